This design comes from an exercise in tuning for small area, a short achievable clock period and few clock cycles per item on the open sky130 flow, not from production work. Only simulation tests tie the RTL to the original design; equivalence was not proved. The runs stand in the order in which they began. Some may have run side by side, so a run need not build on the results above it, and the first need not be the original design. Some runs may be left out. An edit can pass the tests and still lose a function that they never use.

**flow/config.mk**
```make
export PLATFORM = sky130hd
export DESIGN_NAME = mains_rms_and_frequency_monitor
export DESIGN_NICKNAME = mains_rms_and_frequency_monitor
export VERILOG_FILES = /design/flow/design.v
export SDC_FILE = /design/flow/constraint.sdc
export NUM_CORES = 4
export LEC_CHECK = 0
export CAP_MARGIN = 20
export CORE_MARGIN = 2
export CORE_UTILIZATION = 40
export SLEW_MARGIN = 20
```
**flow/constraint.sdc**
```tcl
create_clock -name core_clock -period 10.0 [get_ports {aclk}]
set_input_delay 2.0000 -clock core_clock [delete_from_list [all_inputs] [get_ports {aclk}]]
set_output_delay 2.0000 -clock core_clock [all_outputs]
set_load 0.01 [all_outputs]
```
**flow/design.v**
```verilog
`timescale 1ns / 1ps
package mrfm_pkg;
    localparam int SAMPLE_W = 12;
    localparam int GAIN_W   = 16;
    localparam int THR_W    = 20;
    localparam int WLEN_W   = 10;
    localparam int RATE_W   = 17;
    localparam int MINP_W   = 16;
    localparam int CNT_W    = 16;
    localparam int FREQ_W   = 24;
    localparam int SUM_W    = 40;
    localparam int FRAC_W   = 16;
    localparam int MS_W     = SUM_W + FRAC_W;
    localparam int ROOT_W   = MS_W / 2;
    localparam int DIV_DW   = 16;
    localparam int MUL_AW   = ROOT_W;
    localparam int MUL_BW   = GAIN_W;
    localparam int PROD_W   = MUL_AW + MUL_BW;
    localparam int DIV_CNT_W  = $clog2(MS_W);
    localparam int SQRT_CNT_W = $clog2(ROOT_W);
    localparam int MUL_CNT_W  = $clog2(MUL_BW);
    localparam int APB_AW = 5;
    localparam int APB_DW = 32;
    localparam logic [2:0] REG_OFFSET   = 3'd0;
    localparam logic [2:0] REG_GAIN     = 3'd1;
    localparam logic [2:0] REG_LOW_THR  = 3'd2;
    localparam logic [2:0] REG_HIGH_THR = 3'd3;
    localparam logic [2:0] REG_WIN_LEN  = 3'd4;
    localparam logic [2:0] REG_RATE     = 3'd5;
    localparam logic [2:0] REG_MIN_PER  = 3'd6;
    localparam logic [SAMPLE_W-1:0] OFFSET_RST   = 12'd1497;
    localparam logic [GAIN_W-1:0]   GAIN_RST     = 16'd8579;
    localparam logic [THR_W-1:0]    LOW_THR_RST  = 20'd12800;
    localparam logic [THR_W-1:0]    HIGH_THR_RST = 20'd62720;
    localparam logic [WLEN_W-1:0]   WIN_LEN_RST  = 10'd333;
    localparam logic [RATE_W-1:0]   RATE_RST     = 17'd20000;
    localparam logic [MINP_W-1:0]   MIN_PER_RST  = 16'd250;
    typedef struct packed {
        logic [THR_W-1:0]  rms_volts_q8;
        logic              blackout;
        logic              surge;
        logic [FREQ_W-1:0] frequency_centihz;
    } result_t;
endpackage
`timescale 1ns / 1ps
import mrfm_pkg::*;
module mrfm_serial_mul (
    input  logic              aclk,
    input  logic              aresetn,
    input  logic              start,
    input  logic [MUL_AW-1:0] a_in,
    input  logic [MUL_BW-1:0] b_in,
    output logic              busy,
    output logic [PROD_W-1:0] product
);
    localparam logic [MUL_CNT_W-1:0] LAST = MUL_CNT_W'(MUL_BW - 1);
    logic                 busy_reg;
    logic [MUL_CNT_W-1:0] cnt_reg;
    logic [MUL_AW-1:0]    a_reg;
    logic [MUL_AW-1:0]    acc_reg;
    logic [MUL_BW-1:0]    lo_reg;
    logic [MUL_AW:0]      sum;
    assign sum = {1'b0, acc_reg} + (lo_reg[0] ? {1'b0, a_reg} : '0);
    always_ff @(posedge aclk) begin
        if (!aresetn) begin
            busy_reg <= 1'b0;
            cnt_reg  <= '0;
        end else if (start) begin
            busy_reg <= 1'b1;
            cnt_reg  <= '0;
        end else if (busy_reg) begin
            cnt_reg <= cnt_reg + 1'b1;
            if (cnt_reg == LAST) begin
                busy_reg <= 1'b0;
            end
        end
    end
    always_ff @(posedge aclk) begin
        if (start) begin
            a_reg   <= a_in;
            acc_reg <= '0;
            lo_reg  <= b_in;
        end else if (busy_reg) begin
            acc_reg <= sum[MUL_AW:1];
            lo_reg  <= {sum[0], lo_reg[MUL_BW-1:1]};
        end
    end
    assign busy    = busy_reg;
    assign product = {acc_reg, lo_reg};
endmodule
`timescale 1ns / 1ps
import mrfm_pkg::*;
module mrfm_serial_div (
    input  logic              aclk,
    input  logic              aresetn,
    input  logic              start,
    input  logic [MS_W-1:0]   num_in,
    input  logic [DIV_DW-1:0] den_in,
    output logic              busy,
    output logic [MS_W-1:0]   quotient
);
    localparam logic [DIV_CNT_W-1:0] LAST = DIV_CNT_W'(MS_W - 1);
    logic                 busy_reg;
    logic [DIV_CNT_W-1:0] cnt_reg;
    logic [MS_W-1:0]      num_reg;
    logic [DIV_DW-1:0]    den_reg;
    logic [DIV_DW-1:0]    rem_reg;
    logic [DIV_DW:0]      rem_shift;
    logic [DIV_DW+1:0]    diff;
    logic                 ge;
    assign rem_shift = {rem_reg, num_reg[MS_W-1]};
    assign diff      = {1'b0, rem_shift} - {2'b00, den_reg};
    assign ge        = !diff[DIV_DW+1];
    always_ff @(posedge aclk) begin
        if (!aresetn) begin
            busy_reg <= 1'b0;
            cnt_reg  <= '0;
        end else if (start) begin
            busy_reg <= 1'b1;
            cnt_reg  <= '0;
        end else if (busy_reg) begin
            cnt_reg <= cnt_reg + 1'b1;
            if (cnt_reg == LAST) begin
                busy_reg <= 1'b0;
            end
        end
    end
    always_ff @(posedge aclk) begin
        if (start) begin
            num_reg <= num_in;
            den_reg <= den_in;
            rem_reg <= '0;
        end else if (busy_reg) begin
            num_reg <= {num_reg[MS_W-2:0], ge};
            rem_reg <= ge ? diff[DIV_DW-1:0] : rem_shift[DIV_DW-1:0];
        end
    end
    assign busy     = busy_reg;
    assign quotient = num_reg;
endmodule
`timescale 1ns / 1ps
import mrfm_pkg::*;
module mrfm_serial_sqrt (
    input  logic              aclk,
    input  logic              aresetn,
    input  logic              start,
    input  logic [MS_W-1:0]   rad_in,
    output logic              busy,
    output logic [ROOT_W-1:0] root
);
    localparam logic [SQRT_CNT_W-1:0] LAST = SQRT_CNT_W'(ROOT_W - 1);
    logic                  busy_reg;
    logic [SQRT_CNT_W-1:0] cnt_reg;
    logic [MS_W-1:0]       rad_reg;
    logic [ROOT_W+1:0]     rem_reg;
    logic [ROOT_W-1:0]     root_reg;
    logic [ROOT_W+1:0]     rem_shift;
    logic [ROOT_W+1:0]     trial;
    logic [ROOT_W+2:0]     diff;
    logic                  ge;
    assign rem_shift = {rem_reg[ROOT_W-1:0], rad_reg[MS_W-1:MS_W-2]};
    assign trial     = {root_reg, 2'b01};
    assign diff      = {1'b0, rem_shift} - {1'b0, trial};
    assign ge        = !diff[ROOT_W+2];
    always_ff @(posedge aclk) begin
        if (!aresetn) begin
            busy_reg <= 1'b0;
            cnt_reg  <= '0;
        end else if (start) begin
            busy_reg <= 1'b1;
            cnt_reg  <= '0;
        end else if (busy_reg) begin
            cnt_reg <= cnt_reg + 1'b1;
            if (cnt_reg == LAST) begin
                busy_reg <= 1'b0;
            end
        end
    end
    always_ff @(posedge aclk) begin
        if (start) begin
            rad_reg  <= rad_in;
            rem_reg  <= '0;
            root_reg <= '0;
        end else if (busy_reg) begin
            rad_reg  <= {rad_reg[MS_W-3:0], 2'b00};
            rem_reg  <= ge ? diff[ROOT_W+1:0] : rem_shift;
            root_reg <= {root_reg[ROOT_W-2:0], ge};
        end
    end
    assign busy = busy_reg;
    assign root = root_reg;
endmodule
`timescale 1ns / 1ps
import mrfm_pkg::*;
module mains_rms_and_frequency_monitor #(
    parameter int WINDOW_BITS = 10
) (
    input  logic                aclk,
    input  logic                aresetn,
    input  logic                s_valid,
    output logic                s_ready,
    input  logic [SAMPLE_W-1:0] s_sample_mv,
    input  logic                s_sample_valid,
    output logic                m_valid,
    input  logic                m_ready,
    output logic [THR_W-1:0]    m_rms_volts_q8,
    output logic                m_blackout,
    output logic                m_surge,
    output logic [FREQ_W-1:0]   m_frequency_centihz,
    input  logic                psel,
    input  logic                penable,
    input  logic                pwrite,
    input  logic [APB_AW-1:0]   paddr,
    input  logic [APB_DW-1:0]   pwdata,
    output logic [APB_DW-1:0]   prdata,
    output logic                pready
);
    localparam int WIN_CAP = (1 << WINDOW_BITS) - 1;
    localparam logic [2:0] S_IDLE = 3'd0;
    localparam logic [2:0] S_ACC  = 3'd1;
    localparam logic [2:0] S_MS   = 3'd2;
    localparam logic [2:0] S_RT   = 3'd3;
    localparam logic [2:0] S_GM   = 3'd4;
    logic [SAMPLE_W-1:0] offset_reg;
    logic [GAIN_W-1:0]   gain_reg;
    logic [THR_W-1:0]    low_thr_reg;
    logic [THR_W-1:0]    high_thr_reg;
    logic [WLEN_W-1:0]   win_len_reg;
    logic [RATE_W-1:0]   rate_reg;
    logic [MINP_W-1:0]   min_per_reg;
    logic                cfg_wr;
    assign cfg_wr = psel && penable && pwrite;
    assign pready = 1'b1;
    always_ff @(posedge aclk) begin
        if (!aresetn) begin
            offset_reg   <= OFFSET_RST;
            gain_reg     <= GAIN_RST;
            low_thr_reg  <= LOW_THR_RST;
            high_thr_reg <= HIGH_THR_RST;
            win_len_reg  <= WIN_LEN_RST;
            rate_reg     <= RATE_RST;
            min_per_reg  <= MIN_PER_RST;
        end else if (cfg_wr) begin
            unique case (paddr[4:2])
                REG_OFFSET:   offset_reg   <= pwdata[SAMPLE_W-1:0];
                REG_GAIN:     gain_reg     <= pwdata[GAIN_W-1:0];
                REG_LOW_THR:  low_thr_reg  <= pwdata[THR_W-1:0];
                REG_HIGH_THR: high_thr_reg <= pwdata[THR_W-1:0];
                REG_WIN_LEN:  win_len_reg  <= pwdata[WLEN_W-1:0];
                REG_RATE:     rate_reg     <= pwdata[RATE_W-1:0];
                REG_MIN_PER:  min_per_reg  <= pwdata[MINP_W-1:0];
                default: ;
            endcase
        end
    end
    always_comb begin
        unique case (paddr[4:2])
            REG_OFFSET:   prdata = APB_DW'(offset_reg);
            REG_GAIN:     prdata = APB_DW'(gain_reg);
            REG_LOW_THR:  prdata = APB_DW'(low_thr_reg);
            REG_HIGH_THR: prdata = APB_DW'(high_thr_reg);
            REG_WIN_LEN:  prdata = APB_DW'(win_len_reg);
            REG_RATE:     prdata = APB_DW'(rate_reg);
            REG_MIN_PER:  prdata = APB_DW'(min_per_reg);
            default:      prdata = '0;
        endcase
    end
    logic [2:0]             state_reg;
    logic [WINDOW_BITS-1:0] win_cnt_reg;
    logic [SUM_W-1:0]       sum_reg;
    logic                   prev_np_reg;
    logic [CNT_W-1:0]       cross_cnt_reg;
    logic [FREQ_W-1:0]      freq_reg;
    logic                   freq_pend_reg;
    logic                   out_valid_reg;
    mrfm_pkg::result_t      out_reg;
    logic                   accept;
    logic                   take;
    logic signed [SAMPLE_W:0] dev;
    logic                   positive;
    logic [SAMPLE_W-1:0]    mag;
    logic [CNT_W-1:0]       cnt_inc;
    logic                   cross_hit;
    logic [FREQ_W-1:0]      rate100;
    logic [WINDOW_BITS-1:0] n_eff;
    logic [WINDOW_BITS-1:0] win_inc;
    logic                   win_end;
    logic [SUM_W-1:0]       sum_next;
    logic                   acc_done;
    logic [MUL_AW-1:0]      scaled;
    logic [THR_W-1:0]       rms;
    logic                   out_free;
    logic                   out_load;
    logic                   mul_start, mul_busy;
    logic [MUL_AW-1:0]      mul_a;
    logic [MUL_BW-1:0]      mul_b;
    logic [PROD_W-1:0]      mul_p;
    logic                   div_start, div_busy;
    logic [MS_W-1:0]        div_num;
    logic [DIV_DW-1:0]      div_den;
    logic [MS_W-1:0]        div_q;
    logic                   sqrt_start, sqrt_busy;
    logic [ROOT_W-1:0]      sqrt_root;
    assign s_ready  = (state_reg == S_IDLE);
    assign accept   = s_valid && s_ready;
    assign take     = accept && s_sample_valid;
    assign dev      = $signed({1'b0, s_sample_mv}) - $signed({1'b0, offset_reg});
    assign positive = !dev[SAMPLE_W] && (dev != '0);
    assign mag      = dev[SAMPLE_W] ? SAMPLE_W'(-dev) : dev[SAMPLE_W-1:0];
    assign cnt_inc   = (cross_cnt_reg == '1) ? cross_cnt_reg : cross_cnt_reg + 1'b1;
    assign cross_hit = prev_np_reg && positive && (cnt_inc > min_per_reg);
    assign rate100   = (FREQ_W'(rate_reg) << 6) + (FREQ_W'(rate_reg) << 5)
                     + (FREQ_W'(rate_reg) << 2);
    always_comb begin
        if (win_len_reg == '0) begin
            n_eff = WINDOW_BITS'(1);
        end else if (32'(win_len_reg) > 32'(WIN_CAP)) begin
            n_eff = WINDOW_BITS'(WIN_CAP);
        end else begin
            n_eff = WINDOW_BITS'(win_len_reg);
        end
    end
    assign win_inc  = win_cnt_reg + 1'b1;
    assign win_end  = (win_inc >= n_eff);
    assign sum_next = sum_reg + SUM_W'(mul_p[2*SAMPLE_W-1:0]);
    assign acc_done = (state_reg == S_ACC) && !mul_busy && !div_busy;
    assign scaled   = mul_p[PROD_W-1:FRAC_W];
    assign rms      = (|scaled[MUL_AW-1:THR_W]) ? '1 : scaled[THR_W-1:0];
    assign out_free = !out_valid_reg || m_ready;
    assign out_load = (state_reg == S_GM) && !mul_busy && out_free;
    assign mul_start  = take || ((state_reg == S_RT) && !sqrt_busy);
    assign mul_a      = (state_reg == S_IDLE) ? MUL_AW'(mag) : sqrt_root;
    assign mul_b      = (state_reg == S_IDLE) ? MUL_BW'(mag) : gain_reg;
    assign div_start  = (take && cross_hit) || (acc_done && win_end);
    assign div_num    = (state_reg == S_IDLE) ? MS_W'(rate100) : {sum_next, FRAC_W'(0)};
    assign div_den    = (state_reg == S_IDLE) ? cnt_inc : DIV_DW'(n_eff);
    assign sqrt_start = (state_reg == S_MS) && !div_busy;
    mrfm_serial_mul u_mul (
        .aclk    (aclk),
        .aresetn (aresetn),
        .start   (mul_start),
        .a_in    (mul_a),
        .b_in    (mul_b),
        .busy    (mul_busy),
        .product (mul_p)
    );
    mrfm_serial_div u_div (
        .aclk     (aclk),
        .aresetn  (aresetn),
        .start    (div_start),
        .num_in   (div_num),
        .den_in   (div_den),
        .busy     (div_busy),
        .quotient (div_q)
    );
    mrfm_serial_sqrt u_sqrt (
        .aclk    (aclk),
        .aresetn (aresetn),
        .start   (sqrt_start),
        .rad_in  (div_q),
        .busy    (sqrt_busy),
        .root    (sqrt_root)
    );
    always_ff @(posedge aclk) begin
        if (!aresetn) begin
            out_valid_reg <= 1'b0;
        end else if (out_load) begin
            out_valid_reg <= 1'b1;
        end else if (out_valid_reg && m_ready) begin
            out_valid_reg <= 1'b0;
        end
    end
    always_ff @(posedge aclk) begin
        if (!aresetn) begin
            state_reg     <= S_IDLE;
            win_cnt_reg   <= '0;
            sum_reg       <= '0;
            prev_np_reg   <= 1'b1;
            cross_cnt_reg <= '0;
            freq_reg      <= '0;
            freq_pend_reg <= 1'b0;
        end else begin
            unique case (state_reg)
                S_IDLE: begin
                    if (take) begin
                        cross_cnt_reg <= cross_hit ? '0 : cnt_inc;
                        freq_pend_reg <= cross_hit;
                        prev_np_reg   <= !positive;
                        state_reg     <= S_ACC;
                    end
                end
                S_ACC: begin
                    if (acc_done) begin
                        if (freq_pend_reg) begin
                            freq_reg <= div_q[FREQ_W-1:0];
                        end
                        freq_pend_reg <= 1'b0;
                        if (win_end) begin
                            win_cnt_reg <= '0;
                            sum_reg     <= '0;
                            state_reg   <= S_MS;
                        end else begin
                            win_cnt_reg <= win_inc;
                            sum_reg     <= sum_next;
                            state_reg   <= S_IDLE;
                        end
                    end
                end
                S_MS: begin
                    if (!div_busy) begin
                        state_reg <= S_RT;
                    end
                end
                S_RT: begin
                    if (!sqrt_busy) begin
                        state_reg <= S_GM;
                    end
                end
                S_GM: begin
                    if (out_load) begin
                        state_reg <= S_IDLE;
                    end
                end
                default: state_reg <= S_IDLE;
            endcase
        end
    end
    always_ff @(posedge aclk) begin
        if (out_load) begin
            out_reg.rms_volts_q8      <= rms;
            out_reg.blackout          <= (rms < low_thr_reg);
            out_reg.surge             <= (rms > high_thr_reg);
            out_reg.frequency_centihz <= freq_reg;
        end
    end
    assign m_valid             = out_valid_reg;
    assign m_rms_volts_q8      = out_reg.rms_volts_q8;
    assign m_blackout          = out_reg.blackout;
    assign m_surge             = out_reg.surge;
    assign m_frequency_centihz = out_reg.frequency_centihz;
endmodule
```
**flow/run.sh**
```bash
#!/bin/bash
# synth_recipe.tcl (not shown) runs the flow's synth.tcl, then flattens the netlist and writes it again
# the make line also repeats each setting of config.mk as NAME=value (left out here)
make -C /OpenROAD-flow-scripts/flow DESIGN_CONFIG=/design/flow/config.mk WORK_HOME=/design/flow/orfs CLKGATE_MAP_FILE= SYNTH_SCRIPT=/design/flow/synth_recipe.tcl finish
```
==> results.sh, run 1 <==
export IMPL_drtIter0Drc=2122
export IMPL_num_fill_cells=7752
export IMPL_wl_met3_um=4320
export IMPL_min_period_over_period_pct=68.3
export IMPL_cts_made_buffers=66
export IMPL_area_growth_pct=13.4
export IMPL_skew_ns=0.0357
export IMPL_cp_top_family="buffers and inverters"
export IMPL_drt_pre_antenna_iters=5
export IMPL_cp_start_kind="input port"
export IMPL_num_rows=103
export IMPL_cp_slowest_cell="nor2b_1"
export IMPL_ys_seq_elements=543
export IMPL_routabilityCongestion=0.861
export IMPL_async_flop_share_pct=0
export IMPL_hp_start="freq_reg[7]$_SDFFE_PN0P_"
export IMPL_area_sequential_sq_mm=0.0131
export IMPL_grt_antenna_before_repair=0
export IMPL_syn_avg_cell_area_sq_um=8.95
export IMPL_criticalPathCategory="in -> out"
export IMPL_clkLatencyLatePin_ns=0.62
export IMPL_ys_warn_count=4
export IMPL_hold_viol_final=0
export IMPL_dp_hpwl_um=59600
export IMPL_cts_sinks=543
export IMPL_drtAntennaViolNets=0
export IMPL_cts_root_buf="clkbuf_16"
export IMPL_cts_setup_buffers=0
export IMPL_ctsHoldBuffers=0
export IMPL_cp_max_fo=37
export IMPL_post_synth_num_cell_types=82
export IMPL_synth_flop_cell="dfxtp_1"
export IMPL_setup_tns_ns=0
export IMPL_critPathCaptureType="primary output"
export IMPL_avgViaCountPerCell=5.40
export IMPL_max_cap_viol_count=0
export IMPL_path_buf_inv=2
export IMPL_fmax_ghz=0.146
export IMPL_die_area_sq_mm=0.0812
export IMPL_cts_tree="built"
export IMPL_wirelength_um=85500
export IMPL_n_antenna_cell=0
export IMPL_min_to="out_reg[7]$_DFFE_PP_"
export IMPL_worstPathCellList="buf_2 -> nor2b_1 -> a22oi_1 -> nor2_1 -> a31oi_1 -> o21ai_0 -> clkdlybuf4s50_1"
export IMPL_wl_per_cell_um=18.3
export IMPL_routed_top_layer="met4"
export IMPL_path_clk_slew_ns=0.06
export IMPL_wl_met2_um=37900
export IMPL_critPathRequiredTime_ns=8.00
export IMPL_synth_enable_flop_cells=218
export IMPL_grt_first_pass_wirelength_um=136000
export IMPL_worst_slew_pin_transition_ns=1.16
export IMPL_slowest_delay_ns=0.88
export IMPL_htree_levels=3
export IMPL_initial_core_util_pct=40.2
export IMPL_slew_viol_final=0
export IMPL_io_buffers=110
export IMPL_grt_usage_pct=20.8
export IMPL_drive_above_1_share_pct=7.11
export IMPL_slew_headroom_pct=22.6
export IMPL_die_h_um=285
export IMPL_grt_max_degree=118
export IMPL_io_pins=138
export IMPL_r2r_cells=20
export IMPL_postSynthCellCount=3528
export IMPL_r2r_slack_ns=3.87
export IMPL_grt_overflow=0
export IMPL_rsz0062_at_grt="false"
export IMPL_cts_resized=0
export IMPL_r2r_end="u_div.num_reg[41]$_DFFE_PP_"
export IMPL_via_count=25195
export IMPL_core_sq_mm=0.0786
export IMPL_hold_path_class="reg -> reg"
export IMPL_reg2reg_from="cross_cnt_reg[4]$_SDFFE_PN0P_"
export IMPL_arrival_ns=4.83
export IMPL_cts_max_path_buffers=3
export IMPL_hold_path_depth=0
export IMPL_setup_viol=0
export IMPL_grt_pass1_vias=23631
export IMPL_seq_area_frac_synth_pct=41.3
export IMPL_synth_cell_area_sq_mm=0.0316
export IMPL_multi_input_area_sq_mm=0.0171
export IMPL_drcViolationCount=0
export IMPL_final_nets=3840
export IMPL_met1_length_um=40700
export IMPL_finalWorstPathRequiredPeriod_ns=6.83
export IMPL_status="no timing/DRC/antenna violations"
export IMPL_dieWidth_um=285
[stage by stage]
step / util, % / area (sq um) / std cells / setup WS [ns] / hold slack, ns
finish: 45.6 / 35800 / 4666 / 3.17 / 0.427
global route: 45.6 / 35800 / 4666 / 3.08 / 0.434
CTS: 45.6 / 35800 / 4666 / 3.19 / 0.429
detailed placement: 42.7 / 33500 / 4545 / 3.04 / 0.414
floorplan: - / 31600 / 3539 / 3.85 / 0.408
global placement: 42.7 / 33500 / 4545 / 3.07 / 0.415
[worst reg2reg max path, delay by kind of cell (launching register included)]
kind / cells / cell delay (ns)
compound gates: 4 / 1.33
xor+xnor: 1 / 0.33
fa+ha+maj: 1 / 0.30
buf+inv: 3 / 0.93
flops: 1 / 0.43
simple gates: 11 / 2.40
[cells in the mapped netlist (all sizes together) (39+ instances only)]
library cell | n | area share (%)
and2 | 49 | 0.97
a21oi | 140 | 2.2
inv | 194 | 2.3
mux2 | 48 | 2.0
xor2 | 70 | 1.9
clkbuf | 142 | 1.7
buf | 44 | 0.81
a21o | 56 | 1.3
nor2 | 246 | 2.9
a21boi | 129 | 3.1
nand2b | 43 | 0.85
nand3 | 82 | 1.3
nand2 | 604 | 7.2
edfxtp | 218 | 21
xnor2 | 67 | 1.9
o211ai | 53 | 1.3
o21ai | 196 | 3.1
nor3 | 57 | 0.90
ha | 202 | 8.0
mux2i | 98 | 3.1
dfxtp | 325 | 21
a211oi | 39 | 0.93
[per-layer routing]
layer	track usage (%)	vias to the layer above
li1	-	12480
met1	30.0	11904
met2	32.6	672
met3	2.19	139
met4	6.49	0
met5	0	-
[logic make-up (layout without fill, tap and decap cells)]
| kind of cell | count (synthesis) | after routing | synth area share (%) |
|---|---|---|---|
| other | 2 | 13 | 0.0238 |
| adder cells (fa/ha/maj) | 220 | 220 | 9.14 |
| buffers and inverters | 381 | 458 | 4.82 |
| AO/OA/AOI/OAI | 806 | 806 | 16.9 |
| multiplexers | 153 | 153 | 5.59 |
| XOR/XNOR | 137 | 137 | 3.80 |
| flip-flops | 543 | 543 | 41.3 |
| AND/OR/NAND/NOR | 1286 | 1286 | 18.4 |
[how the worst max path moves through the flow]
stage	from	endpoint	slack (ns)	depth (start not counted)
2_1_floorplan	s_sample_mv[1]	u_div.num_reg[0]$_SDFFCE_PP0P_	3.85	12
3_3_place_gp	s_sample_mv[1]	u_div.num_reg[40]$_DFFE_PP_	3.07	13
3_5_place_dp	s_sample_mv[1]	u_div.num_reg[2]$_DFFE_PP_	3.04	13
4_1_cts	paddr[3]	prdata[5]	3.19	7
5_1_grt	paddr[3]	prdata[5]	3.08	7
6_report	paddr[3]	prdata[5]	3.17	7
[final cells by class]
| type | count | area share, % |
|---|---|---|
| inverters | 195 | 2.04 |
| clock buffers | 85 | 5.27 |
| clock inverters | 36 | 1.10 |
| well taps | 1050 | 3.67 |
| multi-input cells | 2615 | 47.8 |
| flip-flops and latches | 543 | 36.5 |
| repair buffers | 142 | 3.72 |
[cells in the final DEF, fill, tap and decap left out, types with 80 or more instances in the layout]
cell type	synthesis	layout
nand2_1	604	603
dfxtp_1	325	322
nor2_1	246	245
edfxtp_1	218	218
ha_1	202	202
o21ai_0	194	194
inv_1	194	192
a21oi_1	139	138
a21boi_0	128	128
clkdlybuf4s50_1	0	107
mux2i_1	98	98
nand3_1	80	80
Testbench counts, summed over its fixed seeds: cycles 351,072, items 19,252.
Power of run 1 is not shown: the default activity estimate is doubtful for this run.
==> run 2: changes to the inputs <==
--- a/flow/design.v
+++ b/flow/design.v
@@ -215,12 +215,6 @@
     output logic [APB_DW-1:0]   prdata,
     output logic                pready
 );
-    localparam int WIN_CAP = (1 << WINDOW_BITS) - 1;
-    localparam logic [2:0] S_IDLE = 3'd0;
-    localparam logic [2:0] S_ACC  = 3'd1;
-    localparam logic [2:0] S_MS   = 3'd2;
-    localparam logic [2:0] S_RT   = 3'd3;
-    localparam logic [2:0] S_GM   = 3'd4;
     logic [SAMPLE_W-1:0] offset_reg;
     logic [GAIN_W-1:0]   gain_reg;
     logic [THR_W-1:0]    low_thr_reg;
@@ -241,7 +235,7 @@
             rate_reg     <= RATE_RST;
             min_per_reg  <= MIN_PER_RST;
         end else if (cfg_wr) begin
-            unique case (paddr[4:2])
+            case (paddr[4:2])
                 REG_OFFSET:   offset_reg   <= pwdata[SAMPLE_W-1:0];
                 REG_GAIN:     gain_reg     <= pwdata[GAIN_W-1:0];
                 REG_LOW_THR:  low_thr_reg  <= pwdata[THR_W-1:0];
@@ -254,7 +248,7 @@
         end
     end
     always_comb begin
-        unique case (paddr[4:2])
+        case (paddr[4:2])
             REG_OFFSET:   prdata = APB_DW'(offset_reg);
             REG_GAIN:     prdata = APB_DW'(gain_reg);
             REG_LOW_THR:  prdata = APB_DW'(low_thr_reg);
@@ -265,177 +259,234 @@
             default:      prdata = '0;
         endcase
     end
-    logic [2:0]             state_reg;
-    logic [WINDOW_BITS-1:0] win_cnt_reg;
-    logic [SUM_W-1:0]       sum_reg;
-    logic                   prev_np_reg;
-    logic [CNT_W-1:0]       cross_cnt_reg;
-    logic [FREQ_W-1:0]      freq_reg;
-    logic                   freq_pend_reg;
-    logic                   out_valid_reg;
-    mrfm_pkg::result_t      out_reg;
-    logic                   accept;
-    logic                   take;
+    logic [WLEN_W-1:0] n_eff;
+    assign n_eff = (win_len_reg == '0) ? WLEN_W'(1) : win_len_reg;
+    logic                     a_vld;
+    logic [SAMPLE_W-1:0]      a_mag;
+    logic                     a_pos;
+    logic                     a_stall;
     logic signed [SAMPLE_W:0] dev;
-    logic                   positive;
-    logic [SAMPLE_W-1:0]    mag;
-    logic [CNT_W-1:0]       cnt_inc;
-    logic                   cross_hit;
-    logic [FREQ_W-1:0]      rate100;
-    logic [WINDOW_BITS-1:0] n_eff;
-    logic [WINDOW_BITS-1:0] win_inc;
-    logic                   win_end;
-    logic [SUM_W-1:0]       sum_next;
-    logic                   acc_done;
-    logic [MUL_AW-1:0]      scaled;
-    logic [THR_W-1:0]       rms;
-    logic                   out_free;
-    logic                   out_load;
-    logic                   mul_start, mul_busy;
-    logic [MUL_AW-1:0]      mul_a;
-    logic [MUL_BW-1:0]      mul_b;
-    logic [PROD_W-1:0]      mul_p;
-    logic                   div_start, div_busy;
-    logic [MS_W-1:0]        div_num;
-    logic [DIV_DW-1:0]      div_den;
-    logic [MS_W-1:0]        div_q;
-    logic                   sqrt_start, sqrt_busy;
-    logic [ROOT_W-1:0]      sqrt_root;
-    assign s_ready  = (state_reg == S_IDLE);
-    assign accept   = s_valid && s_ready;
-    assign take     = accept && s_sample_valid;
-    assign dev      = $signed({1'b0, s_sample_mv}) - $signed({1'b0, offset_reg});
-    assign positive = !dev[SAMPLE_W] && (dev != '0);
-    assign mag      = dev[SAMPLE_W] ? SAMPLE_W'(-dev) : dev[SAMPLE_W-1:0];
-    assign cnt_inc   = (cross_cnt_reg == '1) ? cross_cnt_reg : cross_cnt_reg + 1'b1;
-    assign cross_hit = prev_np_reg && positive && (cnt_inc > min_per_reg);
-    assign rate100   = (FREQ_W'(rate_reg) << 6) + (FREQ_W'(rate_reg) << 5)
-                     + (FREQ_W'(rate_reg) << 2);
-    always_comb begin
-        if (win_len_reg == '0) begin
-            n_eff = WINDOW_BITS'(1);
-        end else if (32'(win_len_reg) > 32'(WIN_CAP)) begin
-            n_eff = WINDOW_BITS'(WIN_CAP);
+    assign dev     = $signed({1'b0, s_sample_mv}) - $signed({1'b0, offset_reg});
+    assign s_ready = !(a_vld && a_stall);
+    always_ff @(posedge aclk) begin
+        if (!aresetn) begin
+            a_vld <= 1'b0;
+        end else if (s_ready) begin
+            a_vld <= s_valid && s_sample_valid;
+        end
+    end
+    always_ff @(posedge aclk) begin
+        if (s_ready) begin
+            a_mag <= dev[SAMPLE_W] ? SAMPLE_W'(-dev) : dev[SAMPLE_W-1:0];
+            a_pos <= !dev[SAMPLE_W] && (dev != '0);
+        end
+    end
+    localparam int SW = 34;    
+    logic [SW-1:0]     sum_reg;
+    logic [WLEN_W-1:0] k_reg;
+    logic              k_last;      
+    logic              k_over;      
+    logic [CNT_W-1:0]  c_reg;
+    logic              c_gt;        
+    logic              np_reg;
+    logic              proc;
+    logic              hit;
+    logic              close;
+    logic [CNT_W-1:0]  c_inc;
+    logic [CNT_W-1:0]  c_next;
+    logic [WLEN_W-1:0] k_next;
+    logic [23:0]       sq;
+    logic [SW-1:0]     ssum;
+    logic              f_busy;
+    logic              e_busy;
+    assign hit     = np_reg && a_pos && c_gt;
+    assign close   = k_last;
+    assign a_stall = (hit && f_busy) || (close && e_busy);
+    assign proc    = a_vld && !a_stall;
+    assign c_inc   = (c_reg == '1) ? c_reg : c_reg + 1'b1;
+    assign c_next  = proc ? (hit ? '0 : c_inc) : c_reg;
+    assign k_next  = proc ? (close ? '0 : k_reg + 1'b1) : k_reg;
+    assign sq      = a_mag * a_mag;
+    assign ssum    = sum_reg + SW'(sq);
+    always_ff @(posedge aclk) begin
+        if (!aresetn) begin
+            sum_reg <= '0;
+            k_reg   <= '0;
+            k_last  <= 1'b0;
+            k_over  <= 1'b0;
+            c_reg   <= '0;
+            c_gt    <= 1'b0;
+            np_reg  <= 1'b1;
         end else begin
-            n_eff = WINDOW_BITS'(win_len_reg);
+            if (proc) begin
+                sum_reg <= close ? '0 : ssum;
+                np_reg  <= !a_pos;
+            end
+            k_reg  <= k_next;
+            c_reg  <= c_next;
+            k_last <= ({1'b0, k_next} + 1'b1) >= {1'b0, n_eff};
+            k_over <= ({1'b0, k_next} + 1'b1) >  {1'b0, n_eff};
+            c_gt   <= (min_per_reg != '1) && (c_next >= min_per_reg);
         end
     end
-    assign win_inc  = win_cnt_reg + 1'b1;
-    assign win_end  = (win_inc >= n_eff);
-    assign sum_next = sum_reg + SUM_W'(mul_p[2*SAMPLE_W-1:0]);
-    assign acc_done = (state_reg == S_ACC) && !mul_busy && !div_busy;
-    assign scaled   = mul_p[PROD_W-1:FRAC_W];
-    assign rms      = (|scaled[MUL_AW-1:THR_W]) ? '1 : scaled[THR_W-1:0];
-    assign out_free = !out_valid_reg || m_ready;
-    assign out_load = (state_reg == S_GM) && !mul_busy && out_free;
-    assign mul_start  = take || ((state_reg == S_RT) && !sqrt_busy);
-    assign mul_a      = (state_reg == S_IDLE) ? MUL_AW'(mag) : sqrt_root;
-    assign mul_b      = (state_reg == S_IDLE) ? MUL_BW'(mag) : gain_reg;
-    assign div_start  = (take && cross_hit) || (acc_done && win_end);
-    assign div_num    = (state_reg == S_IDLE) ? MS_W'(rate100) : {sum_next, FRAC_W'(0)};
-    assign div_den    = (state_reg == S_IDLE) ? cnt_inc : DIV_DW'(n_eff);
-    assign sqrt_start = (state_reg == S_MS) && !div_busy;
-    mrfm_serial_mul u_mul (
-        .aclk    (aclk),
-        .aresetn (aresetn),
-        .start   (mul_start),
-        .a_in    (mul_a),
-        .b_in    (mul_b),
-        .busy    (mul_busy),
-        .product (mul_p)
-    );
-    mrfm_serial_div u_div (
-        .aclk     (aclk),
-        .aresetn  (aresetn),
-        .start    (div_start),
-        .num_in   (div_num),
-        .den_in   (div_den),
-        .busy     (div_busy),
-        .quotient (div_q)
-    );
-    mrfm_serial_sqrt u_sqrt (
-        .aclk    (aclk),
-        .aresetn (aresetn),
-        .start   (sqrt_start),
-        .rad_in  (div_q),
-        .busy    (sqrt_busy),
-        .root    (sqrt_root)
-    );
+    logic [FREQ_W-1:0] f_sh;        
+    logic [CNT_W-1:0]  f_rem;
+    logic [CNT_W-1:0]  f_den;
+    logic [4:0]        f_cnt;
+    logic [CNT_W:0]    f_rs;
+    logic [CNT_W+1:0]  f_diff;
+    logic              f_ge;
+    logic [FREQ_W-1:0] rate100;
+    assign rate100 = (FREQ_W'(rate_reg) << 6) + (FREQ_W'(rate_reg) << 5)
+                   + (FREQ_W'(rate_reg) << 2);
+    assign f_rs    = {f_rem, f_sh[FREQ_W-1]};
+    assign f_diff  = {1'b0, f_rs} - {2'b00, f_den};
+    assign f_ge    = !f_diff[CNT_W+1];
     always_ff @(posedge aclk) begin
         if (!aresetn) begin
-            out_valid_reg <= 1'b0;
-        end else if (out_load) begin
-            out_valid_reg <= 1'b1;
-        end else if (out_valid_reg && m_ready) begin
-            out_valid_reg <= 1'b0;
+            f_busy <= 1'b0;
+            f_sh   <= '0;
+        end else if (proc && hit) begin
+            f_busy <= 1'b1;
+            f_sh   <= rate100;
+        end else if (f_busy) begin
+            f_sh <= {f_sh[FREQ_W-2:0], f_ge};
+            if (f_cnt == 5'd23) f_busy <= 1'b0;
+        end
+    end
+    always_ff @(posedge aclk) begin
+        if (proc && hit) begin
+            f_rem <= '0;
+            f_den <= c_inc;
+            f_cnt <= '0;
+        end else if (f_busy) begin
+            f_rem <= f_ge ? f_diff[CNT_W-1:0] : f_rs[CNT_W-1:0];
+            f_cnt <= f_cnt + 1'b1;
         end
     end
+    localparam int DSW = SW;         
+    localparam int RW  = 25;         
+    localparam int SRW = RW + 1;     
+    localparam logic [1:0] E_IDLE = 2'd0;
+    localparam logic [1:0] E_DIV  = 2'd1;
+    localparam logic [1:0] E_MUL  = 2'd2;
+    localparam logic [1:0] E_OUT  = 2'd3;
+    logic [1:0]        e_state;
+    logic [5:0]        e_cnt;
+    logic              e_sq;
+    logic [WLEN_W-1:0] d_rem;
+    logic [DSW-1:0]    d_sh;
+    logic [SRW-1:0]    s_rem;
+    logic [RW-1:0]     root;
+    logic [GAIN_W-1:0] acc;
+    logic              f_pend;
+    logic              out_valid;
+    logic [FREQ_W-1:0] out_freq;
+    logic              out_bo;
+    logic              out_su;
+    logic              d_nb;
+    logic [WLEN_W:0]   d_rs;
+    logic [WLEN_W+1:0] d_diff;
+    logic              d_ge;
+    logic [SRW+1:0]    s_rs;
+    logic [SRW+2:0]    s_diff;
+    logic              s_ge;
+    logic [GAIN_W:0]   m_sum;
+    logic [THR_W-1:0]  rms;
+    assign e_busy = (e_state != E_IDLE);
+    assign d_nb   = (e_cnt < 6'd34) ? d_sh[DSW-1] : 1'b0;
+    assign d_rs   = {d_rem, d_nb};
+    assign d_diff = {1'b0, d_rs} - {2'b00, n_eff};
+    assign d_ge   = !d_diff[WLEN_W+1];
+    assign s_rs   = {s_rem, d_sh[1:0]};
+    assign s_diff = {1'b0, s_rs} - {2'b00, root, 2'b01};
+    assign s_ge   = !s_diff[SRW+2];
+    assign m_sum  = {1'b0, acc} + (root[0] ? {1'b0, gain_reg} : '0);
+    assign rms    = (|acc[GAIN_W-1:11]) ? '1 : {acc[10:0], root[RW-1:16]};
     always_ff @(posedge aclk) begin
         if (!aresetn) begin
-            state_reg     <= S_IDLE;
-            win_cnt_reg   <= '0;
-            sum_reg       <= '0;
-            prev_np_reg   <= 1'b1;
-            cross_cnt_reg <= '0;
-            freq_reg      <= '0;
-            freq_pend_reg <= 1'b0;
+            e_state   <= E_IDLE;
+            out_valid <= 1'b0;
+            f_pend    <= 1'b0;
         end else begin
-            unique case (state_reg)
-                S_IDLE: begin
-                    if (take) begin
-                        cross_cnt_reg <= cross_hit ? '0 : cnt_inc;
-                        freq_pend_reg <= cross_hit;
-                        prev_np_reg   <= !positive;
-                        state_reg     <= S_ACC;
-                    end
-                end
-                S_ACC: begin
-                    if (acc_done) begin
-                        if (freq_pend_reg) begin
-                            freq_reg <= div_q[FREQ_W-1:0];
-                        end
-                        freq_pend_reg <= 1'b0;
-                        if (win_end) begin
-                            win_cnt_reg <= '0;
-                            sum_reg     <= '0;
-                            state_reg   <= S_MS;
-                        end else begin
-                            win_cnt_reg <= win_inc;
-                            sum_reg     <= sum_next;
-                            state_reg   <= S_IDLE;
-                        end
+            if (proc && close) begin
+                f_pend <= f_busy || hit;
+            end else if (f_pend && !f_busy) begin
+                f_pend <= 1'b0;
+            end
+            case (e_state)
+                E_IDLE: if (proc && close) e_state <= E_DIV;
+                E_DIV:  if (e_cnt == 6'd50) e_state <= E_MUL;
+                E_MUL:  if (e_cnt == 6'd24 && !f_pend) e_state <= E_OUT;
+                E_OUT: begin
+                    if (!out_valid) begin
+                        out_valid <= 1'b1;
+                    end else if (m_ready) begin
+                        out_valid <= 1'b0;
+                        e_state   <= E_IDLE;
                     end
                 end
-                S_MS: begin
-                    if (!div_busy) begin
-                        state_reg <= S_RT;
-                    end
-                end
-                S_RT: begin
-                    if (!sqrt_busy) begin
-                        state_reg <= S_GM;
-                    end
-                end
-                S_GM: begin
-                    if (out_load) begin
-                        state_reg <= S_IDLE;
-                    end
-                end
-                default: state_reg <= S_IDLE;
+                default: e_state <= E_IDLE;
             endcase
         end
     end
     always_ff @(posedge aclk) begin
-        if (out_load) begin
-            out_reg.rms_volts_q8      <= rms;
-            out_reg.blackout          <= (rms < low_thr_reg);
-            out_reg.surge             <= (rms > high_thr_reg);
-            out_reg.frequency_centihz <= freq_reg;
+        if ((proc && close && !f_busy && !hit) || (f_pend && !f_busy)) begin
+            out_freq <= f_sh;
+        end
+        if (e_state == E_OUT && !out_valid) begin
+            out_bo <= (rms < low_thr_reg);
+            out_su <= (rms > high_thr_reg);
         end
     end
-    assign m_valid             = out_valid_reg;
-    assign m_rms_volts_q8      = out_reg.rms_volts_q8;
-    assign m_blackout          = out_reg.blackout;
-    assign m_surge             = out_reg.surge;
-    assign m_frequency_centihz = out_reg.frequency_centihz;
+    always_ff @(posedge aclk) begin
+        case (e_state)
+            E_IDLE: begin
+                if (proc && close) begin
+                    if (k_over) begin
+                        d_rem <= '0;
+                        d_sh  <= ssum;
+                        e_cnt <= 6'd0;
+                    end else begin
+                        d_rem <= ssum[SW-1:SW-WLEN_W];
+                        d_sh  <= {ssum[SW-WLEN_W-1:0], WLEN_W'(0)};
+                        e_cnt <= 6'd10;
+                    end
+                    e_sq  <= 1'b0;
+                    s_rem <= '0;
+                    root  <= '0;
+                end
+            end
+            E_DIV: begin
+                if (e_cnt != 6'd50) begin
+                    d_rem <= d_ge ? d_diff[WLEN_W-1:0] : d_rs[WLEN_W-1:0];
+                    d_sh  <= {d_sh[DSW-2:0], d_ge};
+                end
+                e_sq <= 1'b1;
+                if (e_sq && !e_cnt[0]) begin
+                    s_rem <= s_ge ? s_diff[SRW-1:0] : s_rs[SRW-1:0];
+                    root  <= {root[RW-2:0], s_ge};
+                end
+                if (e_cnt == 6'd50) begin
+                    e_cnt <= '0;
+                    acc   <= '0;
+                end else begin
+                    e_cnt <= e_cnt + 1'b1;
+                end
+            end
+            E_MUL: begin
+                if (e_cnt != 6'd24 || !f_pend) begin
+                    acc  <= m_sum[GAIN_W:1];
+                    root <= {m_sum[0], root[RW-1:1]};
+                    e_cnt <= e_cnt + 1'b1;
+                end
+            end
+            default: ;
+        endcase
+    end
+    assign m_valid             = out_valid;
+    assign m_rms_volts_q8      = rms;
+    assign m_blackout          = out_bo;
+    assign m_surge             = out_su;
+    assign m_frequency_centihz = out_freq;
 endmodule
==> run 2 against run 1 <==
Net effect: critical endpoint is now prdata[2]; critical path type unchanged; worst setup slack improved by 0.045 ns; still clean on timing, DRC and antenna; cell count down 7.3%; sequential cell count down 144; area after synthesis decreased by 6.7%; non-clock buffer count fell by 5; sequential share of layout area fell by 7.0 points; via count decreased by 8.6%.
==> results.sh, run 2 <==
export IMPL_hold_path_class="reg -> reg"
export IMPL_worstPathCellList="clkdlybuf4s50_1 -> buf_4 -> nand2_1 -> o21ai_0 -> nand2_1 -> o221ai_1 -> clkdlybuf4s50_1"
export IMPL_startpoint="paddr[3]"
export IMPL_setup_tns_ns=0
export IMPL_criticalPathCategory="in -> out"
export IMPL_ys_top_cells_by_area="edfxtp_1, dfxtp_1, ha_1"
export IMPL_worst_slew_pin_transition_ns=0.978
export IMPL_final_common_cell="nand2_1"
export IMPL_core_sq_mm=0.0730
export IMPL_n_antenna_cell=0
export IMPL_grt_max_degree=128
export IMPL_cts_sinks=399
export IMPL_syn_avg_cell_area_sq_um=8.96
export IMPL_synth_top_cell_area_share_pct=17.6
export IMPL_finalWorstPathRequiredPeriod_ns=6.79
export IMPL_synth_most_common_cell="nand2_1"
export IMPL_routabilityCongestion=0.872
export IMPL_ctsHoldBuffers=0
export IMPL_ys_warn_count=1
export IMPL_min_period_over_period_pct=67.9
export IMPL_postSynthCellCount=3288
export IMPL_synth_enable_flop_cells=173
export IMPL_slowest_delay_ns=0.58
export IMPL_yosys_top_cells_count="nand2_1, inv_1, ha_1"
export IMPL_num_rows=99
export IMPL_dp_hpwl_um=56800
export IMPL_cts_made_buffers=49
export IMPL_post_synth_num_cell_types=87
export IMPL_critPathRequiredTime_ns=8.00
export IMPL_dieWidth_um=275
export IMPL_status="no timing/DRC/antenna violations"
export IMPL_drtIter0Drc=1705
export IMPL_initial_core_util_pct=40.4
export IMPL_async_flop_share_pct=0
export IMPL_path_clk_slew_ns=0.06
export IMPL_die_area_sq_mm=0.0758
export IMPL_slew_headroom_pct=34.6
export IMPL_hold_viol_final=0
export IMPL_yosys_area_top_type="edfxtp_1"
export IMPL_drive_above_1_share_pct=4.63
export IMPL_grt_overflow=0
export IMPL_fmax_ghz=0.147
export IMPL_die_h_um=275
export IMPL_final_nets=3748
export IMPL_drt_pre_antenna_iters=5
export IMPL_seq_area_frac_synth_pct=33.0
export IMPL_via_count=23019
export IMPL_rsz0062_at_grt="false"
export IMPL_cts_tree="built"
export IMPL_grt_usage_pct=20.6
export IMPL_wirelength_um=77900
export IMPL_slew_viol_final=0
export IMPL_cp_max_fo=35
export IMPL_htree_levels=2
export IMPL_cp_slowest_cell="clkdlybuf4s50_1"
export IMPL_cp_start_kind="input port"
export IMPL_max_cap_viol_count=0
export IMPL_cts_max_path_buffers=3
export IMPL_hp_start="f_sh[2]$_SDFFE_PN0P_"
export IMPL_setup_viol=0
export IMPL_arrival_ns=4.79
export IMPL_drtAntennaViolNets=0
export IMPL_cts_setup_buffers=0
export IMPL_io_pins=138
export IMPL_skew_ns=0.0242
export IMPL_area_growth_pct=12.0
export IMPL_grt_antenna_before_repair=0
export IMPL_reg2reg_from="a_mag[9]$_DFFE_PN_"
export IMPL_grt_pass1_vias=22150
export IMPL_ys_seq_elements=399
export IMPL_cts_resized=0
export IMPL_clkLatencyLatePin_ns=0.62
export IMPL_io_buffers=110
export IMPL_mostFrequentLayoutCells="nand2_1, inv_1, ha_1"
export IMPL_wl_per_cell_um=18.0
export IMPL_synth_flop_cell="dfxtp_1"
export IMPL_drcViolationCount=0
export IMPL_avgViaCountPerCell=5.32
export IMPL_critPathCaptureType="primary output"
export IMPL_synth_cell_area_sq_mm=0.0295
export IMPL_grt_first_pass_wirelength_um=125000
export IMPL_cts_root_buf="clkbuf_16"
run 2: kinds of logic (layout without fill, tap and decap cells):
group,count (synthesis),in the layout,synth area share [%]
fa+ha+maj,363,363,18.4
buf+inv,517,586,6.83
flops,399,399,33.0
simple gates,1053,1053,17.3
xor+xnor,134,134,3.98
other cells,2,13,0.0255
mux,115,115,4.11
compound gates,705,705,16.4
run 2: final cells by class:
| type | count | area [sq um] |
|---|---|---|
| inverters | 358 | 1340 |
| multi-input cells | 2383 | 17800 |
| fillers | 7115 | 40000 |
| clock inverters | 20 | 215 |
| repair buffers | 137 | 1290 |
| clock buffers | 71 | 1370 |
| flip-flops and latches | 399 | 9720 |
| well taps | 959 | 1200 |
run 2: through the flow:
| step | worst slack [ns] | hold WS [ns] | cells | instance area (sq um) | util [%] |
|---|---|---|---|---|---|
| after floorplan | 4.05 | 0.424 | 3299 | 29500 | - |
| after global placement | 3.34 | 0.446 | 4236 | 31400 | 43.0 |
| after detailed placement | 3.35 | 0.444 | 4236 | 31400 | 43.0 |
| after CTS | 3.33 | 0.458 | 4327 | 33000 | 45.2 |
| after global routing | 2.92 | 0.468 | 4327 | 33000 | 45.2 |
| final | 3.21 | 0.460 | 4327 | 33000 | 45.2 |
run 2: critical path: cells and delay by family:
| family | cells | cell delay [ns] |
|---|---|---|
| compound gates | 2 | 0.71 |
| simple gates | 2 | 0.63 |
| buf+inv | 3 | 1.42 |
run 2: per-layer routing:
metal  vias up  GRT usage (%)  share of wire [%]
met5         -              0                  0
met4         0           5.16                2.1
met3        87           2.37                4.9
met2       515           31.9                 44
met1     10975           30.4                 49
li1      11442              -                  -
run 2: path summary, 6_finish.rpt:
check | endpoint | slack [ns] | cells past startpoint
hold reg to reg | out_freq[2]$_DFFE_PP_ | 0.46 | 0
hold / removal | out_freq[2]$_DFFE_PP_ | 0.46 | 0
setup / recovery | prdata[2] | 3.21 | 7
setup reg to reg | d_sh[26]$_DFFE_PP_ | 3.34 | 21
Testbench counts for the RTL of run 2, summed over its fixed seeds: cycles 20,340, items 19,252.
Power of run 2 is not shown: the default activity estimate is doubtful for this run.
==> run 3: changes to the inputs <==
--- a/flow/design.v
+++ b/flow/design.v
@@ -43,50 +43,103 @@
     } result_t;
 endpackage
 `timescale 1ns / 1ps
-import mrfm_pkg::*;
-module mrfm_serial_mul (
-    input  logic              aclk,
-    input  logic              aresetn,
-    input  logic              start,
-    input  logic [MUL_AW-1:0] a_in,
-    input  logic [MUL_BW-1:0] b_in,
-    output logic              busy,
-    output logic [PROD_W-1:0] product
+module mrfm_square_rows (
+    input  logic [11:0] x,
+    output logic [23:0] r0,
+    output logic [23:0] r1
 );
-    localparam logic [MUL_CNT_W-1:0] LAST = MUL_CNT_W'(MUL_BW - 1);
-    logic                 busy_reg;
-    logic [MUL_CNT_W-1:0] cnt_reg;
-    logic [MUL_AW-1:0]    a_reg;
-    logic [MUL_AW-1:0]    acc_reg;
-    logic [MUL_BW-1:0]    lo_reg;
-    logic [MUL_AW:0]      sum;
-    assign sum = {1'b0, acc_reg} + (lo_reg[0] ? {1'b0, a_reg} : '0);
-    always_ff @(posedge aclk) begin
-        if (!aresetn) begin
-            busy_reg <= 1'b0;
-            cnt_reg  <= '0;
-        end else if (start) begin
-            busy_reg <= 1'b1;
-            cnt_reg  <= '0;
-        end else if (busy_reg) begin
-            cnt_reg <= cnt_reg + 1'b1;
-            if (cnt_reg == LAST) begin
-                busy_reg <= 1'b0;
-            end
-        end
-    end
-    always_ff @(posedge aclk) begin
-        if (start) begin
-            a_reg   <= a_in;
-            acc_reg <= '0;
-            lo_reg  <= b_in;
-        end else if (busy_reg) begin
-            acc_reg <= sum[MUL_AW:1];
-            lo_reg  <= {sum[0], lo_reg[MUL_BW-1:1]};
-        end
-    end
-    assign busy    = busy_reg;
-    assign product = {acc_reg, lo_reg};
+    wire q1 = (x[0] & x[11]) ^ (x[1] & x[10]);
+    wire q2 = (x[0] & x[11]) & (x[1] & x[10]);
+    wire q3 = (x[0] & x[7]) ^ (x[1] & x[6]);
+    wire q4 = (x[0] & x[7]) & (x[1] & x[6]);
+    wire q5 = (x[0] & x[8]) ^ (x[1] & x[7]);
+    wire q6 = (x[0] & x[8]) & (x[1] & x[7]);
+    wire q7 = (x[0] & x[9]) ^ (x[1] & x[8]) ^ (x[2] & x[7]);
+    wire q8 = ((x[0] & x[9]) & (x[1] & x[8])) | ((x[0] & x[9]) & (x[2] & x[7])) | ((x[1] & x[8]) & (x[2] & x[7]));
+    wire q9 = (x[3] & x[6]) ^ (x[4] & x[5]);
+    wire q10 = (x[3] & x[6]) & (x[4] & x[5]);
+    wire q11 = (x[0] & x[10]) ^ (x[1] & x[9]) ^ (x[2] & x[8]);
+    wire q12 = ((x[0] & x[10]) & (x[1] & x[9])) | ((x[0] & x[10]) & (x[2] & x[8])) | ((x[1] & x[9]) & (x[2] & x[8]));
+    wire q13 = (x[3] & x[7]) ^ (x[4] & x[6]);
+    wire q14 = (x[3] & x[7]) & (x[4] & x[6]);
+    wire q15 = q1 ^ (x[2] & x[9]) ^ (x[3] & x[8]);
+    wire q16 = (q1 & (x[2] & x[9])) | (q1 & (x[3] & x[8])) | ((x[2] & x[9]) & (x[3] & x[8]));
+    wire q17 = (x[4] & x[7]) ^ (x[5] & x[6]) ^ x[6];
+    wire q18 = ((x[4] & x[7]) & (x[5] & x[6])) | ((x[4] & x[7]) & x[6]) | ((x[5] & x[6]) & x[6]);
+    wire q19 = (x[1] & x[11]) ^ (x[2] & x[10]) ^ (x[3] & x[9]);
+    wire q20 = ((x[1] & x[11]) & (x[2] & x[10])) | ((x[1] & x[11]) & (x[3] & x[9])) | ((x[2] & x[10]) & (x[3] & x[9]));
+    wire q21 = (x[4] & x[8]) ^ (x[5] & x[7]) ^ q2;
+    wire q22 = ((x[4] & x[8]) & (x[5] & x[7])) | ((x[4] & x[8]) & q2) | ((x[5] & x[7]) & q2);
+    wire q23 = (x[2] & x[11]) ^ (x[3] & x[10]) ^ (x[4] & x[9]);
+    wire q24 = ((x[2] & x[11]) & (x[3] & x[10])) | ((x[2] & x[11]) & (x[4] & x[9])) | ((x[3] & x[10]) & (x[4] & x[9]));
+    wire q25 = (x[5] & x[8]) ^ (x[6] & x[7]) ^ x[7];
+    wire q26 = ((x[5] & x[8]) & (x[6] & x[7])) | ((x[5] & x[8]) & x[7]) | ((x[6] & x[7]) & x[7]);
+    wire q27 = (x[3] & x[11]) ^ (x[4] & x[10]) ^ (x[5] & x[9]);
+    wire q28 = ((x[3] & x[11]) & (x[4] & x[10])) | ((x[3] & x[11]) & (x[5] & x[9])) | ((x[4] & x[10]) & (x[5] & x[9]));
+    wire q29 = (x[4] & x[11]) ^ (x[5] & x[10]) ^ (x[6] & x[9]);
+    wire q30 = ((x[4] & x[11]) & (x[5] & x[10])) | ((x[4] & x[11]) & (x[6] & x[9])) | ((x[5] & x[10]) & (x[6] & x[9]));
+    wire q31 = (x[0] & x[5]) ^ (x[1] & x[4]);
+    wire q32 = (x[0] & x[5]) & (x[1] & x[4]);
+    wire q33 = (x[0] & x[6]) ^ (x[1] & x[5]);
+    wire q34 = (x[0] & x[6]) & (x[1] & x[5]);
+    wire q35 = q3 ^ (x[2] & x[5]) ^ (x[3] & x[4]);
+    wire q36 = (q3 & (x[2] & x[5])) | (q3 & (x[3] & x[4])) | ((x[2] & x[5]) & (x[3] & x[4]));
+    wire q37 = q5 ^ (x[2] & x[6]) ^ (x[3] & x[5]);
+    wire q38 = (q5 & (x[2] & x[6])) | (q5 & (x[3] & x[5])) | ((x[2] & x[6]) & (x[3] & x[5]));
+    wire q39 = q7 ^ q9 ^ x[5];
+    wire q40 = (q7 & q9) | (q7 & x[5]) | (q9 & x[5]);
+    wire q41 = q11 ^ q13 ^ q8;
+    wire q42 = (q11 & q13) | (q11 & q8) | (q13 & q8);
+    wire q43 = q15 ^ q17 ^ q12;
+    wire q44 = (q15 & q17) | (q15 & q12) | (q17 & q12);
+    wire q45 = q19 ^ q21 ^ q16;
+    wire q46 = (q19 & q21) | (q19 & q16) | (q21 & q16);
+    wire q47 = q23 ^ q25 ^ q20;
+    wire q48 = (q23 & q25) | (q23 & q20) | (q25 & q20);
+    wire q49 = q27 ^ (x[6] & x[8]) ^ q24;
+    wire q50 = (q27 & (x[6] & x[8])) | (q27 & q24) | ((x[6] & x[8]) & q24);
+    wire q51 = q29 ^ (x[7] & x[8]) ^ x[8];
+    wire q52 = (q29 & (x[7] & x[8])) | (q29 & x[8]) | ((x[7] & x[8]) & x[8]);
+    wire q53 = (x[5] & x[11]) ^ (x[6] & x[10]) ^ (x[7] & x[9]);
+    wire q54 = ((x[5] & x[11]) & (x[6] & x[10])) | ((x[5] & x[11]) & (x[7] & x[9])) | ((x[6] & x[10]) & (x[7] & x[9]));
+    wire q55 = (x[6] & x[11]) ^ (x[7] & x[10]) ^ (x[8] & x[9]);
+    wire q56 = ((x[6] & x[11]) & (x[7] & x[10])) | ((x[6] & x[11]) & (x[8] & x[9])) | ((x[7] & x[10]) & (x[8] & x[9]));
+    wire q57 = (x[0] & x[3]) ^ (x[1] & x[2]);
+    wire q58 = (x[0] & x[3]) & (x[1] & x[2]);
+    wire q59 = (x[0] & x[4]) ^ (x[1] & x[3]);
+    wire q60 = (x[0] & x[4]) & (x[1] & x[3]);
+    wire q61 = q31 ^ (x[2] & x[3]) ^ x[3];
+    wire q62 = (q31 & (x[2] & x[3])) | (q31 & x[3]) | ((x[2] & x[3]) & x[3]);
+    wire q63 = q33 ^ (x[2] & x[4]) ^ q32;
+    wire q64 = (q33 & (x[2] & x[4])) | (q33 & q32) | ((x[2] & x[4]) & q32);
+    wire q65 = q35 ^ x[4] ^ q34;
+    wire q66 = (q35 & x[4]) | (q35 & q34) | (x[4] & q34);
+    wire q67 = q37 ^ q4 ^ q36;
+    wire q68 = (q37 & q4) | (q37 & q36) | (q4 & q36);
+    wire q69 = q39 ^ q6 ^ q38;
+    wire q70 = (q39 & q6) | (q39 & q38) | (q6 & q38);
+    wire q71 = q41 ^ q10 ^ q40;
+    wire q72 = (q41 & q10) | (q41 & q40) | (q10 & q40);
+    wire q73 = q43 ^ q14 ^ q42;
+    wire q74 = (q43 & q14) | (q43 & q42) | (q14 & q42);
+    wire q75 = q45 ^ q18 ^ q44;
+    wire q76 = (q45 & q18) | (q45 & q44) | (q18 & q44);
+    wire q77 = q47 ^ q22 ^ q46;
+    wire q78 = (q47 & q22) | (q47 & q46) | (q22 & q46);
+    wire q79 = q49 ^ q26 ^ q48;
+    wire q80 = (q49 & q26) | (q49 & q48) | (q26 & q48);
+    wire q81 = q51 ^ q28 ^ q50;
+    wire q82 = (q51 & q28) | (q51 & q50) | (q28 & q50);
+    wire q83 = q53 ^ q30 ^ q52;
+    wire q84 = (q53 & q30) | (q53 & q52) | (q30 & q52);
+    wire q85 = q55 ^ x[9] ^ q54;
+    wire q86 = (q55 & x[9]) | (q55 & q54) | (x[9] & q54);
+    wire q87 = (x[7] & x[11]) ^ (x[8] & x[10]) ^ q56;
+    wire q88 = ((x[7] & x[11]) & (x[8] & x[10])) | ((x[7] & x[11]) & q56) | ((x[8] & x[10]) & q56);
+    wire q89 = (x[8] & x[11]) ^ (x[9] & x[10]) ^ x[10];
+    wire q90 = ((x[8] & x[11]) & (x[9] & x[10])) | ((x[8] & x[11]) & x[10]) | ((x[9] & x[10]) & x[10]);
+    assign r0 = {1'b0, (x[10] & x[11]), (x[9] & x[11]), q89, q87, q85, q83, q81, q79, q77, q75, q73, q71, q69, q67, q65, q63, q61, q59, q57, (x[0] & x[2]), (x[0] & x[1]), 1'b0, x[0]};
+    assign r1 = {1'b0, x[11], q90, q88, q86, q84, q82, q80, q78, q76, q74, q72, q70, q68, q66, q64, q62, q60, q58, x[2], 1'b0, x[1], 1'b0, 1'b0};
 endmodule
 `timescale 1ns / 1ps
 import mrfm_pkg::*;
@@ -247,26 +300,26 @@
             endcase
         end
     end
-    always_comb begin
+    logic [THR_W-1:0] rd_q;
+    always_ff @(posedge aclk) begin
         case (paddr[4:2])
-            REG_OFFSET:   prdata = APB_DW'(offset_reg);
-            REG_GAIN:     prdata = APB_DW'(gain_reg);
-            REG_LOW_THR:  prdata = APB_DW'(low_thr_reg);
-            REG_HIGH_THR: prdata = APB_DW'(high_thr_reg);
-            REG_WIN_LEN:  prdata = APB_DW'(win_len_reg);
-            REG_RATE:     prdata = APB_DW'(rate_reg);
-            REG_MIN_PER:  prdata = APB_DW'(min_per_reg);
-            default:      prdata = '0;
+            REG_OFFSET:   rd_q <= THR_W'(offset_reg);
+            REG_GAIN:     rd_q <= THR_W'(gain_reg);
+            REG_LOW_THR:  rd_q <= low_thr_reg;
+            REG_HIGH_THR: rd_q <= high_thr_reg;
+            REG_WIN_LEN:  rd_q <= THR_W'(win_len_reg);
+            REG_RATE:     rd_q <= THR_W'(rate_reg);
+            REG_MIN_PER:  rd_q <= THR_W'(min_per_reg);
+            default:      rd_q <= '0;
         endcase
     end
+    assign prdata = APB_DW'(rd_q);
     logic [WLEN_W-1:0] n_eff;
     assign n_eff = (win_len_reg == '0) ? WLEN_W'(1) : win_len_reg;
-    logic                     a_vld;
-    logic [SAMPLE_W-1:0]      a_mag;
-    logic                     a_pos;
-    logic                     a_stall;
-    logic signed [SAMPLE_W:0] dev;
-    assign dev     = $signed({1'b0, s_sample_mv}) - $signed({1'b0, offset_reg});
+    logic                a_vld;
+    logic [SAMPLE_W-1:0] a_v;
+    logic                a_pos;
+    logic                a_stall;
     assign s_ready = !(a_vld && a_stall);
     always_ff @(posedge aclk) begin
         if (!aresetn) begin
@@ -277,13 +330,11 @@
     end
     always_ff @(posedge aclk) begin
         if (s_ready) begin
-            a_mag <= dev[SAMPLE_W] ? SAMPLE_W'(-dev) : dev[SAMPLE_W-1:0];
-            a_pos <= !dev[SAMPLE_W] && (dev != '0);
+            a_v   <= s_sample_mv;
+            a_pos <= s_sample_mv > offset_reg;
         end
     end
-    localparam int SW = 34;    
-    logic [SW-1:0]     sum_reg;
-    logic [WLEN_W-1:0] k_reg;
+    logic [WLEN_W-1:0] kk_reg;      
     logic              k_last;      
     logic              k_over;      
     logic [CNT_W-1:0]  c_reg;
@@ -293,42 +344,106 @@
     logic              hit;
     logic              close;
     logic [CNT_W-1:0]  c_inc;
-    logic [CNT_W-1:0]  c_next;
-    logic [WLEN_W-1:0] k_next;
-    logic [23:0]       sq;
-    logic [SW-1:0]     ssum;
+    logic [WLEN_W-1:0] kk_inc;
+    logic [WLEN_W:0]   kk_diff;
+    logic              minp_max;
     logic              f_busy;
     logic              e_busy;
     assign hit     = np_reg && a_pos && c_gt;
     assign close   = k_last;
     assign a_stall = (hit && f_busy) || (close && e_busy);
     assign proc    = a_vld && !a_stall;
-    assign c_inc   = (c_reg == '1) ? c_reg : c_reg + 1'b1;
-    assign c_next  = proc ? (hit ? '0 : c_inc) : c_reg;
-    assign k_next  = proc ? (close ? '0 : k_reg + 1'b1) : k_reg;
-    assign sq      = a_mag * a_mag;
-    assign ssum    = sum_reg + SW'(sq);
+    assign c_inc    = (c_reg == '1) ? c_reg : c_reg + 1'b1;
+    assign kk_inc   = kk_reg + 1'b1;
+    assign kk_diff  = {1'b0, kk_reg} - {1'b0, n_eff};
+    assign minp_max = (min_per_reg == '1);
     always_ff @(posedge aclk) begin
         if (!aresetn) begin
-            sum_reg <= '0;
-            k_reg   <= '0;
+            kk_reg  <= WLEN_W'(1);
             k_last  <= 1'b0;
             k_over  <= 1'b0;
             c_reg   <= '0;
             c_gt    <= 1'b0;
             np_reg  <= 1'b1;
+        end else if (proc) begin
+            np_reg <= !a_pos;
+            if (close) begin
+                kk_reg <= WLEN_W'(1);
+                k_last <= (n_eff == WLEN_W'(1));
+            end else begin
+                kk_reg <= kk_inc;
+                k_last <= (kk_inc == n_eff);
+            end
+            k_over <= 1'b0;
+            if (hit) begin
+                c_reg <= '0;
+                c_gt  <= (min_per_reg == '0);
+            end else begin
+                c_reg <= c_inc;
+                c_gt  <= c_gt || (!minp_max && (c_inc == min_per_reg));
+            end
         end else begin
-            if (proc) begin
-                sum_reg <= close ? '0 : ssum;
-                np_reg  <= !a_pos;
-            end
-            k_reg  <= k_next;
-            c_reg  <= c_next;
-            k_last <= ({1'b0, k_next} + 1'b1) >= {1'b0, n_eff};
-            k_over <= ({1'b0, k_next} + 1'b1) >  {1'b0, n_eff};
-            c_gt   <= (min_per_reg != '1) && (c_next >= min_per_reg);
+            k_last <= !kk_diff[WLEN_W];
+            k_over <= !kk_diff[WLEN_W] && (kk_diff != '0);
+            c_gt   <= !minp_max && (c_reg >= min_per_reg);
         end
     end
+    localparam int SW = 34;    
+    localparam int LW = 24;    
+    logic [SAMPLE_W:0]   b_dev;
+    logic [SAMPLE_W-1:0] b_mag;
+    logic                b_close;
+    logic                b_over;
+    logic [23:0]         sq_r0;
+    logic [23:0]         sq_r1;
+    logic [23:0]         c_r0;
+    logic [23:0]         c_r1;
+    logic                c_close;
+    logic                c_over;
+    logic                e_ld;      
+    logic                e_over;
+    logic [SW-1:0]       acc_in;
+    logic                rst_d;     
+    logic [SW-1:0]       sum_reg;
+    logic [LW-1:0]       cs_s;
+    logic [LW-1:0]       cs_c;
+    logic [LW:0]         lo_sum;
+    logic [SW-1:0]       ssum;
+    assign b_dev = {1'b0, a_v} - {1'b0, offset_reg};
+    always_ff @(posedge aclk) begin
+        if (!aresetn) begin
+            b_close <= 1'b0;
+            c_close <= 1'b0;
+            e_ld    <= 1'b0;
+            sum_reg <= '0;
+            rst_d   <= 1'b1;
+        end else begin
+            b_close <= proc && close;
+            c_close <= b_close;
+            e_ld    <= c_close;
+            sum_reg <= rst_d ? '0 : ssum;
+            rst_d   <= 1'b0;
+        end
+    end
+    always_ff @(posedge aclk) begin
+        b_mag  <= (b_dev[SAMPLE_W] ? SAMPLE_W'(-b_dev) : b_dev[SAMPLE_W-1:0])
+                & {SAMPLE_W{proc && aresetn}};
+        b_over <= k_over;
+        c_r0   <= sq_r0;
+        c_r1   <= sq_r1;
+        c_over <= b_over;
+        e_over <= c_over;
+    end
+    mrfm_square_rows u_sq (
+        .x  (b_mag),
+        .r0 (sq_r0),
+        .r1 (sq_r1)
+    );
+    assign acc_in = e_ld ? '0 : sum_reg;
+    assign cs_s   = acc_in[LW-1:0] ^ c_r0 ^ c_r1;
+    assign cs_c   = (acc_in[LW-1:0] & c_r0) | (acc_in[LW-1:0] & c_r1) | (c_r0 & c_r1);
+    assign lo_sum = {1'b0, cs_s} + {cs_c, 1'b0};
+    assign ssum   = {acc_in[SW-1:LW] + (SW-LW)'(lo_sum[LW]), lo_sum[LW-1:0]};
     logic [FREQ_W-1:0] f_sh;        
     logic [CNT_W-1:0]  f_rem;
     logic [CNT_W-1:0]  f_den;
@@ -367,18 +482,17 @@
     localparam int DSW = SW;         
     localparam int RW  = 25;         
     localparam int SRW = RW + 1;     
-    localparam logic [1:0] E_IDLE = 2'd0;
-    localparam logic [1:0] E_DIV  = 2'd1;
-    localparam logic [1:0] E_MUL  = 2'd2;
-    localparam logic [1:0] E_OUT  = 2'd3;
-    logic [1:0]        e_state;
+    logic              e_busy_q;    
+    logic              e_wait;      
+    logic              e_div;
+    logic              e_mul;
+    logic              e_out;
     logic [5:0]        e_cnt;
     logic              e_sq;
     logic [WLEN_W-1:0] d_rem;
     logic [DSW-1:0]    d_sh;
     logic [SRW-1:0]    s_rem;
     logic [RW-1:0]     root;
-    logic [GAIN_W-1:0] acc;
     logic              f_pend;
     logic              out_valid;
     logic [FREQ_W-1:0] out_freq;
@@ -392,8 +506,12 @@
     logic [SRW+2:0]    s_diff;
     logic              s_ge;
     logic [GAIN_W:0]   m_sum;
+    logic              sat;
     logic [THR_W-1:0]  rms;
-    assign e_busy = (e_state != E_IDLE);
+    logic [THR_W-1:0]  thr;
+    logic [THR_W:0]    thr_cmp;
+    logic              mul_last;
+    assign e_busy = e_busy_q;
     assign d_nb   = (e_cnt < 6'd34) ? d_sh[DSW-1] : 1'b0;
     assign d_rs   = {d_rem, d_nb};
     assign d_diff = {1'b0, d_rs} - {2'b00, n_eff};
@@ -401,11 +519,19 @@
     assign s_rs   = {s_rem, d_sh[1:0]};
     assign s_diff = {1'b0, s_rs} - {2'b00, root, 2'b01};
     assign s_ge   = !s_diff[SRW+2];
-    assign m_sum  = {1'b0, acc} + (root[0] ? {1'b0, gain_reg} : '0);
-    assign rms    = (|acc[GAIN_W-1:11]) ? '1 : {acc[10:0], root[RW-1:16]};
+    assign m_sum    = {1'b0, s_rem[GAIN_W-1:0]} + (root[0] ? {1'b0, gain_reg} : '0);
+    assign mul_last = (e_cnt == 6'd24);
+    assign sat = |s_rem[GAIN_W-1:11];
+    assign rms = {s_rem[10:0], root[RW-1:16]};
+    assign thr     = e_cnt[0] ? high_thr_reg : low_thr_reg;
+    assign thr_cmp = {1'b0, rms} + {1'b0, ~thr} + THR_W'(!e_cnt[0]);
     always_ff @(posedge aclk) begin
         if (!aresetn) begin
-            e_state   <= E_IDLE;
+            e_busy_q  <= 1'b0;
+            e_wait    <= 1'b0;
+            e_div     <= 1'b0;
+            e_mul     <= 1'b0;
+            e_out     <= 1'b0;
             out_valid <= 1'b0;
             f_pend    <= 1'b0;
         end else begin
@@ -414,75 +540,88 @@
             end else if (f_pend && !f_busy) begin
                 f_pend <= 1'b0;
             end
-            case (e_state)
-                E_IDLE: if (proc && close) e_state <= E_DIV;
-                E_DIV:  if (e_cnt == 6'd50) e_state <= E_MUL;
-                E_MUL:  if (e_cnt == 6'd24 && !f_pend) e_state <= E_OUT;
-                E_OUT: begin
-                    if (!out_valid) begin
-                        out_valid <= 1'b1;
-                    end else if (m_ready) begin
-                        out_valid <= 1'b0;
-                        e_state   <= E_IDLE;
-                    end
-                end
-                default: e_state <= E_IDLE;
-            endcase
+            if (proc && close) begin
+                e_busy_q <= 1'b1;
+                e_wait   <= 1'b1;
+            end
+            if (e_wait && e_ld) begin
+                e_wait <= 1'b0;
+                e_div  <= 1'b1;
+            end
+            if (e_div && e_cnt == 6'd50) begin
+                e_div <= 1'b0;
+                e_mul <= 1'b1;
+            end
+            if (e_mul && mul_last && !f_pend) begin
+                e_mul <= 1'b0;
+                e_out <= 1'b1;
+            end
+            if (e_out && e_cnt == 6'd27) begin
+                out_valid <= 1'b1;
+            end
+            if (out_valid && m_ready) begin
+                out_valid <= 1'b0;
+                e_out     <= 1'b0;
+                e_busy_q  <= 1'b0;
+            end
         end
     end
     always_ff @(posedge aclk) begin
         if ((proc && close && !f_busy && !hit) || (f_pend && !f_busy)) begin
             out_freq <= f_sh;
         end
-        if (e_state == E_OUT && !out_valid) begin
-            out_bo <= (rms < low_thr_reg);
-            out_su <= (rms > high_thr_reg);
+        if (e_out && e_cnt == 6'd26) begin
+            out_bo <= !thr_cmp[THR_W];
+        end
+        if (e_out && e_cnt == 6'd27) begin
+            out_su <= thr_cmp[THR_W];
         end
     end
     always_ff @(posedge aclk) begin
-        case (e_state)
-            E_IDLE: begin
-                if (proc && close) begin
-                    if (k_over) begin
-                        d_rem <= '0;
-                        d_sh  <= ssum;
-                        e_cnt <= 6'd0;
-                    end else begin
-                        d_rem <= ssum[SW-1:SW-WLEN_W];
-                        d_sh  <= {ssum[SW-WLEN_W-1:0], WLEN_W'(0)};
-                        e_cnt <= 6'd10;
-                    end
-                    e_sq  <= 1'b0;
-                    s_rem <= '0;
-                    root  <= '0;
-                end
-            end
-            E_DIV: begin
-                if (e_cnt != 6'd50) begin
-                    d_rem <= d_ge ? d_diff[WLEN_W-1:0] : d_rs[WLEN_W-1:0];
-                    d_sh  <= {d_sh[DSW-2:0], d_ge};
-                end
-                e_sq <= 1'b1;
-                if (e_sq && !e_cnt[0]) begin
-                    s_rem <= s_ge ? s_diff[SRW-1:0] : s_rs[SRW-1:0];
-                    root  <= {root[RW-2:0], s_ge};
-                end
-                if (e_cnt == 6'd50) begin
-                    e_cnt <= '0;
-                    acc   <= '0;
-                end else begin
-                    e_cnt <= e_cnt + 1'b1;
-                end
-            end
-            E_MUL: begin
-                if (e_cnt != 6'd24 || !f_pend) begin
-                    acc  <= m_sum[GAIN_W:1];
-                    root <= {m_sum[0], root[RW-1:1]};
-                    e_cnt <= e_cnt + 1'b1;
-                end
+        if (e_wait && e_ld) begin
+            if (e_over) begin
+                d_rem <= '0;
+                d_sh  <= sum_reg;
+                e_cnt <= 6'd0;
+            end else begin
+                d_rem <= sum_reg[SW-1:SW-WLEN_W];
+                d_sh  <= {sum_reg[SW-WLEN_W-1:0], WLEN_W'(0)};
+                e_cnt <= 6'd10;
             end
-            default: ;
-        endcase
+            e_sq  <= 1'b0;
+            s_rem <= '0;
+            root  <= '0;
+        end
+        if (e_div) begin
+            if (e_cnt != 6'd50) begin
+                d_rem <= d_ge ? d_diff[WLEN_W-1:0] : d_rs[WLEN_W-1:0];
+                d_sh  <= {d_sh[DSW-2:0], d_ge};
+            end
+            e_sq <= 1'b1;
+            if (e_sq && !e_cnt[0]) begin
+                s_rem <= s_ge ? s_diff[SRW-1:0] : s_rs[SRW-1:0];
+                root  <= {root[RW-2:0], s_ge};
+            end
+            if (e_cnt == 6'd50) begin
+                e_cnt <= '0;
+                s_rem <= '0;
+            end else begin
+                e_cnt <= e_cnt + 1'b1;
+            end
+        end
+        if (e_mul && (!mul_last || !f_pend)) begin
+            s_rem[GAIN_W-1:0] <= m_sum[GAIN_W:1];
+            root  <= {m_sum[0], root[RW-1:1]};
+            e_cnt <= e_cnt + 1'b1;
+        end
+        if (e_out && !e_cnt[5] && e_cnt != 6'd28) begin
+            e_cnt <= e_cnt + 1'b1;
+        end
+        if (e_out && e_cnt == 6'd25 && sat) begin
+            s_rem[GAIN_W-1:11] <= '0;
+            s_rem[10:0]        <= '1;
+            root[RW-1:16]      <= '1;
+        end
     end
     assign m_valid             = out_valid;
     assign m_rms_volts_q8      = rms;
==> flow/flow/run.sh (new file) <==
#!/bin/bash
# Standard layout; repair_timing aims for a tighter setup margin and the
# ports get buf_4 buffers. Tool output goes to standard.log.
set -euo pipefail
export SETUP_SLACK_MARGIN=6.5
export BUFFER_PORTS_ARGS="-buffer_cell sky130_fd_sc_hd__buf_4"
bash standard.sh > standard.log 2>&1
==> flow/standard.sh (new file) <==
#!/bin/bash
# synth_recipe.tcl (not shown) runs the flow's synth.tcl, then flattens the netlist and writes it again
# the make line also repeats each setting of config.mk as NAME=value (left out here)
make -C /OpenROAD-flow-scripts/flow DESIGN_CONFIG=/design/flow/config.mk WORK_HOME=/design/flow/orfs CLKGATE_MAP_FILE= SYNTH_SCRIPT=/design/flow/synth_recipe.tcl "${@:-finish}"
removed: flow/run.sh
==> run 3 against run 2 <==
Net effect: global-route usage rose by 1.0 points; worst hold slack lost 0.13 ns; fmax grew 82%; via count up 4.3%; clock skew increased by 0.017 ns; core utilization is 0.70 points higher; largest cell class unchanged; still clean; area after synthesis is 2.6% lower; sequential share of layout area is 1.0 points higher; non-clock buffer count rose by 27.
==> results.sh, run 3 <==
export IMPL_status="no timing/DRC/antenna violations"
export IMPL_dp_hpwl_um=58400
export IMPL_die_h_um=272
export IMPL_rsz0062_at_grt="true"
export IMPL_multi_input_area_sq_mm=0.0174
export IMPL_final_common_cell="nand2_1"
export IMPL_drcViolationCount=0
export IMPL_routabilityCongestion=0.926
export IMPL_criticalPathCategory="reg -> out"
export IMPL_grt_first_pass_wirelength_um=128000
export IMPL_area_growth_pct=13.9
export IMPL_via_count=23999
export IMPL_synth_flop_cell="dfxtp_1"
export IMPL_drt_pre_antenna_iters=5
export IMPL_hold_viol_final=0
export IMPL_drive_above_1_share_pct=10.7
export IMPL_io_buffers=110
export IMPL_drtIter0Drc=1953
export IMPL_critPathCaptureType="primary output"
export IMPL_grt_antenna_before_repair=3
export IMPL_setup_tns_ns=0
export IMPL_cts_sinks=467
export IMPL_grt_pass1_vias=22716
export IMPL_slew_headroom_pct=30.5
export IMPL_dieWidth_um=272
export IMPL_worstPathCellList="and3_4 -> a22oi_2 -> nand2b_4 -> buf_12 -> buf_6"
export IMPL_die_area_sq_mm=0.0739
export IMPL_yosys_top_cells_count="nand2_1, dfxtp_1, a21oi_1"
export IMPL_wl_per_cell_um=18.3
export IMPL_synth_top_cell_area_share_pct=28.3
export IMPL_yosys_area_top_type="dfxtp_1"
export IMPL_drtAntennaViolNets=0
export IMPL_synth_most_common_cell="nand2_1"
export IMPL_path_clk_slew_ns=0.06
export IMPL_mostFrequentLayoutCells="nand2_1, dfxtp_1, a21oi_1"
export IMPL_whs_ns=0.326
export IMPL_cts_tree="built"
export IMPL_slowest_delay_ns=0.41
export IMPL_grt_usage_pct=21.6
export IMPL_path_buf_inv=2
export IMPL_num_rows=98
export IMPL_wirelength_um=81000
export IMPL_ys_top_cells_by_area="dfxtp_1, ha_1, edfxtp_1"
export IMPL_grt_max_degree=84
export IMPL_area_sequential_sq_mm=0.00998
export IMPL_worst_slew_pin_transition_ns=1.04
export IMPL_cts_root_buf="clkbuf_16"
export IMPL_finalWorstPathRequiredPeriod_ns=3.73
export IMPL_timing_final_ws_setup_ns=6.27
export IMPL_slew_viol_final=0
export IMPL_grt_overflow=0
export IMPL_cp_slowest_cell="edfxtp_1"
export IMPL_core_sq_mm=0.0712
export IMPL_syn_avg_cell_area_sq_um=8.42
export IMPL_async_flop_share_pct=0
export IMPL_synth_enable_flop_cells=61
export IMPL_max_cap_viol_count=0
export IMPL_hold_path_class="reg -> reg"
export IMPL_setup_viol=0
export IMPL_cp_max_fo=2
export IMPL_seq_area_frac_synth_pct=34.7
export IMPL_fmax_ghz=0.268
export IMPL_skew_ns=0.0408
export IMPL_cp_start_kind="register"
export IMPL_post_synth_num_cell_types=84
export IMPL_postSynthCellCount=3408
export IMPL_critPathRequiredTime_ns=8.00
export IMPL_ctsHoldBuffers=0
export IMPL_synth_cell_area_sq_mm=0.0287
export IMPL_min_period_over_period_pct=37.3
export IMPL_clkLatencyLatePin_ns=0.64
export IMPL_cts_made_buffers=54
export IMPL_htree_levels=2
export IMPL_ys_seq_elements=467
export IMPL_final_nets=3772
export IMPL_avgViaCountPerCell=5.41
export IMPL_ys_warn_count=1
export IMPL_cp_top_family="flip-flops"
export IMPL_arrival_ns=1.73
export IMPL_pre_cts_ws_ns=5.56
export IMPL_num_fill_cells=6934
export IMPL_initial_core_util_pct=40.3
export IMPL_cts_max_path_buffers=3
export IMPL_fin_util_pct=45.9
export IMPL_io_pins=138
-- run 3: cell types whose count changed in the layout (fill, tap and decap cells not counted), moves of 48 or more --
cell	delta
a21boi_0	-91
nor2_1	+116
buf_4	+129
fa_1	-48
ha_1	-50
a21oi_1	+154
edfxtp_1	-112
nor2b_1	-52
dfxtp_1	+170
inv_1	-115
clkdlybuf4s50_1	-107
-- run 3: final cells by class --
type | count | area share (%)
multi-input combinational | 2501 | 53.2
sequential | 467 | 30.5
clock buffer | 83 | 5.08
timing repair buffer | 164 | 3.98
tap | 950 | 3.63
inverter | 247 | 2.88
clock inverter | 17 | 0.581
timing repair inverter | 2 | 0.0994
antenna | 3 | 0.0229
-- run 3: what timing repair did --
action,CTS,global route
endpoints found under the setup margin,68,47
setup buffers,12,17
gates cloned,2,1
pin swaps,15,30
resized for setup,57,59
-- run 3: final timing paths --
kind / slack (ns) / start / to / cells after the start
min reg2reg: 0.33 / b_over$_DFF_P_ / c_over$_DFF_P_ / 0
max: 6.27 / a_pos$_DFFE_PN_ / s_ready / 5
min: 0.33 / b_over$_DFF_P_ / c_over$_DFF_P_ / 0
max reg2reg: 6.52 / e_ld$_SDFF_PN0_ / sum_reg[30]$_SDFF_PP0_ / 19
-- run 3: routing by layer --
layer / global-route usage, % / routed length [um]
met5: 0 / 0
met4: 7.65 / 2670
met3: 3.56 / 4670
met2: 33.4 / 35500
met1: 30.4 / 38100
-- run 3: cell families after synthesis --
kind of cell	Yosys count	share of synthesized area [%]
AOI/OAI and AO/OA	795	17.4
xor gates and xnor gates	158	4.82
adders and majority gates	278	13.9
buffers and inverters	451	6.42
DFF	467	34.7
muxes	113	4.33
other	2	0.0262
and+or+nand+nor	1144	18.4
-- run 3: per-stage QoR --
step / area, sq um / std cells
global placement: 30100 / 4298
CTS: 32300 / 4413
finish: 32700 / 4434
detailed placement: 30100 / 4299
global route: 32700 / 4434
floorplan: 28800 / 3419
-- run 3: worst register-to-register path: stages, from the launching register on --
cell and delay (ns):
dfxtp_2 0.33, buf_12 0.15, inv_12 0.08, nand2_4 0.05
fa_1 0.49, inv_2 0.05, ha_4 0.23, a21o_1 0.15
a21o_1 0.17, or3b_4 0.38, a21oi_4 0.15, a21oi_4 0.06
a31oi_4 0.18, o21ai_4 0.09, ha_4 0.20, ha_4 0.17
nand4_1 0.11, nor2_1 0.07, xnor2_1 0.12, nor3_1 0.17
Testbench counts for the RTL of run 3, summed over its fixed seeds: cycles 20,420, items 19,252.
Power of run 3 is not shown: the default activity estimate is doubtful for this run.
==> run 4: changes to the inputs <==
==> flow/flow/run.sh (replaced) <==
#!/bin/bash
# Standard layout; repair_timing aims for a tighter setup margin and the
# ports get buf_4 buffers. Tool output goes to standard.log.
set -euo pipefail
export SETUP_SLACK_MARGIN=5.5
export BUFFER_PORTS_ARGS="-buffer_cell sky130_fd_sc_hd__buf_4"
bash standard.sh > standard.log 2>&1
==> run 4 against run 3 <==
Net effect: fmax fell by 13%; non-clock buffer count fell by 27; sequential cell count did not move; worst hold slack barely moved; die area did not move; critical path depth fell by 1; worst setup slack got worse by 0.54 ns; design area fell by 2.4%; core utilization fell by 1.1 points; area after synthesis did not move.
==> results.sh, run 4 <==
export IMPL_slew_viol_final=0
export IMPL_initial_core_util_pct=40.3
export IMPL_synth_most_common_cell="nand2_1"
export IMPL_drt_pre_antenna_iters=5
export IMPL_grt_pass1_vias=22113
export IMPL_cp_start_kind="register"
export IMPL_clkLatencyLatePin_ns=0.62
export IMPL_synth_compound_area_share_pct=17.4
export IMPL_grt_first_pass_wirelength_um=124000
export IMPL_drcViolationCount=0
export IMPL_multi_input_area_sq_mm=0.0170
export IMPL_skew_ns=0.0345
export IMPL_cts_root_buf="clkbuf_16"
export IMPL_critPathRequiredTime_ns=8.00
export IMPL_n_antenna_cell=0
export IMPL_cp_slowest_cell="dfxtp_1"
export IMPL_worst_slew_pin_transition_ns=1.03
export IMPL_r2r_slack_ns=5.84
export IMPL_routabilityCongestion=0.891
export IMPL_wl_per_cell_um=17.9
export IMPL_hold_path_class="reg -> reg"
export IMPL_ys_top_cells_by_area="dfxtp_1, ha_1, edfxtp_1"
export IMPL_arrival_ns=2.27
export IMPL_synth_cell_area_sq_mm=0.0287
export IMPL_grt_usage_pct=21.0
export IMPL_syn_avg_cell_area_sq_um=8.42
export IMPL_die_h_um=272
export IMPL_avgViaCountPerCell=5.40
export IMPL_hold_viol_final=0
export IMPL_cts_max_path_buffers=3
export IMPL_grt_overflow=0
export IMPL_worst_path_most_repeated_cell="buf_4"
export IMPL_io_pins=138
export IMPL_drtIter0Drc=1917
export IMPL_cts_sinks=467
export IMPL_setup_viol=0
export IMPL_synth_flop_cell="dfxtp_1"
export IMPL_cp_max_fo=21
export IMPL_final_nets=3744
export IMPL_core_sq_mm=0.0712
export IMPL_setup_tns_ns=0
export IMPL_drive_above_1_share_pct=8.11
export IMPL_yosys_top_cells_count="nand2_1, dfxtp_1, a21oi_1"
export IMPL_dp_hpwl_um=57600
export IMPL_grt_antenna_before_repair=0
export IMPL_criticalPathCategory="reg -> out"
export IMPL_num_rows=98
export IMPL_slew_headroom_pct=31.4
export IMPL_synth_xor_area_share_pct=4.82
export IMPL_wirelength_um=78800
export IMPL_min_period_over_period_pct=42.7
export IMPL_status="no timing/DRC/antenna violations"
export IMPL_worstPathCellList="a22oi_1 -> nand2b_1 -> buf_4 -> buf_4"
export IMPL_synthSimpleGateAreaFrac_pct=18.4
export IMPL_seq_area_frac_synth_pct=34.7
export IMPL_grt_max_degree=94
export IMPL_cts_tree="built"
export IMPL_path_clk_slew_ns=0.06
export IMPL_max_cap_viol_count=0
export IMPL_cts_made_buffers=53
export IMPL_final_common_cell="nand2_1"
export IMPL_async_flop_share_pct=0
export IMPL_via_count=23773
export IMPL_rsz0062_at_grt="false"
export IMPL_fmax_ghz=0.234
export IMPL_num_fill_cells=7053
export IMPL_area_sequential_sq_mm=0.00996
export IMPL_synth_enable_flop_cells=61
export IMPL_postSynthCellCount=3408
export IMPL_die_area_sq_mm=0.0739
export IMPL_area_growth_pct=11.3
export IMPL_ys_seq_elements=467
export IMPL_synth_area_mux_share_pct=4.33
export IMPL_post_synth_num_cell_types=84
export IMPL_synth_adder_area_share_pct=13.9
export IMPL_io_buffers=110
export IMPL_finalWorstPathRequiredPeriod_ns=4.27
export IMPL_htree_levels=2
export IMPL_mostFrequentLayoutCells="nand2_1, dfxtp_1, a21oi_1"
export IMPL_synth_top_cell_area_share_pct=28.3
export IMPL_synth_comb_area_leader="simple AND/OR/NAND/NOR gates"
export IMPL_ys_warn_count=1
export IMPL_yosys_area_top_type="dfxtp_1"
export IMPL_slowest_delay_ns=0.77
export IMPL_dieWidth_um=272
export IMPL_critPathCaptureType="primary output"
export IMPL_drtAntennaViolNets=0
run 4: final cells by class:
cell class	instances	area share (%)
Clock buffer	69	4.59
Clock inverter	30	1.12
Inverter	247	2.92
Multi-Input combinational cell	2501	53.2
Sequential cell	467	31.2
Tap cell	950	3.72
Timing Repair Buffer	137	3.23
Timing Repair inverter	2	0.0392
run 4: through the flow:
stage | setup slack, ns | hold slack, ns | util [%] | instances | instance area [sq um]
2_1_floorplan | 6.01 | 0.310 | - | 3419 | 28800
3_3_place_gp | 5.19 | 0.312 | 42.2 | 4299 | 30100
3_5_place_dp | 5.19 | 0.315 | 42.2 | 4299 | 30100
4_1_cts | 5.54 | 0.329 | 44.8 | 4399 | 31900
5_1_grt | 5.52 | 0.337 | 44.8 | 4403 | 31900
6_report | 5.73 | 0.327 | 44.8 | 4403 | 31900
run 4: cells by family after synthesis:
| kind of cell | Yosys count |
|---|---|
| and+or+nand+nor | 1144 |
| AOI/OAI and AO/OA | 795 |
| DFF | 467 |
| buffers and inverters | 451 |
| adders and majority gates | 278 |
| xor gates and xnor gates | 158 |
| muxes | 113 |
| other | 2 |
run 4: worst max-delay path: cells and delay by family (launching register included):
kind	cells	cell delay [ns]
buffers and inverters	2	0.37
and+or+nand+nor	1	0.20
AOI/OAI and AO/OA	1	0.29
DFF	1	0.77
run 4: final timing paths:
kind | startpoint | end | cells past startpoint
hold / removal | c_over$_DFF_P_ | e_over$_DFF_P_ | 0
setup / recovery | k_last$_SDFF_PN0_ | s_ready | 4
hold reg to reg | c_over$_DFF_P_ | e_over$_DFF_P_ | 0
setup reg to reg | e_ld$_SDFF_PN0_ | sum_reg[32]$_SDFF_PP0_ | 19
run 4: metal layers:
metal	routed length [um]	vias up	GRT usage [%]
li1	-	11812	-
met1	37300	11234	29.8
met2	34200	609	32.5
met3	4850	118	3.39
met4	2460	0	6.74
met5	0	-	0
run 4: repair_timing:
| item | CTS | global route |
|---|---|---|
| gates resized for setup | 2 | 3 |
| setup buffers | 0 | 3 |
| hold buffers | 0 | 0 |
| endpoints found under the setup margin | 9 | 8 |
| gates cloned | 1 | 1 |
Power of run 4 is not shown: the default activity estimate is doubtful for this run.
==> run 5: changes to the inputs <==
--- a/flow/design.v
+++ b/flow/design.v
@@ -320,12 +320,18 @@
     logic [SAMPLE_W-1:0] a_v;
     logic                a_pos;
     logic                a_stall;
-    assign s_ready = !(a_vld && a_stall);
+    logic                s_ready_q;
+    logic                stall_next;
+    logic                a_vld_n;
+    assign a_vld_n = s_ready ? (s_valid && s_sample_valid) : (a_vld && !proc);
+    assign s_ready = s_ready_q;
     always_ff @(posedge aclk) begin
         if (!aresetn) begin
-            a_vld <= 1'b0;
-        end else if (s_ready) begin
-            a_vld <= s_valid && s_sample_valid;
+            a_vld     <= 1'b0;
+            s_ready_q <= 1'b1;
+        end else begin
+            a_vld     <= a_vld_n;
+            s_ready_q <= !(a_vld_n && stall_next);
         end
     end
     always_ff @(posedge aclk) begin
@@ -357,6 +363,38 @@
     assign kk_inc   = kk_reg + 1'b1;
     assign kk_diff  = {1'b0, kk_reg} - {1'b0, n_eff};
     assign minp_max = (min_per_reg == '1);
+    logic [WLEN_W-1:0] kk_n;
+    logic              k_last_n;
+    logic              k_over_n;
+    logic [CNT_W-1:0]  c_n;
+    logic              c_gt_n;
+    logic              np_n;
+    always_comb begin
+        kk_n     = kk_reg;
+        k_last_n = !kk_diff[WLEN_W];
+        k_over_n = !kk_diff[WLEN_W] && (kk_diff != '0);
+        c_n      = c_reg;
+        c_gt_n   = !minp_max && (c_reg >= min_per_reg);
+        np_n     = np_reg;
+        if (proc) begin
+            np_n = !a_pos;
+            if (close) begin
+                kk_n     = WLEN_W'(1);
+                k_last_n = (n_eff == WLEN_W'(1));
+            end else begin
+                kk_n     = kk_inc;
+                k_last_n = (kk_inc == n_eff);
+            end
+            k_over_n = 1'b0;
+            if (hit) begin
+                c_n    = '0;
+                c_gt_n = (min_per_reg == '0);
+            end else begin
+                c_n    = c_inc;
+                c_gt_n = c_gt || (!minp_max && (c_inc == min_per_reg));
+            end
+        end
+    end
     always_ff @(posedge aclk) begin
         if (!aresetn) begin
             kk_reg  <= WLEN_W'(1);
@@ -365,27 +403,13 @@
             c_reg   <= '0;
             c_gt    <= 1'b0;
             np_reg  <= 1'b1;
-        end else if (proc) begin
-            np_reg <= !a_pos;
-            if (close) begin
-                kk_reg <= WLEN_W'(1);
-                k_last <= (n_eff == WLEN_W'(1));
-            end else begin
-                kk_reg <= kk_inc;
-                k_last <= (kk_inc == n_eff);
-            end
-            k_over <= 1'b0;
-            if (hit) begin
-                c_reg <= '0;
-                c_gt  <= (min_per_reg == '0);
-            end else begin
-                c_reg <= c_inc;
-                c_gt  <= c_gt || (!minp_max && (c_inc == min_per_reg));
-            end
         end else begin
-            k_last <= !kk_diff[WLEN_W];
-            k_over <= !kk_diff[WLEN_W] && (kk_diff != '0);
-            c_gt   <= !minp_max && (c_reg >= min_per_reg);
+            kk_reg  <= kk_n;
+            k_last  <= k_last_n;
+            k_over  <= k_over_n;
+            c_reg   <= c_n;
+            c_gt    <= c_gt_n;
+            np_reg  <= np_n;
         end
     end
     localparam int SW = 34;    
@@ -409,6 +433,9 @@
     logic [LW-1:0]       cs_c;
     logic [LW:0]         lo_sum;
     logic [SW-1:0]       ssum;
+    logic                s_cy;      
+    logic [SW-LW-1:0]    s_hi;      
+    logic [SW-1:0]       sum_full;
     assign b_dev = {1'b0, a_v} - {1'b0, offset_reg};
     always_ff @(posedge aclk) begin
         if (!aresetn) begin
@@ -416,12 +443,14 @@
             c_close <= 1'b0;
             e_ld    <= 1'b0;
             sum_reg <= '0;
+            s_cy    <= 1'b0;
             rst_d   <= 1'b1;
         end else begin
             b_close <= proc && close;
             c_close <= b_close;
             e_ld    <= c_close;
             sum_reg <= rst_d ? '0 : ssum;
+            s_cy    <= rst_d ? 1'b0 : lo_sum[LW];
             rst_d   <= 1'b0;
         end
     end
@@ -439,11 +468,13 @@
         .r0 (sq_r0),
         .r1 (sq_r1)
     );
-    assign acc_in = e_ld ? '0 : sum_reg;
+    assign acc_in = e_ld ? '0 : sum_reg;    
     assign cs_s   = acc_in[LW-1:0] ^ c_r0 ^ c_r1;
     assign cs_c   = (acc_in[LW-1:0] & c_r0) | (acc_in[LW-1:0] & c_r1) | (c_r0 & c_r1);
     assign lo_sum = {1'b0, cs_s} + {cs_c, 1'b0};
-    assign ssum   = {acc_in[SW-1:LW] + (SW-LW)'(lo_sum[LW]), lo_sum[LW-1:0]};
+    assign s_hi     = sum_reg[SW-1:LW] + (SW-LW)'(s_cy);
+    assign sum_full = {s_hi, sum_reg[LW-1:0]};
+    assign ssum     = {e_ld ? (SW-LW)'(0) : s_hi, lo_sum[LW-1:0]};
     logic [FREQ_W-1:0] f_sh;        
     logic [CNT_W-1:0]  f_rem;
     logic [CNT_W-1:0]  f_den;
@@ -581,11 +612,11 @@
         if (e_wait && e_ld) begin
             if (e_over) begin
                 d_rem <= '0;
-                d_sh  <= sum_reg;
+                d_sh  <= sum_full;
                 e_cnt <= 6'd0;
             end else begin
-                d_rem <= sum_reg[SW-1:SW-WLEN_W];
-                d_sh  <= {sum_reg[SW-WLEN_W-1:0], WLEN_W'(0)};
+                d_rem <= sum_full[SW-1:SW-WLEN_W];
+                d_sh  <= {sum_full[SW-WLEN_W-1:0], WLEN_W'(0)};
                 e_cnt <= 6'd10;
             end
             e_sq  <= 1'b0;
@@ -623,6 +654,11 @@
             root[RW-1:16]      <= '1;
         end
     end
+    logic f_busy_n;
+    logic e_busy_n;
+    assign f_busy_n   = (proc && hit) || (f_busy && (f_cnt != 5'd23));
+    assign e_busy_n   = (proc && close) || (e_busy_q && !(out_valid && m_ready));
+    assign stall_next = (np_n && c_gt_n && f_busy_n) || (k_last_n && e_busy_n);
     assign m_valid             = out_valid;
     assign m_rms_volts_q8      = rms;
     assign m_blackout          = out_bo;
==> flow/flow/run.sh (replaced) <==
#!/bin/bash
# Standard layout; repair_timing aims for a tighter setup margin and the
# ports get buf_4 buffers. Tool output goes to standard.log.
set -euo pipefail
export SETUP_SLACK_MARGIN=7.0
export BUFFER_PORTS_ARGS="-buffer_cell sky130_fd_sc_hd__buf_4"
bash standard.sh > standard.log 2>&1
==> run 5 against run 4 <==
Net effect: die area down 2.1%; wire length rose by 6.5%; design area increased by 7.7%; clock-buffer cell count grew 9; worst setup slack improved by 0.85 ns; register-to-register slack gained 0.74 ns; sequential share of layout area fell by 1.6 points; still clean on timing, DRC and antenna; non-clock buffer count is 136 higher; worst hold slack hardly changed; area after synthesis is 2.1% lower; first-iteration DRC count down 16%; largest cell class unchanged.
==> results.sh, run 5 <==
export IMPL_final_nets=3759
export IMPL_ys_warn_count=1
export IMPL_grt_max_degree=85
export IMPL_htree_levels=2
export IMPL_synth_most_common_cell="dfxtp_1"
export IMPL_ys_seq_elements=469
export IMPL_cts_sinks=469
export IMPL_initial_core_util_pct=40.3
export IMPL_drtIter0Drc=1608
export IMPL_synth_enable_flop_cells=61
export IMPL_drtAntennaViolNets=0
export IMPL_final_common_cell="nand2_1"
export IMPL_dieWidth_um=269
export IMPL_post_synth_num_cell_types=81
export IMPL_status="no timing/DRC/antenna violations"
export IMPL_syn_avg_cell_area_sq_um=8.60
export IMPL_avgViaCountPerCell=5.44
export IMPL_die_h_um=269
export IMPL_yosys_top_cells_count="dfxtp_1, nand2_1, a21oi_1"
export IMPL_grt_antenna_before_repair=3
export IMPL_slew_headroom_pct=28.5
export IMPL_area_growth_pct=22.4
export IMPL_setup_tns_ns=0
export IMPL_clkLatencyLatePin_ns=0.63
export IMPL_fmax_ghz=0.292
export IMPL_cp_max_fo=5
export IMPL_cp_slowest_cell="fa_1"
export IMPL_drive_above_1_share_pct=19.9
export IMPL_num_rows=97
export IMPL_worstPathCellList="inv_6 -> nand2_4 -> fa_1 -> inv_2 -> ha_4 -> a21o_1 -> a21oi_2 -> buf_4 -> buf_6 -> nor3b_4 -> a2111oi_4 -> nor2_1 -> a211o_1 -> o21ba_4 -> o31ai_4 -> xnor2_1 -> nor2_1"
export IMPL_drcViolationCount=0
export IMPL_setup_viol=0
export IMPL_synth_flop_cell="dfxtp_1"
export IMPL_die_area_sq_mm=0.0724
export IMPL_critPathRequiredTime_ns=10.48
export IMPL_yosys_area_top_type="dfxtp_1"
export IMPL_cts_tree="built"
export IMPL_drt_pre_antenna_iters=5
export IMPL_rsz0062_at_grt="true"
export IMPL_critPathCaptureType="register"
export IMPL_slowest_delay_ns=0.51
export IMPL_worst_path_most_repeated_cell="nor2_1"
export IMPL_arrival_ns=3.91
export IMPL_cp_start_kind="register"
export IMPL_final_area_sq_mm=0.0344
export IMPL_path_clk_slew_ns=0.06
export IMPL_skew_ns=0.0300
export IMPL_n_antenna_cell=0
export IMPL_wl_per_cell_um=19.0
export IMPL_io_pins=138
export IMPL_hold_path_class="reg -> reg"
export IMPL_placed_area_sq_mm=0.0297
export IMPL_finalWorstPathRequiredPeriod_ns=3.42
export IMPL_finalNonFillerCells=4407
export IMPL_async_flop_share_pct=0
export IMPL_slew_viol_final=0
export IMPL_min_period_over_period_pct=34.2
export IMPL_postSynthCellCount=3270
export IMPL_ys_top_cells_by_area="dfxtp_1, ha_1, edfxtp_1"
export IMPL_mostFrequentLayoutCells="nand2_1, dfxtp_1, a21oi_1"
export IMPL_grt_overflow=0
export IMPL_grt_pass1_vias=22595
export IMPL_criticalPathCategory="reg -> reg"
export IMPL_dp_hpwl_um=56100
export IMPL_cts_root_buf="clkbuf_16"
export IMPL_grt_first_pass_wirelength_um=128000
export IMPL_routabilityCongestion=0.860
export IMPL_hold_viol_final=0
export IMPL_via_count=23977
export IMPL_synth_cell_area_sq_mm=0.0281
export IMPL_cts_made_buffers=53
export IMPL_ctsHoldBuffers=0
export IMPL_synth_top_cell_area_share_pct=29.1
export IMPL_seq_area_frac_synth_pct=35.6
export IMPL_io_buffers=110
export IMPL_grt_usage_pct=22.1
export IMPL_max_cap_viol_count=0
export IMPL_wirelength_um=83900
export IMPL_core_sq_mm=0.0698
export IMPL_dp_cells=4155
export IMPL_worst_slew_pin_transition_ns=1.07
export IMPL_cts_max_path_buffers=3
-- run 5: cell count changes after synthesis, sizes merged, moves of 8 or more --
cell | before | now
nand2 | 423 | 407
clkbuf | 144 | 136
xor2 | 73 | 62
xnor2 | 85 | 100
or2 | 5 | 13
o211ai | 26 | 35
a31oi | 63 | 32
inv | 247 | 192
a21o | 57 | 47
o21ai | 165 | 137
nor2 | 269 | 242
a211oi | 34 | 62
-- run 5: final timing paths --
check / from / to / slack (ns) / depth (start not counted)
setup / recovery: e_ld$_SDFF_PN0_ / sum_reg[22]$_SDFF_PP0_ / 6.58 / 17
hold reg to reg: b_over$_DFF_P_ / c_over$_DFF_P_ / 0.33 / 0
setup reg to reg: e_ld$_SDFF_PN0_ / sum_reg[22]$_SDFF_PP0_ / 6.58 / 17
hold / removal: b_over$_DFF_P_ / c_over$_DFF_P_ / 0.33 / 0
-- run 5: kinds of logic after synthesis --
group	count (synthesis)	synth area share, %
other	2	0.0267
adders and majority gates	278	14.2
xor gates and xnor gates	162	5.05
DFF	469	35.6
muxes	114	4.28
buffers and inverters	386	5.66
AOI/OAI and AO/OA	760	17.1
and+or+nand+nor	1099	18.1
-- run 5: what timing repair did --
action	in CTS	in global routing
resized for setup	295	158
gates cloned	8	2
pin swaps	82	101
setup endpoints to repair	324	231
setup buffers	96	48
-- run 5: area by class of cell --
cell class                      count  area (sq um)
Clock buffer                       78          1560
Inverter                          193           748
Multi-Input combinational cell   2434         18000
Fill cell                        6531         35400
Sequential cell                   469         10200
Clock inverter                     20           185
Tap cell                          940          1180
Timing Repair Buffer              273          2520
-- run 5: through the flow --
step           hold WS [ns]  util, %  setup WS, ns
2_1_floorplan         0.310        -          6.74
3_3_place_gp          0.311     42.6          5.13
3_5_place_dp          0.313     42.6          5.14
4_1_cts               0.326     47.8          6.48
5_1_grt               0.342     49.3          6.41
6_report              0.327     49.3          6.58
-- run 5: per-layer routing --
layer,global-route usage [%],wire [um]
met1,28.5,36000
met2,37.8,40500
met3,3.20,4670
met4,7.57,2780
met5,0,44
-- run 5: worst max-delay path: cells and delay by family, from the launching register on --
| family | cells | cell delay, ns |
|---|---|---|
| AOI/OAI and AO/OA | 6 | 1.31 |
| and+or+nand+nor | 4 | 0.33 |
| buffers and inverters | 4 | 0.38 |
| xor gates and xnor gates | 1 | 0.14 |
| DFF | 1 | 0.36 |
| adders and majority gates | 2 | 0.76 |
Testbench counts for the RTL of run 5, summed over its fixed seeds: cycles 20,420, items 19,252.
Power of run 5 is not shown: the default activity estimate is doubtful for this run.
==> run 6: changes to the inputs <==
==> flow/flow/run.sh (replaced) <==
#!/bin/bash
# Standard layout; repair_timing aims for a tighter setup margin and the
# ports get buf_4 buffers. Tool output goes to standard.log.
set -euo pipefail
export SETUP_SLACK_MARGIN=7.5
export BUFFER_PORTS_ARGS="-buffer_cell sky130_fd_sc_hd__buf_4"
bash standard.sh > standard.log 2>&1
==> run 6 against run 5 <==
Net effect: sequential cell count unchanged; area after synthesis unchanged; critical path depth unchanged; first-iteration DRC count up 31%; die area unchanged; core utilization up 4.8 points; register-to-register slack better by 0.05 ns; highest routed layer unchanged.
==> results.sh, run 6 <==
export IMPL_synth_cell_area_sq_mm=0.0281
export IMPL_yosys_area_top_type="dfxtp_1"
export IMPL_io_pins=138
export IMPL_post_synth_num_cell_types=81
export IMPL_cts_sinks=469
export IMPL_criticalPathCategory="reg -> reg"
export IMPL_drtIter0Drc=2108
export IMPL_num_rows=97
export IMPL_cts_made_buffers=54
export IMPL_fmax_ghz=0.296
export IMPL_ys_seq_elements=469
export IMPL_max_cap_viol_count=0
export IMPL_finalWorstPathRequiredPeriod_ns=3.37
export IMPL_drive_above_1_share_pct=30.3
export IMPL_grt_max_degree=113
export IMPL_hold_path_class="reg -> reg"
export IMPL_synth_area_mux_share_pct=4.28
export IMPL_slew_viol_final=0
export IMPL_async_flop_share_pct=0
export IMPL_htree_levels=2
export IMPL_routabilityCongestion=0.838
export IMPL_synth_most_common_cell="dfxtp_1"
export IMPL_synth_comb_area_leader="simple AND/OR/NAND/NOR gates"
export IMPL_skew_ns=0.0271
export IMPL_via_count=25110
export IMPL_synth_enable_flop_cells=61
export IMPL_grt_overflow=0
export IMPL_cts_tree="built"
export IMPL_ys_warn_count=1
export IMPL_min_period_over_period_pct=33.7
export IMPL_synth_top_cell_area_share_pct=29.1
export IMPL_clkLatencyLatePin_ns=0.62
export IMPL_cts_max_path_buffers=3
export IMPL_postSynthCellCount=3270
export IMPL_dp_hpwl_um=56300
export IMPL_syn_avg_cell_area_sq_um=8.60
export IMPL_grt_usage_pct=23.3
export IMPL_slew_headroom_pct=28.1
export IMPL_wl_per_cell_um=20.2
export IMPL_n_antenna_cell=0
export IMPL_arrival_ns=3.86
export IMPL_grt_first_pass_wirelength_um=135000
export IMPL_cp_max_fo=5
export IMPL_final_nets=3895
export IMPL_r2r_slack_ns=6.63
export IMPL_setup_viol=0
export IMPL_rsz0062_at_grt="true"
export IMPL_synth_xor_area_share_pct=5.05
export IMPL_yosys_top_cells_count="dfxtp_1, nand2_1, a21oi_1"
export IMPL_grt_antenna_before_repair=2
export IMPL_setup_tns_ns=0
export IMPL_synth_adder_area_share_pct=14.2
export IMPL_drt_pre_antenna_iters=8
export IMPL_critPathCaptureType="register"
export IMPL_final_common_cell="nand2_1"
export IMPL_area_growth_pct=34.4
export IMPL_grt_pass1_vias=23513
export IMPL_critPathRequiredTime_ns=10.49
export IMPL_worst_slew_pin_transition_ns=1.08
export IMPL_mostFrequentLayoutCells="nand2_1, dfxtp_1, nor2_1"
export IMPL_synth_flop_cell="dfxtp_1"
export IMPL_hold_viol_final=0
export IMPL_die_area_sq_mm=0.0724
export IMPL_drtAntennaViolNets=0
export IMPL_ys_top_cells_by_area="dfxtp_1, ha_1, edfxtp_1"
export IMPL_fin_util_pct=54.1
export IMPL_synthSimpleGateAreaFrac_pct=18.1
export IMPL_dieWidth_um=269
export IMPL_avgViaCountPerCell=5.53
export IMPL_cts_root_buf="clkbuf_16"
export IMPL_path_clk_slew_ns=0.06
export IMPL_status="no timing/DRC/antenna violations"
export IMPL_cp_start_kind="register"
export IMPL_seq_area_frac_synth_pct=35.6
export IMPL_io_buffers=110
export IMPL_synth_compound_area_share_pct=17.1
export IMPL_core_sq_mm=0.0698
export IMPL_die_h_um=269
export IMPL_drcViolationCount=0
export IMPL_initial_core_util_pct=40.3
export IMPL_wirelength_um=91800
-- run 6: cell types whose count changed in the layout (fill, tap and decap cells not counted), moves of 19 or more --
cell / delta
a21oi_1: -61
a21oi_2: +59
buf_4: +36
buf_6: +59
dfxtp_4: +19
nand2_1: -43
nand2_2: +20
nand2_4: +22
nand3_1: -29
nand3_2: +24
o21ai_0: -23
-- run 6: stage by stage --
| step | std cells | area, sq um | hold slack (ns) | setup WS [ns] |
|---|---|---|---|---|
| floorplan | 3281 | 29700 | 0.310 | 6.74 |
| global placement | 4150 | 30300 | 0.311 | 5.80 |
| detailed placement | 4150 | 30300 | 0.312 | 5.81 |
| CTS | 4458 | 35700 | 0.326 | 6.50 |
| global route | 4543 | 37800 | 0.344 | 6.48 |
| finish | 4543 | 37800 | 0.326 | 6.63 |
-- run 6: area by class of cell --
type                            count  area, sq um
Tap cell                          940         1180
Multi-Input combinational cell   2442        19500
Timing Repair Buffer              398         4150
Inverter                          193          774
Timing Repair inverter              2         22.5
Clock buffer                       79         1590
Clock inverter                     20          287
Sequential cell                   469        10300
Fill cell                        6155        32000
-- run 6: kinds of logic (layout without fill, tap and decap cells) --
kind of cell | count (synthesis) | after routing
buf+inv | 386 | 692
xor+xnor | 162 | 162
other cells | 2 | 13
fa+ha+maj | 278 | 278
mux | 114 | 114
flops | 469 | 469
simple gates | 1099 | 1112
compound gates | 760 | 763
-- run 6: what timing repair did --
action,CTS,global route
setup buffers,193,73
pin swaps,153,176
cloned,16,12
hold buffers,0,0
resized for setup,431,302
endpoints found under the setup margin,434,347
-- run 6: final timing paths --
| path | from | endpoint | depth (start not counted) |
|---|---|---|---|
| setup reg to reg | e_ld$_SDFF_PN0_ | sum_reg[22]$_SDFF_PP0_ | 17 |
| hold / removal | b_over$_DFF_P_ | c_over$_DFF_P_ | 0 |
| hold reg to reg | b_over$_DFF_P_ | c_over$_DFF_P_ | 0 |
| setup / recovery | e_ld$_SDFF_PN0_ | sum_reg[22]$_SDFF_PP0_ | 17 |
-- run 6: critical path, cell delays in order, from the launching register on --
cell	delay [ns]
dfxtp_4	0.36
inv_8	0.08
nand2_4	0.05
fa_1	0.51
inv_2	0.05
ha_4	0.25
a21o_1	0.12
a21oi_2	0.08
buf_4	0.14
buf_6	0.11
nor3b_4	0.15
a2111oi_4	0.33
nor2_1	0.10
a211o_1	0.30
o21ba_4	0.21
o31ai_4	0.22
xnor2_1	0.16
nor2_1	0.05
-- run 6: layer usage --
metal	wire length [um]	global-route usage (%)	vias to the layer above
li1	-	-	12025
met1	37900	29.5	12053
met2	43400	38.9	758
met3	5570	3.67	270
met4	4940	11.1	4
met5	29	0	-
Power of run 6 is not shown: the default activity estimate is doubtful for this run.
==> run 7: changes to the inputs <==
--- a/flow/design.v
+++ b/flow/design.v
@@ -323,7 +323,11 @@
     logic                s_ready_q;
     logic                stall_next;
     logic                a_vld_n;
+    logic                in_pos;
+    logic                a_pos_n;
     assign a_vld_n = s_ready ? (s_valid && s_sample_valid) : (a_vld && !proc);
+    assign in_pos  = s_sample_mv > offset_reg;
+    assign a_pos_n = s_ready ? in_pos : a_pos;
     assign s_ready = s_ready_q;
     always_ff @(posedge aclk) begin
         if (!aresetn) begin
@@ -337,7 +341,7 @@
     always_ff @(posedge aclk) begin
         if (s_ready) begin
             a_v   <= s_sample_mv;
-            a_pos <= s_sample_mv > offset_reg;
+            a_pos <= in_pos;
         end
     end
     logic [WLEN_W-1:0] kk_reg;      
@@ -363,6 +367,14 @@
     assign kk_inc   = kk_reg + 1'b1;
     assign kk_diff  = {1'b0, kk_reg} - {1'b0, n_eff};
     assign minp_max = (min_per_reg == '1);
+    logic [CNT_W-1:0]  minp_m1;
+    logic [WLEN_W-1:0] n_m1;
+    logic              c_eq;
+    logic              kk_eq;
+    assign minp_m1 = min_per_reg - 1'b1;
+    assign n_m1    = n_eff - 1'b1;
+    assign c_eq    = (c_reg == minp_m1) && (min_per_reg != '0) && !minp_max;
+    assign kk_eq   = (kk_reg == n_m1);
     logic [WLEN_W-1:0] kk_n;
     logic              k_last_n;
     logic              k_over_n;
@@ -383,7 +395,7 @@
                 k_last_n = (n_eff == WLEN_W'(1));
             end else begin
                 kk_n     = kk_inc;
-                k_last_n = (kk_inc == n_eff);
+                k_last_n = kk_eq;
             end
             k_over_n = 1'b0;
             if (hit) begin
@@ -391,7 +403,7 @@
                 c_gt_n = (min_per_reg == '0);
             end else begin
                 c_n    = c_inc;
-                c_gt_n = c_gt || (!minp_max && (c_inc == min_per_reg));
+                c_gt_n = c_gt || c_eq;
             end
         end
     end
@@ -414,6 +426,7 @@
     end
     localparam int SW = 34;    
     localparam int LW = 24;    
+    localparam int ML = 12;    
     logic [SAMPLE_W:0]   b_dev;
     logic [SAMPLE_W-1:0] b_mag;
     logic                b_close;
@@ -431,10 +444,13 @@
     logic [SW-1:0]       sum_reg;
     logic [LW-1:0]       cs_s;
     logic [LW-1:0]       cs_c;
-    logic [LW:0]         lo_sum;
+    logic [ML:0]         lo_sum;
+    logic [LW-ML:0]      mid_sum;
     logic [SW-1:0]       ssum;
-    logic                s_cy;      
-    logic [SW-LW-1:0]    s_hi;      
+    logic                s_c1;      
+    logic                s_c2;      
+    logic [LW-ML:0]      f_mid;
+    logic [SW-LW-1:0]    f_hi;
     logic [SW-1:0]       sum_full;
     assign b_dev = {1'b0, a_v} - {1'b0, offset_reg};
     always_ff @(posedge aclk) begin
@@ -443,14 +459,16 @@
             c_close <= 1'b0;
             e_ld    <= 1'b0;
             sum_reg <= '0;
-            s_cy    <= 1'b0;
+            s_c1    <= 1'b0;
+            s_c2    <= 1'b0;
             rst_d   <= 1'b1;
         end else begin
             b_close <= proc && close;
             c_close <= b_close;
             e_ld    <= c_close;
             sum_reg <= rst_d ? '0 : ssum;
-            s_cy    <= rst_d ? 1'b0 : lo_sum[LW];
+            s_c1    <= rst_d ? 1'b0 : lo_sum[ML];
+            s_c2    <= rst_d ? 1'b0 : mid_sum[LW-ML];
             rst_d   <= 1'b0;
         end
     end
@@ -468,23 +486,31 @@
         .r0 (sq_r0),
         .r1 (sq_r1)
     );
-    assign acc_in = e_ld ? '0 : sum_reg;    
-    assign cs_s   = acc_in[LW-1:0] ^ c_r0 ^ c_r1;
-    assign cs_c   = (acc_in[LW-1:0] & c_r0) | (acc_in[LW-1:0] & c_r1) | (c_r0 & c_r1);
-    assign lo_sum = {1'b0, cs_s} + {cs_c, 1'b0};
-    assign s_hi     = sum_reg[SW-1:LW] + (SW-LW)'(s_cy);
-    assign sum_full = {s_hi, sum_reg[LW-1:0]};
-    assign ssum     = {e_ld ? (SW-LW)'(0) : s_hi, lo_sum[LW-1:0]};
+    assign acc_in  = e_ld ? '0 : sum_reg;    
+    assign cs_s    = acc_in[LW-1:0] ^ c_r0 ^ c_r1;
+    assign cs_c    = (acc_in[LW-1:0] & c_r0) | (acc_in[LW-1:0] & c_r1) | (c_r0 & c_r1);
+    assign lo_sum  = {1'b0, cs_s[ML-1:0]} + {cs_c[ML-2:0], 1'b0};
+    assign mid_sum = {1'b0, cs_s[LW-1:ML]} + {1'b0, cs_c[LW-2:ML-1]} + (LW-ML+1)'(s_c1 && !e_ld);
+    assign ssum    = {e_ld ? (SW-LW)'(0) : sum_reg[SW-1:LW] + (SW-LW)'(s_c2),
+                      mid_sum[LW-ML-1:0], lo_sum[ML-1:0]};
+    assign f_mid    = {1'b0, sum_reg[LW-1:ML]} + (LW-ML+1)'(s_c1);
+    assign f_hi     = sum_reg[SW-1:LW] + (SW-LW)'(s_c2) + (SW-LW)'(f_mid[LW-ML]);
+    assign sum_full = {f_hi, f_mid[LW-ML-1:0], sum_reg[ML-1:0]};
+    localparam logic [5:0] F_MUL_END = 6'd21;
+    localparam logic [5:0] F_END     = 6'd45;
     logic [FREQ_W-1:0] f_sh;        
     logic [CNT_W-1:0]  f_rem;
     logic [CNT_W-1:0]  f_den;
-    logic [4:0]        f_cnt;
+    logic [5:0]        f_cnt;
+    logic [3:0]        f_dl;        
+    logic [1:0]        f_cy;        
+    logic              f_mul;
+    logic [2:0]        f_tot;
     logic [CNT_W:0]    f_rs;
     logic [CNT_W+1:0]  f_diff;
     logic              f_ge;
-    logic [FREQ_W-1:0] rate100;
-    assign rate100 = (FREQ_W'(rate_reg) << 6) + (FREQ_W'(rate_reg) << 5)
-                   + (FREQ_W'(rate_reg) << 2);
+    assign f_mul   = !f_cnt[5] && (f_cnt <= F_MUL_END);
+    assign f_tot   = 3'(f_sh[0]) + 3'(f_dl[2]) + 3'(f_dl[3]) + 3'(f_cy);
     assign f_rs    = {f_rem, f_sh[FREQ_W-1]};
     assign f_diff  = {1'b0, f_rs} - {2'b00, f_den};
     assign f_ge    = !f_diff[CNT_W+1];
@@ -494,10 +520,14 @@
             f_sh   <= '0;
         end else if (proc && hit) begin
             f_busy <= 1'b1;
-            f_sh   <= rate100;
+            f_sh   <= FREQ_W'(rate_reg);
         end else if (f_busy) begin
-            f_sh <= {f_sh[FREQ_W-2:0], f_ge};
-            if (f_cnt == 5'd23) f_busy <= 1'b0;
+            if (f_mul) begin
+                f_sh <= {f_tot[0], f_sh[FREQ_W-1:1]};
+            end else begin
+                f_sh <= {f_sh[FREQ_W-2:0], f_ge};
+            end
+            if (f_cnt == F_END) f_busy <= 1'b0;
         end
     end
     always_ff @(posedge aclk) begin
@@ -505,8 +535,15 @@
             f_rem <= '0;
             f_den <= c_inc;
             f_cnt <= '0;
+            f_dl  <= '0;
+            f_cy  <= '0;
         end else if (f_busy) begin
-            f_rem <= f_ge ? f_diff[CNT_W-1:0] : f_rs[CNT_W-1:0];
+            if (f_mul) begin
+                f_dl <= {f_dl[2:0], f_sh[0]};
+                f_cy <= f_tot[2:1];
+            end else begin
+                f_rem <= f_ge ? f_diff[CNT_W-1:0] : f_rs[CNT_W-1:0];
+            end
             f_cnt <= f_cnt + 1'b1;
         end
     end
@@ -540,7 +577,8 @@
     logic              sat;
     logic [THR_W-1:0]  rms;
     logic [THR_W-1:0]  thr;
-    logic [THR_W:0]    thr_cmp;
+    logic [THR_W/2:0]  thr_cmp;
+    logic              cmp_c;       
     logic              mul_last;
     assign e_busy = e_busy_q;
     assign d_nb   = (e_cnt < 6'd34) ? d_sh[DSW-1] : 1'b0;
@@ -554,8 +592,10 @@
     assign mul_last = (e_cnt == 6'd24);
     assign sat = |s_rem[GAIN_W-1:11];
     assign rms = {s_rem[10:0], root[RW-1:16]};
-    assign thr     = e_cnt[0] ? high_thr_reg : low_thr_reg;
-    assign thr_cmp = {1'b0, rms} + {1'b0, ~thr} + THR_W'(!e_cnt[0]);
+    assign thr     = e_cnt[2] ? high_thr_reg : low_thr_reg;
+    assign thr_cmp = e_cnt[0]
+                   ? {1'b0, rms[THR_W-1:THR_W/2]} + {1'b0, ~thr[THR_W-1:THR_W/2]} + (THR_W/2)'(cmp_c)
+                   : {1'b0, rms[THR_W/2-1:0]} + {1'b0, ~thr[THR_W/2-1:0]} + (THR_W/2)'(!e_cnt[2]);
     always_ff @(posedge aclk) begin
         if (!aresetn) begin
             e_busy_q  <= 1'b0;
@@ -587,7 +627,7 @@
                 e_mul <= 1'b0;
                 e_out <= 1'b1;
             end
-            if (e_out && e_cnt == 6'd27) begin
+            if (e_out && e_cnt == 6'd29) begin
                 out_valid <= 1'b1;
             end
             if (out_valid && m_ready) begin
@@ -601,11 +641,12 @@
         if ((proc && close && !f_busy && !hit) || (f_pend && !f_busy)) begin
             out_freq <= f_sh;
         end
-        if (e_out && e_cnt == 6'd26) begin
-            out_bo <= !thr_cmp[THR_W];
-        end
+        cmp_c <= thr_cmp[THR_W/2];
         if (e_out && e_cnt == 6'd27) begin
-            out_su <= thr_cmp[THR_W];
+            out_bo <= !thr_cmp[THR_W/2];
+        end
+        if (e_out && e_cnt == 6'd29) begin
+            out_su <= thr_cmp[THR_W/2];
         end
     end
     always_ff @(posedge aclk) begin
@@ -645,7 +686,7 @@
             root  <= {m_sum[0], root[RW-1:1]};
             e_cnt <= e_cnt + 1'b1;
         end
-        if (e_out && !e_cnt[5] && e_cnt != 6'd28) begin
+        if (e_out && e_cnt != 6'd30) begin
             e_cnt <= e_cnt + 1'b1;
         end
         if (e_out && e_cnt == 6'd25 && sat) begin
@@ -656,9 +697,9 @@
     end
     logic f_busy_n;
     logic e_busy_n;
-    assign f_busy_n   = (proc && hit) || (f_busy && (f_cnt != 5'd23));
+    assign f_busy_n   = (proc && hit) || (f_busy && (f_cnt != F_END));
     assign e_busy_n   = (proc && close) || (e_busy_q && !(out_valid && m_ready));
-    assign stall_next = (np_n && c_gt_n && f_busy_n) || (k_last_n && e_busy_n);
+    assign stall_next = (np_n && a_pos_n && c_gt_n && f_busy_n) || (k_last_n && e_busy_n);
     assign m_valid             = out_valid;
     assign m_rms_volts_q8      = rms;
     assign m_blackout          = out_bo;
==> flow/flow/run.sh (replaced) <==
#!/bin/bash
# Standard layout; repair_timing aims for a tighter setup margin and the
# ports get buf_4 buffers. Tool output goes to standard.log.
set -euo pipefail
export SETUP_SLACK_MARGIN=7.0
export BUFFER_PORTS_ARGS="-buffer_cell sky130_fd_sc_hd__buf_4"
bash standard.sh > standard.log 2>&1
==> run 7 against run 6 <==
Net effect: still clean; fmax is 2.3% higher; clock skew is 0.0039 ns higher; worst hold slack better by 0.0011 ns; area after synthesis is 0.12% higher; register-to-register slack better by 0.07 ns; global-route usage is 2.0 points lower; first-iteration DRC count is 30% lower; cell count is 2.7% lower; clock-buffer cell count is 11 lower; via count is 5.7% lower.
==> results.sh, run 7 <==
export IMPL_synth_enable_flop_cells=60
export IMPL_io_buffers=110
export IMPL_wl_per_cell_um=18.4
export IMPL_slew_headroom_pct=37.1
export IMPL_drcViolationCount=0
export IMPL_slowest_delay_ns=0.55
export IMPL_cts_tree="built"
export IMPL_io_pins=138
export IMPL_postSynthCellCount=3290
export IMPL_arrival_ns=3.78
export IMPL_routed_top_layer="met5"
export IMPL_final_common_cell="nand2_1"
export IMPL_wirelength_um=81500
export IMPL_avgViaCountPerCell=5.36
export IMPL_cts_made_buffers=53
export IMPL_path_clk_slew_ns=0.06
export IMPL_synth_adder_area_share_pct=13.0
export IMPL_synth_top_cell_area_share_pct=29.7
export IMPL_drt_pre_antenna_iters=6
export IMPL_worstPathCellList="or4_4 -> nor2_4 -> a21oi_2 -> inv_2 -> buf_6 -> buf_6 -> ha_4 -> nor2b_4 -> o21ai_2 -> a21boi_2 -> o21ai_2 -> a2111oi_4 -> o21a_1 -> o21ai_2 -> nand2_4 -> buf_4 -> buf_6 -> nor2_4 -> a31oi_1"
export IMPL_synth_cell_area_sq_mm=0.0281
export IMPL_cts_max_path_buffers=3
export IMPL_ys_top_cells_by_area="dfxtp_1, ha_1, edfxtp_1"
export IMPL_reg2reg_from="win_len_reg[5]$_SDFFE_PN0P_"
export IMPL_min_period_over_period_pct=33.0
export IMPL_wl_met3_um=3930
export IMPL_synth_xor_area_share_pct=5.41
export IMPL_hold_path_depth=0
export IMPL_critPathRequiredTime_ns=10.48
export IMPL_seq_area_frac_synth_pct=36.1
export IMPL_ys_seq_elements=478
export IMPL_hp_start="c_over$_DFF_P_"
export IMPL_met1_length_um=36100
export IMPL_drtAntennaViolNets=0
export IMPL_fmax_ghz=0.303
export IMPL_die_area_sq_mm=0.0725
export IMPL_criticalPathCategory="reg -> reg"
export IMPL_die_h_um=269
export IMPL_worst_slew_pin_transition_ns=0.943
export IMPL_drtIter0Drc=1468
export IMPL_r2r_slack_ns=6.70
export IMPL_finalWorstPathRequiredPeriod_ns=3.30
export IMPL_cp_start_kind="register"
export IMPL_r2r_end="d_sh[0]$_DFF_P_"
export IMPL_cts_root_buf="clkbuf_16"
export IMPL_synth_comb_area_leader="simple AND/OR/NAND/NOR gates"
export IMPL_hold_viol_final=0
export IMPL_grt_first_pass_wirelength_um=125000
export IMPL_via_count=23682
export IMPL_skew_ns=0.0310
export IMPL_slew_viol_final=0
export IMPL_dp_hpwl_um=55900
export IMPL_routabilityCongestion=0.869
export IMPL_yosys_area_top_type="dfxtp_1"
export IMPL_status="no timing/DRC/antenna violations"
export IMPL_core_sq_mm=0.0699
export IMPL_r2r_cells=19
export IMPL_min_to="e_over$_DFF_P_"
export IMPL_wl_met2_um=39400
export IMPL_grt_antenna_before_repair=4
export IMPL_hold_path_class="reg -> reg"
export IMPL_num_rows=97
export IMPL_area_growth_pct=22.0
export IMPL_grt_max_degree=79
export IMPL_synth_area_mux_share_pct=4.20
export IMPL_cts_sinks=478
export IMPL_max_cap_viol_count=0
export IMPL_setup_viol=0
export IMPL_cp_max_fo=6
export IMPL_path_buf_inv=5
export IMPL_cp_slowest_cell="or4_4"
export IMPL_critPathCaptureType="register"
export IMPL_grt_pass1_vias=21969
export IMPL_ys_warn_count=1
export IMPL_mostFrequentLayoutCells="nand2_1, dfxtp_1, a21oi_1"
export IMPL_clkLatencyLatePin_ns=0.64
export IMPL_synthSimpleGateAreaFrac_pct=18.3
export IMPL_ctsHoldBuffers=0
export IMPL_post_synth_num_cell_types=79
export IMPL_syn_avg_cell_area_sq_um=8.56
export IMPL_synth_compound_area_share_pct=17.5
export IMPL_initial_core_util_pct=40.3
export IMPL_final_nets=3750
export IMPL_rsz0062_at_grt="true"
export IMPL_drive_above_1_share_pct=19.0
export IMPL_yosys_top_cells_count="dfxtp_1, nand2_1, a21oi_1"
export IMPL_grt_usage_pct=21.3
export IMPL_grt_overflow=0
export IMPL_htree_levels=2
export IMPL_synth_flop_cell="dfxtp_1"
export IMPL_async_flop_share_pct=0
export IMPL_dieWidth_um=269
export IMPL_cp_top_family="compound AO/OA/AOI/OAI gates"
export IMPL_setup_tns_ns=0
## run 7: changes by cell type after synthesis, sizes merged, moves of 11 or more
cell	before	now
inv	192	172
nand3	106	77
a21o	47	33
ha	208	197
a21oi	271	302
nand2	407	418
nor2	242	266
## run 7: final cells by class
cell class              instances  area (sq um)
diodes                          1          2.50
clock buffers                  68          1510
clock inverters                32           289
fillers                      6680         35600
inverters                     175           662
multi-input cells            2458         17800
flip-flops and latches        478         10300
well taps                     940          1180
repair buffers                270          2590
## run 7: through the flow
step / cells / hold WS, ns / util [%] / cell area, sq um / worst slack (ns)
6_report: 4422 / 0.327 / 49.1 / 34300 / 6.70
5_1_grt: 4421 / 0.329 / 49.1 / 34300 / 6.52
4_1_cts: 4351 / 0.327 / 47.1 / 33000 / 6.70
3_5_place_dp: 4178 / 0.312 / 42.5 / 29700 / 5.78
3_3_place_gp: 4178 / 0.311 / 42.5 / 29700 / 5.56
2_1_floorplan: 3301 / 0.310 / - / 28500 / 6.62
## run 7: how the worst max path moves through the flow
stage	start	endpoint	slack (ns)	cells past startpoint
floorplan	s_sample_mv[1]	s_ready_q$_SDFF_PN1_	6.62	9
global placement	paddr[4]	rate_reg[0]$_SDFFE_PN0P_	5.56	5
detailed placement	aresetn	sum_reg[26]$_SDFF_PP0_	5.78	5
CTS	out_bo$_DFFE_PP_	m_blackout	6.70	1
global route	win_len_reg[5]$_SDFFE_PN0P_	d_rem[8]$_DFF_P_	6.52	18
finish	win_len_reg[5]$_SDFFE_PN0P_	d_sh[0]$_DFF_P_	6.70	19
## run 7: cell families after synthesis
kind of cell / count (synthesis)
xor gates and xnor gates: 174
muxes: 111
adders and majority gates: 257
other: 2
buffers and inverters: 367
AOI/OAI and AO/OA: 783
DFF: 478
and+or+nand+nor: 1118
## run 7: metal layers
metal | up-vias | track usage [%]
met4 | 8 | 5.37
li1 | 11754 | -
met2 | 502 | 36.6
met3 | 126 | 3.06
met1 | 11292 | 28.1
met5 | - | 0
## run 7: repair_timing
| action | 4_1_cts | 5_1_grt |
|---|---|---|
| gates resized for setup | 248 | 187 |
| setup buffers | 68 | 68 |
| gates cloned | 5 | 2 |
| pin swaps | 46 | 99 |
| setup endpoints to repair | 366 | 263 |
Testbench counts for the RTL of run 7, summed over its fixed seeds: cycles 20,452, items 19,252.
Power of run 7 is not shown: the default activity estimate is doubtful for this run.
==> run 8: changes to the inputs <==
==> flow/flow/run.sh (replaced) <==
#!/bin/bash
# Standard layout; repair_timing aims for a tighter setup margin and the
# ports get buf_2 buffers. Tool output goes to standard.log.
set -euo pipefail
export SETUP_SLACK_MARGIN=6.5
export BUFFER_PORTS_ARGS="-buffer_cell sky130_fd_sc_hd__buf_2"
bash standard.sh > standard.log 2>&1
==> run 8 against run 7 <==
Net effect: synthesized cell count unchanged; still clean on timing, DRC and antenna; sequential cell count stayed put; highest routed layer unchanged; die area is the same; critical path type unchanged.
==> results.sh, run 8 <==
export IMPL_critPathRequiredTime_ns=10.55
export IMPL_post_synth_num_cell_types=79
export IMPL_area_sequential_sq_mm=0.0102
export IMPL_hold_viol_final=0
export IMPL_criticalPathCategory="reg -> reg"
export IMPL_cts_max_path_buffers=3
export IMPL_synth_flop_cell="dfxtp_1"
export IMPL_min_period_over_period_pct=34.3
export IMPL_num_fill_cells=6953
export IMPL_cts_root_buf="clkbuf_16"
export IMPL_grt_usage_pct=20.0
export IMPL_cp_slowest_cell="or4_4"
export IMPL_cp_start_kind="register"
export IMPL_finalWorstPathRequiredPeriod_ns=3.43
export IMPL_seq_area_frac_synth_pct=36.1
export IMPL_synth_enable_flop_cells=60
export IMPL_async_flop_share_pct=0
export IMPL_path_clk_slew_ns=0.06
export IMPL_final_common_cell="nand2_1"
export IMPL_initial_core_util_pct=40.3
export IMPL_die_area_sq_mm=0.0725
export IMPL_critPathCaptureType="register"
export IMPL_reg2reg_from="win_len_reg[7]$_SDFFE_PN0P_"
export IMPL_slew_headroom_pct=34.3
export IMPL_drive_above_1_share_pct=9.96
export IMPL_grt_pass1_vias=21469
export IMPL_wl_met3_um=3250
export IMPL_yosys_top_cells_count="dfxtp_1, nand2_1, a21oi_1"
export IMPL_grt_first_pass_wirelength_um=118000
export IMPL_syn_avg_cell_area_sq_um=8.56
export IMPL_r2r_cells=17
export IMPL_cp_max_fo=7
export IMPL_clkLatencyLatePin_ns=0.62
export IMPL_avgViaCountPerCell=5.31
export IMPL_synth_top_cell_area_share_pct=29.7
export IMPL_drtIter0Drc=1301
export IMPL_worst_slew_pin_transition_ns=0.983
export IMPL_r2r_slack_ns=6.57
export IMPL_dp_hpwl_um=54600
export IMPL_worstPathCellList="or4_4 -> nor2_4 -> a21oi_2 -> inv_2 -> ha_4 -> inv_1 -> fa_2 -> a21o_1 -> a21oi_2 -> o21bai_1 -> a21oi_2 -> o21ai_2 -> a21o_1 -> a211oi_2 -> a31o_2 -> a21oi_1 -> o21ai_1"
export IMPL_status="no timing/DRC/antenna violations"
export IMPL_skew_ns=0.0143
export IMPL_wl_met2_um=34700
export IMPL_core_sq_mm=0.0699
export IMPL_met1_length_um=33700
export IMPL_hold_path_depth=0
export IMPL_synth_cell_area_sq_mm=0.0281
export IMPL_io_buffers=110
export IMPL_arrival_ns=3.98
export IMPL_htree_levels=2
export IMPL_mostFrequentLayoutCells="nand2_1, dfxtp_1, a21oi_1"
export IMPL_postSynthCellCount=3290
export IMPL_multi_input_area_sq_mm=0.0167
export IMPL_num_rows=97
export IMPL_ys_warn_count=1
export IMPL_drtAntennaViolNets=0
export IMPL_grt_antenna_before_repair=7
export IMPL_ys_top_cells_by_area="dfxtp_1, ha_1, edfxtp_1"
export IMPL_ctsHoldBuffers=0
export IMPL_rsz0062_at_grt="true"
export IMPL_routabilityCongestion=0.876
export IMPL_worst_path_most_repeated_cell="a21oi_2"
export IMPL_min_to="e_over$_DFF_P_"
export IMPL_hp_start="c_over$_DFF_P_"
export IMPL_cts_made_buffers=54
export IMPL_grt_max_degree=83
export IMPL_wl_per_cell_um=17.4
export IMPL_grt_overflow=0
export IMPL_final_nets=3623
export IMPL_drt_pre_antenna_iters=6
export IMPL_area_growth_pct=12.0
export IMPL_r2r_end="s_ready_q$_SDFF_PN1_"
export IMPL_slew_viol_final=0
export IMPL_ys_seq_elements=478
export IMPL_cts_sinks=478
export IMPL_dieWidth_um=269
export IMPL_via_count=22805
export IMPL_cts_tree="built"
export IMPL_routed_top_layer="met5"
export IMPL_hold_path_class="reg -> reg"
export IMPL_die_h_um=269
export IMPL_max_cap_viol_count=0
export IMPL_drcViolationCount=0
export IMPL_wirelength_um=74800
export IMPL_setup_tns_ns=0
export IMPL_setup_viol=0
export IMPL_io_pins=138
export IMPL_fmax_ghz=0.292
export IMPL_slowest_delay_ns=0.56
export IMPL_yosys_area_top_type="dfxtp_1"
-- run 8: logic make-up (layout without fill, tap and decap cells) --
kind of cell             Yosys count  in the layout  share of synthesized area [%]
AND/OR/NAND/NOR                 1118           1119                           18.3
buffers and inverters            367            418                           5.40
adder cells (fa/ha/maj)          257            257                           13.0
flip-flops                       478            478                           36.1
other                              2             14                         0.0267
AO/OA/AOI/OAI                    783            783                           17.5
XOR/XNOR                         174            174                           5.41
multiplexers                     111            111                           4.20
-- run 8: worst max path at each step --
stage	from	endpoint	slack [ns]	cells after the start
2_1_floorplan	e_ld$_SDFF_PN0_	s_c2$_SDFF_PP0_	6.53	18
3_3_place_gp	aresetn	c_reg[6]$_SDFFE_PN0P_	5.40	6
3_5_place_dp	aresetn	c_reg[3]$_SDFFE_PN0P_	5.43	6
4_1_cts	root[0]$_DFF_P_	s_rem[5]$_SDFF_PP1_	6.48	12
5_1_grt	e_ld$_SDFF_PN0_	s_c2$_SDFF_PP0_	6.39	17
6_report	win_len_reg[7]$_SDFFE_PN0P_	s_ready_q$_SDFF_PN1_	6.57	17
-- run 8: worst max-delay path, delay by kind of cell (launching register included) --
| kind | cells | cell delay (ns) |
|---|---|---|
| AND/OR/NAND/NOR | 2 | 0.71 |
| buffers and inverters | 2 | 0.18 |
| adder cells (fa/ha/maj) | 2 | 0.51 |
| flip-flops | 1 | 0.38 |
| AO/OA/AOI/OAI | 11 | 1.59 |
-- run 8: what timing repair did --
action	in CTS	in global routing
gates resized for setup	29	43
setup endpoints to repair	88	136
setup buffers	3	5
gates cloned	0	1
pin swaps	3	13
-- run 8: cell type report --
type	count	area share (%)
repair buffers	143	2.65
well taps	940	3.73
clock inverters	18	0.873
clock buffers	82	5.19
inverters	175	2.10
diodes	1	0.00794
multi-input cells	2457	53.1
flip-flops and latches	478	32.3
-- run 8: metal layers --
metal  vias to the layer above  track usage (%)
met2                       486             32.9
met5                         -                0
li1                      11474                -
met1                     10685             26.3
met4                        10             8.39
met3                       150             2.62
-- run 8: metrics by stage --
step	hold slack, ns	setup WS (ns)	cell area [sq um]	util, %	cells
final	0.325	6.57	31500	45.1	4294
after global routing	0.333	6.39	31500	45.1	4294
after CTS	0.326	6.48	31300	44.8	4287
after detailed placement	0.312	5.43	29300	41.9	4184
after global placement	0.310	5.40	29300	41.9	4184
after floorplan	0.310	6.53	28200	-	3301
Power of run 8 is not shown: the default activity estimate is doubtful for this run.
==> run 9: changes to the inputs <==
==> flow/flow/run.sh (replaced) <==
#!/bin/bash
# Standard layout; repair_timing aims for a tighter setup margin and the
# ports get buf_1 buffers. Tool output goes to standard.log.
set -euo pipefail
export SETUP_SLACK_MARGIN=6.5
export BUFFER_PORTS_ARGS="-buffer_cell sky130_fd_sc_hd__buf_1"
bash standard.sh > standard.log 2>&1
==> run 9 against run 8 <==
Net effect: synthesized cell count stayed put; area after synthesis did not move; global-route usage up 0.39 points; sequential share of layout area rose by 0.15 points; via count grew 0.22%; first-iteration DRC count decreased by 2.3%; highest routed layer unchanged; critical endpoint is now s_c2$_SDFF_PP0_; cell count stayed put; core utilization shrank 0.22 points; critical path depth shrank 10; worst setup slack improved by 0.015 ns; design area down 0.50%; fmax rose by 0.45%.
==> results.sh, run 9 <==
export IMPL_yosys_area_top_type="dfxtp_1"
export IMPL_cts_tree="built"
export IMPL_dieWidth_um=269
export IMPL_post_synth_num_cell_types=79
export IMPL_final_nets=3623
export IMPL_io_buffers=110
export IMPL_path_clk_slew_ns=0.06
export IMPL_yosys_top_cells_count="dfxtp_1, nand2_1, a21oi_1"
export IMPL_max_cap_viol_count=0
export IMPL_syn_avg_cell_area_sq_um=8.56
export IMPL_synth_enable_flop_cells=60
export IMPL_grt_pass1_vias=21605
export IMPL_ctsHoldBuffers=0
export IMPL_grt_antenna_before_repair=3
export IMPL_criticalPathCategory="in -> reg"
export IMPL_wl_per_cell_um=17.6
export IMPL_htree_levels=2
export IMPL_arrival_ns=3.95
export IMPL_worstPathCellList="clkbuf_2 -> buf_6 -> clkinv_4 -> buf_4 -> nor2_2 -> o21ai_0 -> nor2_1"
export IMPL_grt_overflow=0
export IMPL_cts_root_buf="clkbuf_16"
export IMPL_die_h_um=269
export IMPL_rsz0062_at_grt="false"
export IMPL_clkLatencyLatePin_ns=0.62
export IMPL_num_fill_cells=7021
export IMPL_grt_usage_pct=20.4
export IMPL_seq_area_frac_synth_pct=36.1
export IMPL_postSynthCellCount=3290
export IMPL_drtAntennaViolNets=0
export IMPL_drcViolationCount=0
export IMPL_cp_start_kind="input port"
export IMPL_via_count=22855
export IMPL_critPathCaptureType="register"
export IMPL_fmax_ghz=0.293
export IMPL_die_area_sq_mm=0.0725
export IMPL_ys_top_cells_by_area="dfxtp_1, ha_1, edfxtp_1"
export IMPL_critPathRequiredTime_ns=10.54
export IMPL_final_common_cell="nand2_1"
export IMPL_cts_max_path_buffers=3
export IMPL_ys_seq_elements=478
export IMPL_synth_top_cell_area_share_pct=29.7
export IMPL_setup_viol=0
export IMPL_cp_max_fo=75
export IMPL_setup_tns_ns=0
export IMPL_worst_slew_pin_transition_ns=0.934
export IMPL_avgViaCountPerCell=5.32
export IMPL_wirelength_um=75700
export IMPL_finalWorstPathRequiredPeriod_ns=3.41
export IMPL_dp_hpwl_um=55000
export IMPL_routabilityCongestion=0.877
export IMPL_io_pins=138
export IMPL_mostFrequentLayoutCells="nand2_1, dfxtp_1, a21oi_1"
export IMPL_status="no timing/DRC/antenna violations"
export IMPL_fin_util_pct=44.9
export IMPL_initial_core_util_pct=40.3
export IMPL_drive_above_1_share_pct=6.86
export IMPL_slowest_delay_ns=0.47
export IMPL_grt_first_pass_wirelength_um=120000
export IMPL_cts_sinks=478
export IMPL_area_growth_pct=11.4
export IMPL_slew_viol_final=0
export IMPL_cp_slowest_cell="buf_4"
export IMPL_cts_made_buffers=54
export IMPL_synth_cell_area_sq_mm=0.0281
export IMPL_grt_max_degree=76
export IMPL_async_flop_share_pct=0
export IMPL_skew_ns=0.0301
export IMPL_hold_path_class="reg -> reg"
export IMPL_synth_flop_cell="dfxtp_1"
export IMPL_drtIter0Drc=1271
export IMPL_min_period_over_period_pct=34.1
export IMPL_core_sq_mm=0.0699
export IMPL_num_rows=97
export IMPL_drt_pre_antenna_iters=8
export IMPL_ys_warn_count=1
export IMPL_slew_headroom_pct=37.7
export IMPL_hold_viol_final=0
[run 9: cell counts after synthesis]
Identical to the previous run, type by type.
[run 9: routing by layer]
| layer | wire [um] | global-route usage (%) | vias up | part of all wire (%) |
|---|---|---|---|---|
| met5 | 30 | 0 | - | 0.040 |
| met4 | 2600 | 7.18 | 6 | 3.4 |
| met3 | 3440 | 3.09 | 111 | 4.5 |
| met2 | 35300 | 33.7 | 449 | 47 |
| met1 | 34400 | 26.9 | 10826 | 45 |
| li1 | - | - | 11463 | - |
[run 9: path summary, 6_finish.rpt]
kind	startpoint	endpoint	slack, ns	cells past startpoint
max reg2reg	root[0]$_DFF_P_	s_rem[5]$_SDFF_PP1_	6.68	12
max	aresetn	s_c2$_SDFF_PP0_	6.59	7
min	k_over$_SDFF_PP0_	b_over$_DFF_P_	0.33	0
min reg2reg	k_over$_SDFF_PP0_	b_over$_DFF_P_	0.33	0
[run 9: area by class of cell]
type                       count  area (sq um)  area share, %
inverter                     175           666           2.12
tap                          940          1180           3.75
clock inverter                30           392           1.25
antenna                        1          2.50        0.00798
multi-input combinational   2457         16700           53.3
timing repair buffer         143           716           2.28
clock buffer                  70          1500           4.79
sequential                   478         10200           32.5
[run 9: per-stage QoR]
step                      cells  instance area [sq um]  hold slack, ns  setup slack, ns
after detailed placement   4184                  29100           0.319             5.43
final                      4294                  31400           0.330             6.59
after global placement     4184                  29100           0.311             5.38
after floorplan            3301                  28200           0.310             6.53
after CTS                  4291                  31200           0.333             6.49
after global routing       4293                  31400           0.344             6.48
[run 9: what timing repair did]
item	in CTS	in global routing
setup endpoints to repair	162	84
setup buffers	7	1
pin swaps	5	7
resized for setup	31	43
cloned	0	1
[run 9: critical path, delay by kind of cell]
kind	cells	cell delay [ns]
simple gates	2	0.46
buf+inv	4	1.25
compound gates	1	0.13
[run 9: kinds of logic after synthesis]
family                   Yosys count  share of synthesized area (%)
multiplexers                     111                           4.20
buffers and inverters            367                           5.40
flip-flops                       478                           36.1
other                              2                         0.0267
XOR/XNOR                         174                           5.41
adder cells (fa/ha/maj)          257                           13.0
AO/OA/AOI/OAI                    783                           17.5
AND/OR/NAND/NOR                 1118                           18.3
Power of run 9 is not shown: the default activity estimate is doubtful for this run.
==> run 10: changes to the inputs <==
==> flow/flow/run.sh (replaced) <==
#!/bin/bash
# Standard layout; repair_timing aims for a tighter setup margin and the
# ports get buf_2 buffers. Tool output goes to standard.log.
set -euo pipefail
export SETUP_SLACK_MARGIN=6.0
export BUFFER_PORTS_ARGS="-buffer_cell sky130_fd_sc_hd__buf_2"
bash standard.sh > standard.log 2>&1
==> run 10 against run 9 <==
Net effect: design area fell by 0.99%; sequential cell count stayed put; sequential share of layout area increased by 0.28 points; first-iteration DRC count up 7.2%; register-to-register slack worse by 0.45 ns; area after synthesis unchanged; die area is the same; synthesized cell count unchanged; critical path type is now reg -> reg; critical endpoint is now s_ready_q$_SDFF_PN1_.
==> results.sh, run 10 <==
export IMPL_status="no timing/DRC/antenna violations"
export IMPL_fin_util_pct=44.4
export IMPL_slew_viol_final=0
export IMPL_drtAntennaViolNets=0
export IMPL_ys_warn_count=1
export IMPL_mostFrequentLayoutCells="dfxtp_1, nand2_1, a21oi_1"
export IMPL_wl_met3_um=2900
export IMPL_num_fill_cells=6942
export IMPL_core_sq_mm=0.0699
export IMPL_ys_top_cells_by_area="dfxtp_1, ha_1, edfxtp_1"
export IMPL_met1_length_um=34600
export IMPL_grt_max_degree=76
export IMPL_drive_above_1_share_pct=8.59
export IMPL_arrival_ns=4.30
export IMPL_final_common_cell="dfxtp_1"
export IMPL_setup_viol=0
export IMPL_critPathRequiredTime_ns=10.53
export IMPL_grt_pass1_vias=21283
export IMPL_final_nets=3612
export IMPL_max_cap_viol_count=0
export IMPL_slew_headroom_pct=26.2
export IMPL_area_growth_pct=10.3
export IMPL_die_h_um=269
export IMPL_rsz0062_at_grt="false"
export IMPL_syn_avg_cell_area_sq_um=8.56
export IMPL_synth_enable_flop_cells=60
export IMPL_htree_levels=2
export IMPL_hold_path_class="reg -> reg"
export IMPL_synth_area_mux_share_pct=4.20
export IMPL_routed_top_layer="met5"
export IMPL_cp_max_fo=7
export IMPL_synth_comb_area_leader="simple AND/OR/NAND/NOR gates"
export IMPL_initial_core_util_pct=40.3
export IMPL_synth_xor_area_share_pct=5.41
export IMPL_synth_compound_area_share_pct=17.5
export IMPL_post_synth_num_cell_types=79
export IMPL_routabilityCongestion=0.886
export IMPL_synth_flop_cell="dfxtp_1"
export IMPL_min_period_over_period_pct=37.7
export IMPL_synth_adder_area_share_pct=13.0
export IMPL_seq_area_frac_synth_pct=36.1
export IMPL_hold_viol_final=0
export IMPL_drcViolationCount=0
export IMPL_postSynthCellCount=3290
export IMPL_io_buffers=110
export IMPL_grt_usage_pct=20.0
export IMPL_finalNonFillerCells=4285
export IMPL_dp_hpwl_um=54800
export IMPL_fmax_ghz=0.265
export IMPL_setup_tns_ns=0
export IMPL_yosys_top_cells_count="dfxtp_1, nand2_1, a21oi_1"
export IMPL_cts_root_buf="clkbuf_16"
export IMPL_cp_slowest_cell="or4_1"
export IMPL_drt_pre_antenna_iters=7
export IMPL_criticalPathCategory="reg -> reg"
export IMPL_grt_overflow=0
export IMPL_io_pins=138
export IMPL_cts_max_path_buffers=3
export IMPL_yosys_area_top_type="dfxtp_1"
export IMPL_cts_tree="built"
export IMPL_ys_seq_elements=478
export IMPL_wirelength_um=74700
export IMPL_dp_cells=4181
export IMPL_path_clk_slew_ns=0.06
export IMPL_cp_start_kind="register"
export IMPL_wl_met2_um=34700
export IMPL_avgViaCountPerCell=5.32
export IMPL_drtIter0Drc=1362
export IMPL_cts_made_buffers=53
export IMPL_dieWidth_um=269
export IMPL_wl_per_cell_um=17.4
export IMPL_grt_antenna_before_repair=7
export IMPL_async_flop_share_pct=0
export IMPL_critPathCaptureType="register"
export IMPL_pre_cts_ws_ns=5.39
export IMPL_worst_slew_pin_transition_ns=1.10
export IMPL_synth_top_cell_area_share_pct=29.7
export IMPL_clkLatencyLatePin_ns=0.61
export IMPL_grt_first_pass_wirelength_um=118000
export IMPL_synth_cell_area_sq_mm=0.0281
export IMPL_die_area_sq_mm=0.0725
export IMPL_via_count=22802
export IMPL_worstPathCellList="or4_1 -> nor2_2 -> a21oi_1 -> inv_2 -> ha_1 -> inv_1 -> fa_1 -> a21o_1 -> a21oi_2 -> o21bai_1 -> a21oi_2 -> o21ai_0 -> a21o_1 -> a211oi_2 -> a31o_2 -> a21oi_1 -> o21ai_1"
export IMPL_synthSimpleGateAreaFrac_pct=18.3
export IMPL_timing_final_ws_setup_ns=6.23
export IMPL_num_rows=97
export IMPL_skew_ns=0.0256
export IMPL_slowest_delay_ns=0.59
export IMPL_cts_sinks=478
export IMPL_path_buf_inv=2
export IMPL_cp_top_family="compound AO/OA/AOI/OAI gates"
export IMPL_finalWorstPathRequiredPeriod_ns=3.77
run 10: cell counts after synthesis:
Identical to the previous run, type by type.
run 10: path summary, 6_finish.rpt:
| check | startpoint | to | slack (ns) | cells after the start |
|---|---|---|---|---|
| max | win_len_reg[5]$_SDFFE_PN0P_ | s_ready_q$_SDFF_PN1_ | 6.23 | 17 |
| min | k_over$_SDFF_PP0_ | b_over$_DFF_P_ | 0.33 | 0 |
| max reg2reg | win_len_reg[5]$_SDFFE_PN0P_ | s_ready_q$_SDFF_PN1_ | 6.23 | 17 |
| min reg2reg | k_over$_SDFF_PP0_ | b_over$_DFF_P_ | 0.33 | 0 |
run 10: routing by layer:
layer | GRT usage, % | vias to the layer above
met5 | 0 | -
met4 | 7.25 | 8
met3 | 2.64 | 119
met2 | 33.3 | 419
met1 | 26.6 | 10774
li1 | - | 11482
run 10: cell families (layout without fill, tap and decap cells):
| group | after synthesis | after routing |
|---|---|---|
| simple gates | 1118 | 1118 |
| compound gates | 783 | 783 |
| flops | 478 | 478 |
| buf+inv | 367 | 408 |
| fa+ha+maj | 257 | 257 |
| xor+xnor | 174 | 174 |
| mux | 111 | 111 |
| other cells | 2 | 16 |
run 10: final cells by class:
class / count / area (sq um) / area share [%]
Inverter: 175 / 659 / 2.12
Clock buffer: 89 / 1660 / 5.33
Clock inverter: 10 / 57.6 / 0.185
Timing Repair Buffer: 134 / 743 / 2.39
Sequential cell: 478 / 10200 / 32.8
Tap cell: 940 / 1180 / 3.79
Multi-Input combinational cell: 2456 / 16600 / 53.4
Antenna cell: 3 / 7.51 / 0.0242
run 10: worst register-to-register path: cells and delay by family, from the launching register on:
kind                       cells  cell delay (ns)
DFF                            1             0.41
buffers and inverters          2             0.20
and+or+nand+nor                2             0.75
AOI/OAI and AO/OA             11             1.74
adders and majority gates      2             0.60
run 10: stage by stage:
| stage | cell area, sq um | hold slack, ns |
|---|---|---|
| global route | 31100 | 0.333 |
| floorplan | 28200 | 0.310 |
| CTS | 31000 | 0.327 |
| finish | 31100 | 0.326 |
| detailed placement | 29300 | 0.312 |
| global placement | 29300 | 0.310 |
run 10: repair_timing:
action / in CTS / in global routing
setup buffers: 0 / 2
endpoints found under the setup margin: 23 / 39
hold buffers: 0 / 0
gates resized for setup: 5 / 10
pin swaps: 0 / 1
Power of run 10 is not shown: the default activity estimate is doubtful for this run.
==> run 11: changes to the inputs <==
==> flow/flow/run.sh (replaced) <==
#!/bin/bash
# Standard layout; repair_timing aims for a tighter setup margin, the ports
# get buf_2 buffers and the clock tree gets no dummy loads. Tool output goes to standard.log.
set -euo pipefail
export SETUP_SLACK_MARGIN=6.5
export BUFFER_PORTS_ARGS="-buffer_cell sky130_fd_sc_hd__buf_2"
export CTS_ARGS="-sink_clustering_enable -repair_clock_nets -dont_use_dummy_load"
bash standard.sh > standard.log 2>&1
==> run 11 against run 10 <==
Net effect: sequential share of layout area up 0.15 points; wire length down 0.39%; worst hold slack worse by 0.0014 ns; non-clock buffer count up 10; fmax up 8.2%; register-to-register slack better by 0.40 ns; first-iteration DRC count up 3.7%; critical path type is now in -> reg; critical endpoint is now c_reg[3]$_SDFFE_PN0P_.
==> results.sh, run 11 <==
export IMPL_criticalPathCategory="in -> reg"
export IMPL_drtAntennaViolNets=0
export IMPL_critPathCaptureType="register"
export IMPL_wl_per_cell_um=17.5
export IMPL_hold_path_depth=0
export IMPL_num_rows=97
export IMPL_drtIter0Drc=1412
export IMPL_die_area_sq_mm=0.0725
export IMPL_worst_slew_pin_transition_ns=0.954
export IMPL_core_sq_mm=0.0699
export IMPL_grt_pass1_vias=21355
export IMPL_hold_viol_final=0
export IMPL_cp_max_fo=56
export IMPL_r2r_end="s_ready_q$_SDFF_PN1_"
export IMPL_grt_antenna_before_repair=7
export IMPL_drive_above_1_share_pct=8.98
export IMPL_avgViaCountPerCell=5.35
export IMPL_cts_sinks=478
export IMPL_rsz0062_at_grt="true"
export IMPL_fin_util_pct=44.3
export IMPL_cts_root_buf="clkbuf_16"
export IMPL_cts_tree="built"
export IMPL_finalWorstPathRequiredPeriod_ns=3.48
export IMPL_ys_top_cells_by_area="dfxtp_1, ha_1, edfxtp_1"
export IMPL_reg2reg_from="win_len_reg[6]$_SDFFE_PN1P_"
export IMPL_clkLatencyLatePin_ns=0.61
export IMPL_via_count=22730
export IMPL_ctsHoldBuffers=0
export IMPL_yosys_top_cells_count="dfxtp_1, nand2_1, a21oi_1"
export IMPL_synth_top_cell_area_share_pct=29.7
export IMPL_drcViolationCount=0
export IMPL_seq_area_frac_synth_pct=36.1
export IMPL_cts_made_buffers=54
export IMPL_fmax_ghz=0.287
export IMPL_synth_enable_flop_cells=60
export IMPL_async_flop_share_pct=0
export IMPL_die_h_um=269
export IMPL_final_common_cell="nand2_1"
export IMPL_arrival_ns=4.00
export IMPL_max_cap_viol_count=0
export IMPL_synth_cell_area_sq_mm=0.0281
export IMPL_hold_path_class="reg -> reg"
export IMPL_syn_avg_cell_area_sq_um=8.56
export IMPL_critPathRequiredTime_ns=10.52
export IMPL_setup_viol=0
export IMPL_io_pins=138
export IMPL_cts_max_path_buffers=3
export IMPL_multi_input_area_sq_mm=0.0167
export IMPL_skew_ns=0.0278
export IMPL_initial_core_util_pct=40.3
export IMPL_area_growth_pct=9.98
export IMPL_ys_seq_elements=478
export IMPL_routabilityCongestion=0.876
export IMPL_grt_max_degree=83
export IMPL_yosys_area_top_type="dfxtp_1"
export IMPL_endpoint="c_reg[3]$_SDFFE_PN0P_"
export IMPL_postSynthCellCount=3290
export IMPL_final_nets=3624
export IMPL_r2r_slack_ns=6.63
export IMPL_grt_first_pass_wirelength_um=117000
export IMPL_area_sequential_sq_mm=0.0102
export IMPL_slew_headroom_pct=36.4
export IMPL_dp_hpwl_um=54600
export IMPL_cp_start_kind="input port"
export IMPL_ys_warn_count=1
export IMPL_startpoint="aresetn"
export IMPL_r2r_cells=17
export IMPL_htree_levels=2
export IMPL_synth_flop_cell="dfxtp_1"
export IMPL_num_fill_cells=6992
export IMPL_slew_viol_final=0
export IMPL_dieWidth_um=269
export IMPL_post_synth_num_cell_types=79
export IMPL_wirelength_um=74500
export IMPL_io_buffers=110
export IMPL_setup_tns_ns=0
export IMPL_path_clk_slew_ns=0.05
export IMPL_mostFrequentLayoutCells="nand2_1, dfxtp_1, a21oi_1"
export IMPL_grt_usage_pct=19.9
export IMPL_grt_overflow=0
export IMPL_drt_pre_antenna_iters=5
export IMPL_status="no timing/DRC/antenna violations"
export IMPL_min_period_over_period_pct=34.8
-- run 11: cell families (layout without fill, tap and decap cells) --
group	count (synthesis)	in the layout	share of synthesized area (%)
AO/OA/AOI/OAI	783	783	17.5
XOR/XNOR	174	174	5.41
adder cells (fa/ha/maj)	257	257	13.0
buffers and inverters	367	373	5.40
flip-flops	478	478	36.1
multiplexers	111	111	4.20
other	2	14	0.0267
AND/OR/NAND/NOR	1118	1119	18.3
-- run 11: how the worst min path moves through the flow --
stage / end / slack, ns / from
global route: e_over$_DFF_P_ / 0.33 / c_over$_DFF_P_
global placement: e_over$_DFF_P_ / 0.31 / c_over$_DFF_P_
detailed placement: e_over$_DFF_P_ / 0.31 / c_over$_DFF_P_
CTS: e_over$_DFF_P_ / 0.32 / c_over$_DFF_P_
finish: e_over$_DFF_P_ / 0.32 / c_over$_DFF_P_
floorplan: b_over$_DFF_P_ / 0.31 / k_over$_SDFF_PP0_
-- run 11: metrics by stage --
step | instance area (sq um) | worst slack (ns) | hold slack, ns | std cells
finish | 31000 | 6.52 | 0.325 | 4249
global route | 31000 | 6.37 | 0.332 | 4249
CTS | 30700 | 6.49 | 0.325 | 4240
detailed placement | 29300 | 5.43 | 0.312 | 4184
global placement | 29300 | 5.40 | 0.310 | 4184
floorplan | 28200 | 6.53 | 0.310 | 3301
-- run 11: critical path, stage by stage --
cell	delay, ns
buf_2	0.07
buf_4	0.51
nand2_1	0.58
nor2_4	0.51
nand2_1	0.09
o21ai_0	0.15
-- run 11: what timing repair did --
action / CTS / global route
setup buffers: 2 / 7
endpoints found under the setup margin: 95 / 143
gates resized for setup: 29 / 42
gates cloned: 0 / 1
pin swaps: 3 / 10
-- run 11: final cells by class --
type	count	area share (%)
Multi-Input combinational cell	2457	54.1
Clock buffer	54	4.37
Antenna cell	1	0.00808
Tap cell	940	3.80
Inverter	175	2.14
Sequential cell	478	32.9
Timing Repair Buffer	144	2.72
-- run 11: metal layers --
layer / global-route usage (%) / wire length, um / share of wire [%] / vias up
li1: - / - / - / 11435
met1: 26.2 / 33800 / 45 / 10704
met2: 32.7 / 34600 / 46 / 436
met3: 2.69 / 3130 / 4.2 / 145
met4: 8.26 / 2950 / 4.0 / 10
met5: 0 / 57 / 0.077 / -
Power of run 11 is not shown: the default activity estimate is doubtful for this run.
==> run 12: changes to the inputs <==
==> flow/flow/run.sh (replaced) <==
#!/bin/bash
# Standard layout; repair_timing aims for a tighter setup margin, the ports
# get buf_2 buffers. Tool output goes to standard.log.
set -euo pipefail
export SETUP_SLACK_MARGIN=6.5
export BUFFER_PORTS_ARGS="-buffer_cell sky130_fd_sc_hd__buf_2"

bash standard.sh > standard.log 2>&1
--- a/flow/config.mk
+++ b/flow/config.mk
@@ -7,5 +7,5 @@
 export LEC_CHECK = 0
 export CAP_MARGIN = 20
 export CORE_MARGIN = 2
-export CORE_UTILIZATION = 40
+export CORE_UTILIZATION = 55
 export SLEW_MARGIN = 20
==> run 12 against run 11 <==
Net effect: cell count is 5.2% lower; synthesized cell count unchanged; still clean on timing, DRC and antenna; core utilization is 18 points higher; register-to-register slack is essentially flat; sequential share of layout area down 0.34 points; non-clock buffer count stayed put; largest cell class unchanged.
==> results.sh, run 12 <==
export IMPL_fin_util_pct=62.1
export IMPL_finalWorstPathRequiredPeriod_ns=3.41
export IMPL_criticalPathCategory="in -> reg"
export IMPL_cp_slowest_cell="or3_2"
export IMPL_placed_area_sq_mm=0.0289
export IMPL_skew_ns=0.0225
export IMPL_yosys_area_top_type="dfxtp_1"
export IMPL_max_cap_viol_count=0
export IMPL_cts_tree="built"
export IMPL_cts_sinks=478
export IMPL_die_h_um=230
export IMPL_critPathRequiredTime_ns=10.44
export IMPL_ys_top_cells_by_area="dfxtp_1, ha_1, edfxtp_1"
export IMPL_status="no timing/DRC/antenna violations"
export IMPL_wl_met3_um=4910
export IMPL_hold_path_class="reg -> reg"
export IMPL_avgViaCountPerCell=5.82
export IMPL_worst_slew_pin_transition_ns=1.13
export IMPL_worstPathCellList="buf_2 -> buf_4 -> nand2b_1 -> or3_2 -> nand2_1 -> nand3_1"
export IMPL_path_buf_inv=2
export IMPL_via_count=23429
export IMPL_drtIter0Drc=1850
export IMPL_clkLatencyLatePin_ns=0.61
export IMPL_grt_usage_pct=28.4
export IMPL_final_common_cell="nand2_1"
export IMPL_post_synth_num_cell_types=79
export IMPL_synth_enable_flop_cells=60
export IMPL_cp_start_kind="input port"
export IMPL_final_area_sq_mm=0.0313
export IMPL_cp_top_family="simple AND/OR/NAND/NOR gates"
export IMPL_core_sq_mm=0.0504
export IMPL_drcViolationCount=0
export IMPL_num_fill_cells=4406
export IMPL_area_growth_pct=11.2
export IMPL_wl_per_cell_um=19.0
export IMPL_drt_pre_antenna_iters=5
export IMPL_fmax_ghz=0.293
export IMPL_seq_area_frac_synth_pct=36.1
export IMPL_io_buffers=110
export IMPL_final_nets=3623
export IMPL_synth_top_cell_area_share_pct=29.7
export IMPL_setup_tns_ns=0
export IMPL_ys_seq_elements=478
export IMPL_dieWidth_um=230
export IMPL_grt_pass1_vias=22215
export IMPL_ctsHoldBuffers=0
export IMPL_synth_cell_area_sq_mm=0.0281
export IMPL_cp_max_fo=46
export IMPL_drive_above_1_share_pct=10.6
export IMPL_mostFrequentLayoutCells="nand2_1, dfxtp_1, a21oi_1"
export IMPL_htree_levels=2
export IMPL_cts_root_buf="clkbuf_16"
export IMPL_grt_first_pass_wirelength_um=121000
export IMPL_finalNonFillerCells=4028
export IMPL_dp_cells=3914
export IMPL_wl_met2_um=35400
export IMPL_routed_top_layer="met5"
export IMPL_initial_core_util_pct=55.9
export IMPL_rsz0062_at_grt="false"
export IMPL_setup_viol=0
export IMPL_num_rows=82
export IMPL_io_pins=138
export IMPL_multi_input_area_sq_mm=0.0168
export IMPL_wirelength_um=76700
export IMPL_slowest_delay_ns=0.80
export IMPL_cts_made_buffers=53
export IMPL_dp_hpwl_um=55500
export IMPL_routabilityCongestion=0.893
export IMPL_cts_max_path_buffers=3
export IMPL_critPathCaptureType="register"
export IMPL_syn_avg_cell_area_sq_um=8.56
export IMPL_area_sequential_sq_mm=0.0102
export IMPL_postSynthCellCount=3290
export IMPL_slew_viol_final=0
export IMPL_met1_length_um=33900
export IMPL_grt_antenna_before_repair=5
export IMPL_synth_flop_cell="dfxtp_1"
export IMPL_async_flop_share_pct=0
export IMPL_yosys_top_cells_count="dfxtp_1, nand2_1, a21oi_1"
export IMPL_min_period_over_period_pct=34.1
export IMPL_slew_headroom_pct=24.6
export IMPL_drtAntennaViolNets=0
export IMPL_ys_warn_count=1
export IMPL_arrival_ns=3.85
export IMPL_grt_overflow=0
export IMPL_die_area_sq_mm=0.0530
export IMPL_path_clk_slew_ns=0.06
export IMPL_grt_max_degree=98
export IMPL_hold_viol_final=0
## run 12: cell counts after synthesis
Identical to the previous run, type by type.
## run 12: what timing repair did
item                       4_1_cts  5_1_grt
setup endpoints to repair       97      136
gates resized for setup         31       51
pin swaps                        3       13
cloned                           1        1
setup buffers                    3        7
## run 12: cell type report
class / count / area share, %
Multi-Input combinational cell: 2457 / 53.6
Sequential cell: 478 / 32.6
Clock buffer: 70 / 5.06
Timing Repair Buffer: 144 / 2.74
Tap cell: 672 / 2.69
Inverter: 175 / 2.10
Clock inverter: 29 / 1.26
Antenna cell: 3 / 0.0240
## run 12: worst register-to-register path, delay by kind of cell, from the launching register on
| kind | cells | cell delay (ns) |
|---|---|---|
| buffers and inverters | 2 | 0.13 |
| adder cells (fa/ha/maj) | 2 | 0.51 |
| AND/OR/NAND/NOR | 2 | 0.68 |
| flip-flops | 1 | 0.40 |
| AO/OA/AOI/OAI | 11 | 1.60 |
## run 12: metal layers
metal,global-route usage [%],vias up
met5,0,-
met4,9.92,2
met3,5.05,134
met2,45.8,659
met1,38.4,11162
li1,-,11472
## run 12: per-stage QoR
stage                     hold WS, ns  setup slack [ns]
after floorplan                 0.310              6.53
after global placement          0.313              5.70
after detailed placement        0.318              5.58
after CTS                       0.328              6.50
after global routing            0.331              6.49
final                           0.327              6.59
## run 12: cells by family after synthesis
logic type	after synthesis	synth area share, %
mux	111	4.20
simple gates	1118	18.3
xor+xnor	174	5.41
buf+inv	367	5.40
flops	478	36.1
other cells	2	0.0267
compound gates	783	17.5
fa+ha+maj	257	13.0
## run 12: path summary, 6_finish.rpt
kind                                    start                            to  slack [ns]  depth (start not counted)
setup / recovery                     paddr[2]  low_thr_reg[12]$_SDFFE_PN1P_        6.59                          6
setup reg to reg  win_len_reg[7]$_SDFFE_PN0P_          s_ready_q$_SDFF_PN1_        6.63                         17
hold / removal                 c_over$_DFF_P_                e_over$_DFF_P_        0.33                          0
hold reg to reg                c_over$_DFF_P_                e_over$_DFF_P_        0.33                          0
Power of run 12 is not shown: the default activity estimate is doubtful for this run.
==> run 13: changes to the inputs <==
--- a/flow/design.v
+++ b/flow/design.v
@@ -373,8 +373,8 @@
     logic              kk_eq;
     assign minp_m1 = min_per_reg - 1'b1;
     assign n_m1    = n_eff - 1'b1;
-    assign c_eq    = (c_reg == minp_m1) && (min_per_reg != '0) && !minp_max;
-    assign kk_eq   = (kk_reg == n_m1);
+    assign c_eq    = (c_inc == min_per_reg) && !minp_max;
+    assign kk_eq   = (kk_inc == n_eff);
     logic [WLEN_W-1:0] kk_n;
     logic              k_last_n;
     logic              k_over_n;
@@ -699,7 +699,11 @@
     logic e_busy_n;
     assign f_busy_n   = (proc && hit) || (f_busy && (f_cnt != F_END));
     assign e_busy_n   = (proc && close) || (e_busy_q && !(out_valid && m_ready));
-    assign stall_next = (np_n && a_pos_n && c_gt_n && f_busy_n) || (k_last_n && e_busy_n);
+    logic c_gt_p;
+    logic k_last_p;
+    assign c_gt_p     = !proc || (hit ? (min_per_reg == '0) : (c_gt || c_eq));
+    assign k_last_p   = proc ? (close ? (n_eff == WLEN_W'(1)) : kk_eq) : k_last;
+    assign stall_next = (np_n && a_pos_n && c_gt_p && f_busy_n) || (k_last_p && e_busy_n);
     assign m_valid             = out_valid;
     assign m_rms_volts_q8      = rms;
     assign m_blackout          = out_bo;
==> flow/flow/run.sh (replaced) <==
#!/bin/bash
# Standard layout; repair_timing aims for a tighter setup margin and the
# ports get buf_2 buffers. Tool output goes to standard.log.
set -euo pipefail
export SETUP_SLACK_MARGIN=6.8
export BUFFER_PORTS_ARGS="-buffer_cell sky130_fd_sc_hd__buf_2"
bash standard.sh > standard.log 2>&1
--- a/flow/config.mk
+++ b/flow/config.mk
@@ -7,5 +7,5 @@
 export LEC_CHECK = 0
 export CAP_MARGIN = 20
 export CORE_MARGIN = 2
-export CORE_UTILIZATION = 55
+export CORE_UTILIZATION = 40
 export SLEW_MARGIN = 20
==> run 13 against run 12 <==
Net effect: still clean; worst setup slack gained 0.085 ns; synthesized cell count grew 2.0%; cell count grew 9.1%.
==> results.sh, run 13 <==
export IMPL_finalNonFillerCells=4395
export IMPL_min_period_over_period_pct=33.2
export IMPL_cp_top_family="flip-flops"
export IMPL_min_to="c_over$_DFF_P_"
export IMPL_cts_sinks=478
export IMPL_cts_made_buffers=54
export IMPL_arrival_ns=1.32
export IMPL_synth_most_common_cell="nand2_1"
export IMPL_synth_flop_cell="dfxtp_1"
export IMPL_post_synth_num_cell_types=93
export IMPL_die_h_um=271
export IMPL_cts_root_buf="clkbuf_16"
export IMPL_yosys_area_top_type="dfxtp_1"
export IMPL_dp_hpwl_um=60600
export IMPL_ys_seq_elements=478
export IMPL_mostFrequentLayoutCells="nand2_1, dfxtp_1, a21oi_1"
export IMPL_synth_cell_area_sq_mm=0.0284
export IMPL_slew_headroom_pct=29.2
export IMPL_critPathRequiredTime_ns=8.00
export IMPL_hold_path_class="reg -> reg"
export IMPL_setup_tns_ns=0
export IMPL_hp_start="b_over$_DFF_P_"
export IMPL_synth_enable_flop_cells=60
export IMPL_dieWidth_um=271
export IMPL_clkLatencyLatePin_ns=0.62
export IMPL_whs_ns=0.328
export IMPL_grt_overflow=0
export IMPL_drtAntennaViolNets=0
export IMPL_htree_levels=2
export IMPL_worstPathCellList="buf_2"
export IMPL_critPathCaptureType="primary output"
export IMPL_grt_max_degree=78
export IMPL_path_clk_slew_ns=0.06
export IMPL_io_pins=138
export IMPL_fmax_ghz=0.301
export IMPL_slew_viol_final=0
export IMPL_r2r_end="s_rem[4]$_SDFF_PP1_"
export IMPL_r2r_cells=11
export IMPL_grt_antenna_before_repair=6
export IMPL_hold_path_depth=0
export IMPL_placed_area_sq_mm=0.0296
export IMPL_grt_pass1_vias=22209
export IMPL_io_buffers=110
export IMPL_seq_area_frac_synth_pct=35.8
export IMPL_yosys_top_cells_count="nand2_1, dfxtp_1, a21oi_1"
export IMPL_cp_slowest_cell="edfxtp_1"
export IMPL_reg2reg_from="root[21]$_SDFF_PP1_"
export IMPL_worst_slew_pin_transition_ns=1.06
export IMPL_finalWorstPathRequiredPeriod_ns=3.32
export IMPL_async_flop_share_pct=0
export IMPL_rsz0062_at_grt="true"
export IMPL_wirelength_um=86500
export IMPL_max_cap_viol_count=0
export IMPL_dp_cells=4242
export IMPL_ys_warn_count=1
export IMPL_drive_above_1_share_pct=13.0
export IMPL_wl_per_cell_um=19.7
export IMPL_cp_max_fo=1
export IMPL_criticalPathCategory="reg -> out"
export IMPL_grt_usage_pct=23.0
export IMPL_cts_max_path_buffers=3
export IMPL_cp_start_kind="register"
export IMPL_final_common_cell="nand2_1"
export IMPL_path_buf_inv=1
export IMPL_startpoint="out_bo$_DFFE_PP_"
export IMPL_num_rows=97
export IMPL_syn_avg_cell_area_sq_um=8.47
export IMPL_drt_pre_antenna_iters=6
export IMPL_core_sq_mm=0.0701
export IMPL_cts_tree="built"
export IMPL_initial_core_util_pct=40.5
export IMPL_final_area_sq_mm=0.0328
export IMPL_status="no timing/DRC/antenna violations"
export IMPL_hold_viol_final=0
export IMPL_slowest_delay_ns=0.51
export IMPL_grt_first_pass_wirelength_um=133000
export IMPL_setup_viol=0
export IMPL_final_nets=3719
export IMPL_skew_ns=0.0184
export IMPL_synth_top_cell_area_share_pct=29.4
export IMPL_r2r_slack_ns=6.83
export IMPL_die_area_sq_mm=0.0732
export IMPL_routabilityCongestion=0.891
export IMPL_avgViaCountPerCell=5.52
export IMPL_postSynthCellCount=3357
export IMPL_drcViolationCount=0
export IMPL_via_count=24264
export IMPL_drtIter0Drc=2103
export IMPL_ys_top_cells_by_area="dfxtp_1, ha_1, edfxtp_1"
export IMPL_area_growth_pct=15.2
run 13: changes by cell type after synthesis, moves of 8 or more:
cell      before  now
nand2_1      418  469
mux2_2        26   11
o21a_1        23   12
clkbuf_1     132  142
o221ai_1       6   15
inv_1        171  158
a21o_1        33   41
run 13: area by class of cell:
type,instances,area [sq um]
diodes,2,5.00
flip-flops and latches,478,10300
fillers,6919,37400
repair buffers,192,1430
clock buffers,75,1560
multi-input cells,2523,17400
well taps,940,1180
inverters,160,608
clock inverters,25,323
run 13: worst reg2reg max path, stage by stage (launching register included):
cell      delay (ns)
dfxtp_4         0.42
buf_4           0.21
inv_1           0.08
ha_2            0.33
nor2b_2         0.17
or4_4           0.42
a311oi_4        0.35
o31ai_4         0.19
buf_12          0.18
mux2_4          0.31
a221oi_2        0.30
a21oi_1         0.06
run 13: kinds of logic after synthesis:
group,Yosys count,share of synthesized area (%)
other,2,0.0264
xor gates and xnor gates,161,5.01
buffers and inverters,368,5.44
AOI/OAI and AO/OA,797,17.7
DFF,478,35.8
and+or+nand+nor,1200,19.6
adders and majority gates,254,12.8
muxes,97,3.70
run 13: what timing repair did:
| item | 4_1_cts | 5_1_grt |
|---|---|---|
| gates resized for setup | 125 | 105 |
| hold buffers | 0 | 0 |
| gates cloned | 2 | 3 |
| setup buffers | 37 | 9 |
| endpoints found under the setup margin | 236 | 165 |
| pin swaps | 6 | 24 |
run 13: metal layers:
layer,share of wire (%),vias to the layer above,GRT usage (%)
met3,8.2,114,4.52
met1,47,11524,33.9
met2,43,782,34.4
met4,2.1,4,5.12
li1,-,11840,-
met5,0.030,-,0
run 13: worst max-delay path by stage:
stage / slack (ns) / cells after the start / endpoint
floorplan: 6.73 / 9 / s_ready_q$_SDFF_PN1_
global placement: 4.89 / 7 / k_over$_SDFF_PP0_
detailed placement: 4.87 / 7 / k_over$_SDFF_PP0_
CTS: 6.67 / 1 / m_blackout
global route: 6.68 / 1 / m_blackout
finish: 6.68 / 1 / m_blackout
run 13: metrics by stage:
step | utilization [%] | worst slack (ns)
2_1_floorplan | - | 6.73
3_3_place_gp | 42.1 | 4.89
3_5_place_dp | 42.1 | 4.87
4_1_cts | 45.8 | 6.67
5_1_grt | 46.7 | 6.68
6_report | 46.7 | 6.68
Testbench counts for the RTL of run 13, summed over its fixed seeds: cycles 20,452, items 19,252.
Power of run 13 is not shown: the default activity estimate is doubtful for this run.
==> run 14: changes to the inputs <==
==> flow/flow/run.sh (replaced) <==
#!/bin/bash
# Standard layout; repair_timing aims for a tighter setup margin and the
# ports get buf_2 buffers. Tool output goes to standard.log.
set -euo pipefail
export SETUP_SLACK_MARGIN=6.5
export BUFFER_PORTS_ARGS="-buffer_cell sky130_fd_sc_hd__buf_2"
bash standard.sh > standard.log 2>&1
==> run 14 against run 13 <==
Net effect: clock-buffer cell count grew 4; clock skew grew 0.014 ns; global-route usage shrank 1.8 points; sequential share of layout area up 1.0 points; die area unchanged; via count is 2.5% lower; register-to-register slack worse by 0.19 ns; cell count decreased by 1.2%; critical path type unchanged; largest cell class unchanged.
==> results.sh, run 14 <==
export IMPL_synth_compound_area_share_pct=17.7
export IMPL_post_synth_num_cell_types=93
export IMPL_die_h_um=271
export IMPL_arrival_ns=1.42
export IMPL_cts_root_buf="clkbuf_16"
export IMPL_cts_max_path_buffers=3
export IMPL_min_period_over_period_pct=34.2
export IMPL_grt_antenna_before_repair=2
export IMPL_synth_area_mux_share_pct=3.70
export IMPL_avgViaCountPerCell=5.45
export IMPL_grt_usage_pct=21.2
export IMPL_setup_viol=0
export IMPL_finalNonFillerCells=4343
export IMPL_grt_pass1_vias=22004
export IMPL_path_buf_inv=1
export IMPL_status="no timing/DRC/antenna violations"
export IMPL_postSynthCellCount=3357
export IMPL_via_count=23667
export IMPL_ctsHoldBuffers=0
export IMPL_grt_max_degree=65
export IMPL_drive_above_1_share_pct=9.14
export IMPL_cp_max_fo=7
export IMPL_synth_top_cell_area_share_pct=29.4
export IMPL_path_clk_slew_ns=0.06
export IMPL_synth_most_common_cell="nand2_1"
export IMPL_wl_per_cell_um=18.2
export IMPL_drtIter0Drc=1787
export IMPL_ys_seq_elements=478
export IMPL_hold_viol_final=0
export IMPL_mostFrequentLayoutCells="nand2_1, dfxtp_1, a21oi_1"
export IMPL_async_flop_share_pct=0
export IMPL_drcViolationCount=0
export IMPL_drt_pre_antenna_iters=5
export IMPL_slew_headroom_pct=32.1
export IMPL_routabilityCongestion=0.917
export IMPL_io_buffers=110
export IMPL_clkLatencyLatePin_ns=0.63
export IMPL_grt_overflow=0
export IMPL_seq_area_frac_synth_pct=35.8
export IMPL_io_pins=138
export IMPL_dieWidth_um=271
export IMPL_critPathCaptureType="primary output"
export IMPL_dp_hpwl_um=58000
export IMPL_grt_first_pass_wirelength_um=125000
export IMPL_syn_avg_cell_area_sq_um=8.47
export IMPL_synth_enable_flop_cells=60
export IMPL_cts_tree="built"
export IMPL_setup_tns_ns=0
export IMPL_initial_core_util_pct=40.5
export IMPL_synth_cell_area_sq_mm=0.0284
export IMPL_ys_warn_count=1
export IMPL_cts_sinks=478
export IMPL_criticalPathCategory="reg -> out"
export IMPL_cp_slowest_cell="dfxtp_1"
export IMPL_finalWorstPathRequiredPeriod_ns=3.42
export IMPL_yosys_top_cells_count="nand2_1, dfxtp_1, a21oi_1"
export IMPL_yosys_area_top_type="dfxtp_1"
export IMPL_synth_flop_cell="dfxtp_1"
export IMPL_synth_adder_area_share_pct=12.8
export IMPL_wirelength_um=79300
export IMPL_ys_top_cells_by_area="dfxtp_1, ha_1, edfxtp_1"
export IMPL_skew_ns=0.0325
export IMPL_synthSimpleGateAreaFrac_pct=19.6
export IMPL_synth_comb_area_leader="simple AND/OR/NAND/NOR gates"
export IMPL_max_cap_viol_count=0
export IMPL_critPathRequiredTime_ns=8.00
export IMPL_final_nets=3667
export IMPL_synth_xor_area_share_pct=5.01
export IMPL_drtAntennaViolNets=0
export IMPL_fmax_ghz=0.292
export IMPL_die_area_sq_mm=0.0732
export IMPL_htree_levels=2
export IMPL_num_fill_cells=6993
export IMPL_rsz0062_at_grt="true"
export IMPL_slowest_delay_ns=0.60
export IMPL_area_growth_pct=10.7
export IMPL_slew_viol_final=0
export IMPL_cp_top_family="flip-flops"
export IMPL_cts_made_buffers=54
export IMPL_dp_cells=4239
export IMPL_worstPathCellList="buf_2"
export IMPL_cp_start_kind="register"
export IMPL_final_common_cell="nand2_1"
export IMPL_worst_slew_pin_transition_ns=1.02
export IMPL_core_sq_mm=0.0701
export IMPL_hold_path_class="reg -> reg"
export IMPL_num_rows=97
==> run 14: timing repair <==
item,in CTS,in global routing
pin swaps,0,3
setup buffers,0,1
gates cloned,0,1
endpoints found under the setup margin,108,138
gates resized for setup,21,18
==> run 14: layer usage <==
metal	up-vias	share of wire (%)	GRT usage, %
met4	2	2.1	4.90
met5	-	0.016	0
met3	124	6.1	3.24
met2	640	44	32.8
li1	11720	-	-
met1	11181	48	30.9
==> run 14: layout make-up <==
class	count	area (sq um)	share of cell area, %
timing repair buffer	140	791	2.51
sequential	478	10200	32.3
inverter	160	602	1.91
clock buffer	79	1620	5.15
clock inverter	22	201	0.640
tap	940	1180	3.74
antenna	1	2.50	0.00795
multi-input combinational	2523	16900	53.7
==> run 14: path summary, 6_finish.rpt <==
check	from	end	slack, ns	depth (start not counted)
max	s_rem[10]$_SDFF_PP1_	m_rms_volts_q8[19]	6.58	1
min	k_over$_SDFF_PP0_	b_over$_DFF_P_	0.32	0
min reg2reg	k_over$_SDFF_PP0_	b_over$_DFF_P_	0.32	0
max reg2reg	offset_reg[0]$_SDFFE_PN1P_	b_mag[3]$_DFF_P_	6.64	12
==> run 14: cells by family (layout without fill, tap and decap cells) <==
logic type | Yosys count | after routing
AOI/OAI and AO/OA | 797 | 798
xor gates and xnor gates | 161 | 161
adders and majority gates | 254 | 254
buffers and inverters | 368 | 401
DFF | 478 | 478
muxes | 97 | 97
other | 2 | 14
and+or+nand+nor | 1200 | 1200
==> run 14: metrics by stage <==
stage | setup WS (ns) | hold WS [ns] | util, % | cell area (sq um)
global route | 6.41 | 0.334 | 44.9 | 31500
floorplan | 6.54 | 0.310 | - | 28500
global placement | 5.48 | 0.311 | 42.1 | 29500
CTS | 6.48 | 0.326 | 44.8 | 31400
detailed placement | 5.44 | 0.312 | 42.1 | 29500
finish | 6.58 | 0.321 | 44.9 | 31500
Power of run 14 is not shown: the default activity estimate is doubtful for this run.
==> run 15: changes to the inputs <==
==> flow/flow/run.sh (replaced) <==
#!/bin/bash
# Standard layout; repair_timing aims for a tighter setup margin and the
# ports get buf_2 buffers. Tool output goes to standard.log.
set -euo pipefail
export SETUP_SLACK_MARGIN=6.8
export BUFFER_PORTS_ARGS="-buffer_cell sky130_fd_sc_hd__buf_2"
bash standard.sh > standard.log 2>&1
--- a/flow/config.mk
+++ b/flow/config.mk
@@ -5,6 +5,7 @@
 export SDC_FILE = /design/flow/constraint.sdc
 export NUM_CORES = 4
 export LEC_CHECK = 0
+export ABC_AREA = 1
 export CAP_MARGIN = 20
 export CORE_MARGIN = 2
 export CORE_UTILIZATION = 40
==> run 15 against run 14 <==
Net effect: core utilization grew 0.87 points; fmax grew 4.8%; die area grew 1.3%; critical endpoint is now m_surge; largest cell class unchanged; highest routed layer unchanged.
==> results.sh, run 15 <==
export IMPL_status="no timing/DRC/antenna violations"
export IMPL_r2r_cells=18
export IMPL_synth_flop_cell="dfxtp_1"
export IMPL_hold_path_class="reg -> reg"
export IMPL_cp_top_family="flip-flops"
export IMPL_worst_path_stages=1
export IMPL_grt_antenna_before_repair=2
export IMPL_cts_made_buffers=55
export IMPL_initial_core_util_pct=40.4
export IMPL_grt_first_pass_wirelength_um=133000
export IMPL_htree_levels=2
export IMPL_drt_pre_antenna_iters=5
export IMPL_cp_max_fo=1
export IMPL_worst_slew_pin_transition_ns=0.862
export IMPL_endpoint="m_surge"
export IMPL_cp_slowest_cell="edfxtp_1"
export IMPL_final_nets=4290
export IMPL_dp_cells=4820
export IMPL_synth_cell_area_sq_mm=0.0288
export IMPL_io_buffers=110
export IMPL_clkLatencyLatePin_ns=0.65
export IMPL_slowest_delay_ns=0.45
export IMPL_ctsHoldBuffers=0
export IMPL_grt_overflow=0
export IMPL_path_clk_slew_ns=0.06
export IMPL_cts_root_buf="clkbuf_16"
export IMPL_postSynthCellCount=3899
export IMPL_dp_hpwl_um=61400
export IMPL_cts_tree="built"
export IMPL_fmax_ghz=0.306
export IMPL_area_growth_pct=13.3
export IMPL_setup_tns_ns=0
export IMPL_hold_viol_final=0
export IMPL_n_antenna_cell=0
export IMPL_final_common_cell="nand2_1"
export IMPL_routabilityCongestion=0.930
export IMPL_drcViolationCount=0
export IMPL_ys_top_cells_by_area="dfxtp_1, nand2_1, ha_1"
export IMPL_grt_usage_pct=22.2
export IMPL_seq_area_frac_synth_pct=35.3
export IMPL_mostFrequentLayoutCells="nand2_1, inv_1, dfxtp_1"
export IMPL_grt_pass1_vias=24078
export IMPL_synth_enable_flop_cells=60
export IMPL_wirelength_um=83900
export IMPL_slew_viol_final=0
export IMPL_finalNonFillerCells=4976
export IMPL_drtAntennaViolNets=0
export IMPL_drive_above_1_share_pct=10.5
export IMPL_synth_top_cell_area_share_pct=29.0
export IMPL_min_period_over_period_pct=32.7
export IMPL_drtIter0Drc=2187
export IMPL_setup_viol=0
export IMPL_r2r_end="s_c2$_SDFF_PP0_"
export IMPL_startpoint="out_su$_DFFE_PP_"
export IMPL_die_area_sq_mm=0.0742
export IMPL_cts_sinks=478
export IMPL_avgViaCountPerCell=5.21
export IMPL_yosys_area_top_type="dfxtp_1"
export IMPL_post_synth_num_cell_types=66
export IMPL_slew_headroom_pct=42.5
export IMPL_arrival_ns=1.27
export IMPL_skew_ns=0.0515
export IMPL_finalWorstPathRequiredPeriod_ns=3.27
export IMPL_cts_max_path_buffers=3
export IMPL_cp_start_kind="register"
export IMPL_ys_seq_elements=478
export IMPL_critPathRequiredTime_ns=8.00
export IMPL_path_buf_inv=1
export IMPL_criticalPathCategory="reg -> out"
export IMPL_dieWidth_um=272
export IMPL_rsz0062_at_grt="true"
export IMPL_async_flop_share_pct=0
export IMPL_core_sq_mm=0.0714
export IMPL_grt_max_degree=80
export IMPL_reg2reg_from="e_ld$_SDFF_PN0_"
export IMPL_r2r_slack_ns=6.94
export IMPL_ys_warn_count=1
export IMPL_die_h_um=272
export IMPL_wl_per_cell_um=16.9
export IMPL_max_cap_viol_count=0
export IMPL_critPathCaptureType="primary output"
export IMPL_via_count=25941
export IMPL_io_pins=138
export IMPL_syn_avg_cell_area_sq_um=7.39
export IMPL_num_rows=98
export IMPL_synth_most_common_cell="nand2_1"
export IMPL_yosys_top_cells_count="nand2_1, inv_1, dfxtp_1"
export IMPL_worstPathCellList="buf_2"
run 15: cell count changes in the layout (fill, tap and decap cells not counted), sizes merged, moves of 57 or more:
cell / previous run / this run
nor2b: 57 / 0
xnor2: 96 / 24
nand2: 470 / 785
mux2i: 77 / 13
nand3: 81 / 218
o21ai: 155 / 343
and2: 94 / 2
nor2: 272 / 355
inv: 161 / 545
run 15: repair_timing:
item / CTS / global route
hold endpoints to repair: 0 / 0
gates resized for setup: 73 / 58
endpoints found under the setup margin: 151 / 141
gates cloned: 0 / 2
setup buffers: 25 / 26
pin swaps: 3 / 27
run 15: layout make-up:
class	instances	area (sq um)
inverters	558	2130
clock buffers	80	1590
repair inverters	1	7.51
repair buffers	189	1240
fillers	7249	38700
well taps	950	1190
clock inverters	23	243
multi-input cells	2697	16000
flip-flops and latches	478	10300
run 15: how the worst min path moves through the flow:
stage               cells after the start        endpoint  slack, ns              start
floorplan                               0  b_over$_DFF_P_       0.31  k_over$_SDFF_PP0_
global placement                        0  b_over$_DFF_P_       0.31  k_over$_SDFF_PP0_
detailed placement                      0  b_over$_DFF_P_       0.31  k_over$_SDFF_PP0_
CTS                                     0  b_over$_DFF_P_       0.33  k_over$_SDFF_PP0_
global route                            0  b_over$_DFF_P_       0.34  k_over$_SDFF_PP0_
finish                                  0  b_over$_DFF_P_       0.32  k_over$_SDFF_PP0_
run 15: per-layer routing:
metal | vias to the layer above | global-route usage (%) | wire [um]
li1 | 13044 | - | -
met1 | 12029 | 32.2 | 39800
met2 | 741 | 34.4 | 36700
met3 | 125 | 2.96 | 5410
met4 | 2 | 6.02 | 2060
met5 | - | 0 | 16
run 15: cell families (layout without fill, tap and decap cells):
logic type / count (synthesis) / in the layout / synth area share, %
AND/OR/NAND/NOR: 1451 / 1451 / 21.0
AO/OA/AOI/OAI: 874 / 874 / 17.6
buffers and inverters: 735 / 851 / 10.3
flip-flops: 478 / 478 / 35.3
adder cells (fa/ha/maj): 253 / 253 / 12.6
XOR/XNOR: 93 / 93 / 2.83
multiplexers: 13 / 13 / 0.452
other: 2 / 13 / 0.0261
run 15: metrics by stage:
step	worst slack [ns]	util (%)	hold slack, ns	area [sq um]
after floorplan	6.76	-	0.310	28900
after global placement	5.66	42.0	0.311	30000
after detailed placement	5.64	42.0	0.314	30000
after CTS	6.70	45.2	0.329	32200
after global routing	6.72	45.7	0.342	32600
final	6.73	45.7	0.325	32600
Power of run 15 is not shown: the default activity estimate is doubtful for this run.
==> run 16: changes to the inputs <==
==> flow/flow/run.sh (replaced) <==
#!/bin/bash
# Standard layout; repair_timing aims for a tighter setup margin, the ports
# get buf_2 buffers and the clock tree gets no dummy loads. Tool output goes to standard.log.
set -euo pipefail
export SETUP_SLACK_MARGIN=6.8
export BUFFER_PORTS_ARGS="-buffer_cell sky130_fd_sc_hd__buf_2"
export CTS_ARGS="-sink_clustering_enable -repair_clock_nets -dont_use_dummy_load"
bash standard.sh > standard.log 2>&1
--- a/flow/config.mk
+++ b/flow/config.mk
@@ -5,7 +5,6 @@
 export SDC_FILE = /design/flow/constraint.sdc
 export NUM_CORES = 4
 export LEC_CHECK = 0
-export ABC_AREA = 1
 export CAP_MARGIN = 20
 export CORE_MARGIN = 2
 export CORE_UTILIZATION = 40
==> run 16 against run 15 <==
Net effect: critical path depth grew 2; area after synthesis decreased by 1.3%; synthesized cell count fell by 14%; worst setup slack lost 0.035 ns; wire length is 1.7% higher; register-to-register slack got worse by 0.11 ns; worst hold slack hardly changed; sequential share of layout area grew 0.45 points; core utilization rose by 0.11 points; sequential cell count unchanged; non-clock buffer count grew 2; critical endpoint is now m_rms_volts_q8[2].
==> results.sh, run 16 <==
export IMPL_status="no timing/DRC/antenna violations"
export IMPL_htree_levels=2
export IMPL_drcViolationCount=0
export IMPL_cp_start_kind="register"
export IMPL_critPathCaptureType="primary output"
export IMPL_hold_path_depth=0
export IMPL_routabilityCongestion=0.891
export IMPL_skew_ns=0.0509
export IMPL_seq_area_frac_synth_pct=35.8
export IMPL_num_rows=97
export IMPL_yosys_top_cells_count="nand2_1, dfxtp_1, a21oi_1"
export IMPL_async_flop_share_pct=0
export IMPL_die_h_um=271
export IMPL_clkLatencyLatePin_ns=0.62
export IMPL_rsz0062_at_grt="true"
export IMPL_io_pins=138
export IMPL_area_growth_pct=13.1
export IMPL_drtAntennaViolNets=0
export IMPL_fmax_ghz=0.303
export IMPL_dp_hpwl_um=60600
export IMPL_grt_antenna_before_repair=7
export IMPL_slew_viol_final=0
export IMPL_cts_tree="built"
export IMPL_die_area_sq_mm=0.0732
export IMPL_cts_sinks=478
export IMPL_hold_path_class="reg -> reg"
export IMPL_drtIter0Drc=2097
export IMPL_finalWorstPathRequiredPeriod_ns=3.30
export IMPL_setup_viol=0
export IMPL_path_clk_slew_ns=0.05
export IMPL_criticalPathCategory="reg -> out"
export IMPL_post_synth_num_cell_types=93
export IMPL_ys_top_cells_by_area="dfxtp_1, ha_1, edfxtp_1"
export IMPL_max_cap_viol_count=0
export IMPL_synth_flop_cell="dfxtp_1"
export IMPL_slew_headroom_pct=28.3
export IMPL_synth_most_common_cell="nand2_1"
export IMPL_ys_seq_elements=478
export IMPL_avgViaCountPerCell=5.55
export IMPL_drive_above_1_share_pct=12.1
export IMPL_cts_root_buf="clkbuf_16"
export IMPL_r2r_cells=13
export IMPL_dieWidth_um=271
export IMPL_wirelength_um=85400
export IMPL_via_count=24145
export IMPL_initial_core_util_pct=40.5
export IMPL_worst_slew_pin_transition_ns=1.07
export IMPL_grt_overflow=0
export IMPL_setup_tns_ns=0
export IMPL_final_common_cell="nand2_1"
export IMPL_ys_warn_count=1
export IMPL_critPathRequiredTime_ns=8.00
export IMPL_postSynthCellCount=3357
export IMPL_arrival_ns=1.30
export IMPL_grt_first_pass_wirelength_um=131000
export IMPL_synth_cell_area_sq_mm=0.0284
export IMPL_num_fill_cells=6960
export IMPL_grt_usage_pct=22.7
export IMPL_mostFrequentLayoutCells="nand2_1, dfxtp_1, a21oi_1"
export IMPL_grt_max_degree=78
export IMPL_synth_top_cell_area_share_pct=29.4
export IMPL_cts_made_buffers=54
export IMPL_io_buffers=110
export IMPL_final_nets=3717
export IMPL_syn_avg_cell_area_sq_um=8.47
export IMPL_core_sq_mm=0.0701
export IMPL_grt_pass1_vias=22037
export IMPL_wl_per_cell_um=19.6
export IMPL_drt_pre_antenna_iters=6
export IMPL_cts_max_path_buffers=3
export IMPL_min_period_over_period_pct=33.0
export IMPL_hold_viol_final=0
export IMPL_cp_max_fo=3
export IMPL_yosys_area_top_type="dfxtp_1"
export IMPL_synth_enable_flop_cells=60
-- run 16: changes by cell type after synthesis, moves of 57 or more --
cell,delta
and2_1,+88
inv_1,-383
mux2i_1,+64
nand2_1,-305
nand3_1,-135
nor2_1,-74
nor2b_1,+57
o21ai_0,-177
xnor2_1,+72
-- run 16: cell families (layout without fill, tap and decap cells) --
group | Yosys count | after routing | synth area share (%)
adders and majority gates | 254 | 254 | 12.8
xor gates and xnor gates | 161 | 161 | 5.01
and+or+nand+nor | 1200 | 1200 | 19.6
AOI/OAI and AO/OA | 797 | 797 | 17.7
DFF | 478 | 478 | 35.8
other | 2 | 15 | 0.0264
buffers and inverters | 368 | 405 | 5.44
muxes | 97 | 97 | 3.70
-- run 16: worst paths after layout --
check | slack (ns) | endpoint | start
setup / recovery | 6.70 | m_rms_volts_q8[2] | root[18]$_SDFF_PP1_
hold / removal | 0.32 | c_over$_DFF_P_ | b_over$_DFF_P_
setup reg to reg | 6.83 | k_over$_SDFF_PP0_ | win_len_reg[4]$_SDFFE_PN0P_
hold reg to reg | 0.32 | c_over$_DFF_P_ | b_over$_DFF_P_
-- run 16: stage by stage --
| step | area [sq um] | util (%) | setup WS, ns | instances | hold WS [ns] |
|---|---|---|---|---|---|
| after floorplan | 28500 | - | 6.73 | 3368 | 0.310 |
| after global placement | 29600 | 42.1 | 4.89 | 4242 | 0.311 |
| after detailed placement | 29600 | 42.1 | 4.87 | 4242 | 0.312 |
| after CTS | 31500 | 44.9 | 6.68 | 4328 | 0.324 |
| after global routing | 32200 | 45.8 | 6.66 | 4345 | 0.330 |
| final | 32200 | 45.8 | 6.70 | 4347 | 0.324 |
-- run 16: layout make-up --
| class | count | area (sq um) | area share, % |
|---|---|---|---|
| Tap cell | 940 | 1180 | 3.66 |
| Antenna cell | 2 | 5.00 | 0.0156 |
| Multi-Input combinational cell | 2522 | 17300 | 53.9 |
| Inverter | 160 | 608 | 1.89 |
| Clock buffer | 54 | 1350 | 4.20 |
| Sequential cell | 478 | 10300 | 31.9 |
| Timing Repair Buffer | 191 | 1430 | 4.45 |
-- run 16: repair_timing --
action	in CTS	in global routing
hold buffers	0	0
pin swaps	6	19
setup buffers	32	14
resized for setup	119	103
setup endpoints to repair	242	135
cloned	0	3
-- run 16: metal layers --
layer / routed length [um] / up-vias / global-route usage (%)
met5: 13 / - / 0
met4: 2090 / 2 / 5.79
met3: 6770 / 124 / 4.70
met2: 36200 / 732 / 34.0
met1: 40300 / 11496 / 33.1
li1: - / 11791 / -
-- run 16: critical path, stage by stage (launching register included) --
cell and delay, ns:
dfxtp_2 0.31, buf_6 0.11, buf_12 0.13, buf_6 0.13
Power of run 16 is not shown: the default activity estimate is doubtful for this run.
==> run 17: changes to the inputs <==
==> flow/flow/run.sh (replaced) <==
#!/bin/bash
# Standard layout; repair_timing aims for a tighter setup margin and the
# ports get buf_2 buffers. Tool output goes to standard.log.
set -euo pipefail
export SETUP_SLACK_MARGIN=7.0
export BUFFER_PORTS_ARGS="-buffer_cell sky130_fd_sc_hd__buf_2"
bash standard.sh > standard.log 2>&1
--- a/flow/config.mk
+++ b/flow/config.mk
@@ -5,6 +5,7 @@
 export SDC_FILE = /design/flow/constraint.sdc
 export NUM_CORES = 4
 export LEC_CHECK = 0
+export ABC_AREA = 1
 export CAP_MARGIN = 20
 export CORE_MARGIN = 2
 export CORE_UTILIZATION = 40
==> run 17 against run 16 <==
Net effect: critical path type unchanged; clock skew shrank 0.0064 ns; via count increased by 9.1%; synthesized cell count rose by 16%.
==> results.sh, run 17 <==
export IMPL_status="no timing/DRC/antenna violations"
export IMPL_grt_usage_pct=22.2
export IMPL_yosys_area_top_type="dfxtp_1"
export IMPL_post_synth_num_cell_types=66
export IMPL_clkLatencyLatePin_ns=0.64
export IMPL_critPathCaptureType="primary output"
export IMPL_cts_made_buffers=55
export IMPL_cts_sinks=478
export IMPL_max_cap_viol_count=0
export IMPL_placed_area_sq_mm=0.0300
export IMPL_ys_top_cells_by_area="dfxtp_1, nand2_1, ha_1"
export IMPL_wl_per_cell_um=16.9
export IMPL_worstPathCellList="buf_2"
export IMPL_n_antenna_cell=0
export IMPL_grt_first_pass_wirelength_um=133000
export IMPL_slew_headroom_pct=45.7
export IMPL_hold_viol_final=0
export IMPL_cp_start_kind="register"
export IMPL_worst_slew_pin_transition_ns=0.814
export IMPL_pre_cts_ws_ns=5.65
export IMPL_cp_max_fo=1
export IMPL_synth_top_cell_area_share_pct=29.0
export IMPL_ys_seq_elements=478
export IMPL_cts_tree="built"
export IMPL_hold_path_class="reg -> reg"
export IMPL_io_pins=138
export IMPL_die_area_sq_mm=0.0742
export IMPL_grt_overflow=0
export IMPL_wirelength_um=84700
export IMPL_num_fill_cells=7148
export IMPL_drt_pre_antenna_iters=7
export IMPL_criticalPathCategory="reg -> out"
export IMPL_num_rows=98
export IMPL_slowest_delay_ns=0.42
export IMPL_initial_core_util_pct=40.4
export IMPL_cp_top_family="flip-flops"
export IMPL_min_period_over_period_pct=32.1
export IMPL_cts_root_buf="clkbuf_16"
export IMPL_die_h_um=272
export IMPL_mostFrequentLayoutCells="nand2_1, inv_1, dfxtp_1"
export IMPL_async_flop_share_pct=0
export IMPL_critPathRequiredTime_ns=8.00
export IMPL_seq_area_frac_synth_pct=35.3
export IMPL_grt_pass1_vias=24433
export IMPL_synth_flop_cell="dfxtp_1"
export IMPL_dp_hpwl_um=61200
export IMPL_arrival_ns=1.21
export IMPL_core_sq_mm=0.0714
export IMPL_htree_levels=2
export IMPL_synth_enable_flop_cells=60
export IMPL_timing_final_ws_setup_ns=6.79
export IMPL_cp_slowest_cell="edfxtp_1"
export IMPL_setup_viol=0
export IMPL_grt_max_degree=108
export IMPL_dieWidth_um=272
export IMPL_ys_warn_count=1
export IMPL_slew_viol_final=0
export IMPL_r2r_slack_ns=7.01
export IMPL_synth_cell_area_sq_mm=0.0288
export IMPL_path_clk_slew_ns=0.06
export IMPL_fmax_ghz=0.311
export IMPL_final_area_sq_mm=0.0334
export IMPL_drtIter0Drc=2119
export IMPL_grt_antenna_before_repair=1
export IMPL_skew_ns=0.0445
export IMPL_area_growth_pct=15.9
export IMPL_via_count=26339
export IMPL_cts_max_path_buffers=3
export IMPL_synth_most_common_cell="nand2_1"
export IMPL_yosys_top_cells_count="nand2_1, inv_1, dfxtp_1"
export IMPL_drtAntennaViolNets=0
export IMPL_path_buf_inv=1
export IMPL_final_nets=4322
export IMPL_drive_above_1_share_pct=12.2
export IMPL_final_common_cell="nand2_1"
export IMPL_setup_tns_ns=0
export IMPL_rsz0062_at_grt="true"
export IMPL_finalWorstPathRequiredPeriod_ns=3.21
export IMPL_io_buffers=110
export IMPL_fin_util_pct=46.8
export IMPL_avgViaCountPerCell=5.26
export IMPL_syn_avg_cell_area_sq_um=7.39
export IMPL_routabilityCongestion=0.915
export IMPL_drcViolationCount=0
export IMPL_postSynthCellCount=3899
[run 17: cell types whose count changed after synthesis, sizes merged, moves of 57 or more]
cell   change
and2      -92
nor2      +83
nand3    +137
nor2b     -57
mux2i     -64
inv      +394
nand2    +315
o21ai    +188
xnor2     -72
[run 17: metrics by stage]
step,instances,hold WS (ns)
floorplan,3910,0.310
global placement,4816,0.312
detailed placement,4816,0.314
CTS,4961,0.321
global route,5009,0.335
finish,5009,0.319
[run 17: metal layers]
metal	vias to the layer above	wire length, um	global-route usage (%)
met4	2	2220	6.39
met3	137	4770	2.91
met5	-	12	0
li1	13134	-	-
met2	714	37200	34.6
met1	12352	40400	31.9
[run 17: final cells by class]
class                      instances  area, sq um  share of cell area (%)
multi-input combinational       2699        16200                    48.4
sequential                       478        10300                    30.8
inverter                         558         2140                    6.40
timing repair buffer             218         1730                    5.18
clock buffer                      72         1520                    4.55
tap                              950         1190                    3.56
clock inverter                    32          358                    1.07
timing repair inverter             2         15.0                  0.0450
[run 17: path summary, 6_finish.rpt]
kind                                       start               to  cells past startpoint
worst max-delay path            out_bo$_DFFE_PP_       m_blackout                      1
worst min-delay path              b_over$_DFF_P_   c_over$_DFF_P_                      0
worst max register to register   e_ld$_SDFF_PN0_  s_c2$_SDFF_PP0_                     16
worst min register to register    b_over$_DFF_P_   c_over$_DFF_P_                      0
[run 17: cell families (layout without fill, tap and decap cells)]
| kind of cell | after synthesis | in the layout | synth area share [%] |
|---|---|---|---|
| buffers and inverters | 735 | 882 | 10.3 |
| muxes | 13 | 13 | 0.452 |
| adders and majority gates | 253 | 253 | 12.6 |
| AOI/OAI and AO/OA | 874 | 874 | 17.6 |
| and+or+nand+nor | 1451 | 1453 | 21.0 |
| DFF | 478 | 478 | 35.3 |
| other | 2 | 13 | 0.0261 |
| xor gates and xnor gates | 93 | 93 | 2.83 |
[run 17: repair_timing]
| item | CTS | global route |
|---|---|---|
| gates cloned | 1 | 4 |
| pin swaps | 30 | 47 |
| resized for setup | 135 | 92 |
| endpoints found under the setup margin | 201 | 245 |
| setup buffers | 40 | 43 |
| hold buffers | 0 | 0 |
Power of run 17 is not shown: the default activity estimate is doubtful for this run.
==> run 18: changes to the inputs <==
==> flow/flow/run.sh (replaced) <==
#!/bin/bash
# Standard layout; repair_timing aims for a tighter setup margin, the ports
# get buf_2 buffers and the clock tree gets no dummy loads. Tool output goes to standard.log.
set -euo pipefail
export SETUP_SLACK_MARGIN=6.8
export BUFFER_PORTS_ARGS="-buffer_cell sky130_fd_sc_hd__buf_2"
export CTS_ARGS="-sink_clustering_enable -repair_clock_nets -dont_use_dummy_load"
bash standard.sh > standard.log 2>&1
==> run 18 against run 17 <==
Net effect: largest cell class unchanged; worst setup slack worse by 0.016 ns; wire length down 1.5%; clock-buffer cell count down 17; area after synthesis unchanged; critical path type unchanged; sequential cell count unchanged; design area down 3.5%; synthesized cell count unchanged; register-to-register slack worse by 0.04 ns; still clean.
==> results.sh, run 18 <==
export IMPL_status="no timing/DRC/antenna violations"
export IMPL_fmax_ghz=0.310
export IMPL_synthSimpleGateAreaFrac_pct=21.0
export IMPL_setup_viol=0
export IMPL_r2r_end="s_c2$_SDFF_PP0_"
export IMPL_max_cap_viol_count=0
export IMPL_cp_start_kind="register"
export IMPL_die_area_sq_mm=0.0742
export IMPL_cp_max_fo=1
export IMPL_min_period_over_period_pct=32.3
export IMPL_ys_warn_count=1
export IMPL_hold_path_depth=0
export IMPL_r2r_cells=18
export IMPL_grt_pass1_vias=23862
export IMPL_area_growth_pct=11.8
export IMPL_final_nets=4292
export IMPL_hold_viol_final=0
export IMPL_path_buf_inv=1
export IMPL_avgViaCountPerCell=5.23
export IMPL_criticalPathCategory="reg -> out"
export IMPL_cts_tree="built"
export IMPL_slew_viol_final=0
export IMPL_r2r_slack_ns=6.97
export IMPL_dieWidth_um=272
export IMPL_drtIter0Drc=2100
export IMPL_cp_top_family="flip-flops"
export IMPL_wirelength_um=83400
export IMPL_routabilityCongestion=0.930
export IMPL_finalWorstPathRequiredPeriod_ns=3.23
export IMPL_postSynthCellCount=3899
export IMPL_htree_levels=2
export IMPL_critPathRequiredTime_ns=8.00
export IMPL_hp_start="b_over$_DFF_P_"
export IMPL_drtAntennaViolNets=0
export IMPL_synth_xor_area_share_pct=2.83
export IMPL_slew_headroom_pct=43.1
export IMPL_worstPathCellList="buf_2"
export IMPL_dp_hpwl_um=61400
export IMPL_reg2reg_from="e_ld$_SDFF_PN0_"
export IMPL_die_h_um=272
export IMPL_synth_area_mux_share_pct=0.452
export IMPL_synth_adder_area_share_pct=12.6
export IMPL_drive_above_1_share_pct=9.80
export IMPL_num_rows=98
export IMPL_num_fill_cells=7287
export IMPL_grt_first_pass_wirelength_um=132000
export IMPL_io_pins=138
export IMPL_path_clk_slew_ns=0.06
export IMPL_synth_most_common_cell="nand2_1"
export IMPL_grt_max_degree=80
export IMPL_cts_made_buffers=55
export IMPL_hold_path_class="reg -> reg"
export IMPL_synth_cell_area_sq_mm=0.0288
export IMPL_cp_slowest_cell="edfxtp_1"
export IMPL_syn_avg_cell_area_sq_um=7.39
export IMPL_synth_top_cell_area_share_pct=29.0
export IMPL_core_sq_mm=0.0714
export IMPL_cts_max_path_buffers=3
export IMPL_cts_root_buf="clkbuf_16"
export IMPL_ys_seq_elements=478
export IMPL_async_flop_share_pct=0
export IMPL_initial_core_util_pct=40.4
export IMPL_wl_per_cell_um=16.9
export IMPL_drt_pre_antenna_iters=6
export IMPL_slowest_delay_ns=0.44
export IMPL_seq_area_frac_synth_pct=35.3
export IMPL_grt_antenna_before_repair=1
export IMPL_cts_sinks=478
export IMPL_rsz0062_at_grt="true"
export IMPL_post_synth_num_cell_types=66
export IMPL_yosys_top_cells_count="nand2_1, inv_1, dfxtp_1"
export IMPL_clkLatencyLatePin_ns=0.64
export IMPL_skew_ns=0.0840
export IMPL_ys_top_cells_by_area="dfxtp_1, nand2_1, ha_1"
export IMPL_critPathCaptureType="primary output"
export IMPL_io_buffers=110
export IMPL_setup_tns_ns=0
export IMPL_synth_enable_flop_cells=60
export IMPL_synth_flop_cell="dfxtp_1"
export IMPL_synth_comb_area_leader="simple AND/OR/NAND/NOR gates"
export IMPL_yosys_area_top_type="dfxtp_1"
export IMPL_synth_compound_area_share_pct=17.6
export IMPL_min_to="c_over$_DFF_P_"
export IMPL_final_common_cell="nand2_1"
export IMPL_grt_usage_pct=22.0
export IMPL_via_count=25775
export IMPL_drcViolationCount=0
export IMPL_grt_overflow=0
export IMPL_worst_slew_pin_transition_ns=0.852
export IMPL_mostFrequentLayoutCells="nand2_1, inv_1, dfxtp_1"
export IMPL_arrival_ns=1.23
## run 18: logic make-up after synthesis
kind of cell / Yosys count
buffers and inverters: 735
and+or+nand+nor: 1451
muxes: 13
xor gates and xnor gates: 93
DFF: 478
other: 2
adders and majority gates: 253
AOI/OAI and AO/OA: 874
## run 18: layout make-up
class / instances / area (sq um) / area share (%)
repair buffers: 191 / 1260 / 3.91
clock buffers: 55 / 1380 / 4.27
repair inverters: 1 / 7.51 / 0.0233
well taps: 950 / 1190 / 3.69
multi-input cells: 2697 / 16000 / 49.7
flip-flops and latches: 478 / 10300 / 31.8
inverters: 558 / 2130 / 6.62
diodes: 1 / 2.50 / 0.00777
## run 18: worst max path at each step
stage,depth (start not counted),start,end,slack (ns)
5_1_grt,1,out_su$_DFFE_PP_,m_surge,6.75
3_3_place_gp,9,paddr[3],high_thr_reg[16]$_SDFFE_PN0P_,5.66
6_report,1,out_su$_DFFE_PP_,m_surge,6.77
2_1_floorplan,12,s_sample_mv[2],s_ready_q$_SDFF_PN1_,6.76
4_1_cts,7,psel,gain_reg[1]$_SDFFE_PN1P_,6.67
3_5_place_dp,9,paddr[3],high_thr_reg[18]$_SDFFE_PN0P_,5.64
## run 18: through the flow
step	hold WS [ns]	std cells	utilization (%)	setup slack, ns	area, sq um
after floorplan	0.310	3910	-	6.76	28900
after global placement	0.311	4820	42.0	5.66	30000
after detailed placement	0.314	4820	42.0	5.64	30000
after CTS	0.324	4890	44.4	6.67	31700
after global routing	0.340	4930	45.1	6.75	32200
final	0.320	4931	45.1	6.77	32200
## run 18: what timing repair did
action                                  in CTS  in global routing
hold buffers                                 0                  0
endpoints found under the setup margin     158                145
pin swaps                                    3                 41
setup buffers                               15                 38
gates resized for setup                     63                 72
gates cloned                                 0                  2
## run 18: per-layer routing
metal	vias up	global-route usage [%]	wire length, um	part of all wire (%)
li1	12988	-	-	-
met1	11927	32.0	39700	48
met2	731	33.8	36200	43
met3	129	3.11	5450	6.5
met4	0	6.22	2110	2.5
met5	-	0	0	0
Power of run 18 is not shown: the default activity estimate is doubtful for this run.
==> run 19: changes to the inputs <==
--- a/flow/config.mk
+++ b/flow/config.mk
@@ -8,5 +8,5 @@
 export ABC_AREA = 1
 export CAP_MARGIN = 20
 export CORE_MARGIN = 2
-export CORE_UTILIZATION = 40
+export CORE_UTILIZATION = 55
 export SLEW_MARGIN = 20
==> run 19 against run 18 <==
Net effect: still clean on timing, DRC and antenna; critical path depth stayed put; synthesized cell count stayed put; sequential cell count stayed put; cell count is 6.2% lower; clock skew is 0.010 ns lower; design area is 2.3% lower; critical path type unchanged; largest cell class unchanged.
==> results.sh, run 19 <==
export IMPL_min_period_over_period_pct=32.0
export IMPL_ys_top_cells_by_area="dfxtp_1, nand2_1, ha_1"
export IMPL_cp_slowest_cell="edfxtp_1"
export IMPL_hold_path_class="reg -> reg"
export IMPL_setup_viol=0
export IMPL_wl_met3_um=5350
export IMPL_routed_top_layer="met4"
export IMPL_grt_max_degree=112
export IMPL_hp_start="c_over$_DFF_P_"
export IMPL_post_synth_num_cell_types=66
export IMPL_io_buffers=110
export IMPL_htree_levels=2
export IMPL_worstPathCellList="buf_2"
export IMPL_synth_enable_flop_cells=60
export IMPL_area_growth_pct=9.32
export IMPL_criticalPathCategory="reg -> out"
export IMPL_clkLatencyLatePin_ns=0.63
export IMPL_startpoint="out_su$_DFFE_PP_"
export IMPL_grt_pass1_vias=24777
export IMPL_mostFrequentLayoutCells="nand2_1, inv_1, dfxtp_1"
export IMPL_reg2reg_from="e_ld$_SDFF_PN0_"
export IMPL_routabilityCongestion=0.919
export IMPL_cp_max_fo=1
export IMPL_synth_top_cell_area_share_pct=29.0
export IMPL_drtAntennaViolNets=0
export IMPL_async_flop_share_pct=0
export IMPL_grt_usage_pct=30.0
export IMPL_ys_warn_count=1
export IMPL_hold_viol_final=0
export IMPL_dp_hpwl_um=61100
export IMPL_postSynthCellCount=3899
export IMPL_yosys_area_top_type="dfxtp_1"
export IMPL_synth_flop_cell="dfxtp_1"
export IMPL_final_nets=4258
export IMPL_avgViaCountPerCell=5.69
export IMPL_die_h_um=233
export IMPL_via_count=26310
export IMPL_cts_tree="built"
export IMPL_core_sq_mm=0.0515
export IMPL_cts_made_buffers=53
export IMPL_cp_start_kind="register"
export IMPL_initial_core_util_pct=55.9
export IMPL_finalWorstPathRequiredPeriod_ns=3.20
export IMPL_grt_antenna_before_repair=0
export IMPL_cp_top_family="flip-flops"
export IMPL_drive_above_1_share_pct=8.69
export IMPL_r2r_end="s_c2$_SDFF_PP0_"
export IMPL_seq_area_frac_synth_pct=35.3
export IMPL_skew_ns=0.0735
export IMPL_endpoint="m_surge"
export IMPL_rsz0062_at_grt="true"
export IMPL_r2r_cells=18
export IMPL_synth_cell_area_sq_mm=0.0288
export IMPL_drtIter0Drc=1845
export IMPL_critPathCaptureType="primary output"
export IMPL_grt_overflow=0
export IMPL_slew_viol_final=0
export IMPL_wirelength_um=82800
export IMPL_io_pins=138
export IMPL_slowest_delay_ns=0.41
export IMPL_cts_sinks=478
export IMPL_worst_path_stages=1
export IMPL_fmax_ghz=0.312
export IMPL_cts_root_buf="clkbuf_16"
export IMPL_yosys_top_cells_count="nand2_1, inv_1, dfxtp_1"
export IMPL_syn_avg_cell_area_sq_um=7.39
export IMPL_ctsHoldBuffers=0
export IMPL_dieWidth_um=233
export IMPL_worst_slew_pin_transition_ns=1.09
export IMPL_num_rows=83
export IMPL_n_antenna_cell=0
export IMPL_path_clk_slew_ns=0.06
export IMPL_r2r_slack_ns=6.96
export IMPL_status="no timing/DRC/antenna violations"
export IMPL_grt_first_pass_wirelength_um=130000
export IMPL_final_common_cell="nand2_1"
export IMPL_synth_most_common_cell="nand2_1"
export IMPL_die_area_sq_mm=0.0542
export IMPL_slew_headroom_pct=27.1
export IMPL_met1_length_um=37300
export IMPL_wl_per_cell_um=17.9
export IMPL_path_buf_inv=1
export IMPL_ys_seq_elements=478
export IMPL_critPathRequiredTime_ns=8.00
export IMPL_cts_max_path_buffers=3
export IMPL_wl_met2_um=37900
export IMPL_max_cap_viol_count=0
export IMPL_arrival_ns=1.20
export IMPL_setup_tns_ns=0
export IMPL_drt_pre_antenna_iters=5
export IMPL_drcViolationCount=0
-- run 19: changes by cell type in the layout (fill, tap and decap cells not counted), moves of 3 or more --
| cell | previous run | this run |
|---|---|---|
| buf_4 | 75 | 44 |
| dfxtp_4 | 20 | 8 |
| dfxtp_2 | 7 | 15 |
| inv_1 | 524 | 531 |
| inv_2 | 17 | 11 |
| dfxtp_1 | 391 | 395 |
| clkbuf_16 | 56 | 53 |
-- run 19: how the worst min path moves through the flow --
stage	slack, ns	to	depth (start not counted)
finish	0.33	e_over$_DFF_P_	0
global route	0.34	e_over$_DFF_P_	0
CTS	0.33	e_over$_DFF_P_	0
detailed placement	0.32	e_over$_DFF_P_	0
global placement	0.31	e_over$_DFF_P_	0
floorplan	0.31	b_over$_DFF_P_	0
-- run 19: logic make-up (layout without fill, tap and decap cells) --
logic type	count (synthesis)	in the layout	share of synthesized area (%)
xor+xnor	93	93	2.83
compound gates	874	874	17.6
mux	13	13	0.452
simple gates	1451	1452	21.0
flops	478	478	35.3
other cells	2	13	0.0261
fa+ha+maj	253	253	12.6
buf+inv	735	770	10.3
-- run 19: cell type report --
class	instances	area, sq um
Multi-Input combinational cell	2698	16000
Inverter	558	2130
Clock buffer	53	1330
Timing Repair inverter	2	12.5
Tap cell	680	851
Fill cell	4735	20000
Sequential cell	478	10200
Timing Repair Buffer	157	951
-- run 19: metrics by stage --
stage	utilization (%)	instance area (sq um)	hold slack (ns)	setup slack [ns]	std cells
after floorplan	-	28900	0.310	6.76	3910
after global placement	57.5	29600	0.314	5.12	4545
after detailed placement	57.5	29600	0.318	4.97	4545
after CTS	60.5	31200	0.330	6.72	4606
after global routing	61.1	31500	0.343	6.66	4626
final	61.1	31500	0.329	6.80	4626
-- run 19: what timing repair did --
action                                  CTS  global route
endpoints found under the setup margin  155           135
cloned                                    1             2
gates resized for setup                  48            59
pin swaps                                 5            22
setup buffers                             7            18
-- run 19: per-layer routing --
layer | GRT usage [%] | up-vias
li1 | - | 12942
met5 | 0 | -
met3 | 4.47 | 152
met4 | 8.62 | 0
met2 | 49.5 | 816
met1 | 40.8 | 12400
Power of run 19 is not shown: the default activity estimate is doubtful for this run.
==> run 20: changes to the inputs <==
==> flow/flow/run.sh (replaced) <==
#!/bin/bash
# Standard layout; repair_timing aims for a tighter setup margin, the ports
# get buf_2 buffers and the clock tree gets no dummy loads. Tool output goes to standard.log.
set -euo pipefail
export SETUP_SLACK_MARGIN=6.6
export BUFFER_PORTS_ARGS="-buffer_cell sky130_fd_sc_hd__buf_2"
export CTS_ARGS="-sink_clustering_enable -repair_clock_nets -dont_use_dummy_load"
bash standard.sh > standard.log 2>&1
--- a/flow/config.mk
+++ b/flow/config.mk
@@ -8,5 +8,5 @@
 export ABC_AREA = 1
 export CAP_MARGIN = 20
 export CORE_MARGIN = 2
-export CORE_UTILIZATION = 55
+export CORE_UTILIZATION = 40
 export SLEW_MARGIN = 20
==> run 20 against run 19 <==
Net effect: still clean on timing, DRC and antenna; clock skew up 0.042 ns; synthesized cell count unchanged; non-clock buffer count down 10.
==> results.sh, run 20 <==
export IMPL_cts_root_buf="clkbuf_16"
export IMPL_hold_path_class="reg -> reg"
export IMPL_via_count=25594
export IMPL_fmax_ghz=0.297
export IMPL_mostFrequentLayoutCells="nand2_1, inv_1, dfxtp_1"
export IMPL_cts_made_buffers=55
export IMPL_path_buf_inv=1
export IMPL_worstPathCellList="buf_2"
export IMPL_io_buffers=110
export IMPL_setup_viol=0
export IMPL_ys_warn_count=1
export IMPL_status="no timing/DRC/antenna violations"
export IMPL_worst_slew_pin_transition_ns=0.887
export IMPL_cts_sinks=478
export IMPL_slew_headroom_pct=40.8
export IMPL_multi_input_area_sq_mm=0.0158
export IMPL_area_sequential_sq_mm=0.0102
export IMPL_synth_comb_area_leader="simple AND/OR/NAND/NOR gates"
export IMPL_avgViaCountPerCell=5.24
export IMPL_max_cap_viol_count=0
export IMPL_drcViolationCount=0
export IMPL_postSynthCellCount=3899
export IMPL_yosys_area_top_type="dfxtp_1"
export IMPL_grt_first_pass_wirelength_um=130000
export IMPL_drive_above_1_share_pct=7.62
export IMPL_slew_viol_final=0
export IMPL_synth_xor_area_share_pct=2.83
export IMPL_arrival_ns=1.37
export IMPL_critPathRequiredTime_ns=8.00
export IMPL_finalWorstPathRequiredPeriod_ns=3.37
export IMPL_synth_most_common_cell="nand2_1"
export IMPL_rsz0062_at_grt="true"
export IMPL_yosys_top_cells_count="nand2_1, inv_1, dfxtp_1"
export IMPL_dp_hpwl_um=61400
export IMPL_min_period_over_period_pct=33.7
export IMPL_grt_antenna_before_repair=3
export IMPL_critPathCaptureType="primary output"
export IMPL_synth_flop_cell="dfxtp_1"
export IMPL_htree_levels=2
export IMPL_wl_per_cell_um=16.8
export IMPL_grt_usage_pct=21.8
export IMPL_routabilityCongestion=0.915
export IMPL_synth_area_mux_share_pct=0.452
export IMPL_io_pins=138
export IMPL_die_area_sq_mm=0.0742
export IMPL_cts_max_path_buffers=3
export IMPL_synth_compound_area_share_pct=17.6
export IMPL_final_nets=4247
export IMPL_synth_top_cell_area_share_pct=29.0
export IMPL_drtAntennaViolNets=0
export IMPL_ys_seq_elements=478
export IMPL_final_common_cell="nand2_1"
export IMPL_num_rows=98
export IMPL_die_h_um=272
export IMPL_path_clk_slew_ns=0.06
export IMPL_area_growth_pct=9.45
export IMPL_drtIter0Drc=2254
export IMPL_cts_tree="built"
export IMPL_cp_start_kind="register"
export IMPL_core_sq_mm=0.0714
export IMPL_synth_adder_area_share_pct=12.6
export IMPL_cp_max_fo=4
export IMPL_synth_cell_area_sq_mm=0.0288
export IMPL_drt_pre_antenna_iters=5
export IMPL_criticalPathCategory="reg -> out"
export IMPL_reg2reg_from="e_ld$_SDFF_PN0_"
export IMPL_hp_start="c_over$_DFF_P_"
export IMPL_seq_area_frac_synth_pct=35.3
export IMPL_ys_top_cells_by_area="dfxtp_1, nand2_1, ha_1"
export IMPL_async_flop_share_pct=0
export IMPL_grt_max_degree=81
export IMPL_initial_core_util_pct=40.4
export IMPL_grt_overflow=0
export IMPL_grt_pass1_vias=23582
export IMPL_wirelength_um=81900
export IMPL_cp_top_family="flip-flops"
export IMPL_slowest_delay_ns=0.50
export IMPL_synthSimpleGateAreaFrac_pct=21.0
export IMPL_num_fill_cells=7375
export IMPL_post_synth_num_cell_types=66
export IMPL_hold_viol_final=0
export IMPL_setup_tns_ns=0
export IMPL_syn_avg_cell_area_sq_um=7.39
export IMPL_dieWidth_um=272
export IMPL_skew_ns=0.116
export IMPL_startpoint="out_valid$_SDFFE_PP0P_"
export IMPL_synth_enable_flop_cells=60
export IMPL_clkLatencyLatePin_ns=0.66
export IMPL_cp_slowest_cell="dfxtp_1"
==> run 20: metal layers <==
metal	wire length, um	track usage, %	vias to the layer above
li1	-	-	12917
met1	38800	31.3	11846
met2	35600	33.7	704
met3	5390	3.52	125
met4	2090	6.00	2
met5	12	0	-
==> run 20: cells by family (layout without fill, tap and decap cells) <==
kind of cell | Yosys count | count (layout)
AOI/OAI and AO/OA | 874 | 874
other | 2 | 14
buffers and inverters | 735 | 760
xor gates and xnor gates | 93 | 93
and+or+nand+nor | 1451 | 1451
adders and majority gates | 253 | 253
DFF | 478 | 478
muxes | 13 | 13
==> run 20: repair_timing <==
action,CTS,global route
pin swaps,0,7
hold buffers,0,0
gates cloned,0,0
setup buffers,0,8
resized for setup,21,27
endpoints found under the setup margin,59,49
==> run 20: area by class of cell <==
class,instances,share of cell area [%]
clock buffers,55,4.37
well taps,950,3.77
inverters,558,6.67
flip-flops and latches,478,32.3
repair buffers,147,2.66
diodes,1,0.00794
multi-input cells,2697,50.2
==> run 20: per-stage QoR <==
step	instances	setup WS (ns)	instance area [sq um]	hold slack, ns	utilization (%)
after CTS	4877	6.62	31400	0.327	44.0
final	4886	6.63	31500	0.326	44.2
after detailed placement	4822	5.81	30000	0.313	42.0
after floorplan	3910	6.74	28800	0.310	-
after global routing	4886	6.50	31500	0.333	44.2
after global placement	4822	5.82	30000	0.313	42.0
==> run 20: final timing paths <==
path | to | slack (ns) | cells after the start
max | m_valid | 6.63 | 1
min | e_over$_DFF_P_ | 0.33 | 0
max reg2reg | s_c2$_SDFF_PP0_ | 6.85 | 18
min reg2reg | e_over$_DFF_P_ | 0.33 | 0
Power of run 20 is not shown: the default activity estimate is doubtful for this run.
==> run 21: changes to the inputs <==
==> flow/flow/run.sh (replaced) <==
#!/bin/bash
# Standard layout; repair_timing aims for a tighter setup margin, the ports
# get buf_2 buffers and the clock tree gets no dummy loads. Tool output goes to standard.log.
set -euo pipefail
export SETUP_SLACK_MARGIN=7.0
export BUFFER_PORTS_ARGS="-buffer_cell sky130_fd_sc_hd__buf_2"
export CTS_ARGS="-sink_clustering_enable -repair_clock_nets -dont_use_dummy_load"
bash standard.sh > standard.log 2>&1
--- a/flow/config.mk
+++ b/flow/config.mk
@@ -8,5 +8,5 @@
 export ABC_AREA = 1
 export CAP_MARGIN = 20
 export CORE_MARGIN = 2
-export CORE_UTILIZATION = 40
+export CORE_UTILIZATION = 55
 export SLEW_MARGIN = 20
==> run 21 against run 20 <==
Net effect: still clean; clock skew fell by 0.045 ns; global-route usage up 8.8 points; non-clock buffer count up 56; first-iteration DRC count is 8.6% higher; area after synthesis did not move; wire length increased by 3.0%; sequential cell count stayed put; register-to-register slack better by 0.26 ns; design area rose by 2.5%; core utilization rose by 19 points; critical path type unchanged; critical endpoint is now m_blackout.
==> results.sh, run 21 <==
export IMPL_status="no timing/DRC/antenna violations"
export IMPL_setup_tns_ns=0
export IMPL_synth_cell_area_sq_mm=0.0288
export IMPL_slew_headroom_pct=46.5
export IMPL_worstPathCellList="buf_2"
export IMPL_drtIter0Drc=2448
export IMPL_cp_top_family="flip-flops"
export IMPL_clkLatencyLatePin_ns=0.63
export IMPL_grt_overflow=0
export IMPL_max_cap_viol_count=0
export IMPL_post_synth_num_cell_types=66
export IMPL_criticalPathCategory="reg -> out"
export IMPL_drtAntennaViolNets=0
export IMPL_mostFrequentLayoutCells="nand2_1, inv_1, dfxtp_1"
export IMPL_n_antenna_cell=0
export IMPL_arrival_ns=1.22
export IMPL_routabilityCongestion=0.962
export IMPL_cts_sinks=478
export IMPL_htree_levels=2
export IMPL_dieWidth_um=233
export IMPL_hold_path_depth=0
export IMPL_grt_pass1_vias=24867
export IMPL_slew_viol_final=0
export IMPL_async_flop_share_pct=0
export IMPL_grt_first_pass_wirelength_um=132000
export IMPL_ys_warn_count=1
export IMPL_die_h_um=233
export IMPL_synth_flop_cell="dfxtp_1"
export IMPL_cp_start_kind="register"
export IMPL_area_growth_pct=12.2
export IMPL_finalWorstPathRequiredPeriod_ns=3.22
export IMPL_io_buffers=110
export IMPL_hold_viol_final=0
export IMPL_num_rows=83
export IMPL_slowest_delay_ns=0.42
export IMPL_ctsHoldBuffers=0
export IMPL_dp_hpwl_um=60700
export IMPL_wl_per_cell_um=18.0
export IMPL_min_period_over_period_pct=32.2
export IMPL_critPathCaptureType="primary output"
export IMPL_yosys_area_top_type="dfxtp_1"
export IMPL_postSynthCellCount=3899
export IMPL_core_sq_mm=0.0515
export IMPL_grt_usage_pct=30.6
export IMPL_cts_root_buf="clkbuf_16"
export IMPL_syn_avg_cell_area_sq_um=7.39
export IMPL_worst_slew_pin_transition_ns=0.802
export IMPL_ys_top_cells_by_area="dfxtp_1, nand2_1, ha_1"
export IMPL_avgViaCountPerCell=5.68
export IMPL_cp_max_fo=1
export IMPL_setup_viol=0
export IMPL_critPathRequiredTime_ns=8.00
export IMPL_synth_enable_flop_cells=60
export IMPL_fmax_ghz=0.311
export IMPL_ys_seq_elements=478
export IMPL_grt_antenna_before_repair=1
export IMPL_initial_core_util_pct=55.9
export IMPL_cts_made_buffers=53
export IMPL_fin_util_pct=62.8
export IMPL_reg2reg_from="e_ld$_SDFF_PN0_"
export IMPL_wirelength_um=84300
export IMPL_cp_slowest_cell="edfxtp_1"
export IMPL_io_pins=138
export IMPL_worst_path_stages=1
export IMPL_cts_max_path_buffers=3
export IMPL_drive_above_1_share_pct=11.0
export IMPL_via_count=26570
export IMPL_r2r_slack_ns=7.11
export IMPL_drcViolationCount=0
export IMPL_hold_path_class="reg -> reg"
export IMPL_synth_most_common_cell="nand2_1"
export IMPL_seq_area_frac_synth_pct=35.3
export IMPL_grt_max_degree=100
export IMPL_endpoint="m_blackout"
export IMPL_r2r_end="s_c2$_SDFF_PP0_"
export IMPL_final_common_cell="nand2_1"
export IMPL_final_nets=4306
export IMPL_cts_tree="built"
export IMPL_path_clk_slew_ns=0.06
export IMPL_die_area_sq_mm=0.0542
export IMPL_skew_ns=0.0710
export IMPL_startpoint="out_bo$_DFFE_PP_"
export IMPL_yosys_top_cells_count="nand2_1, inv_1, dfxtp_1"
export IMPL_drt_pre_antenna_iters=7
export IMPL_path_buf_inv=1
export IMPL_r2r_cells=16
export IMPL_rsz0062_at_grt="true"
export IMPL_synth_top_cell_area_share_pct=29.0
## run 21: cell counts after synthesis
No cell type changed its count.
## run 21: metrics by stage
step	setup WS, ns	std cells	cell area [sq um]	hold WS, ns
after detailed placement	5.69	4542	29700	0.316
after global placement	5.75	4541	29600	0.314
after global routing	6.77	4674	32300	0.338
after floorplan	6.76	3910	29000	0.310
after CTS	6.64	4644	31900	0.337
final	6.78	4674	32300	0.331
## run 21: area by class of cell
class / count / area [sq um]
clock buffers: 53 / 1330
well taps: 680 / 851
inverters: 558 / 2130
flip-flops and latches: 478 / 10300
repair inverters: 2 / 15.0
multi-input cells: 2700 / 16200
fillers: 4647 / 19200
repair buffers: 203 / 1570
## run 21: how the worst min path moves through the flow
stage                                 start        endpoint  slack (ns)
final                        b_over$_DFF_P_  c_over$_DFF_P_        0.33
after global routing         b_over$_DFF_P_  c_over$_DFF_P_        0.34
after CTS                    b_over$_DFF_P_  c_over$_DFF_P_        0.34
after detailed placement  k_over$_SDFF_PP0_  b_over$_DFF_P_        0.32
after global placement       b_over$_DFF_P_  c_over$_DFF_P_        0.31
after floorplan           k_over$_SDFF_PP0_  b_over$_DFF_P_        0.31
## run 21: kinds of logic after synthesis
kind of cell | count (synthesis) | synth area share [%]
AOI/OAI and AO/OA | 874 | 17.6
xor gates and xnor gates | 93 | 2.83
adders and majority gates | 253 | 12.6
buffers and inverters | 735 | 10.3
DFF | 478 | 35.3
muxes | 13 | 0.452
other | 2 | 0.0261
and+or+nand+nor | 1451 | 21.0
## run 21: repair_timing
action,4_1_cts,5_1_grt
setup buffers,45,28
pin swaps,32,36
cloned,4,2
gates resized for setup,149,56
setup endpoints to repair,259,231
## run 21: worst register-to-register path: stages, from the launching register on
cell	delay [ns]
dfxtp_4	0.35
buf_12	0.14
buf_4	0.17
nor2_1	0.16
fa_1	0.43
ha_1	0.35
nand2_1	0.09
inv_1	0.05
o21a_1	0.17
nor2_2	0.12
o21ai_2	0.11
a21boi_2	0.23
o21ai_2	0.10
a21oi_1	0.15
nor2_1	0.05
o21ai_1	0.10
inv_1	0.05
## run 21: per-layer routing
layer	vias up	global-route usage [%]	share of wire, %
li1	13033	-	-
met2	914	49.6	46
met5	-	0	0
met3	157	3.91	7.2
met4	0	8.84	2.8
met1	12466	42.6	44
Power of run 21 is not shown: the default activity estimate is doubtful for this run.
==> run 22: changes to the inputs <==
==> flow/flow/run.sh (replaced) <==
#!/bin/bash
# Standard layout; repair_timing aims for a tighter setup margin, the ports
# get buf_2 buffers and the clock tree gets no dummy loads. Tool output goes to standard.log.
set -euo pipefail
export SETUP_SLACK_MARGIN=6.8
export BUFFER_PORTS_ARGS="-buffer_cell sky130_fd_sc_hd__buf_2"
export CTS_ARGS="-sink_clustering_enable -repair_clock_nets -dont_use_dummy_load"
bash standard.sh > standard.log 2>&1
--- a/flow/config.mk
+++ b/flow/config.mk
@@ -8,5 +8,5 @@
 export ABC_AREA = 1
 export CAP_MARGIN = 20
 export CORE_MARGIN = 2
-export CORE_UTILIZATION = 55
+export CORE_UTILIZATION = 65
 export SLEW_MARGIN = 20
==> run 22 against run 21 <==
Net effect: via count grew 1.5%; die area decreased by 15%; synthesized cell count did not move.
==> results.sh, run 22 <==
export IMPL_critPathRequiredTime_ns=8.00
export IMPL_slew_viol_final=0
export IMPL_slowest_delay_ns=0.40
export IMPL_finalNonFillerCells=4540
export IMPL_final_nets=4258
export IMPL_grt_first_pass_wirelength_um=129000
export IMPL_yosys_area_top_type="dfxtp_1"
export IMPL_die_area_sq_mm=0.0460
export IMPL_drive_above_1_share_pct=8.95
export IMPL_area_growth_pct=8.98
export IMPL_setup_tns_ns=0
export IMPL_post_synth_num_cell_types=66
export IMPL_cts_max_path_buffers=3
export IMPL_grt_pass1_vias=25295
export IMPL_dieWidth_um=215
export IMPL_ys_warn_count=1
export IMPL_io_pins=138
export IMPL_cp_slowest_cell="dfxtp_2"
export IMPL_cts_made_buffers=51
export IMPL_cp_max_fo=4
export IMPL_max_cap_viol_count=0
export IMPL_yosys_top_cells_count="nand2_1, inv_1, dfxtp_1"
export IMPL_hp_start="c_over$_DFF_P_"
export IMPL_routabilityCongestion=0.949
export IMPL_hold_path_class="reg -> reg"
export IMPL_grt_max_degree=115
export IMPL_fmax_ghz=0.314
export IMPL_cts_root_buf="clkbuf_16"
export IMPL_min_to="e_over$_DFF_P_"
export IMPL_async_flop_share_pct=0
export IMPL_drtAntennaViolNets=0
export IMPL_setup_viol=0
export IMPL_criticalPathCategory="reg -> out"
export IMPL_dp_hpwl_um=59000
export IMPL_grt_antenna_before_repair=1
export IMPL_die_h_um=215
export IMPL_initial_core_util_pct=65.6
export IMPL_postSynthCellCount=3899
export IMPL_cts_sinks=478
export IMPL_path_clk_slew_ns=0.06
export IMPL_htree_levels=2
export IMPL_slew_headroom_pct=31.4
export IMPL_grt_usage_pct=34.4
export IMPL_io_buffers=110
export IMPL_clkLatencyLatePin_ns=0.63
export IMPL_drtIter0Drc=2797
export IMPL_hold_path_depth=0
export IMPL_grt_overflow=0
export IMPL_synth_enable_flop_cells=60
export IMPL_worstPathCellList="buf_2"
export IMPL_avgViaCountPerCell=5.94
export IMPL_critPathCaptureType="primary output"
export IMPL_final_common_cell="nand2_1"
export IMPL_cts_tree="built"
export IMPL_drt_pre_antenna_iters=6
export IMPL_worst_slew_pin_transition_ns=1.03
export IMPL_r2r_end="d_rem[8]$_DFF_P_"
export IMPL_finalWorstPathRequiredPeriod_ns=3.19
export IMPL_dp_cells=4456
export IMPL_cp_start_kind="register"
export IMPL_reg2reg_from="sum_reg[12]$_SDFF_PP0_"
export IMPL_rsz0062_at_grt="true"
export IMPL_cp_top_family="flip-flops"
export IMPL_status="no timing/DRC/antenna violations"
export IMPL_arrival_ns=1.19
export IMPL_wl_per_cell_um=18.1
export IMPL_skew_ns=0.0832
export IMPL_via_count=26964
export IMPL_synth_flop_cell="dfxtp_1"
export IMPL_r2r_cells=21
export IMPL_drcViolationCount=0
export IMPL_min_period_over_period_pct=31.9
export IMPL_ys_top_cells_by_area="dfxtp_1, nand2_1, ha_1"
export IMPL_path_buf_inv=1
export IMPL_r2r_slack_ns=6.87
export IMPL_seq_area_frac_synth_pct=35.3
export IMPL_synth_most_common_cell="nand2_1"
export IMPL_hold_viol_final=0
export IMPL_synth_top_cell_area_share_pct=29.0
export IMPL_ys_seq_elements=478
export IMPL_wirelength_um=82400
export IMPL_synth_cell_area_sq_mm=0.0288
export IMPL_num_rows=77
export IMPL_syn_avg_cell_area_sq_um=7.39
export IMPL_mostFrequentLayoutCells="nand2_1, inv_1, dfxtp_1"
export IMPL_core_sq_mm=0.0439
-- run 22: cell type report --
type,count,area (sq um)
multi-input cells,2699,16000
flip-flops and latches,478,10200
well taps,592,741
diodes,2,5.00
inverters,558,2130
repair inverters,3,20.0
repair buffers,157,998
fillers,3629,12500
clock buffers,51,1280
-- run 22: worst max path at each step --
| stage | start | to | depth (start not counted) |
|---|---|---|---|
| 3_5_place_dp | paddr[3] | min_per_reg[12]$_SDFFE_PN0P_ | 8 |
| 4_1_cts | pwrite | gain_reg[4]$_SDFFE_PN0P_ | 7 |
| 2_1_floorplan | s_sample_mv[2] | s_ready_q$_SDFF_PN1_ | 12 |
| 3_3_place_gp | paddr[3] | min_per_reg[14]$_SDFFE_PN0P_ | 8 |
| 5_1_grt | sum_reg[12]$_SDFF_PP0_ | d_rem[8]$_DFF_P_ | 20 |
| 6_report | root[22]$_SDFF_PP1_ | m_rms_volts_q8[6] | 1 |
-- run 22: cells by family after synthesis --
| logic type | share of synthesized area (%) |
|---|---|
| simple gates | 21.0 |
| compound gates | 17.6 |
| buf+inv | 10.3 |
| flops | 35.3 |
| fa+ha+maj | 12.6 |
| xor+xnor | 2.83 |
| mux | 0.452 |
| other cells | 0.0261 |
-- run 22: repair_timing --
| item | 4_1_cts | 5_1_grt |
|---|---|---|
| setup buffers | 8 | 15 |
| resized for setup | 54 | 55 |
| hold buffers | 0 | 0 |
| setup endpoints to repair | 229 | 121 |
| pin swaps | 6 | 13 |
| gates cloned | 2 | 6 |
-- run 22: stage by stage --
stage / setup WS, ns / area [sq um] / hold slack, ns / utilization (%)
after global placement: 5.23 / 29500 / 0.319 / 67.2
final: 6.81 / 31400 / 0.326 / 71.5
after CTS: 6.67 / 31000 / 0.326 / 70.6
after detailed placement: 5.05 / 29500 / 0.312 / 67.2
after global routing: 6.65 / 31400 / 0.329 / 71.5
after floorplan: 6.76 / 28900 / 0.310 / -
-- run 22: per-layer routing --
| metal | part of all wire, % | track usage, % |
|---|---|---|
| met2 | 46 | 56.8 |
| met1 | 42 | 45.9 |
| met4 | 3.2 | 10.8 |
| met3 | 8.7 | 6.28 |
| met5 | 0 | 0 |
Power of run 22 is not shown: the default activity estimate is doubtful for this run.

## port drivers added, routing unchanged
The flow's constraints put no driver on any port. The routed layouts listed below were extracted and timed again, unchanged, in two steps. Step 1: set_driving_cell puts a clkbuf_16 on aclk and a buf_2 on each other input, an assumption about the parent block. Step 2 adds t to the input delays and takes it off the output delays; t is the mean of the earliest and latest rising clock arrival at the registers after step 1. Input paths then give back, and output paths get back, about the clock's delay inside the block. Three values: ideal, step 1, step 2; two values: the first two.
run	shift t [ns]	setup slack, ns	worst setup path at the end
run 1	0.667	3.167 / 3.141 / 3.028	input to register
run 2	0.661	3.212 / 3.188 / 3.188	input to output
run 3	0.677	6.270 / 6.207 / 5.905	input to register
run 4	0.667	5.730 / 5.664 / 5.223	input to register
run 5	0.673	6.575 / 6.575 / 6.406	input to register
run 6	0.669	6.627 / 6.627 / 6.479	input to register
run 7	0.691	6.702 / 6.664 / 6.274	input to register
run 8	0.675	6.571 / 6.516 / 5.936	input to register
run 9	0.667	6.586 / 6.528 / 5.957	input to register
run 10	0.665	6.233 / 6.233 / 5.680	input to register
run 11	0.657	6.519 / 6.524 / 5.905	input to register
run 12	0.660	6.591 / 6.557 / 5.937	input to register
run 13	0.679	6.675 / 6.607 / 6.280	input to register
run 14	0.680	6.576 / 6.512 / 5.870	input to register
run 15	0.686	6.733 / 6.674 / 6.211	input to register
run 16	0.655	6.698 / 6.634 / 6.258	input to register
run 17	0.680	6.788 / 6.729 / 6.270	input to register
run 18	0.658	6.773 / 6.713 / 6.247	input to register
run 19	0.654	6.796 / 6.734 / 6.225	input to register
run 20	0.666	6.633 / 6.571 / 6.006	input to register
run 21	0.657	6.785 / 6.719 / 6.289	input to register
run 22	0.648	6.814 / 6.752 / 6.214	input to register
After both steps setup and hold are still met in every run listed. For run 14, which loses most, drivers alone change the setup slack by -0.064 ns; drivers and shift together by -0.706 ns.
